Source: an optimization exercise on an open RTL-to-GDS flow (aim: a short achievable clock period and few clock cycles per item). Production flows keep margins and buffers that such runs may drop.
At most, simulation tests tie the RTL to the original design; equivalence was not proved.
Runs are listed by start time; runs that overlapped did not see each other's results, and the first one shown may already differ from the original design.
Not every run is shown, and edits may drop behaviour that the tests do not exercise.
The RTL of run 1 was laid out without a check of its function.
The clock cells of runs 5 to 13 come from the design's own scripts or RTL, not from TritonCTS.
The flow treats the clock pin as an ideal source. Dropping or thinning the clock tree relies on that and would not hold on a real chip.
No activity file was given, so power comes from the tool's default toggle rates.

==> flow/run.sh <==
#!/bin/bash
# synth_recipe.tcl (not shown) runs the flow's synth.tcl, then flattens the netlist and writes it again
# the make line also repeats each setting of config.mk as NAME=value (left out here)
make -C /OpenROAD-flow-scripts/flow DESIGN_CONFIG=/design/flow/config.mk WORK_HOME=/design/flow/orfs CLKGATE_MAP_FILE= SYNTH_SCRIPT=/design/flow/synth_recipe.tcl finish
==> flow/config.mk <==
export PLATFORM = sky130hd
export DESIGN_NAME = exec_core
export DESIGN_NICKNAME = exec_core
export VERILOG_FILES = /design/flow/design.v
export SDC_FILE = /design/flow/constraint.sdc
export NUM_CORES = 4
export LEC_CHECK = 0
export ABC_CLOCK_PERIOD_IN_PS = 2000
export CAP_MARGIN = 20
export CORE_MARGIN = 2
export CORE_UTILIZATION = 40
export SETUP_SLACK_MARGIN = 5
export SLEW_MARGIN = 20
==> flow/constraint.sdc <==
create_clock -name core_clock -period 9.0 [get_ports {clk_i}]
set_input_delay 1.8000 -clock core_clock [delete_from_list [all_inputs] [get_ports {clk_i}]]
set_output_delay 1.8000 -clock core_clock [all_outputs]
set_load 0.01 [all_outputs]
==> flow/design.v <==
`timescale 1ns/1ps
`default_nettype none
package dproc_pkg;
  localparam int xlen = 32;
  localparam logic [2:0] ALU_ADD   = 3'd0;
  localparam logic [2:0] ALU_XOR   = 3'd1;
  localparam logic [2:0] ALU_OR    = 3'd2;
  localparam logic [2:0] ALU_AND   = 3'd3;
  localparam logic [2:0] ALU_SLT   = 3'd4;
  localparam logic [2:0] ALU_SLTU  = 3'd5;
  localparam logic [2:0] ALU_SHIFT = 3'd6;
  localparam logic [2:0] BR_EQ  = 3'd0;
  localparam logic [2:0] BR_NE  = 3'd1;
  localparam logic [2:0] BR_LT  = 3'd2;
  localparam logic [2:0] BR_GE  = 3'd3;
  localparam logic [2:0] BR_LTU = 3'd4;
  localparam logic [2:0] BR_GEU = 3'd5;
  localparam int rsp_w = 1 + 5 + xlen + 1 + 20;
endpackage
`default_nettype wire
`timescale 1ns/1ps
`default_nettype none
module regfile (
  input  wire logic        clk_i,
  input  wire logic        arst_n_i,
  input  wire logic [31:1] rs1_oh_i,
  input  wire logic [31:1] rs2_oh_i,
  output logic [31:0]      rs1_data_o,
  output logic [31:0]      rs2_data_o,
  input  wire logic        we_i,
  input  wire logic [4:0]  waddr_i,
  input  wire logic [31:0] wdata_i
);
  logic [31:0] regs_q [31:1];
  always_ff @(posedge clk_i or negedge arst_n_i) begin
    if (!arst_n_i) begin
      for (int i = 1; i < 32; i++) begin
        regs_q[i] <= '0;
      end
    end else if (we_i && (waddr_i != 5'd0)) begin
      regs_q[waddr_i] <= wdata_i;
    end
  end
  always_comb begin
    rs1_data_o = '0;
    rs2_data_o = '0;
    for (int i = 1; i < 32; i++) begin
      rs1_data_o = rs1_data_o | ({32{rs1_oh_i[i]}} & regs_q[i]);
      rs2_data_o = rs2_data_o | ({32{rs2_oh_i[i]}} & regs_q[i]);
    end
  end
endmodule
`default_nettype wire
`timescale 1ns/1ps
`default_nettype none
module pipe_reg #(
  parameter int width = 32,
  parameter int depth = 4
) (
  input  wire logic             clk_i,
  input  wire logic             arst_n_i,
  input  wire logic             in_valid_i,
  input  wire logic [width-1:0] in_i,
  output logic                  out_valid_o,
  input  wire logic             out_ready_i,
  output logic [width-1:0]      out_o
);
  localparam int aw = $clog2(depth);
  logic             head_valid_q;
  logic [width-1:0] head_q;
  logic [width-1:0] mem_q [depth];
  logic [aw-1:0]    rd_ptr_q;
  logic [aw-1:0]    wr_ptr_q;
  logic [aw:0]      count_q;
  logic             head_load;
  logic             from_mem;
  logic             push;
  assign head_load = ~head_valid_q | out_ready_i;
  assign from_mem  = (count_q != '0);
  assign push      = in_valid_i & ~(head_load & ~from_mem);
  always_ff @(posedge clk_i or negedge arst_n_i) begin
    if (!arst_n_i) begin
      head_valid_q <= 1'b0;
      rd_ptr_q     <= '0;
      wr_ptr_q     <= '0;
      count_q      <= '0;
    end else begin
      if (head_load) begin
        head_valid_q <= from_mem | in_valid_i;
      end
      if (head_load && from_mem) begin
        rd_ptr_q <= rd_ptr_q + 1'b1;
      end
      if (push) begin
        wr_ptr_q <= wr_ptr_q + 1'b1;
      end
      count_q <= count_q + {{aw{1'b0}}, push} - {{aw{1'b0}}, head_load & from_mem};
    end
  end
  always_ff @(posedge clk_i) begin
    if (head_load) begin
      head_q <= from_mem ? mem_q[rd_ptr_q] : in_i;
    end
  end
  always_ff @(posedge clk_i) begin
    for (int i = 0; i < depth; i++) begin
      if (in_valid_i && (wr_ptr_q == aw'(i))) begin
        mem_q[i] <= in_i;
      end
    end
  end
  assign out_valid_o = head_valid_q;
  assign out_o       = head_q;
endmodule
`default_nettype wire
`timescale 1ns/1ps
`default_nettype none
module alu (
  input  wire logic [31:0] op1_i,
  input  wire logic [31:0] op2_i,
  input  wire logic        sub_i,       
  input  wire logic        fill_i,      
  input  wire logic [4:0]  shl_amt_i,   
  input  wire logic [4:0]  shr_amt_i,   
  input  wire logic        sel_add_i,
  input  wire logic        sel_xor_i,
  input  wire logic        sel_or_i,
  input  wire logic        sel_and_i,
  input  wire logic        sel_slt_i,
  input  wire logic        sel_sltu_i,
  input  wire logic        sel_shl_i,
  input  wire logic        sel_shr_i,
  input  wire logic [5:0]  cond_i,      
  output logic [31:0]      result_o,
  output logic             taken_o
);
  logic [31:0] sum;
  logic [31:0] shl;
  logic [32:0] shr_ext;
  logic        lt, ltu, eq;
  assign sum = op1_i + (op2_i ^ {32{sub_i}}) + {31'd0, sub_i};
  assign eq  = (op1_i == op2_i);
  assign lt  = ($signed(op1_i) < $signed(op2_i));
  assign ltu = (op1_i < op2_i);
  assign shl     = op1_i << shl_amt_i;
  assign shr_ext = $signed({fill_i & op1_i[31], op1_i}) >>> shr_amt_i;
  assign result_o = ({32{sel_add_i}} & sum)
                  | ({32{sel_xor_i}} & (op1_i ^ op2_i))
                  | ({32{sel_or_i}}  & (op1_i | op2_i))
                  | ({32{sel_and_i}} & (op1_i & op2_i))
                  | {31'd0, (sel_slt_i & lt) | (sel_sltu_i & ltu)}
                  | ({32{sel_shl_i}} & shl)
                  | ({32{sel_shr_i}} & shr_ext[31:0]);
  assign taken_o = (cond_i[0] & eq)  | (cond_i[1] & ~eq) |
                   (cond_i[2] & lt)  | (cond_i[3] & ~lt) |
                   (cond_i[4] & ltu) | (cond_i[5] & ~ltu);
endmodule
`default_nettype wire
`timescale 1ns/1ps
`default_nettype none
module exec_core (
  input  wire logic                  clk_i,
  input  wire logic                  arst_n_i,
  input  wire logic                  issue_valid_i,
  output logic                       issue_ready_o,
  input  wire logic [2:0]            issue_alu_op_i,
  input  wire logic                  issue_sub_i,
  input  wire logic                  issue_shift_right_i,
  input  wire logic                  issue_shift_arith_i,
  input  wire logic [4:0]            issue_rs1_i,
  input  wire logic [4:0]            issue_rs2_i,
  input  wire logic                  issue_use_imm_i,
  input  wire logic [31:0]           issue_imm_i,
  input  wire logic [4:0]            issue_rd_i,
  input  wire logic                  issue_write_i,
  input  wire logic                  issue_branch_i,
  input  wire logic [2:0]            issue_branch_cond_i,
  input  wire logic [19:0]           issue_branch_offset_i,
  output logic                       res_valid_o,
  input  wire logic                  res_ready_i,
  output logic                       res_write_o,
  output logic [4:0]                 res_rd_o,
  output logic [31:0]                res_result_o,
  output logic                       res_branch_taken_o,
  output logic [19:0]                res_branch_offset_o
);
  localparam int qdepth = 4;
  logic       ready_q;
  logic [2:0] credit_q;
  logic [2:0] credit_d;
  logic       fire;
  logic       retire;
  assign issue_ready_o = ready_q;
  assign fire          = issue_valid_i & ready_q;
  assign retire        = res_valid_o & res_ready_i;
  assign credit_d      = credit_q + {2'd0, fire} - {2'd0, retire};
  always_ff @(posedge clk_i or negedge arst_n_i) begin
    if (!arst_n_i) begin
      credit_q <= '0;
      ready_q  <= 1'b1;
    end else begin
      credit_q <= credit_d;
      ready_q  <= (credit_d <= 3'(qdepth));
    end
  end
  logic        d_valid_q;
  logic [31:1] d_rs1_oh_q;
  logic [31:1] d_rs2_oh_q;
  logic [4:0]  d_rs1_q;
  logic [4:0]  d_rs2_q;
  logic        d_use_imm_q;
  logic [31:0] d_imm_q;
  logic [4:0]  d_rd_q;
  logic        d_write_q;
  logic        d_wen_q;
  logic        d_sub_q;
  logic        d_fill_q;
  logic [7:0]  d_sel_q;     
  logic [5:0]  d_cond_q;    
  logic [19:0] d_off_q;
  always_ff @(posedge clk_i or negedge arst_n_i) begin
    if (!arst_n_i) begin
      d_valid_q <= 1'b0;
    end else begin
      d_valid_q <= fire;
    end
  end
  always_ff @(posedge clk_i) begin
    for (int i = 1; i < 32; i++) begin
      d_rs1_oh_q[i] <= (issue_rs1_i == 5'(i));
      d_rs2_oh_q[i] <= (issue_rs2_i == 5'(i));
    end
    d_rs1_q     <= issue_rs1_i;
    d_rs2_q     <= issue_rs2_i;
    d_use_imm_q <= issue_use_imm_i;
    d_imm_q     <= issue_imm_i;
    d_rd_q      <= issue_rd_i;
    d_write_q   <= issue_write_i;
    d_wen_q     <= issue_write_i & (issue_rd_i != 5'd0);
    d_sub_q     <= issue_sub_i;
    d_fill_q    <= issue_shift_right_i & issue_shift_arith_i;
    d_sel_q[0]  <= (issue_alu_op_i == dproc_pkg::ALU_ADD);
    d_sel_q[1]  <= (issue_alu_op_i == dproc_pkg::ALU_XOR);
    d_sel_q[2]  <= (issue_alu_op_i == dproc_pkg::ALU_OR);
    d_sel_q[3]  <= (issue_alu_op_i == dproc_pkg::ALU_AND);
    d_sel_q[4]  <= (issue_alu_op_i == dproc_pkg::ALU_SLT);
    d_sel_q[5]  <= (issue_alu_op_i == dproc_pkg::ALU_SLTU);
    d_sel_q[6]  <= (issue_alu_op_i == dproc_pkg::ALU_SHIFT) & ~issue_shift_right_i;
    d_sel_q[7]  <= (issue_alu_op_i == dproc_pkg::ALU_SHIFT) & issue_shift_right_i;
    d_cond_q[0] <= issue_branch_i & (issue_branch_cond_i == dproc_pkg::BR_EQ);
    d_cond_q[1] <= issue_branch_i & (issue_branch_cond_i == dproc_pkg::BR_NE);
    d_cond_q[2] <= issue_branch_i & (issue_branch_cond_i == dproc_pkg::BR_LT);
    d_cond_q[3] <= issue_branch_i & (issue_branch_cond_i == dproc_pkg::BR_GE);
    d_cond_q[4] <= issue_branch_i & (issue_branch_cond_i == dproc_pkg::BR_LTU);
    d_cond_q[5] <= issue_branch_i & (issue_branch_cond_i == dproc_pkg::BR_GEU);
    d_off_q     <= issue_branch_offset_i;
  end
  logic        e_valid_q;
  logic        e_wen_q;
  logic [4:0]  e_rd_q;
  logic        w_valid_q;
  logic        w_wen_q;
  logic [4:0]  w_rd_q;
  logic [31:0] w_result_q;
  logic [31:0] alu_result;
  logic        alu_taken;
  logic [31:0] rf_rs1;
  logic [31:0] rf_rs2;
  logic        fwd_e1, fwd_e2, fwd_w1, fwd_w2;
  logic [31:0] opnd1_d;
  logic [31:0] opnd2_d;
  regfile u_regfile (
    .clk_i      (clk_i),
    .arst_n_i   (arst_n_i),
    .rs1_oh_i   (d_rs1_oh_q),
    .rs2_oh_i   (d_rs2_oh_q),
    .rs1_data_o (rf_rs1),
    .rs2_data_o (rf_rs2),
    .we_i       (w_wen_q),
    .waddr_i    (w_rd_q),
    .wdata_i    (w_result_q)
  );
  assign fwd_e1 = e_wen_q & (e_rd_q == d_rs1_q);
  assign fwd_e2 = e_wen_q & (e_rd_q == d_rs2_q) & ~d_use_imm_q;
  assign fwd_w1 = w_wen_q & (w_rd_q == d_rs1_q);
  assign fwd_w2 = w_wen_q & (w_rd_q == d_rs2_q);
  assign opnd1_d = fwd_e1 ? alu_result : (fwd_w1 ? w_result_q : rf_rs1);
  assign opnd2_d = fwd_e2 ? alu_result :
                   (d_use_imm_q ? d_imm_q : (fwd_w2 ? w_result_q : rf_rs2));
  logic [31:0] e_op1_q;
  logic [31:0] e_op2_q;
  logic [4:0]  e_shl_amt_q;
  logic [4:0]  e_shr_amt_q;
  logic        e_write_q;
  logic        e_sub_q;
  logic        e_fill_q;
  logic [7:0]  e_sel_q;
  logic [5:0]  e_cond_q;
  logic [19:0] e_off_q;
  always_ff @(posedge clk_i or negedge arst_n_i) begin
    if (!arst_n_i) begin
      e_valid_q <= 1'b0;
      e_wen_q   <= 1'b0;
    end else begin
      e_valid_q <= d_valid_q;
      e_wen_q   <= d_valid_q & d_wen_q;
    end
  end
  always_ff @(posedge clk_i) begin
    e_op1_q     <= opnd1_d;
    e_op2_q     <= opnd2_d;
    e_shl_amt_q <= d_sel_q[6] ? opnd2_d[4:0] : 5'd0;
    e_shr_amt_q <= d_sel_q[7] ? opnd2_d[4:0] : 5'd0;
    e_rd_q      <= d_rd_q;
    e_write_q   <= d_write_q;
    e_sub_q     <= d_sub_q;
    e_fill_q    <= d_fill_q;
    e_sel_q     <= d_sel_q;
    e_cond_q    <= d_cond_q;
    e_off_q     <= d_off_q;
  end
  alu u_alu (
    .op1_i      (e_op1_q),
    .op2_i      (e_op2_q),
    .sub_i      (e_sub_q),
    .fill_i     (e_fill_q),
    .shl_amt_i  (e_shl_amt_q),
    .shr_amt_i  (e_shr_amt_q),
    .sel_add_i  (e_sel_q[0]),
    .sel_xor_i  (e_sel_q[1]),
    .sel_or_i   (e_sel_q[2]),
    .sel_and_i  (e_sel_q[3]),
    .sel_slt_i  (e_sel_q[4]),
    .sel_sltu_i (e_sel_q[5]),
    .sel_shl_i  (e_sel_q[6]),
    .sel_shr_i  (e_sel_q[7]),
    .cond_i     (e_cond_q),
    .result_o   (alu_result),
    .taken_o    (alu_taken)
  );
  logic        w_write_q;
  logic        w_taken_q;
  logic [19:0] w_off_q;
  always_ff @(posedge clk_i or negedge arst_n_i) begin
    if (!arst_n_i) begin
      w_valid_q <= 1'b0;
      w_wen_q   <= 1'b0;
    end else begin
      w_valid_q <= e_valid_q;
      w_wen_q   <= e_wen_q;
    end
  end
  always_ff @(posedge clk_i) begin
    w_result_q <= alu_result;
    w_rd_q     <= e_rd_q;
    w_write_q  <= e_write_q;
    w_taken_q  <= alu_taken;
    w_off_q    <= e_off_q;
  end
  logic [dproc_pkg::rsp_w-1:0] q_out;
  pipe_reg #(
    .width (dproc_pkg::rsp_w),
    .depth (qdepth)
  ) u_resq (
    .clk_i       (clk_i),
    .arst_n_i    (arst_n_i),
    .in_valid_i  (w_valid_q),
    .in_i        ({w_write_q, w_rd_q, w_result_q, w_taken_q, w_off_q}),
    .out_valid_o (res_valid_o),
    .out_ready_i (res_ready_i),
    .out_o       (q_out)
  );
  assign {res_write_o, res_rd_o, res_result_o, res_branch_taken_o, res_branch_offset_o} = q_out;
endmodule
`default_nettype wire
==> run notes, run 1 <==
* Status: no timing/DRC/antenna violations
* Hold-fix buffer count after cts at 0
* Final min period at around 3.7 ns
* Initial DRC count at roughly 10000
* Sequential share of power at a little under half
* Vias at just over 60000
* Unique masters post-synth at 80
* Worst Hold Endpoint: e_sel_q[1]
* Worst slew margin at 17.6%
* Slew @ Worst Pin at about 1.2 ns
* Worst R2R Path Depth at 8
* Core Footprint at between 150000 and 200000 um^2
* Hold Crit Depth at 0
* Total negative slack at 0 ns
* Yosys warns at 5
* Sw Pwr at 5450 uW
* DP HPWL at between 150 and 200 mm
* Biggest area consumer among synthesized cells: dfrtp_1
* Port bufs at between 100 and 150
* PostCTS Resize Cnt at 0
* Post-CTS setup repair buffer count at 0
* Cell Area, Synth at 75900 um^2
* Worst endpoint data arrival time at roughly 4.5 ns
* Critical path required time at about 9.8 ns
* Share of cells above drive strength 1 at between 20% and 30%
* Main synth FF type: dfrtp_1
* Leak at between 0.03 and 0.04 uW
* Starting Density at 40.3%
* Total clock buffers created by CTS at roughly 170
* Row count at ~160
* Pre-antenna DRT Iters at 8
* RePlAce Congestion at between 0.9 and 1
* CP Capture Type: register
* Synth Net Count at 6377
* Grt total ovfl at 0
* Final Cycle Share at between 40% and 50%
* Unrepaired setup endpoints after global routing: no
* Syn Area/Cell at 12.3 um^2
* Clk buf depth at 3
* Clk pwr share at between 30% and 40%
* I/O Pins at around 140
* CTS H-tree lvls at 4
* Setup crit start kind: register
* Fin. Hold Viols at 0
* First-pass GRT wire length at between 400 and 500 mm
* Worst vdd rail ir drop at between 200 and 250 uV
* Vias in the first global route at 58744
* Yosys top cell area share at roughly a third
* TritonCTS clock tree: done
* Nets at between 6000 and 7000
* Fmax at around 0.27 GHz
* Synth Instances at between 6000 and 7000
* Sequential area share after synthesis at between 50 and 60%
* Root Driver: clkbuf_16
* Final Util at 45.6%
* Internal Power at between 10000 and 15000 uW
* DRC Markers at 0
* Clock Latency Late Sink at approximately 0.85 ns
* Clock slew at reported path FFs at 0.06 ns
* Total Routing Usage GR at about a third
* Die X at roughly 440 um
* Pwr Density at roughly 220 nW/um^2
* Worst Hold Class: reg -> reg
* Yosys reg bits at roughly 1600
* Asr flop ratio synth at around 62%
* Pins Over Slew Limit at 0
* CP max FO at 48
* Area grow syn2layout at 13.0%
* Power share of the combinational group at ~16%
* Flop-to-flop setup slack at between 5 and 6 ns
* DRT Wirelength at approximately 330 mm
* Largest cells by area after synthesis: dfrtp_1, mux2_2, edfxtp_1
* Worst R2R End: e_shl_amt_q[2]
* Path type of the worst setup path: reg -> reg
* Final setup fails at 0
* Die area at slightly below 200000 um^2
* Pin count of the biggest net entering global routing at 181
* Die height at 440 um
* Setup Skew at around 0.042 ns
* Hold WS at ~0.32 ns
* Max Cap Viol at 0
* Routed vias/inst at between 6 and 7
* EDFF count, synth at between 200 and 300
* Routed Antenna Nets at 0
* Post-DR wirelength/cell at ~38 um
* CTS Sinks at about 1600
* Sw frac at 28.6%
* Initial antenna violation count at 20
* Worst R2R Start: w_rd_q[3]
* Hold_sp: d_sel_q[1]
cell type report:
| cell class | instances | area [um^2] |
|---|---|---|
| antenna | 4 | 10.0 |
| clock buffer | 246 | 4980 |
| clock inverter | 64 | 694 |
| fill | 17089 | 102000 |
| inverter | 136 | 513 |
| multi-input combinational | 3839 | 32900 |
| sequential | 1627 | 40700 |
| tap | 2495 | 3120 |
| timing repair buffer | 314 | 2810 |
state kept, by name, summed over array words and instances (netlist names), 5 cells and up:
signal	flops
d_rs1_oh_q	31
e_shr_amt_q	5
d_rs2_oh_q	31
d_sel_q	8
w_result_q	32
d_rd_q	5
e_op2_q	32
w_rd_q	5
e_cond_q	6
e_off_q	20
e_op1_q	32
u_resq.head_q	59
u_regfile.regs_q	992
d_imm_q	32
d_off_q	20
e_rd_q	5
d_rs2_q	5
w_off_q	20
u_resq.mem_q	236
d_cond_q	6
d_rs1_q	5
e_shl_amt_q	5
e_sel_q	8
worst max-delay path by stage:
stage | from | to | slack (ns)
2_1_floorplan | res_ready_i | u_resq.count_q[2] | 5.13
3_3_place_gp | res_ready_i | u_resq.count_q[2] | 4.74
3_5_place_dp | res_ready_i | u_resq.count_q[2] | 4.78
4_1_cts | e_sub_q | e_op2_q[24] | 5.04
5_1_grt | e_sub_q | e_op1_q[20] | 5.07
6_report | w_rd_q[3] | e_shl_amt_q[2] | 5.27
layout by cell type (no fill, tap or decap), drive strengths merged, types with 21 or more instances in the layout:
| cell type | n |
|---|---|
| mux2i | 56 |
| a22oi | 310 |
| nand2 | 224 |
| nand4 | 135 |
| inv | 144 |
| clkdlybuf4s50 | 142 |
| nand3 | 68 |
| mux4 | 55 |
| mux2 | 1018 |
| and3 | 30 |
| dfrtp | 1008 |
| o211ai | 32 |
| clkbuf | 246 |
| a222oi | 123 |
| buf | 172 |
| a21o | 81 |
| edfxtp | 295 |
| o21ai | 157 |
| xor2 | 52 |
| a221oi | 316 |
| clkinv | 41 |
| o22ai | 23 |
| a211oi | 95 |
| a21oi | 97 |
| a22o | 301 |
| and2 | 21 |
| nor2 | 206 |
| nor3 | 87 |
| dfxtp | 323 |
| nand2b | 22 |
| ha | 138 |
cell usage after synthesis, types with 52 or more instances:
cell type  count
mux2_2      1017
dfrtp_1     1008
clkbuf_1     419
dfxtp_1      323
a221oi_1     314
a22oi_1      310
a22o_1       301
edfxtp_1     295
nand2_1      224
nor2_1       206
o21ai_0      152
ha_1         138
nand4_1      135
inv_1        130
a222oi_1     123
buf_1        113
a21oi_1       97
a211oi_1      95
nor3_1        87
a21o_1        81
nand3_1       68
mux2i_1       56
mux4_2        55
xor2_1        52
layer usage:
layer	vias up	GRT usage, %	wire length [um]
met4	26	22.3	27900
met2	4796	48.2	137000
met1	30563	40.4	119000
met5	-	0.298	247
met3	1622	12.8	43500
li1	23706	-	-
worst max-delay path: stages (launching register included):
cell	delay, ns
dfxtp_1	0.77
xor2_1	0.14
nor4_1	0.50
nand3_4	0.43
buf_4	0.55
a211oi_1	0.64
a21oi_1	0.09
mux2i_1	0.35
and2_1	0.18
stage by stage:
| stage | cells | power, uW | worst slack (ns) | instance area, um^2 |
|---|---|---|---|---|
| 2_1_floorplan | 6153 | 10500 | 5.13 | 75900 |
| 3_3_place_gp | 8409 | 11900 | 4.74 | 80000 |
| 3_5_place_dp | 8410 | 11900 | 4.78 | 80000 |
| 4_1_cts | 8720 | 19100 | 5.04 | 85700 |
| 5_1_grt | 8721 | 19700 | 5.07 | 85800 |
| 6_report | 8725 | 19000 | 5.27 | 85800 |
logic make-up after synthesis:
group / after synthesis / share of synthesized area (%)
and+or+nand+nor: 864 / 5.52
adders and majority gates: 141 / 2.35
AOI/OAI and AO/OA: 1632 / 16.8
xor gates and xnor gates: 73 / 0.861
DFF: 1627 / 53.5
muxes: 1129 / 17.5
buffers and inverters: 687 / 3.47
power groups by stage:
| stage | Combinational [uW] | Clock [uW] | Sequential (uW) |
|---|---|---|---|
| floorplan | 1680 | 0 | 8820 |
| global placement | 2970 | 0 | 8920 |
| detailed placement | 2990 | 0 | 8940 |
| CTS | 3010 | 7240 | 8810 |
| global route | 3220 | 7550 | 8880 |
| finish | 3020 | 7180 | 8830 |
==> run 2, diff against run 1 <==
--- a/flow/design.v
+++ b/flow/design.v
@@ -66,5 +66,5 @@
   output logic [width-1:0]      out_o
 );
-  localparam int aw = $clog2(depth);
+  localparam int aw = 2;   
   logic             head_valid_q;
   logic [width-1:0] head_q;
==> run 2 against run 1 <==
- still clean
- combinational power barely moved
- worst setup slack did not move
- sequential cell count did not move
- sequential share of layout area did not move
- wire length did not move
- count of clock-buffer cells in the layout did not move
- critical path depth did not move
- core utilization did not move
- synthesized area did not move
- die area did not move
- worst hold slack did not move
- critical endpoint unchanged
==> run notes, run 2 <==
* Fin. Hold Viols at 0
* Worst stage delay on the critical path at 0.77 ns
* Nets at approximately 6300
* CP Capture Type: register
* Most common cell in the netlist: mux2_2
* Final Cycle Share at 41.5%
* Setup crit start kind: register
* Biggest area consumer among synthesized cells: dfrtp_1
* DP HPWL at approximately 180 mm
* GRT Max-Usage Layer: met2
* Syn Area/Cell at about 12 um^2
* Initial antenna violation count at 20
* CP max FO at 48
* Yosys reg bits at approximately 1600
* Pre-antenna DRT Iters at 8
* Final min period at about 3.7 ns
* Largest cells by area after synthesis: dfrtp_1, mux2_2, edfxtp_1
* Yosys top cell area share at about a third
* Vias at 60713
* Status: no timing/DRC/antenna violations
* Row count at between 150 and 200
* Most common cell after layout, fill and taps aside: mux2_2
* Routed vias/inst at 6.96
* Grt total ovfl at 0
* Synth cell count leaders: mux2_2, dfrtp_1, clkbuf_1
* Post-CTS setup repair buffer count at 0
* Critical path required time at 9.79 ns
* Unique masters post-synth at 80
* Max reg flops at 992
* Pwr Total at 19000 uW
* Total negative slack at 0 ns
* Pin count of the biggest net entering global routing at roughly 180
* Clock slew at reported path FFs at ~0.06 ns
* CTS Sinks at ~1600
* Share of cells above drive strength 1 at a little over a quarter
* Vias in the first global route at ~59000
* Fmax at between 0.2 and 0.3 GHz
* Top reg by flops: u_regfile.regs_q
* Starting Density at between 40% and 50%
* Worst Hold Class: reg -> reg
* Die height at roughly 440 um
* Setup Skew at roughly 0.042 ns
* Port bufs at approximately 140
* Main synth FF type: dfrtp_1
* Biggest regs: u_regfile.regs_q: 992 flops, u_resq.mem_q: 236 flops, u_resq.head_q: 59 flops
* Routed Antenna Nets at 0
* Area grow syn2layout at 13.0%
* Leak at ~0.037 uW
* Pwr Density at approximately 220 nW/um^2
* Synth Instances at around 6000
* Most frequent cells in the layout: mux2_2, dfrtp_1, a221oi_1
* Die area at between 150000 and 200000 um^2
* Die X at between 400 and 500 um
* Fin cells at 8725
* Root Driver: clkbuf_16
* Worst endpoint data arrival time at approximately 4.5 ns
* CP max stage cell: dfxtp_1
* Worst vdd rail ir drop at 226 uV
* I/O Pins at ~140
* RePlAce Congestion at roughly 0.94
* Total Routing Usage GR at between 30% and 40%
* Asr flop ratio synth at between 60% and 70%
* First-pass GRT wire length at around 450 mm
* Unrepaired setup endpoints after global routing: no
* DRC Markers at 0
* Final setup fails at 0
* Pins Over Slew Limit at 0
* CP Cell Sequence: xor2_1, nor4_1, nand3_4, buf_4, a211oi_1, a21oi_1, mux2i_1, and2_1
* Sequential area share after synthesis at about 53%
* Met3 Track Usage GR at between 10% and 20%
* DRT Wirelength at between 300 and 400 mm
* Global routing usage on met1 at between 40% and 50%
* Slew @ Worst Pin at 1.23 ns
* Total clock buffers created by CTS at between 150 and 200
* DP Cell Count at ~8400
* Initial DRC count at approximately 10000
* Cell Area, Synth at about 76000 um^2
* Path type of the worst setup path: reg -> reg
* EDFF count, synth at 295
* Final Util at a little under half
* Clock Latency Late Sink at approximately 0.85 ns
* Max Cap Viol at 0
* Yosys warns at 5
* Worst slew margin at 17.6%
* Post-DR wirelength/cell at 37.6 um
* Clk buf depth at 3
* CTS H-tree lvls at 4
* TritonCTS clock tree: done
* Met2 Track Usage GR at 48.2%
* Synth Net Count at ~6400
* Core Footprint at around 190000 um^2
[run 2: cell counts after synthesis]
No cell type changed its count.
[run 2: through the flow]
step                      worst slack [ns]  hold WS, ns  cell area (um^2)
after floorplan                       5.13        0.310             75900
after global placement                4.74        0.310             80000
after detailed placement              4.78        0.312             80000
after CTS                             5.04        0.313             85700
after global routing                  5.07        0.323             85800
final                                 5.27        0.318             85800
[run 2: metal layers]
metal | wire length, um | part of all wire, % | up-vias
li1 | - | - | 23706
met1 | 119000 | 36 | 30563
met2 | 137000 | 42 | 4796
met3 | 43500 | 13 | 1622
met4 | 27900 | 8.5 | 26
met5 | 247 | 0.075 | -
[run 2: layout make-up]
type                    count  area [um^2]
repair buffers            314         2810
clock buffers             246         4980
flip-flops and latches   1627        40700
diodes                      4         10.0
multi-input cells        3839        32900
well taps                2495         3120
clock inverters            64          694
fillers                 17089       102000
inverters                 136          513
[run 2: timing repair]
action | CTS | global route
setup endpoints to repair | 0 | 6
gates resized for setup | 0 | 2
hold buffers | 0 | 0
hold endpoints to repair | 0 | 0
[run 2: worst paths after layout]
path                       startpoint                      end  slack (ns)  cells after the start
max                         w_rd_q[3]           e_shl_amt_q[2]        5.27                      8
min                        d_sel_q[1]               e_sel_q[1]        0.32                      0
max reg2reg                 w_rd_q[3]           e_shl_amt_q[2]        5.27                      8
min reg2reg                d_sel_q[1]               e_sel_q[1]        0.32                      0
max in group asynchronous    arst_n_i                w_valid_q        6.05                      3
min in group asynchronous    arst_n_i  u_regfile.regs_q[8][16]        1.02                      1
[run 2: cells by family (layout without fill, tap and decap cells)]
| kind of cell | after synthesis | after routing | synth area share [%] |
|---|---|---|---|
| flip-flops | 1627 | 1627 | 53.5 |
| XOR/XNOR | 73 | 73 | 0.861 |
| buffers and inverters | 687 | 760 | 3.47 |
| adder cells (fa/ha/maj) | 141 | 141 | 2.35 |
| other | 0 | 4 | 0 |
| multiplexers | 1129 | 1129 | 17.5 |
| AO/OA/AOI/OAI | 1632 | 1632 | 16.8 |
| AND/OR/NAND/NOR | 864 | 864 | 5.52 |
[run 2: power by group]
group | switching, uW | total, uW | internal, uW
Combinational | 1830 | 3020 | 1190
Sequential | 535 | 8830 | 8290
Clock | 3080 | 7180 | 4100
Total | 5450 | 19000 | 13600
[run 2: worst max-delay path, delay by kind of cell (launching register included)]
family | cells | cell delay (ns)
compound gates | 2 | 0.73
xor+xnor | 1 | 0.14
buf+inv | 1 | 0.55
flops | 1 | 0.77
mux | 1 | 0.35
simple gates | 3 | 1.11
Testbench counts for the RTL of run 2, summed over its fixed seeds: cycles 8,032, items 8,000.
==> run 3, diff against run 2 <==
==> flow/flow/run.sh (new file) <==
#!/bin/bash
# Standard layout, with timing repair aiming further below the clock period
set -e
export SETUP_SLACK_MARGIN=6.2
bash standard.sh > standard.log 2>&1
==> flow/standard.sh (new file) <==
#!/bin/bash
# synth_recipe.tcl (not shown) runs the flow's synth.tcl, then flattens the netlist and writes it again
# the make line also repeats each setting of config.mk as NAME=value (left out here)
make -C /OpenROAD-flow-scripts/flow DESIGN_CONFIG=/design/flow/config.mk WORK_HOME=/design/flow/orfs CLKGATE_MAP_FILE= SYNTH_SCRIPT=/design/flow/synth_recipe.tcl "${@:-finish}"
--- a/flow/config.mk
+++ b/flow/config.mk
@@ -10,4 +10,3 @@
 export CORE_MARGIN = 2
 export CORE_UTILIZATION = 40
-export SETUP_SLACK_MARGIN = 5
 export SLEW_MARGIN = 20
removed: flow/run.sh
==> run 3 against run 2 <==
- largest power group unchanged
- sequential share of layout area decreased by 1.6 points
- total power increased by 1.9%
- largest cell class unchanged
- still clean
- highest routed layer unchanged
- clock skew increased by 0.023 ns
==> run notes, run 3 <==
* Status: no timing/DRC/antenna violations
* Row count at between 150 and 200
* Clock Latency Late Sink at 0.87 ns
* Sequential area share after synthesis at between 50% and 60%
* Post-DR wirelength/cell at between 30 and 40 um
* Total clock buffers created by CTS at about 170
* DRT Wirelength at about 330 mm
* Final min period at 3.25 ns
* Routed Antenna Nets at 0
* Routed vias/inst at 7.00
* Setup Skew at approximately 0.065 ns
* Slew @ Worst Pin at between 1 and 1.5 ns
* Biggest area consumer among synthesized cells: dfrtp_1
* Worst stage delay on the critical path at ~0.44 ns
* Sw Pwr at around 5700 uW
* Most frequent cells in the layout: mux2_2, dfrtp_1, a22oi_1
* Yosys reg bits at about 1600
* Clock slew at reported path FFs at roughly 0.060 ns
* CP Capture Type: output port
* Critical path required time at approximately 7.2 ns
* Worst slew margin at 20.6%
* Nets at 6462
* Pre-antenna DRT Iters at 10
* CTS Sinks at roughly 1600
* Worst endpoint data arrival time at 1.45 ns
* CP max FO at 1
* TritonCTS clock tree: done
* Grt total ovfl at 0
* Clk pwr share at approximately 38%
* Buffer and inverter count on the worst path at 1
* Fmax at 0.307 GHz
* Synth cell count leaders: mux2_2, dfrtp_1, clkbuf_1
* Port bufs at roughly 140
* Yosys warns at 5
* Flop-to-flop setup slack at roughly 5.8 ns
* Power share of the combinational group at approximately 17%
* Max Cap Viol at 0
* Hold WS at between 0.3 and 0.4 ns
* Starting Density at between 40 and 50%
* Yosys top cell area share at 33.2%
* Vias at 62219
* Most common cell after layout, fill and taps aside: mux2_2
* Pwr Density at around 220 nW/um^2
* Pin count of the biggest net entering global routing at 183
* Main synth FF type: dfrtp_1
* Hold_sp: e_write_q
* Initial antenna violation count at 9
* Die X at 440 um
* Complex-gate fraction of the synthesized area at ~17%
* Leak at around 0.038 uW
* Total negative slack at 0 ns
* Cell Area, Synth at about 76000 um^2
* Most common cell in the netlist: mux2_2
* Share of cells above drive strength 1 at approximately 34%
* Synth Instances at between 6000 and 7000
* Final Util at a little under half
* Crit-path leading delay family: flip-flops
* CP Cell Sequence: buf_2
* Filler cells at between 15000 and 20000
* Worst Hold Class: reg -> reg
* Multiplexer area fraction after synthesis at between 10% and 20%
* RePlAce Congestion at between 0.9 and 1
* Internal Power at 13700 uW
* Max reg flops at 992
* Total Routing Usage GR at 33.6%
* Largest cells by area after synthesis: dfrtp_1, mux2_2, edfxtp_1
* Worst vdd rail ir drop at around 190 uV
* I/O Pins at between 100 and 150
* Adder-cell share of the synthesized area at 2.35%
* DRC Markers at 0
* Simple-gate share of the synthesized area at ~5.5%
* Pre-CTS setup slack at 5.10 ns
* Initial DRC count at 11669
* Biggest regs: u_regfile.regs_q: 992 flops, u_resq.mem_q: 236 flops, u_resq.head_q: 59 flops
* Worst Hold Endpoint: w_write_q
* Unique masters post-synth at 80
* Worst R2R Start: e_sub_q
* Root Driver: clkbuf_16
* Setup WS post-layout at approximately 5.7 ns
* Top reg by flops: u_regfile.regs_q
* Hold Crit Depth at 0
* Stages on worst setup path at 1
* Setup crit start kind: register
* Area grow syn2layout at 17.5%
* Final Cycle Share at between 30 and 40%
* Vias in the first global route at approximately 60000
* Path type of the worst setup path: reg -> out
* Clk buf depth at 3
* Fin. Hold Viols at 0
* Syn Area/Cell at roughly 12 um^2
* Worst R2R End: e_op2_q[31]
* Largest family of logic cells by synthesized area: multiplexers
* Die height at roughly 440 um
* Pins Over Slew Limit at 0
* Hold-fix buffer count after cts at 0
* CP max stage cell: edfxtp_1
* DP HPWL at about 180 mm
* Synth Net Count at 6377
* Unrepaired setup endpoints after global routing: yes
* Sw frac at 29.2%
* Xor and xnor area share after synthesis at 0.861%
* Worst R2R Path Depth at 13
* Final setup fails at 0
* Die area at 193000 um^2
* Asr flop ratio synth at 62.0%
* Sequential share of power at 45.5%
* First-pass GRT wire length at between 400 and 500 mm
* Core Footprint at approximately 190000 um^2
* EDFF count, synth at between 200 and 300
* CTS H-tree lvls at 4
-- run 3: cell counts after synthesis --
Identical to the previous run, type by type.
-- run 3: logic make-up (layout without fill, tap and decap cells) --
logic type	after synthesis	in the layout
compound gates	1632	1632
xor+xnor	73	73
fa+ha+maj	141	141
buf+inv	687	915
flops	1627	1627
mux	1129	1129
other cells	0	10
simple gates	864	865
-- run 3: layout make-up --
class,count,area [um^2],area share (%)
flip-flops and latches,1627,40900,45.8
multi-input cells,3840,34600,38.8
clock buffers,234,4810,5.39
repair buffers,465,4170,4.68
well taps,2495,3120,3.50
clock inverters,79,1050,1.18
inverters,136,523,0.586
diodes,10,25.0,0.0281
repair inverters,1,7.51,0.00842
-- run 3: per-stage QoR --
stage          instance area [um^2]  power, uW  instances
4_1_cts                       87800      19300       8819
6_report                      89200      19400       8887
3_5_place_dp                  80000      11900       8399
3_3_place_gp                  80000      11900       8399
5_1_grt                       89200      20000       8877
2_1_floorplan                 76000      10500       6153
-- run 3: how the worst max path moves through the flow --
| stage | from | endpoint | slack [ns] |
|---|---|---|---|
| finish | u_resq.head_q[22] | res_result_o[1] | 5.75 |
| global route | u_resq.head_q[22] | res_result_o[1] | 5.69 |
| CTS | u_resq.head_q[5] | res_branch_offset_o[5] | 5.68 |
| detailed placement | res_ready_i | u_resq.count_q[2] | 5.10 |
| global placement | res_ready_i | u_resq.count_q[2] | 5.01 |
| floorplan | res_ready_i | u_resq.count_q[2] | 5.25 |
-- run 3: what timing repair did --
action,in CTS,in global routing
hold endpoints to repair,0,0
setup buffers,102,55
pin swaps,87,99
cloned,5,3
setup endpoints to repair,766,356
resized for setup,552,200
-- run 3: power groups by stage --
stage / Clock [uW] / Sequential [uW] / Combinational (uW)
floorplan: 0 / 8820 / 1700
global placement: 0 / 8930 / 2980
detailed placement: 0 / 8940 / 2990
CTS: 7400 / 8800 / 3070
global route: 7720 / 8880 / 3430
finish: 7350 / 8830 / 3210
-- run 3: per-layer routing --
metal	share of wire (%)	global-route usage (%)	up-vias
li1	-	-	24050
met1	35	40.9	31102
met2	42	48.7	5330
met3	14	13.3	1721
met4	8.7	22.8	16
met5	0.055	0	-
==> run 4, diff against run 3 <==
--- a/flow/design.v
+++ b/flow/design.v
@@ -55,6 +55,5 @@
 `default_nettype none
 module pipe_reg #(
-  parameter int width = 32,
-  parameter int depth = 4
+  parameter int width = 32
 ) (
   input  wire logic             clk_i,
@@ -66,17 +65,22 @@
   output logic [width-1:0]      out_o
 );
-  localparam int aw = 2;   
   logic             head_valid_q;
   logic [width-1:0] head_q;
-  logic [width-1:0] mem_q [depth];
-  logic [aw-1:0]    rd_ptr_q;
-  logic [aw-1:0]    wr_ptr_q;
-  logic [aw:0]      count_q;
-  logic             head_load;
-  logic             from_mem;
-  logic             push;
-  assign head_load = ~head_valid_q | out_ready_i;
-  assign from_mem  = (count_q != '0);
-  assign push      = in_valid_i & ~(head_load & ~from_mem);
+  logic [width-1:0] mem_q [8];
+  logic [2:0]       rd_ptr_q;
+  logic [2:0]       wr_ptr_q;
+  logic [2:0]       count_q;      
+  logic             pop;
+  logic [2:0]       rd_ptr_d;
+  logic [2:0]       count_d;
+  logic             rest_empty;   
+  logic [width-1:0] mem_at_rd;
+  logic [width-1:0] mem_at_next;
+  assign pop        = head_valid_q & out_ready_i;
+  assign rd_ptr_d   = rd_ptr_q + {2'd0, pop};
+  assign count_d    = count_q + {2'd0, in_valid_i} - {2'd0, pop};
+  assign mem_at_rd   = mem_q[rd_ptr_q];
+  assign mem_at_next = mem_q[rd_ptr_q + 3'd1];
+  assign rest_empty = pop ? (count_q == 3'd1) : (count_q == 3'd0);
   always_ff @(posedge clk_i or negedge arst_n_i) begin
     if (!arst_n_i) begin
@@ -86,24 +90,16 @@
       count_q      <= '0;
     end else begin
-      if (head_load) begin
-        head_valid_q <= from_mem | in_valid_i;
-      end
-      if (head_load && from_mem) begin
-        rd_ptr_q <= rd_ptr_q + 1'b1;
-      end
-      if (push) begin
-        wr_ptr_q <= wr_ptr_q + 1'b1;
-      end
-      count_q <= count_q + {{aw{1'b0}}, push} - {{aw{1'b0}}, head_load & from_mem};
+      head_valid_q <= (count_d != 3'd0);
+      rd_ptr_q     <= rd_ptr_d;
+      wr_ptr_q     <= wr_ptr_q + {2'd0, in_valid_i};
+      count_q      <= count_d;
     end
   end
   always_ff @(posedge clk_i) begin
-    if (head_load) begin
-      head_q <= from_mem ? mem_q[rd_ptr_q] : in_i;
-    end
+    head_q <= rest_empty ? in_i : (pop ? mem_at_next : mem_at_rd);
   end
   always_ff @(posedge clk_i) begin
-    for (int i = 0; i < depth; i++) begin
-      if (in_valid_i && (wr_ptr_q == aw'(i))) begin
+    for (int i = 0; i < 8; i++) begin
+      if (in_valid_i && (wr_ptr_q == 3'(i))) begin
         mem_q[i] <= in_i;
       end
@@ -119,4 +115,5 @@
   input  wire logic [31:0] op1_i,
   input  wire logic [31:0] op2_i,
+  input  wire logic [31:0] add2_i,      
   input  wire logic        sub_i,       
   input  wire logic        fill_i,      
@@ -136,8 +133,10 @@
 );
   logic [31:0] sum;
+  logic [32:0] sum_ext;
   logic [31:0] shl;
   logic [32:0] shr_ext;
   logic        lt, ltu, eq;
-  assign sum = op1_i + (op2_i ^ {32{sub_i}}) + {31'd0, sub_i};
+  assign sum_ext = {op1_i, 1'b1} + {add2_i, sub_i};
+  assign sum     = sum_ext[32:1];
   assign eq  = (op1_i == op2_i);
   assign lt  = ($signed(op1_i) < $signed(op2_i));
@@ -198,5 +197,5 @@
     if (!arst_n_i) begin
       credit_q <= '0;
-      ready_q  <= 1'b1;
+      ready_q  <= 1'b0;
     end else begin
       credit_q <= credit_d;
@@ -290,4 +289,5 @@
   logic [31:0] e_op1_q;
   logic [31:0] e_op2_q;
+  logic [31:0] e_add2_q;
   logic [4:0]  e_shl_amt_q;
   logic [4:0]  e_shr_amt_q;
@@ -310,4 +310,5 @@
     e_op1_q     <= opnd1_d;
     e_op2_q     <= opnd2_d;
+    e_add2_q    <= opnd2_d ^ {32{d_sub_q}};
     e_shl_amt_q <= d_sel_q[6] ? opnd2_d[4:0] : 5'd0;
     e_shr_amt_q <= d_sel_q[7] ? opnd2_d[4:0] : 5'd0;
@@ -323,4 +324,5 @@
     .op1_i      (e_op1_q),
     .op2_i      (e_op2_q),
+    .add2_i     (e_add2_q),
     .sub_i      (e_sub_q),
     .fill_i     (e_fill_q),
@@ -360,6 +362,5 @@
   logic [dproc_pkg::rsp_w-1:0] q_out;
   pipe_reg #(
-    .width (dproc_pkg::rsp_w),
-    .depth (qdepth)
+    .width (dproc_pkg::rsp_w)
   ) u_resq (
     .clk_i       (clk_i),
==> flow/flow/run.sh (replaced) <==
#!/bin/bash
# Standard layout, with timing repair aiming further below the clock period
set -e
export SETUP_SLACK_MARGIN=6.6
bash standard.sh > standard.log 2>&1
==> run 4 against run 3 <==
- sequential cell count grew 270
- sequential share of layout area shrank 2.5 points
- first-iteration DRC count grew 16%
- fmax grew 1.8%
- count of clock-buffer cells in the layout grew 58
- design area grew 25%
- critical endpoint is now res_branch_offset_o[15]
==> run notes, run 4 <==
* Largest family of logic cells by synthesized area: multiplexers
* CP max FO at 1
* Initial DRC count at between 10000 and 15000
* DR WL met2 at roughly 170 mm
* CP Cell Sequence: buf_6
* Worst endpoint data arrival time at ~1.4 ns
* Hold-fix buffer count after cts at 0
* Clock Latency Late Sink at 0.88 ns
* Synth cell count leaders: mux2_2, dfrtp_1, clkbuf_1
* Routed vias/inst at 7.13
* Final Cycle Share at between 30% and 40%
* Top reg by flops: u_regfile.regs_q
* Worst Hold Class: reg -> reg
* Filler cells at 18939
* Nets at between 7000 and 8000
* Die area at about 230000 um^2
* Share of cells above drive strength 1 at 38.8%
* Asr flop ratio synth at between 50 and 60%
* Core Footprint at between 200000 and 250000 um^2
* Most common cell in the netlist: mux2_2
* Initial antenna violation count at 27
* Starting Density at around 40%
* Row count at about 170
* Clk buf depth at 3
* Setup Skew at roughly 0.077 ns
* Area grow syn2layout at 24.6%
* Status: no timing/DRC/antenna violations
* Worst stage delay on the critical path at ~0.40 ns
* Worst vdd rail ir drop at ~240 uV
* Pin count of the biggest net entering global routing at 128
* CP max stage cell: dfxtp_4
* Most common cell after layout, fill and taps aside: mux2_2
* Met1 Wirelength at about 150 mm
* Biggest regs: u_regfile.regs_q: 992 flops, u_resq.mem_q: 472 flops, u_resq.head_q: 59 flops
* CTS H-tree lvls at 4
* Synth Instances at ~7300
* Worst slew margin at about 19%
* Unrepaired setup endpoints after global routing: yes
* Max reg flops at between 900 and 1000
* Crit-path leading delay family: flip-flops
* Simple-gate share of the synthesized area at slightly below 6%
* CP Capture Type: output port
* Complex-gate fraction of the synthesized area at between 10% and 20%
* Adder-cell share of the synthesized area at between 1.5 and 2%
* Final Cell Area at approximately 110000 um^2
* Root Driver: clkbuf_16
* Fmax at 0.313 GHz
* Critical path required time at 7.20 ns
* Grt total ovfl at 0
* RePlAce Congestion at around 0.95
* Total Routing Usage GR at 35.1%
* Leak at 0.0459 uW
* Yosys warns at 5
* Xor and xnor area share after synthesis at less than 1%
* I/O Pins at between 100 and 150
* Fin. Hold Viols at 0
* Multiplexer area fraction after synthesis at 18.2%
* Setup WS post-layout at roughly 5.8 ns
* Yosys reg bits at about 1900
* Cell Area, Synth at roughly 90000 um^2
* Vias at about 77000
* DP HPWL at 211 mm
* Highest metal layer with signal wires: met5
* Port bufs at ~140
* Main synth FF type: dfrtp_1
* Slew @ Worst Pin at 1.22 ns
* Yosys top cell area share at between 20 and 30%
* Total clock buffers created by CTS at 201
* DP Area at 94800 um^2
* Vias in the first global route at between 70000 and 80000
* Syn Area/Cell at approximately 12 um^2
* Buffer and inverter count on the worst path at 1
* Total negative slack at 0 ns
* Unique masters post-synth at 93
* Die height at ~480 um
* Final min period at about 3.2 ns
* Pins Over Slew Limit at 0
* DRT Wirelength at about 420 mm
* Synth Net Count at around 7500
* Pre-antenna DRT Iters at 12
* Pre-CTS setup slack at between 3 and 4 ns
* Sequential area share after synthesis at 53.3%
* Clock slew at reported path FFs at about 0.06 ns
* Hold WS at just under 0.3 ns
* DRC Markers at 0
* Pwr Density at between 200 and 300 nW/um^2
* TritonCTS clock tree: done
* Setup crit start kind: register
* CTS Sinks at 1897
* Path type of the worst setup path: reg -> out
* Most frequent cells in the layout: mux2_2, dfrtp_1, edfxtp_1
* Final setup fails at 0
* Die X at ~480 um
* Biggest area consumer among synthesized cells: dfrtp_1
* Largest cells by area after synthesis: dfrtp_1, edfxtp_1, mux2_2
* First-pass GRT wire length at roughly 570 mm
* Routed Antenna Nets at 0
* Routed met3 length at 59.5 mm
* Max Cap Viol at 0
* Post-DR wirelength/cell at roughly 39 um
* EDFF count, synth at 472
run 4: cell types whose count changed in the layout (fill, tap and decap cells not counted), moves of 60 or more:
cell      change
edfxtp_1    +177
buf_6       +160
mux2i_1     +102
a21oi_1      +91
mux2_2       +90
a211oi_1     -72
buf_4        +69
dfxtp_4      +60
run 4: per-stage QoR:
step	power, uW	util (%)	instances
after CTS	27100	49.0	10637
after global routing	28900	50.1	10751
after floorplan	14400	-	7281
after global placement	16600	42.6	9911
after detailed placement	16700	42.6	9912
final	28200	50.2	10777
run 4: power by group:
group	internal, uW	switching, uW	total [uW]
Sequential	9720	774	10500
Clock	5080	3690	8770
Combinational	3920	4980	8900
Total	18700	9450	28200
run 4: kinds of logic (layout without fill, tap and decap cells):
group | Yosys count | in the layout
compound gates | 1899 | 1899
flops | 1897 | 1897
mux | 1386 | 1386
simple gates | 1085 | 1090
buf+inv | 798 | 1283
fa+ha+maj | 140 | 140
xor+xnor | 76 | 76
other cells | 0 | 31
run 4: area by class of cell:
type                       instances  area, um^2  share of cell area [%]
sequential                      1897       48300                    43.3
multi-input combinational       4591       42800                    38.3
timing repair buffer             768        9100                    8.16
clock buffer                     292        6020                    5.40
tap                             2975        3720                    3.34
clock inverter                    84         956                   0.857
inverter                         135         562                   0.504
antenna                           31        77.6                  0.0696
timing repair inverter             4        37.5                  0.0337
run 4: routing by layer:
| layer | track usage, % | vias up |
|---|---|---|
| met5 | 0.567 | - |
| met4 | 23.7 | 12 |
| met3 | 13.6 | 2204 |
| met2 | 50.0 | 7086 |
| met1 | 43.7 | 38454 |
| li1 | - | 29128 |
run 4: worst paths after layout:
| check | startpoint | to | slack [ns] | cells past startpoint |
|---|---|---|---|---|
| max in group asynchronous | arst_n_i | u_regfile.regs_q[11][8] | 6.75 | 2 |
| worst min-delay path | d_off_q[10] | e_off_q[10] | 0.29 | 0 |
| min in group asynchronous | arst_n_i | u_regfile.regs_q[29][26] | 0.88 | 1 |
| worst max register to register | d_rs2_oh_q[19] | e_add2_q[2] | 5.95 | 10 |
| worst max-delay path | u_resq.head_q[15] | res_branch_offset_o[15] | 5.81 | 1 |
| worst min register to register | d_off_q[10] | e_off_q[10] | 0.29 | 0 |
run 4: timing repair:
| item | 4_1_cts | 5_1_grt |
|---|---|---|
| pin swaps | 174 | 195 |
| resized for setup | 1201 | 347 |
| setup buffers | 307 | 98 |
| endpoints found under the setup margin | 1872 | 989 |
| gates cloned | 42 | 11 |
Testbench counts for the RTL of run 4, summed over its fixed seeds: cycles 8,032, items 8,000.
==> run 5, diff against run 4 <==
--- a/flow/design.v
+++ b/flow/design.v
@@ -63,5 +63,6 @@
   output logic                  out_valid_o,
   input  wire logic             out_ready_i,
-  output logic [width-1:0]      out_o
+  output logic [width-1:0]      out_o,
+  output logic                  out_busy_o
 );
   logic             head_valid_q;
@@ -74,13 +75,14 @@
   logic [2:0]       rd_ptr_d;
   logic [2:0]       count_d;
-  logic             rest_empty;   
+  logic             head_valid_d;
   logic [width-1:0] mem_at_rd;
   logic [width-1:0] mem_at_next;
-  assign pop        = head_valid_q & out_ready_i;
+  assign pop        = (count_q != 3'd0) & out_ready_i;
   assign rd_ptr_d   = rd_ptr_q + {2'd0, pop};
   assign count_d    = count_q + {2'd0, in_valid_i} - {2'd0, pop};
+  assign head_valid_d = in_valid_i | (out_ready_i ? (count_q >= 3'd2) : (count_q != 3'd0));
+  assign out_busy_o   = (count_q != 3'd0);
   assign mem_at_rd   = mem_q[rd_ptr_q];
   assign mem_at_next = mem_q[rd_ptr_q + 3'd1];
-  assign rest_empty = pop ? (count_q == 3'd1) : (count_q == 3'd0);
   always_ff @(posedge clk_i or negedge arst_n_i) begin
     if (!arst_n_i) begin
@@ -90,5 +92,5 @@
       count_q      <= '0;
     end else begin
-      head_valid_q <= (count_d != 3'd0);
+      head_valid_q <= head_valid_d;
       rd_ptr_q     <= rd_ptr_d;
       wr_ptr_q     <= wr_ptr_q + {2'd0, in_valid_i};
@@ -96,6 +98,10 @@
     end
   end
+  logic [width-1:0] head_if_taken;
+  logic [width-1:0] head_if_kept;
+  assign head_if_taken = (count_q <= 3'd1) ? in_i : mem_at_next;
+  assign head_if_kept  = (count_q == 3'd0) ? in_i : mem_at_rd;
   always_ff @(posedge clk_i) begin
-    head_q <= rest_empty ? in_i : (pop ? mem_at_next : mem_at_rd);
+    head_q <= out_ready_i ? head_if_taken : head_if_kept;
   end
   always_ff @(posedge clk_i) begin
@@ -115,9 +121,14 @@
   input  wire logic [31:0] op1_i,
   input  wire logic [31:0] op2_i,
+  input  wire logic [31:0] add1_i,      
   input  wire logic [31:0] add2_i,      
-  input  wire logic        sub_i,       
+  input  wire logic        cin_i,       
+  input  wire logic [31:0] shl_op_i,    
+  input  wire logic [31:0] shr_op_i,    
   input  wire logic        fill_i,      
   input  wire logic [4:0]  shl_amt_i,   
   input  wire logic [4:0]  shr_amt_i,   
+  input  wire logic [4:0]  shl_amt_n_i, 
+  input  wire logic [4:0]  shr_amt_n_i,
   input  wire logic        sel_add_i,
   input  wire logic        sel_xor_i,
@@ -135,20 +146,40 @@
   logic [32:0] sum_ext;
   logic [31:0] shl;
-  logic [32:0] shr_ext;
+  logic [31:0] shr;
+  logic        fill;
+  logic [31:0] shl_st [6];
+  logic [31:0] shr_st [6];
   logic        lt, ltu, eq;
-  assign sum_ext = {op1_i, 1'b1} + {add2_i, sub_i};
+  assign sum_ext = {add1_i, 1'b1} + {add2_i, cin_i};
   assign sum     = sum_ext[32:1];
   assign eq  = (op1_i == op2_i);
   assign lt  = ($signed(op1_i) < $signed(op2_i));
   assign ltu = (op1_i < op2_i);
-  assign shl     = op1_i << shl_amt_i;
-  assign shr_ext = $signed({fill_i & op1_i[31], op1_i}) >>> shr_amt_i;
-  assign result_o = ({32{sel_add_i}} & sum)
+  assign fill = fill_i & shr_op_i[31];
+  always_comb begin
+    shl_st[0] = shl_op_i;
+    shr_st[0] = shr_op_i;
+    for (int s = 0; s < 5; s++) begin
+      for (int i = 0; i < 32; i++) begin
+        if ((i < 16) ? shl_amt_i[s] : ~shl_amt_n_i[s]) begin
+          shl_st[s+1][i] = (i >= (1 << s)) ? shl_st[s][i - (1 << s)] : 1'b0;
+        end else begin
+          shl_st[s+1][i] = shl_st[s][i];
+        end
+        if ((i < 16) ? shr_amt_i[s] : ~shr_amt_n_i[s]) begin
+          shr_st[s+1][i] = (i + (1 << s) < 32) ? shr_st[s][i + (1 << s)] : fill;
+        end else begin
+          shr_st[s+1][i] = shr_st[s][i];
+        end
+      end
+    end
+  end
+  assign shl = shl_st[5];
+  assign shr = shr_st[5];
+  assign result_o = sum | shl | shr
                   | ({32{sel_xor_i}} & (op1_i ^ op2_i))
                   | ({32{sel_or_i}}  & (op1_i | op2_i))
                   | ({32{sel_and_i}} & (op1_i & op2_i))
-                  | {31'd0, (sel_slt_i & lt) | (sel_sltu_i & ltu)}
-                  | ({32{sel_shl_i}} & shl)
-                  | ({32{sel_shr_i}} & shr_ext[31:0]);
+                  | {31'd0, (sel_slt_i & lt) | (sel_sltu_i & ltu)};
   assign taken_o = (cond_i[0] & eq)  | (cond_i[1] & ~eq) |
                    (cond_i[2] & lt)  | (cond_i[3] & ~lt) |
@@ -190,7 +221,8 @@
   logic       fire;
   logic       retire;
+  logic       res_busy;
   assign issue_ready_o = ready_q;
   assign fire          = issue_valid_i & ready_q;
-  assign retire        = res_valid_o & res_ready_i;
+  assign retire        = res_busy & res_ready_i;
   assign credit_d      = credit_q + {2'd0, fire} - {2'd0, retire};
   always_ff @(posedge clk_i or negedge arst_n_i) begin
@@ -200,5 +232,9 @@
     end else begin
       credit_q <= credit_d;
-      ready_q  <= (credit_d <= 3'(qdepth));
+      case ({fire, retire})
+        2'b10:   ready_q <= (credit_q <= 3'(qdepth - 1));
+        2'b01:   ready_q <= 1'b1;
+        default: ready_q <= (credit_q <= 3'(qdepth));
+      endcase
     end
   end
@@ -289,9 +325,14 @@
   logic [31:0] e_op1_q;
   logic [31:0] e_op2_q;
+  logic [31:0] e_add1_q;
   logic [31:0] e_add2_q;
+  logic        e_cin_q;
+  logic [31:0] e_shl_op_q;
+  logic [31:0] e_shr_op_q;
   logic [4:0]  e_shl_amt_q;
   logic [4:0]  e_shr_amt_q;
+  logic [4:0]  e_shl_amt_n_q;
+  logic [4:0]  e_shr_amt_n_q;
   logic        e_write_q;
-  logic        e_sub_q;
   logic        e_fill_q;
   logic [7:0]  e_sel_q;
@@ -310,10 +351,15 @@
     e_op1_q     <= opnd1_d;
     e_op2_q     <= opnd2_d;
-    e_add2_q    <= opnd2_d ^ {32{d_sub_q}};
+    e_add1_q    <= d_sel_q[0] ? opnd1_d : 32'd0;
+    e_add2_q    <= d_sel_q[0] ? (opnd2_d ^ {32{d_sub_q}}) : 32'd0;
+    e_cin_q     <= d_sel_q[0] & d_sub_q;
+    e_shl_op_q  <= d_sel_q[6] ? opnd1_d : 32'd0;
+    e_shr_op_q  <= d_sel_q[7] ? opnd1_d : 32'd0;
     e_shl_amt_q <= d_sel_q[6] ? opnd2_d[4:0] : 5'd0;
     e_shr_amt_q <= d_sel_q[7] ? opnd2_d[4:0] : 5'd0;
+    e_shl_amt_n_q <= ~(d_sel_q[6] ? opnd2_d[4:0] : 5'd0);
+    e_shr_amt_n_q <= ~(d_sel_q[7] ? opnd2_d[4:0] : 5'd0);
     e_rd_q      <= d_rd_q;
     e_write_q   <= d_write_q;
-    e_sub_q     <= d_sub_q;
     e_fill_q    <= d_fill_q;
     e_sel_q     <= d_sel_q;
@@ -324,9 +370,14 @@
     .op1_i      (e_op1_q),
     .op2_i      (e_op2_q),
+    .add1_i     (e_add1_q),
     .add2_i     (e_add2_q),
-    .sub_i      (e_sub_q),
+    .cin_i      (e_cin_q),
+    .shl_op_i   (e_shl_op_q),
+    .shr_op_i   (e_shr_op_q),
     .fill_i     (e_fill_q),
     .shl_amt_i  (e_shl_amt_q),
     .shr_amt_i  (e_shr_amt_q),
+    .shl_amt_n_i(e_shl_amt_n_q),
+    .shr_amt_n_i(e_shr_amt_n_q),
     .sel_add_i  (e_sel_q[0]),
     .sel_xor_i  (e_sel_q[1]),
@@ -370,5 +421,6 @@
     .out_valid_o (res_valid_o),
     .out_ready_i (res_ready_i),
-    .out_o       (q_out)
+    .out_o       (q_out),
+    .out_busy_o  (res_busy)
   );
   assign {res_write_o, res_rd_o, res_result_o, res_branch_taken_o, res_branch_offset_o} = q_out;
==> flow/flow/run.sh (replaced) <==
#!/bin/bash
# Standard layout with two changes: timing repair aims further below the clock period,
# and the clock tree is a hand-built balanced three-level tree (flow/pre_cts.tcl).
set -e
export SETUP_SLACK_MARGIN=6.6
export PRE_CTS_TCL=$PWD/flow/pre_cts.tcl
bash standard.sh > standard.log 2>&1
==> flow/flow/mycts.tcl (new file) <==
# Balanced two-level clock tree built by hand: the clock port feeds a few root buffers,
# each root feeds a group of leaf buffers, each leaf feeds a cluster of nearby flip-flops.
proc kmeans {pts k iters {slack 1.05}} {
  # pts: list of {x y}; returns list of cluster indices
  set n [llength $pts]
  set cx {}; set cy {}
  # seed centres by sorting on x+y and picking evenly
  set order [lsort -integer -indices [lmap p $pts {expr {[lindex $p 0] + [lindex $p 1]}}]]
  for {set c 0} {$c < $k} {incr c} {
    set p [lindex $pts [lindex $order [expr {int(($c + 0.5) * $n / $k)}]]]
    lappend cx [lindex $p 0]; lappend cy [lindex $p 1]
  }
  set cap [expr {int(ceil(1.0 * $n / $k * $slack))}]
  for {set it 0} {$it < $iters} {incr it} {
    # capacity-limited assignment: points ordered by their best distance
    set cnt [lrepeat $k 0]
    set assign [lrepeat $n -1]
    set cand {}
    set i 0
    foreach p $pts {
      set px [lindex $p 0]; set py [lindex $p 1]
      set ds {}
      for {set c 0} {$c < $k} {incr c} {
        lappend ds [list [expr {abs($px - [lindex $cx $c]) + abs($py - [lindex $cy $c])}] $c]
      }
      set ds [lsort -integer -index 0 $ds]
      lappend cand [list [lindex $ds 0 0] $i $ds]
      incr i
    }
    foreach e [lsort -integer -index 0 $cand] {
      set i [lindex $e 1]
      foreach d [lindex $e 2] {
        set c [lindex $d 1]
        if {[lindex $cnt $c] < $cap} {
          lset assign $i $c
          lset cnt $c [expr {[lindex $cnt $c] + 1}]
          break
        }
      }
    }
    # recentre
    set sx [lrepeat $k 0]; set sy [lrepeat $k 0]
    set i 0
    foreach p $pts {
      set c [lindex $assign $i]
      lset sx $c [expr {[lindex $sx $c] + [lindex $p 0]}]
      lset sy $c [expr {[lindex $sy $c] + [lindex $p 1]}]
      incr i
    }
    for {set c 0} {$c < $k} {incr c} {
      if {[lindex $cnt $c] > 0} {
        lset cx $c [expr {[lindex $sx $c] / [lindex $cnt $c]}]
        lset cy $c [expr {[lindex $sy $c] / [lindex $cnt $c]}]
      }
    }
  }
  return [list $assign $cx $cy]
}

proc build_clock_tree {clk_port leaf_size n_roots buf_name {mid_size 0}} {
  set db [ord::get_db]
  set block [ord::get_db_block]
  set master [$db findMaster $buf_name]
  set clk_net [$block findNet $clk_port]
  set sinks {}
  set pts {}
  foreach it [$clk_net getITerms] {
    set inst [$it getInst]
    set loc [$inst getLocation]
    set m [$inst getMaster]
    lappend sinks $it
    lappend pts [list [expr {[lindex $loc 0] + [$m getWidth] / 2}] [expr {[lindex $loc 1] + [$m getHeight] / 2}]]
  }
  set n [llength $sinks]
  set k [expr {int(ceil(1.0 * $n / $leaf_size))}]
  puts "mycts: $n sinks, $k leaf buffers, $n_roots roots"
  lassign [kmeans $pts $k 12] assign cx cy
  # leaf buffers
  set leaves {}
  for {set c 0} {$c < $k} {incr c} {
    set inst [odb::dbInst_create $block $master "cts_leaf_$c"]
    $inst setLocation [expr {int([lindex $cx $c])}] [expr {int([lindex $cy $c])}]
    $inst setPlacementStatus PLACED
    set net [odb::dbNet_create $block "clknet_leaf_$c"]
    $net setSigType CLOCK
    [$inst findITerm X] connect $net
    lappend leaves $inst
  }
  set i 0
  foreach it $sinks {
    set c [lindex $assign $i]
    $it disconnect
    $it connect [$block findNet "clknet_leaf_$c"]
    incr i
  }
  # optional middle level: groups of about mid_size leaves share one buffer
  set upper $leaves
  set ux $cx; set uy $cy
  if {$mid_size > 1} {
    set nm [expr {int(ceil(1.0 * $k / $mid_size))}]
    set nm [expr {int(ceil(1.0 * $nm / $n_roots)) * $n_roots}]
    set lpts {}
    for {set c 0} {$c < $k} {incr c} { lappend lpts [list [lindex $cx $c] [lindex $cy $c]] }
    lassign [kmeans $lpts $nm 12 1.0] massign mx my
    set mids {}
    for {set m 0} {$m < $nm} {incr m} {
      set inst [odb::dbInst_create $block $master "cts_mid_$m"]
      $inst setLocation [expr {int([lindex $mx $m])}] [expr {int([lindex $my $m])}]
      $inst setPlacementStatus PLACED
      set net [odb::dbNet_create $block "clknet_mid_$m"]
      $net setSigType CLOCK
      [$inst findITerm X] connect $net
      lappend mids $inst
    }
    for {set c 0} {$c < $k} {incr c} {
      [[lindex $leaves $c] findITerm A] connect [$block findNet "clknet_mid_[lindex $massign $c]"]
    }
    puts "mycts: $nm middle buffers"
    set upper $mids
    set ux $mx; set uy $my
  }
  # root buffers over groups of the level below
  set nu [llength $upper]
  set lpts {}
  for {set c 0} {$c < $nu} {incr c} { lappend lpts [list [lindex $ux $c] [lindex $uy $c]] }
  lassign [kmeans $lpts $n_roots 12 1.0] rassign rx ry
  for {set r 0} {$r < $n_roots} {incr r} {
    set inst [odb::dbInst_create $block $master "cts_root_$r"]
    $inst setLocation [expr {int([lindex $rx $r])}] [expr {int([lindex $ry $r])}]
    $inst setPlacementStatus PLACED
    set net [odb::dbNet_create $block "clknet_root_$r"]
    $net setSigType CLOCK
    [$inst findITerm X] connect $net
    [$inst findITerm A] connect $clk_net
  }
  for {set c 0} {$c < $nu} {incr c} {
    [[lindex $upper $c] findITerm A] connect [$block findNet "clknet_root_[lindex $rassign $c]"]
  }
}
==> flow/flow/pre_cts.tcl (new file) <==
# Hook sourced by ORFS cts.tcl before clock tree synthesis.
# Builds a balanced three-level clock tree by hand (clock port -> 4 root buffers ->
# middle buffers (5 leaves each) -> leaf buffers -> about 18 flip-flops each) and then
# stands in for clock_tree_synthesis,
# so the rest of the standard cts step (legalisation, timing repair) runs unchanged.
source [file join [file dirname [info script]] mycts.tcl]
build_clock_tree clk_i 18 4 sky130_fd_sc_hd__clkbuf_16 5
rename clock_tree_synthesis orfs_clock_tree_synthesis
proc clock_tree_synthesis {args} {
  puts "clock tree already built by pre_cts.tcl"
  set_propagated_clock [all_clocks]
}
==> run 5 against run 4 <==
- worst setup slack improved by 0.11 ns
- clock power fell by 33%
- fmax rose by 3.7%
- first-iteration DRC count rose by 13%
- largest cell class unchanged
- highest routed layer unchanged
==> run notes, run 5 <==
* Clock slew at reported path FFs at roughly 0.080 ns
* EDFF count, synth at roughly 470
* Final Cycle Share at approximately 34%
* Cell Area, Synth at ~93000 um^2
* Syn Area/Cell at around 12 um^2
* Pre-antenna DRT Iters at 12
* Setup crit start kind: register
* Setup WS post-layout at about 5.9 ns
* Worst R2R End: e_add2_q[19]
* Initial antenna violation count at 36
* Core Footprint at about 230000 um^2
* Synth cell count leaders: mux2_2, dfrtp_1, clkbuf_1
* Unrepaired setup endpoints after global routing: yes
* Total negative slack at 0 ns
* Status: no timing/DRC/antenna violations
* DP HPWL at approximately 220 mm
* Initial DRC count at roughly 15000
* I/O Pins at 144
* Worst endpoint data arrival time at between 3 and 4 ns
* Multi-input logic area at ~45000 um^2
* Nets at slightly above 8000
* Register area at around 50000 um^2
* Leak at 0.0471 uW
* Most common cell after layout, fill and taps aside: mux2_2
* Worst R2R Start: d_rs2_oh_q[24]
* Final Util at 49.5%
* CP Capture Type: register
* Area grow syn2layout at 23.1%
* Sequential area share after synthesis at between 50% and 60%
* Total Routing Usage GR at roughly a third
* Pre-CTS setup slack at approximately 4.8 ns
* Hold-fix buffer count after cts at 0
* Grt total ovfl at 0
* Yosys top cell area share at 27.3%
* Main synth FF type: dfrtp_1
* Fin cells at approximately 11000
* Pwr Density at about 230 nW/um^2
* Pin count of the biggest net entering global routing at 120
* Row count at about 180
* Share of cells above drive strength 1 at between 30% and 40%
* Most frequent cells in the layout: mux2_2, dfrtp_1, edfxtp_1
* Die X at around 490 um
* Biggest regs: u_regfile.regs_q: 992 flops, u_resq.mem_q: 472 flops, u_resq.head_q: 59 flops
* Worst Hold Endpoint: e_off_q[17]
* Routed vias/inst at ~7.2
* Synth Instances at approximately 7700
* Hold_sp: d_off_q[17]
* Slew @ Worst Pin at approximately 1.3 ns
* Clock Latency Late Sink at around 0.63 ns
* Final min period at around 3 ns
* Worst R2R Path Depth at 9
* Worst vdd rail ir drop at around 240 uV
* Biggest area consumer among synthesized cells: dfrtp_1
* CP max FO at 10
* Worst slew margin at 14.4%
* First-pass GRT wire length at between 500 and 600 mm
* Yosys reg bits at 2000
* Die height at 485 um
* Top reg by flops: u_regfile.regs_q
* DRT Wirelength at ~430 mm
* Largest cells by area after synthesis: dfrtp_1, edfxtp_1, mux2_2
* Post-DR wirelength/cell at approximately 39 um
* Max reg flops at slightly below 1000
* Fin. Hold Viols at 0
* Final setup fails at 0
* Vias at approximately 80000
* Unique masters post-synth at 87
* Fmax at between 0.3 and 0.4 GHz
* Path type of the worst setup path: reg -> reg
* Hold Crit Depth at 0
* DRC Markers at 0
* Filler cells at just under 20000
* Starting Density at around 40%
* Most common cell in the netlist: mux2_2
* Setup Skew at approximately 0.085 ns
* Synth Net Count at about 8000
* Port bufs at around 140
* Asr flop ratio synth at 50.6%
* Max Cap Viol at 0
* DP Cell Count at ~10000
* Worst Hold Class: reg -> reg
* RePlAce Congestion at about 0.97
* Hold WS at 0.324 ns
* Yosys warns at 8
* Vias in the first global route at roughly 76000
* Pins Over Slew Limit at 0
* Flop-to-flop setup slack at ~5.9 ns
* Critical path required time at 9.45 ns
* Die area at 235000 um^2
* Routed Antenna Nets at 0
-- run 5: report_power, final --
group          switching (uW)  total (uW)  internal (uW)  leakage [uW]
clock                    3130        5910           2780       0.00173
sequential                727       10800          10100        0.0226
combinational            5040        8990           3950        0.0228
-- run 5: worst max-delay path by stage --
stage                        from           endpoint  slack, ns  cells past startpoint
6_report           d_rs2_oh_q[24]       e_add2_q[19]       5.92                      9
5_1_grt                   e_cin_q       e_add1_q[19]       5.90                     10
4_1_cts               e_add2_q[0]     e_shr_op_q[19]       5.95                     10
3_3_place_gp   u_resq.rd_ptr_q[0]  u_resq.head_q[50]       4.86                     12
3_5_place_dp   u_resq.rd_ptr_q[0]  u_resq.head_q[27]       4.77                     11
2_1_floorplan         res_ready_i        credit_q[2]       5.62                     11
-- run 5: through the flow --
stage | area (um^2) | total power, uW
floorplan | 93400 | 14400
global placement | 97800 | 16500
detailed placement | 97800 | 16600
CTS | 112000 | 24700
global route | 114000 | 26400
finish | 114000 | 25700
-- run 5: cells by family (layout without fill, tap and decap cells) --
group | count (synthesis) | count (layout) | synth area share, %
other | 0 | 21 | 0
multiplexers | 1304 | 1304 | 16.6
flip-flops | 2000 | 2000 | 53.8
AND/OR/NAND/NOR | 1362 | 1367 | 7.24
adder cells (fa/ha/maj) | 144 | 144 | 1.97
AO/OA/AOI/OAI | 2002 | 2004 | 16.6
buffers and inverters | 821 | 1181 | 3.39
XOR/XNOR | 47 | 47 | 0.445
-- run 5: worst max-delay path, stage by stage, from the launching register on --
cell,delay [ns]
dfxtp_4,0.39
buf_4,0.22
buf_4,0.27
a221oi_1,0.43
nand4_1,0.59
nor3_1,0.38
nor3_1,0.10
a211o_1,0.28
o21a_1,0.15
mux2i_1,0.12
-- run 5: repair_timing --
action	4_1_cts	5_1_grt
pin swaps	336	216
setup buffers	409	90
setup endpoints to repair	2589	1369
hold endpoints to repair	0	0
gates resized for setup	1634	323
cloned	53	9
-- run 5: cell type report --
class / instances / area share (%)
multi-input combinational: 4866 / 39.1
sequential: 2000 / 44.1
timing repair buffer: 890 / 9.82
tap: 3026 / 3.32
antenna: 21 / 0.0461
buffer: 140 / 3.07
inverter: 151 / 0.522
-- run 5: metal layers --
| layer | track usage [%] | share of wire [%] | vias to the layer above |
|---|---|---|---|
| met5 | 1.04 | 0.13 | - |
| met4 | 23.9 | 9.1 | 18 |
| met3 | 14.6 | 16 | 2375 |
| met2 | 49.9 | 41 | 7487 |
| met1 | 42.8 | 34 | 39708 |
| li1 | - | - | 30322 |
Testbench counts for the RTL of run 5, summed over its fixed seeds: cycles 8,032, items 8,000.
==> run 6, diff against run 5 <==
--- a/flow/design.v
+++ b/flow/design.v
@@ -121,9 +121,6 @@
   input  wire logic [31:0] op1_i,
   input  wire logic [31:0] op2_i,
-  input  wire logic [31:0] add1_i,      
   input  wire logic [31:0] add2_i,      
-  input  wire logic        cin_i,       
-  input  wire logic [31:0] shl_op_i,    
-  input  wire logic [31:0] shr_op_i,    
+  input  wire logic        sub_i,       
   input  wire logic        fill_i,      
   input  wire logic [4:0]  shl_amt_i,   
@@ -151,13 +148,13 @@
   logic [31:0] shr_st [6];
   logic        lt, ltu, eq;
-  assign sum_ext = {add1_i, 1'b1} + {add2_i, cin_i};
+  assign sum_ext = {op1_i, 1'b1} + {add2_i, sub_i};
   assign sum     = sum_ext[32:1];
   assign eq  = (op1_i == op2_i);
   assign lt  = ($signed(op1_i) < $signed(op2_i));
   assign ltu = (op1_i < op2_i);
-  assign fill = fill_i & shr_op_i[31];
+  assign fill = fill_i & op1_i[31];
   always_comb begin
-    shl_st[0] = shl_op_i;
-    shr_st[0] = shr_op_i;
+    shl_st[0] = op1_i;
+    shr_st[0] = op1_i;
     for (int s = 0; s < 5; s++) begin
       for (int i = 0; i < 32; i++) begin
@@ -177,9 +174,11 @@
   assign shl = shl_st[5];
   assign shr = shr_st[5];
-  assign result_o = sum | shl | shr
+  assign result_o = ({32{sel_add_i}} & sum)
                   | ({32{sel_xor_i}} & (op1_i ^ op2_i))
                   | ({32{sel_or_i}}  & (op1_i | op2_i))
                   | ({32{sel_and_i}} & (op1_i & op2_i))
-                  | {31'd0, (sel_slt_i & lt) | (sel_sltu_i & ltu)};
+                  | {31'd0, (sel_slt_i & lt) | (sel_sltu_i & ltu)}
+                  | ({32{sel_shl_i}} & shl)
+                  | ({32{sel_shr_i}} & shr);
   assign taken_o = (cond_i[0] & eq)  | (cond_i[1] & ~eq) |
                    (cond_i[2] & lt)  | (cond_i[3] & ~lt) |
@@ -325,9 +324,5 @@
   logic [31:0] e_op1_q;
   logic [31:0] e_op2_q;
-  logic [31:0] e_add1_q;
   logic [31:0] e_add2_q;
-  logic        e_cin_q;
-  logic [31:0] e_shl_op_q;
-  logic [31:0] e_shr_op_q;
   logic [4:0]  e_shl_amt_q;
   logic [4:0]  e_shr_amt_q;
@@ -335,4 +330,5 @@
   logic [4:0]  e_shr_amt_n_q;
   logic        e_write_q;
+  logic        e_sub_q;
   logic        e_fill_q;
   logic [7:0]  e_sel_q;
@@ -351,9 +347,5 @@
     e_op1_q     <= opnd1_d;
     e_op2_q     <= opnd2_d;
-    e_add1_q    <= d_sel_q[0] ? opnd1_d : 32'd0;
-    e_add2_q    <= d_sel_q[0] ? (opnd2_d ^ {32{d_sub_q}}) : 32'd0;
-    e_cin_q     <= d_sel_q[0] & d_sub_q;
-    e_shl_op_q  <= d_sel_q[6] ? opnd1_d : 32'd0;
-    e_shr_op_q  <= d_sel_q[7] ? opnd1_d : 32'd0;
+    e_add2_q    <= opnd2_d ^ {32{d_sub_q}};
     e_shl_amt_q <= d_sel_q[6] ? opnd2_d[4:0] : 5'd0;
     e_shr_amt_q <= d_sel_q[7] ? opnd2_d[4:0] : 5'd0;
@@ -362,4 +354,5 @@
     e_rd_q      <= d_rd_q;
     e_write_q   <= d_write_q;
+    e_sub_q     <= d_sub_q;
     e_fill_q    <= d_fill_q;
     e_sel_q     <= d_sel_q;
@@ -370,9 +363,6 @@
     .op1_i      (e_op1_q),
     .op2_i      (e_op2_q),
-    .add1_i     (e_add1_q),
     .add2_i     (e_add2_q),
-    .cin_i      (e_cin_q),
-    .shl_op_i   (e_shl_op_q),
-    .shr_op_i   (e_shr_op_q),
+    .sub_i      (e_sub_q),
     .fill_i     (e_fill_q),
     .shl_amt_i  (e_shl_amt_q),
==> run 6 against run 5 <==
- clock power down 4.7%
- total power down 4.1%
- synthesized cell count down 5.9%
- largest power group unchanged
- global-route usage down 1.1 points
- sequential power down 4%
- critical endpoint is now e_add2_q[26]
- largest cell class unchanged
- still clean
- die area down 3.7%
- synthesized area down 3.8%
==> run notes, run 6 <==
* Pin count of the biggest net entering global routing at between 150 and 200
* CP Cell Sequence: buf_12, mux4_2, mux4_2, and2_4, a31oi_4, o211ai_1, or4_4, mux2_4, xnor2_2
* Unrepaired setup endpoints after global routing: yes
* Routed Antenna Nets at 0
* Asr flop ratio synth at a little over half
* Final Cycle Share at roughly 35%
* Max reg flops at 992
* Worst vdd rail ir drop at between 300 and 400 uV
* I/O Pins at between 100 and 150
* Leak at about 0.044 uW
* Pre-antenna DRT Iters at 9
* Fin cells at 10428
* Synth cell count leaders: mux2_2, dfrtp_1, clkbuf_1
* Clock slew at reported path FFs at roughly 0.090 ns
* DP HPWL at 207 mm
* Synth Instances at 7229
* Syn Area/Cell at 12.3 um^2
* Synth Net Count at ~7500
* Final Util at between 40% and 50%
* Area grow syn2layout at 19.9%
* Buffer and inverter count on the worst path at 1
* Worst endpoint data arrival time at 3.60 ns
* Fin. Hold Viols at 0
* Cell Area, Synth at 89100 um^2
* Crit-path leading delay family: multiplexers
* Path type of the worst setup path: reg -> reg
* Final min period at 3.11 ns
* Filler cells at between 15000 and 20000
* Largest cells by area after synthesis: dfrtp_1, edfxtp_1, mux2_2
* Die X at 476 um
* Yosys warns at 8
* DRT Wirelength at slightly above 400 mm
* Yosys top cell area share at around 28%
* Top reg by flops: u_regfile.regs_q
* Post-DR wirelength/cell at a little under 40 um
* Status: no timing/DRC/antenna violations
* Sequential area share after synthesis at between 50% and 60%
* Main synth FF type: dfrtp_1
* Port bufs at ~140
* Clock Latency Late Sink at around 0.63 ns
* Unique masters post-synth at 81
* Initial DRC count at between 10000 and 15000
* Grt total ovfl at 0
* DRC Markers at 0
* CP max FO at 11
* Vias at ~75000
* Vias in the first global route at 70289
* Critical path required time at roughly 9.5 ns
* Pwr Density at between 200 and 250 nW/um^2
* Max Cap Viol at 0
* Routed vias/inst at slightly above 7
* Starting Density at between 40% and 50%
* Most common cell on crit path: mux4_2
* Die height at ~480 um
* Most frequent cells in the layout: mux2_2, dfrtp_1, a22oi_1
* Biggest area consumer among synthesized cells: dfrtp_1
* First-pass GRT wire length at approximately 550 mm
* EDFF count, synth at ~470
* Nets at about 7700
* Fmax at 0.321 GHz
* RePlAce Congestion at between 0.9 and 1
* Setup Skew at ~0.10 ns
* Slew @ Worst Pin at around 1.2 ns
* Worst stage delay on the critical path at around 0.56 ns
* Most common cell in the netlist: mux2_2
* Most common cell after layout, fill and taps aside: mux2_2
* CP Capture Type: register
* Row count at roughly 170
* Final setup fails at 0
* Yosys reg bits at ~1900
* Core Footprint at roughly 220000 um^2
* Total Routing Usage GR at between 30% and 40%
* DP Cell Count at around 10000
* Worst Hold Class: reg -> reg
* Die area at around 230000 um^2
* Total negative slack at 0 ns
* Share of cells above drive strength 1 at between 30% and 40%
* Biggest regs: u_regfile.regs_q: 992 flops, u_resq.mem_q: 472 flops, u_resq.head_q: 59 flops
* Worst slew margin at 17.5%
* Pins Over Slew Limit at 0
* Initial antenna violation count at 25
* CP max stage cell: or4_4
* Setup crit start kind: register
==> run 6: cell count changes after synthesis, moves of 67 or more <==
cell      previous run  this run
a221oi_1           462       293
a22oi_1            255       474
and2_1              94        27
nand2_1            414       271
dfxtp_1            517       424
a22o_1             402       284
==> run 6: kinds of logic (layout without fill, tap and decap cells) <==
logic type                 count (synthesis)  after routing  synth area share [%]
DFF                                     1907           1907                  53.8
other                                      0             16                     0
buffers and inverters                    770            975                  3.27
muxes                                   1315           1315                  17.7
xor gates and xnor gates                  68             68                 0.677
adders and majority gates                144            144                  2.05
and+or+nand+nor                         1058           1061                  5.84
AOI/OAI and AO/OA                       1967           1967                  16.7
==> run 6: worst paths after layout <==
kind	start	to	slack, ns	depth (start not counted)
min reg2reg	e_off_q[19]	w_off_q[19]	0.33	0
max in group asynchronous	arst_n_i	u_regfile.regs_q[5][8]	6.64	2
max reg2reg	e_shl_amt_n_q[1]	e_add2_q[26]	5.89	9
min in group asynchronous	arst_n_i	u_regfile.regs_q[23][24]	1.05	1
min	e_off_q[19]	w_off_q[19]	0.33	0
max	e_shl_amt_n_q[1]	e_add2_q[26]	5.89	9
==> run 6: report_power, final <==
part | leakage, uW | total (uW) | switching [uW] | internal (uW)
Combinational | 0.0205 | 8620 | 4870 | 3750
Clock | 0.00165 | 5630 | 2970 | 2660
Sequential | 0.0219 | 10400 | 724 | 9690
Total | 0.0441 | 24700 | 8560 | 16100
==> run 6: timing repair <==
| item | 4_1_cts | 5_1_grt |
|---|---|---|
| gates cloned | 40 | 14 |
| hold buffers | 0 | 0 |
| endpoints found under the setup margin | 2517 | 1096 |
| setup buffers | 217 | 122 |
| gates resized for setup | 1172 | 434 |
| pin swaps | 133 | 176 |
==> run 6: layer usage <==
metal	track usage [%]	share of wire [%]	up-vias
met5	0.533	0.10	-
met4	19.8	8.2	22
met3	12.6	15	2041
met2	49.6	41	6963
met1	42.7	36	37691
li1	-	-	28519
==> run 6: final cells by class <==
cell class	instances	area (um^2)	area share, %
Inverter	127	490	0.459
Buffer	134	3350	3.14
Sequential cell	1907	48500	45.4
Tap cell	2975	3720	3.48
Multi-Input combinational cell	4555	42200	39.5
Antenna cell	16	40.0	0.0375
Timing Repair Buffer	714	8590	8.03
==> run 6: metrics by stage <==
| stage | setup WS [ns] | area, um^2 | power, uW | hold WS (ns) |
|---|---|---|---|---|
| after floorplan | 5.91 | 89900 | 13900 | 0.310 |
| after global placement | 4.94 | 94200 | 15900 | 0.311 |
| after detailed placement | 4.89 | 94200 | 16000 | 0.312 |
| final | 5.89 | 107000 | 24700 | 0.328 |
| after global routing | 5.88 | 107000 | 25300 | 0.333 |
| after CTS | 5.87 | 104000 | 23400 | 0.330 |
Testbench counts for the RTL of run 6, summed over its fixed seeds: cycles 8,032, items 8,000.
==> run 7, diff against run 6 <==
--- a/flow/design.v
+++ b/flow/design.v
@@ -121,6 +121,9 @@
   input  wire logic [31:0] op1_i,
   input  wire logic [31:0] op2_i,
+  input  wire logic [31:0] add1_i,      
   input  wire logic [31:0] add2_i,      
-  input  wire logic        sub_i,       
+  input  wire logic        cin_i,       
+  input  wire logic [31:0] shl_op_i,    
+  input  wire logic [31:0] shr_op_i,    
   input  wire logic        fill_i,      
   input  wire logic [4:0]  shl_amt_i,   
@@ -141,5 +144,4 @@
 );
   logic [31:0] sum;
-  logic [32:0] sum_ext;
   logic [31:0] shl;
   logic [31:0] shr;
@@ -148,13 +150,50 @@
   logic [31:0] shr_st [6];
   logic        lt, ltu, eq;
-  assign sum_ext = {op1_i, 1'b1} + {add2_i, sub_i};
-  assign sum     = sum_ext[32:1];
+  logic [31:0] add_g [6];
+  logic [31:0] add_p [6];
+  logic [31:0] add_x;
+  always_comb begin
+    add_x    = add1_i ^ add2_i;
+    add_g[0] = add1_i & add2_i;
+    add_p[0] = add_x;
+    add_g[0][0] = add_g[0][0] | (add_p[0][0] & cin_i);
+    for (int l = 0; l < 5; l++) begin
+      for (int i = 0; i < 32; i++) begin
+        if (i >= (1 << l)) begin
+          add_g[l+1][i] = add_g[l][i] | (add_p[l][i] & add_g[l][i - (1 << l)]);
+          add_p[l+1][i] = add_p[l][i] & add_p[l][i - (1 << l)];
+        end else begin
+          add_g[l+1][i] = add_g[l][i];
+          add_p[l+1][i] = add_p[l][i];
+        end
+      end
+    end
+    sum = add_x ^ {add_g[5][30:0], cin_i};
+  end
+  logic [31:0] cmp_g [6];
+  logic [31:0] cmp_p [6];
+  always_comb begin
+    cmp_g[0] = op1_i & ~op2_i;
+    cmp_p[0] = op1_i | ~op2_i;
+    cmp_g[0][0] = cmp_g[0][0] | cmp_p[0][0];
+    for (int l = 0; l < 5; l++) begin
+      for (int i = 0; i < 32; i++) begin
+        if (i >= (1 << l)) begin
+          cmp_g[l+1][i] = cmp_g[l][i] | (cmp_p[l][i] & cmp_g[l][i - (1 << l)]);
+          cmp_p[l+1][i] = cmp_p[l][i] & cmp_p[l][i - (1 << l)];
+        end else begin
+          cmp_g[l+1][i] = cmp_g[l][i];
+          cmp_p[l+1][i] = cmp_p[l][i];
+        end
+      end
+    end
+  end
   assign eq  = (op1_i == op2_i);
-  assign lt  = ($signed(op1_i) < $signed(op2_i));
-  assign ltu = (op1_i < op2_i);
-  assign fill = fill_i & op1_i[31];
+  assign ltu = ~cmp_g[5][31];
+  assign lt  = ltu ^ op1_i[31] ^ op2_i[31];
+  assign fill = fill_i & shr_op_i[31];
   always_comb begin
-    shl_st[0] = op1_i;
-    shr_st[0] = op1_i;
+    shl_st[0] = shl_op_i;
+    shr_st[0] = shr_op_i;
     for (int s = 0; s < 5; s++) begin
       for (int i = 0; i < 32; i++) begin
@@ -174,11 +213,9 @@
   assign shl = shl_st[5];
   assign shr = shr_st[5];
-  assign result_o = ({32{sel_add_i}} & sum)
+  assign result_o = sum | shl | shr
                   | ({32{sel_xor_i}} & (op1_i ^ op2_i))
                   | ({32{sel_or_i}}  & (op1_i | op2_i))
                   | ({32{sel_and_i}} & (op1_i & op2_i))
-                  | {31'd0, (sel_slt_i & lt) | (sel_sltu_i & ltu)}
-                  | ({32{sel_shl_i}} & shl)
-                  | ({32{sel_shr_i}} & shr);
+                  | {31'd0, (sel_slt_i & lt) | (sel_sltu_i & ltu)};
   assign taken_o = (cond_i[0] & eq)  | (cond_i[1] & ~eq) |
                    (cond_i[2] & lt)  | (cond_i[3] & ~lt) |
@@ -324,5 +361,9 @@
   logic [31:0] e_op1_q;
   logic [31:0] e_op2_q;
+  logic [31:0] e_add1_q;
   logic [31:0] e_add2_q;
+  logic        e_cin_q;
+  logic [31:0] e_shl_op_q;
+  logic [31:0] e_shr_op_q;
   logic [4:0]  e_shl_amt_q;
   logic [4:0]  e_shr_amt_q;
@@ -330,5 +371,4 @@
   logic [4:0]  e_shr_amt_n_q;
   logic        e_write_q;
-  logic        e_sub_q;
   logic        e_fill_q;
   logic [7:0]  e_sel_q;
@@ -347,5 +387,9 @@
     e_op1_q     <= opnd1_d;
     e_op2_q     <= opnd2_d;
-    e_add2_q    <= opnd2_d ^ {32{d_sub_q}};
+    e_add1_q    <= d_sel_q[0] ? opnd1_d : 32'd0;
+    e_add2_q    <= d_sel_q[0] ? (opnd2_d ^ {32{d_sub_q}}) : 32'd0;
+    e_cin_q     <= d_sel_q[0] & d_sub_q;
+    e_shl_op_q  <= d_sel_q[6] ? opnd1_d : 32'd0;
+    e_shr_op_q  <= d_sel_q[7] ? opnd1_d : 32'd0;
     e_shl_amt_q <= d_sel_q[6] ? opnd2_d[4:0] : 5'd0;
     e_shr_amt_q <= d_sel_q[7] ? opnd2_d[4:0] : 5'd0;
@@ -354,5 +398,4 @@
     e_rd_q      <= d_rd_q;
     e_write_q   <= d_write_q;
-    e_sub_q     <= d_sub_q;
     e_fill_q    <= d_fill_q;
     e_sel_q     <= d_sel_q;
@@ -363,6 +406,9 @@
     .op1_i      (e_op1_q),
     .op2_i      (e_op2_q),
+    .add1_i     (e_add1_q),
     .add2_i     (e_add2_q),
-    .sub_i      (e_sub_q),
+    .cin_i      (e_cin_q),
+    .shl_op_i   (e_shl_op_q),
+    .shr_op_i   (e_shr_op_q),
     .fill_i     (e_fill_q),
     .shl_amt_i  (e_shl_amt_q),
==> run 7 against run 6 <==
- still clean
- register-to-register slack hardly changed
- die area is 4.9% higher
- cell count is 6.4% higher
- clock skew is 0.011 ns higher
- combinational power is 7.5% higher
- fmax is 0.12% lower
- worst hold slack worse by 0.032 ns
- synthesized area is 4.9% higher
- via count is 4.6% higher
- sequential cell count is 93 higher
- first-iteration DRC count is 7.5% lower
- total power is 5.5% higher
==> run notes, run 7 <==
* Status: no timing/DRC/antenna violations
* Hold-fix buffer count after cts at 0
* Register area at between 50000 and 60000 um^2
* Sequential area share after synthesis at approximately 53%
* Biggest regs: u_regfile.regs_q: 992 flops, u_resq.mem_q: 472 flops, u_resq.head_q: 59 flops
* Crit-path leading delay family: compound AO/OA/AOI/OAI gates
* Clock slew at reported path FFs at around 0.090 ns
* Port bufs at approximately 140
* Fin cells at 11100
* CP max stage cell: nor2_1
* Most common cell in the netlist: dfrtp_1
* Unrepaired setup endpoints after global routing: yes
* Max Cap Viol at 0
* DP HPWL at 225 mm
* Routed vias/inst at slightly above 7
* Pins Over Slew Limit at 0
* Slew @ Worst Pin at ~1.2 ns
* Synth Net Count at between 7000 and 8000
* Most frequent cells in the layout: dfrtp_1, mux2_2, edfxtp_1
* First-pass GRT wire length at between 500 and 600 mm
* Core Footprint at about 230000 um^2
* Buffer and inverter count on the worst path at 1
* Total negative slack at 0 ns
* Area grow syn2layout at 21.8%
* Setup crit start kind: register
* Synth cell count leaders: dfrtp_1, mux2_2, dfxtp_1
* Biggest area consumer among synthesized cells: dfrtp_1
* I/O Pins at about 140
* Yosys top cell area share at between 20 and 30%
* Starting Density at 40.2%
* Routed Antenna Nets at 0
* Nets at 8294
* Total Routing Usage GR at between 30 and 40%
* Die X at between 400 and 500 um
* Filler cells at around 20000
* Share of cells above drive strength 1 at about a third
* Worst vdd rail ir drop at 219 uV
* Grt total ovfl at 0
* CP Cell Sequence: buf_12, a222oi_1, nand3_1, nor2_1, a311oi_1, a21oi_1, nor2_1, a211o_1, a21oi_1
* CP max FO at 32
* Initial DRC count at between 10000 and 15000
* Worst slew margin at 18.5%
* Hold_sp: e_off_q[14]
* Fmax at between 0.3 and 0.4 GHz
* Main synth FF type: dfrtp_1
* Yosys reg bits at 2000
* Yosys warns at 12
* Leak at 0.0470 uW
* Initial antenna violation count at 34
* Worst R2R Start: d_rs2_oh_q[15]
* Final Cycle Share at around 35%
* DRT Wirelength at approximately 430 mm
* Most common cell after layout, fill and taps aside: dfrtp_1
* Crit path launch: d_rs2_oh_q[15]
* Fin. Hold Viols at 0
* Largest cells by area after synthesis: dfrtp_1, edfxtp_1, mux2_2
* Die height at about 500 um
* Cell Area, Synth at between 90000 and 100000 um^2
* Multi-input logic area at approximately 45000 um^2
* Vias in the first global route at 74983
* Worst stage delay on the critical path at between 0.8 and 0.9 ns
* Worst endpoint data arrival time at 3.70 ns
* Setup Skew at between 0.1 and 0.15 ns
* Pwr Density at approximately 230 nW/um^2
* Post-DR wirelength/cell at between 30 and 40 um
* DP Area at around 98000 um^2
* Syn Area/Cell at 12.1 um^2
* Critical path required time at between 9 and 10 ns
* Unique masters post-synth at 89
* Final min period at roughly 3.1 ns
* Clock Latency Late Sink at between 0.6 and 0.7 ns
* Final setup fails at 0
* Pre-antenna DRT Iters at 14
* Max reg flops at between 900 and 1000
* Vias at slightly below 80000
* RePlAce Congestion at 0.949
* DRC Markers at 0
* Asr flop ratio synth at 50.6%
* Die area at 238000 um^2
* Row count at 177
* CP Capture Type: register
* Worst Hold Class: reg -> reg
* Pin count of the biggest net entering global routing at roughly 160
* Synth Instances at ~7700
* Path type of the worst setup path: reg -> reg
* Top reg by flops: u_regfile.regs_q
* EDFF count, synth at approximately 470
* DP Cell Count at approximately 10000
* Final Cell Area at approximately 110000 um^2
run 7: path summary, 6_finish.rpt:
kind | slack, ns | end | cells after the start
hold / removal | 0.30 | w_off_q[14] | 0
hold reg to reg | 0.30 | w_off_q[14] | 0
setup / recovery | 5.88 | e_add2_q[29] | 9
setup reg to reg | 5.88 | e_add2_q[29] | 9
min in group asynchronous | 1.11 | u_regfile.regs_q[3][2] | 1
max in group asynchronous | 6.67 | u_resq.rd_ptr_q[0] | 2
run 7: layer usage:
layer	routed length [um]	part of all wire, %	track usage, %	vias to the layer above
met1	150000	35	41.8	39276
met3	62400	15	13.1	2138
li1	-	-	-	30462
met4	37800	8.9	23.0	20
met2	176000	41	49.3	6838
met5	494	0.12	0.408	-
run 7: metrics by stage:
step / hold WS, ns / util (%) / setup slack [ns] / power [uW]
detailed placement: 0.312 / 42.4 / 3.79 / 16900
floorplan: 0.310 / - / 5.64 / 14500
global route: 0.295 / 49.0 / 6.00 / 26800
finish: 0.297 / 49.0 / 5.88 / 26000
global placement: 0.310 / 42.3 / 3.80 / 16800
CTS: 0.292 / 47.8 / 6.03 / 25200
run 7: power by group:
part / switching (uW) / total [uW] / internal [uW] / leakage, uW
combinational: 5090 / 9270 / 4180 / 0.0226
clock: 3150 / 5930 / 2780 / 0.00173
sequential: 728 / 10800 / 10100 / 0.0226
run 7: layout make-up:
type	count	share of cell area, %
Timing Repair Buffer	827	9.07
Multi-Input combinational cell	4925	39.9
Tap cell	3043	3.34
Inverter	142	0.484
Antenna cell	23	0.0505
Buffer	140	3.08
Sequential cell	2000	44.1
run 7: kinds of logic (layout without fill, tap and decap cells):
group	after synthesis	in the layout	synth area share, %
AO/OA/AOI/OAI	2096	2096	16.8
flip-flops	2000	2000	53.3
multiplexers	1352	1352	17.1
AND/OR/NAND/NOR	1252	1257	6.62
buffers and inverters	812	1109	3.38
adder cells (fa/ha/maj)	175	175	2.37
XOR/XNOR	45	45	0.422
other	0	23	0
run 7: what timing repair did:
action                                  4_1_cts  5_1_grt
endpoints found under the setup margin     2575      809
pin swaps                                   351      231
setup buffers                               321      112
cloned                                       45       10
gates resized for setup                    1579      380
Testbench counts for the RTL of run 7, summed over its fixed seeds: cycles 8,032, items 8,000.
==> run 8, diff against run 7 <==
--- a/flow/design.v
+++ b/flow/design.v
@@ -157,5 +157,4 @@
     add_g[0] = add1_i & add2_i;
     add_p[0] = add_x;
-    add_g[0][0] = add_g[0][0] | (add_p[0][0] & cin_i);
     for (int l = 0; l < 5; l++) begin
       for (int i = 0; i < 32; i++) begin
@@ -169,5 +168,5 @@
       end
     end
-    sum = add_x ^ {add_g[5][30:0], cin_i};
+    sum = add_x ^ {add_g[5][30:0] | (add_p[5][30:0] & {31{cin_i}}), cin_i};
   end
   logic [31:0] cmp_g [6];
==> flow/flow/run.sh (replaced) <==
#!/bin/bash
# Standard layout with two changes: timing repair aims further below the clock period,
# and the clock tree is a hand-built balanced tree of clock inverters (flow/pre_cts.tcl).
set -e
export SETUP_SLACK_MARGIN=6.6
export PRE_CTS_TCL=$PWD/flow/pre_cts.tcl
bash standard.sh > standard.log 2>&1
==> flow/flow/mytree.tcl (new file) <==
# Generic balanced clock tree built by hand, level by level from the flip-flops up.
# sizes: fan-out of each level from the bottom (sinks per leaf driver, leaves per next
# driver, ...); the top level always has n_roots drivers fed by the clock port.
source [file join [file dirname [info script]] mycts.tcl]

proc out_term {inst} {
  foreach it [$inst getITerms] {
    if {[$it isOutputSignal]} { return $it }
  }
}
proc in_term {inst} {
  foreach it [$inst getITerms] {
    if {[$it isInputSignal]} { return $it }
  }
}

proc build_tree_levels {clk_port sizes n_roots cell} {
  set db [ord::get_db]
  set block [ord::get_db_block]
  set master [$db findMaster $cell]
  set clk_net [$block findNet $clk_port]
  # current loads: list of {iterm x y}
  set loads {}
  foreach it [$clk_net getITerms] {
    set inst [$it getInst]
    set loc [$inst getLocation]
    set m [$inst getMaster]
    lappend loads [list $it [expr {[lindex $loc 0] + [$m getWidth] / 2}] [expr {[lindex $loc 1] + [$m getHeight] / 2}]]
  }
  set nlev [expr {[llength $sizes] + 1}]
  for {set lev 0} {$lev < $nlev} {incr lev} {
    set n [llength $loads]
    if {$lev == $nlev - 1} {
      set k $n_roots
    } else {
      set k [expr {int(ceil(1.0 * $n / [lindex $sizes $lev]))}]
    }
    set pts [lmap l $loads {list [lindex $l 1] [lindex $l 2]}]
    set slackf [expr {$lev == 0 ? 1.05 : 1.0}]
    lassign [kmeans $pts $k 12 $slackf] assign cx cy
    set newloads {}
    set nets {}
    for {set c 0} {$c < $k} {incr c} {
      set inst [odb::dbInst_create $block $master "cts_l${lev}_$c"]
      $inst setLocation [expr {int([lindex $cx $c])}] [expr {int([lindex $cy $c])}]
      $inst setPlacementStatus PLACED
      set net [odb::dbNet_create $block "clknet_l${lev}_$c"]
      $net setSigType CLOCK
      [out_term $inst] connect $net
      lappend nets $net
      lappend newloads [list [in_term $inst] [lindex $cx $c] [lindex $cy $c]]
    }
    set i 0
    foreach l $loads {
      set it [lindex $l 0]
      $it disconnect
      $it connect [lindex $nets [lindex $assign $i]]
      incr i
    }
    puts "mytree: level $lev: $k drivers for $n loads"
    set loads $newloads
  }
  foreach l $loads { [lindex $l 0] connect $clk_net }
}
==> flow/flow/pre_cts.tcl (replaced) <==
# Hook sourced by ORFS cts.tcl before clock tree synthesis.
# Builds a balanced clock tree by hand from four levels of clkinv_16 (an even count, so
# the flip-flops see the clock's own polarity): clock port -> 4 roots -> 2 each ->
# 4 each -> leaf inverters driving about 16 nearby flip-flops each. It then stands in
# for clock_tree_synthesis, so the rest of the standard cts step (legalisation, timing
# repair) runs unchanged.
source [file join [file dirname [info script]] mytree.tcl]
build_tree_levels clk_i {16 4 4} 4 sky130_fd_sc_hd__clkinv_16
# cts.tcl runs repair_clock_inverters after this hook; it would clone the tree's
# inverters next to every flip-flop, so it is skipped as well
rename repair_clock_inverters orfs_repair_clock_inverters
proc repair_clock_inverters {args} {
  puts "clock inverters left as built by pre_cts.tcl"
}
rename clock_tree_synthesis orfs_clock_tree_synthesis
proc clock_tree_synthesis {args} {
  puts "clock tree already built by pre_cts.tcl"
  set_propagated_clock [all_clocks]
}
==> run 8 against run 7 <==
- critical path depth did not move
- largest power group unchanged
- clock skew is 0.058 ns lower
- cell count increased by 0.82%
- core utilization increased by 0.99 points
- worst setup slack improved by 0.11 ns
- fmax grew 3.6%
- wire length up 2.9%
- still clean on timing, DRC and antenna
- critical path type unchanged
- die area barely moved
==> run notes, run 8 <==
* Vias in the first global route at between 70000 and 80000
* Initial antenna violation count at 30
* Synth Instances at a little under 8000
* Grt total ovfl at 0
* Main synth FF type: dfrtp_1
* Pwr Density at between 200 and 250 nW/um^2
* Total Routing Usage GR at a little over a third
* Setup Skew at ~0.054 ns
* DP HPWL at approximately 230 mm
* Setup crit start kind: register
* Leak at 0.0477 uW
* DRC Markers at 0
* First-pass GRT wire length at about 600 mm
* Largest cells by area after synthesis: dfrtp_1, edfxtp_1, mux2_2
* Pins Over Slew Limit at 0
* Fin cells at around 11000
* Most common cell after layout, fill and taps aside: mux2_2
* EDFF count, synth at ~470
* Pin count of the biggest net entering global routing at between 100 and 150
* Clock Latency Late Sink at slightly below 0.5 ns
* Final setup fails at 0
* Fmax at about 0.33 GHz
* RePlAce Congestion at roughly 0.96
* Biggest regs: u_regfile.regs_q: 992 flops, u_resq.mem_q: 472 flops, u_resq.head_q: 59 flops
* Cell Area, Synth at 93500 um^2
* Most frequent cells in the layout: mux2_2, dfrtp_1, edfxtp_1
* Clock slew at reported path FFs at ~0.050 ns
* CP Capture Type: register
* Status: no timing/DRC/antenna violations
* Final Util at about 50%
* Critical path required time at 9.37 ns
* DP Cell Count at 10465
* Unrepaired setup endpoints after global routing: yes
* Nets at 8389
* Synth cell count leaders: mux2_2, dfrtp_1, dfxtp_1
* Most common cell in the netlist: mux2_2
* Asr flop ratio synth at 50.6%
* Worst Hold Class: reg -> reg
* DRT Wirelength at between 400 and 500 mm
* Biggest area consumer among synthesized cells: dfrtp_1
* Max Cap Viol at 0
* Sequential area share after synthesis at 53.3%
* Port bufs at 143
* Unique masters post-synth at 98
* Worst endpoint data arrival time at roughly 3.4 ns
* Final Cycle Share at around 33%
* Slew @ Worst Pin at between 1 and 1.5 ns
* Top reg by flops: u_regfile.regs_q
* Initial DRC count at roughly 14000
* Area grow syn2layout at 24.3%
* Max reg flops at 992
* Vias at between 70000 and 80000
* Syn Area/Cell at 12.1 um^2
* Share of cells above drive strength 1 at 36.9%
* Routed Antenna Nets at 0
* Die X at 487 um
* Row count at between 150 and 200
* Yosys warns at 12
* Starting Density at approximately 40%
* Path type of the worst setup path: reg -> reg
* Core Footprint at 233000 um^2
* Yosys reg bits at 2000
* Fin. Hold Viols at 0
* Hold WS at 0.270 ns
* Synth Net Count at 7986
* Total negative slack at 0 ns
* Worst slew margin at between 10% and 20%
* Filler cells at approximately 20000
* CP max FO at 20
* Pre-antenna DRT Iters at 11
* Worst vdd rail ir drop at 275 uV
* Yosys top cell area share at a little over a quarter
* Die area at 238000 um^2
* I/O Pins at 144
* Routed vias/inst at ~7.1
* Post-DR wirelength/cell at roughly 40 um
* Final min period at 3.01 ns
* Hold-fix buffer count after cts at 0
* Die height at around 500 um
run 8: worst max-delay path: stages (launching register included):
cell,delay (ns)
dfxtp_2,0.55
buf_6,0.38
a22o_1,0.23
a221oi_1,0.29
nand4_1,0.14
nor3_1,0.56
nand2_1,0.13
o211ai_1,0.23
o21ai_4,0.17
and2_1,0.18
run 8: cells by family (layout without fill, tap and decap cells):
kind of cell	count (synthesis)	in the layout	share of synthesized area (%)
buffers and inverters	807	1201	3.34
AND/OR/NAND/NOR	1230	1237	6.43
adder cells (fa/ha/maj)	175	175	2.37
AO/OA/AOI/OAI	2066	2066	16.4
flip-flops	2000	2000	53.3
XOR/XNOR	45	45	0.422
other	0	19	0
multiplexers	1405	1405	17.8
run 8: where the power goes:
group          internal [uW]  switching [uW]  total, uW
sequential             10100             745      10900
combinational           4020            5240       9260
clock                   1340            5180       6520
run 8: per-layer routing:
layer  share of wire (%)  routed length [um]  GRT usage [%]  vias to the layer above
met4                 9.6               42000           25.6                       10
met5               0.016                  71              0                        -
met3                  15               64000           13.2                     2291
met2                  41              181000           50.4                     7282
li1                    -                   -              -                    30469
met1                  35              152000           43.2                    39936
run 8: area by class of cell:
cell class,count,area (um^2),area share [%]
Antenna cell,19,47.5,0.0409
Inverter,318,5670,4.88
Multi-Input combinational cell,4928,45400,39.1
Sequential cell,2000,50300,43.3
Tap cell,3043,3810,3.28
Timing Repair Buffer,883,11000,9.44
run 8: path summary, 6_finish.rpt:
check / start / to / slack (ns) / cells after the start
worst max register to register: d_rs1_oh_q[29] / e_add1_q[21] / 5.99 / 9
worst min-delay path: d_off_q[11] / e_off_q[11] / 0.27 / 0
min in group asynchronous: arst_n_i / u_regfile.regs_q[20][18] / 1.23 / 1
worst min register to register: d_off_q[11] / e_off_q[11] / 0.27 / 0
max in group asynchronous: arst_n_i / u_regfile.regs_q[29][15] / 6.71 / 3
worst max-delay path: d_rs1_oh_q[29] / e_add1_q[21] / 5.99 / 9
run 8: per-stage QoR:
stage | setup slack, ns | area (um^2) | total power (uW)
floorplan | 5.61 | 94100 | 14700
global placement | 4.07 | 98700 | 17000
detailed placement | 4.05 | 98700 | 17100
CTS | 6.09 | 113000 | 25400
global route | 6.02 | 116000 | 27600
finish | 5.99 | 116000 | 26700
run 8: what timing repair did:
action | 4_1_cts | 5_1_grt
setup buffers | 341 | 128
resized for setup | 1464 | 497
setup endpoints to repair | 2684 | 894
pin swaps | 208 | 260
cloned | 52 | 17
Testbench counts for the RTL of run 8, summed over its fixed seeds: cycles 8,032, items 8,000.
==> run 9, diff against run 8 <==
--- a/flow/design.v
+++ b/flow/design.v
@@ -277,6 +277,11 @@
   logic [31:1] d_rs1_oh_q;
   logic [31:1] d_rs2_oh_q;
-  logic [4:0]  d_rs1_q;
-  logic [4:0]  d_rs2_q;
+  logic        d_fe1_q;     
+  logic        d_fw1_q;     
+  logic        d_fe2_q;
+  logic        d_fw2_q;
+  logic        e_wen_q;
+  logic [4:0]  e_rd_q;
+  logic        fe1_n, fw1_n, fe2_n, fw2_n;
   logic        d_use_imm_q;
   logic [31:0] d_imm_q;
@@ -289,4 +294,8 @@
   logic [5:0]  d_cond_q;    
   logic [19:0] d_off_q;
+  assign fe1_n = d_valid_q & d_wen_q & (d_rd_q == issue_rs1_i);
+  assign fw1_n = e_wen_q & (e_rd_q == issue_rs1_i);
+  assign fe2_n = d_valid_q & d_wen_q & (d_rd_q == issue_rs2_i) & ~issue_use_imm_i;
+  assign fw2_n = e_wen_q & (e_rd_q == issue_rs2_i) & ~issue_use_imm_i;
   always_ff @(posedge clk_i or negedge arst_n_i) begin
     if (!arst_n_i) begin
@@ -298,9 +307,11 @@
   always_ff @(posedge clk_i) begin
     for (int i = 1; i < 32; i++) begin
-      d_rs1_oh_q[i] <= (issue_rs1_i == 5'(i));
-      d_rs2_oh_q[i] <= (issue_rs2_i == 5'(i));
+      d_rs1_oh_q[i] <= (issue_rs1_i == 5'(i)) & ~fe1_n & ~fw1_n;
+      d_rs2_oh_q[i] <= (issue_rs2_i == 5'(i)) & ~issue_use_imm_i & ~fe2_n & ~fw2_n;
     end
-    d_rs1_q     <= issue_rs1_i;
-    d_rs2_q     <= issue_rs2_i;
+    d_fe1_q     <= fe1_n;
+    d_fw1_q     <= fw1_n & ~fe1_n;
+    d_fe2_q     <= fe2_n;
+    d_fw2_q     <= fw2_n & ~fe2_n;
     d_use_imm_q <= issue_use_imm_i;
     d_imm_q     <= issue_imm_i;
@@ -327,6 +338,4 @@
   end
   logic        e_valid_q;
-  logic        e_wen_q;
-  logic [4:0]  e_rd_q;
   logic        w_valid_q;
   logic        w_wen_q;
@@ -351,11 +360,29 @@
     .wdata_i    (w_result_q)
   );
-  assign fwd_e1 = e_wen_q & (e_rd_q == d_rs1_q);
-  assign fwd_e2 = e_wen_q & (e_rd_q == d_rs2_q) & ~d_use_imm_q;
-  assign fwd_w1 = w_wen_q & (w_rd_q == d_rs1_q);
-  assign fwd_w2 = w_wen_q & (w_rd_q == d_rs2_q);
-  assign opnd1_d = fwd_e1 ? alu_result : (fwd_w1 ? w_result_q : rf_rs1);
-  assign opnd2_d = fwd_e2 ? alu_result :
-                   (d_use_imm_q ? d_imm_q : (fwd_w2 ? w_result_q : rf_rs2));
+  assign fwd_e1 = d_fe1_q;
+  assign fwd_e2 = d_fe2_q;
+  assign fwd_w1 = d_fw1_q;
+  assign fwd_w2 = d_fw2_q;
+  assign opnd1_d = fwd_e1 ? alu_result : other1;
+  assign opnd2_d = fwd_e2 ? alu_result : other2;
+  logic [31:0] other1;
+  logic [31:0] other2;
+  logic        add_e1, add_o1, add_e2, add_o2;
+  logic        shl_e1, shl_o1, shl_e2, shl_o2;
+  logic        shr_e1, shr_o1, shr_e2, shr_o2;
+  assign other1 = rf_rs1 | (w_result_q & {32{fwd_w1}});
+  assign other2 = rf_rs2 | (w_result_q & {32{fwd_w2}}) | (d_imm_q & {32{d_use_imm_q}});
+  assign add_e1 = d_sel_q[0] & fwd_e1;
+  assign add_o1 = d_sel_q[0] & ~fwd_e1;
+  assign add_e2 = d_sel_q[0] & fwd_e2;
+  assign add_o2 = d_sel_q[0] & ~fwd_e2;
+  assign shl_e1 = d_sel_q[6] & fwd_e1;
+  assign shl_o1 = d_sel_q[6] & ~fwd_e1;
+  assign shl_e2 = d_sel_q[6] & fwd_e2;
+  assign shl_o2 = d_sel_q[6] & ~fwd_e2;
+  assign shr_e1 = d_sel_q[7] & fwd_e1;
+  assign shr_o1 = d_sel_q[7] & ~fwd_e1;
+  assign shr_e2 = d_sel_q[7] & fwd_e2;
+  assign shr_o2 = d_sel_q[7] & ~fwd_e2;
   logic [31:0] e_op1_q;
   logic [31:0] e_op2_q;
@@ -386,13 +413,14 @@
     e_op1_q     <= opnd1_d;
     e_op2_q     <= opnd2_d;
-    e_add1_q    <= d_sel_q[0] ? opnd1_d : 32'd0;
-    e_add2_q    <= d_sel_q[0] ? (opnd2_d ^ {32{d_sub_q}}) : 32'd0;
+    e_add1_q    <= (alu_result & {32{add_e1}}) | (other1 & {32{add_o1}});
+    e_add2_q    <= ((alu_result ^ {32{d_sub_q}}) & {32{add_e2}}) |
+                   ((other2 ^ {32{d_sub_q}}) & {32{add_o2}});
     e_cin_q     <= d_sel_q[0] & d_sub_q;
-    e_shl_op_q  <= d_sel_q[6] ? opnd1_d : 32'd0;
-    e_shr_op_q  <= d_sel_q[7] ? opnd1_d : 32'd0;
-    e_shl_amt_q <= d_sel_q[6] ? opnd2_d[4:0] : 5'd0;
-    e_shr_amt_q <= d_sel_q[7] ? opnd2_d[4:0] : 5'd0;
-    e_shl_amt_n_q <= ~(d_sel_q[6] ? opnd2_d[4:0] : 5'd0);
-    e_shr_amt_n_q <= ~(d_sel_q[7] ? opnd2_d[4:0] : 5'd0);
+    e_shl_op_q  <= (alu_result & {32{shl_e1}}) | (other1 & {32{shl_o1}});
+    e_shr_op_q  <= (alu_result & {32{shr_e1}}) | (other1 & {32{shr_o1}});
+    e_shl_amt_q <= (alu_result[4:0] & {5{shl_e2}}) | (other2[4:0] & {5{shl_o2}});
+    e_shr_amt_q <= (alu_result[4:0] & {5{shr_e2}}) | (other2[4:0] & {5{shr_o2}});
+    e_shl_amt_n_q <= ~((alu_result[4:0] & {5{shl_e2}}) | (other2[4:0] & {5{shl_o2}}));
+    e_shr_amt_n_q <= ~((alu_result[4:0] & {5{shr_e2}}) | (other2[4:0] & {5{shr_o2}}));
     e_rd_q      <= d_rd_q;
     e_write_q   <= d_write_q;
==> run 9 against run 8 <==
- die area down 1.7%
- cell count fell by 2.8%
- core utilization decreased by 1.2 points
- clock skew increased by 0.018 ns
- wire length down 3.4%
- highest routed layer unchanged
- largest cell class unchanged
- still clean on timing, DRC and antenna
- clock power about the same
- combinational power fell by 21%
- synthesized area fell by 1.7%
- sequential share of layout area up 1.8 points
- via count fell by 2.7%
==> run notes, run 9 <==
* CP Capture Type: register
* I/O Pins at 144
* First-pass GRT wire length at a little under 600 mm
* EDFF count, synth at between 400 and 500
* Pre-antenna DRT Iters at 8
* Post-DR wirelength/cell at 39.0 um
* Port bufs at 143
* Die X at ~480 um
* Synth Net Count at approximately 8000
* Critical path required time at between 9 and 10 ns
* Max reg flops at between 900 and 1000
* Vias in the first global route at around 75000
* Routed vias/inst at 7.15
* Asr flop ratio synth at 50.7%
* Setup Skew at 0.0722 ns
* Hold WS at ~0.32 ns
* Leak at about 0.045 uW
* Area grow syn2layout at 21.0%
* Biggest area consumer among synthesized cells: dfrtp_1
* Most common cell in the netlist: mux2_2
* Cell Area, Synth at 91800 um^2
* Hold-fix buffer count after cts at 0
* Grt total ovfl at 0
* Biggest regs: u_regfile.regs_q: 992 flops, u_resq.mem_q: 472 flops, u_resq.head_q: 59 flops
* Fin cells at about 11000
* DP Area at just under 100000 um^2
* Final min period at approximately 3.1 ns
* Final setup fails at 0
* Total Routing Usage GR at 34.7%
* Yosys reg bits at roughly 2000
* Setup crit start kind: register
* Worst Hold Class: reg -> reg
* Worst vdd rail ir drop at ~260 uV
* DRC Markers at 0
* Synth Instances at 7613
* Main synth FF type: dfrtp_1
* Worst endpoint data arrival time at between 3 and 4 ns
* Clock Latency Late Sink at between 0.5 and 0.6 ns
* Status: no timing/DRC/antenna violations
* Final Cycle Share at a little over a third
* Filler cells at about 20000
* Max Cap Viol at 0
* Synth cell count leaders: mux2_2, dfrtp_1, a22oi_1
* Setup WS post-layout at roughly 5.9 ns
* Initial DRC count at 13789
* Sequential area share after synthesis at between 50 and 60%
* DP HPWL at 222 mm
* Die height at ~480 um
* Share of cells above drive strength 1 at a little over a third
* Total negative slack at 0 ns
* CP max FO at 3
* Unique masters post-synth at 96
* Slew @ Worst Pin at approximately 1.2 ns
* Fmax at 0.319 GHz
* Core Footprint at roughly 230000 um^2
* Syn Area/Cell at approximately 12 um^2
* Pre-CTS setup slack at ~4.5 ns
* DP Cell Count at roughly 10000
* Row count at around 180
* Starting Density at between 40% and 50%
* Routed Antenna Nets at 0
* Pin count of the biggest net entering global routing at 123
* DRT Wirelength at 425 mm
* Pins Over Slew Limit at 0
* Fin. Hold Viols at 0
* Die area at 233000 um^2
* Pwr Density at between 200 and 250 nW/um^2
* Unrepaired setup endpoints after global routing: yes
* Final Cell Area at around 110000 um^2
* Vias at roughly 78000
* Initial antenna violation count at 22
* Largest cells by area after synthesis: dfrtp_1, edfxtp_1, mux2_2
* Most common cell after layout, fill and taps aside: mux2_2
* Worst slew margin at between 10% and 20%
* Path type of the worst setup path: reg -> reg
* Yosys top cell area share at around 28%
* Top reg by flops: u_regfile.regs_q
* Nets at just over 8000
* Yosys warns at 12
* Clock slew at reported path FFs at ~0.050 ns
* Most frequent cells in the layout: mux2_2, dfrtp_1, a22oi_1
* RePlAce Congestion at 0.932
run 9: cell count changes in the layout (fill, tap and decap cells not counted), moves of 61 or more:
cell | previous run | this run
nand3_1 | 69 | 135
buf_4 | 377 | 276
o21ai_1 | 126 | 65
nand2_1 | 283 | 204
a22oi_1 | 290 | 537
o21ai_0 | 202 | 133
mux2i_1 | 229 | 123
run 9: path summary, 6_finish.rpt:
check                            start                       to  slack [ns]  cells past startpoint
setup / recovery           e_add2_q[8]           e_shl_op_q[31]        5.87                     10
hold / removal             e_off_q[13]              w_off_q[13]        0.32                      0
setup reg to reg           e_add2_q[8]           e_shl_op_q[31]        5.87                     10
hold reg to reg            e_off_q[13]              w_off_q[13]        0.32                      0
max in group asynchronous     arst_n_i  u_regfile.regs_q[8][11]        6.68                      3
min in group asynchronous     arst_n_i  u_regfile.regs_q[8][17]        1.21                      1
run 9: cells by family after synthesis:
logic type      Yosys count  share of synthesized area [%]
buf+inv                 810                           3.36
mux                    1262                           16.4
compound gates         2123                           17.0
simple gates           1205                           6.30
fa+ha+maj               175                           2.41
xor+xnor                 44                          0.420
flops                  1994                           54.1
run 9: routing by layer:
metal  part of all wire (%)  vias up  wire length (um)  GRT usage [%]
li1                       -    29634                 -              -
met4                    9.6       12             40600           25.6
met5                  0.033        -               140              0
met2                     41     7135            174000           49.6
met1                     35    38949            149000           43.2
met3                     14     2105             61200           12.0
run 9: what timing repair did:
action                      CTS  global route
setup endpoints to repair  2598          1050
cloned                       36             4
gates resized for setup    1257           369
pin swaps                   238           168
setup buffers               250            96
run 9: final cells by class:
cell class / instances / area, um^2 / share of cell area (%)
timing repair buffer: 705 / 8050 / 7.24
multi-input combinational: 4819 / 43500 / 39.1
inverter: 340 / 5740 / 5.17
sequential: 1994 / 50100 / 45.1
tap: 3009 / 3760 / 3.39
antenna: 12 / 30.0 / 0.0270
run 9: report_power, final:
part	switching [uW]	internal [uW]
Combinational	4340	3000
Sequential	675	10000
Clock	5160	1340
Total	10200	14400
run 9: worst max-delay path, cell delays in order (launching register included):
cell,delay (ns)
dfxtp_2,0.33
ha_4,0.29
nand2_4,0.07
o211ai_1,0.58
a21boi_2,0.17
a211o_4,0.40
a32o_2,0.29
or3_4,0.41
a211oi_4,0.24
buf_6,0.16
nor3_2,0.05
run 9: per-stage QoR:
stage               util (%)  power, uW
floorplan                  -      14100
global placement        42.6      16100
detailed placement      42.6      16200
CTS                     47.7      24000
global route            48.8      25400
finish                  48.8      24600
Testbench counts for the RTL of run 9, summed over its fixed seeds: cycles 8,032, items 8,000.
==> run 10, diff against run 9 <==
--- a/flow/design.v
+++ b/flow/design.v
@@ -277,11 +277,6 @@
   logic [31:1] d_rs1_oh_q;
   logic [31:1] d_rs2_oh_q;
-  logic        d_fe1_q;     
-  logic        d_fw1_q;     
-  logic        d_fe2_q;
-  logic        d_fw2_q;
-  logic        e_wen_q;
-  logic [4:0]  e_rd_q;
-  logic        fe1_n, fw1_n, fe2_n, fw2_n;
+  logic [4:0]  d_rs1_q;
+  logic [4:0]  d_rs2_q;
   logic        d_use_imm_q;
   logic [31:0] d_imm_q;
@@ -294,8 +289,4 @@
   logic [5:0]  d_cond_q;    
   logic [19:0] d_off_q;
-  assign fe1_n = d_valid_q & d_wen_q & (d_rd_q == issue_rs1_i);
-  assign fw1_n = e_wen_q & (e_rd_q == issue_rs1_i);
-  assign fe2_n = d_valid_q & d_wen_q & (d_rd_q == issue_rs2_i) & ~issue_use_imm_i;
-  assign fw2_n = e_wen_q & (e_rd_q == issue_rs2_i) & ~issue_use_imm_i;
   always_ff @(posedge clk_i or negedge arst_n_i) begin
     if (!arst_n_i) begin
@@ -307,11 +298,9 @@
   always_ff @(posedge clk_i) begin
     for (int i = 1; i < 32; i++) begin
-      d_rs1_oh_q[i] <= (issue_rs1_i == 5'(i)) & ~fe1_n & ~fw1_n;
-      d_rs2_oh_q[i] <= (issue_rs2_i == 5'(i)) & ~issue_use_imm_i & ~fe2_n & ~fw2_n;
+      d_rs1_oh_q[i] <= (issue_rs1_i == 5'(i));
+      d_rs2_oh_q[i] <= (issue_rs2_i == 5'(i));
     end
-    d_fe1_q     <= fe1_n;
-    d_fw1_q     <= fw1_n & ~fe1_n;
-    d_fe2_q     <= fe2_n;
-    d_fw2_q     <= fw2_n & ~fe2_n;
+    d_rs1_q     <= issue_rs1_i;
+    d_rs2_q     <= issue_rs2_i;
     d_use_imm_q <= issue_use_imm_i;
     d_imm_q     <= issue_imm_i;
@@ -338,4 +327,6 @@
   end
   logic        e_valid_q;
+  logic        e_wen_q;
+  logic [4:0]  e_rd_q;
   logic        w_valid_q;
   logic        w_wen_q;
@@ -360,10 +351,11 @@
     .wdata_i    (w_result_q)
   );
-  assign fwd_e1 = d_fe1_q;
-  assign fwd_e2 = d_fe2_q;
-  assign fwd_w1 = d_fw1_q;
-  assign fwd_w2 = d_fw2_q;
-  assign opnd1_d = fwd_e1 ? alu_result : other1;
-  assign opnd2_d = fwd_e2 ? alu_result : other2;
+  assign fwd_e1 = e_wen_q & (e_rd_q == d_rs1_q);
+  assign fwd_e2 = e_wen_q & (e_rd_q == d_rs2_q) & ~d_use_imm_q;
+  assign fwd_w1 = w_wen_q & (w_rd_q == d_rs1_q);
+  assign fwd_w2 = w_wen_q & (w_rd_q == d_rs2_q);
+  assign opnd1_d = fwd_e1 ? alu_result : (fwd_w1 ? w_result_q : rf_rs1);
+  assign opnd2_d = fwd_e2 ? alu_result :
+                   (d_use_imm_q ? d_imm_q : (fwd_w2 ? w_result_q : rf_rs2));
   logic [31:0] other1;
   logic [31:0] other2;
@@ -371,6 +363,6 @@
   logic        shl_e1, shl_o1, shl_e2, shl_o2;
   logic        shr_e1, shr_o1, shr_e2, shr_o2;
-  assign other1 = rf_rs1 | (w_result_q & {32{fwd_w1}});
-  assign other2 = rf_rs2 | (w_result_q & {32{fwd_w2}}) | (d_imm_q & {32{d_use_imm_q}});
+  assign other1 = fwd_w1 ? w_result_q : rf_rs1;
+  assign other2 = d_use_imm_q ? d_imm_q : (fwd_w2 ? w_result_q : rf_rs2);
   assign add_e1 = d_sel_q[0] & fwd_e1;
   assign add_o1 = d_sel_q[0] & ~fwd_e1;
==> run 10 against run 9 <==
- still clean on timing, DRC and antenna
- wire length down 1.3%
- sequential share of layout area is 0.79 points lower
- clock power down 0.6%
- sequential cell count increased by 6
- largest cell class unchanged
- largest power group unchanged
==> run notes, run 10 <==
* Unique masters post-synth at 85
* Max Cap Viol at 0
* Grt total ovfl at 0
* Starting Density at approximately two fifths
* Worst Hold Endpoint: e_rd_q[4]
* Crit path launch: e_shl_amt_q[0]
* Sequential area share after synthesis at ~54%
* Worst R2R Start: e_shl_amt_q[0]
* Hold-fix buffer count after cts at 0
* Highest metal layer with signal wires: met5
* Share of cells above drive strength 1 at approximately 35%
* DRC Markers at 0
* Pwr Total at approximately 27000 uW
* Path type of the worst setup path: reg -> reg
* DRT Wirelength at about 420 mm
* Worst Hold Class: reg -> reg
* Pwr Density at 236 nW/um^2
* Final setup fails at 0
* Final Cycle Share at about a third
* Initial antenna violation count at 31
* Cell Area, Synth at between 90000 and 100000 um^2
* Worst slew margin at around 15%
* Critical path required time at approximately 9.4 ns
* DR WL met2 at ~170 mm
* Pin count of the biggest net entering global routing at 86
* Nets at approximately 8200
* Fmax at between 0.3 and 0.4 GHz
* Clock slew at reported path FFs at 0.06 ns
* Setup crit start kind: register
* Core Footprint at between 200000 and 250000 um^2
* Clock Latency Late Sink at around 0.5 ns
* Die area at ~240000 um^2
* CP Capture Type: register
* Vias at approximately 78000
* DP HPWL at about 220 mm
* Met1 Wirelength at around 150 mm
* RePlAce Congestion at 0.950
* Main synth FF type: dfrtp_1
* Hold_sp: d_rd_q[4]
* Filler cells at just under 20000
* Status: no timing/DRC/antenna violations
* Most common cell in the netlist: mux2_2
* Pre-antenna DRT Iters at 10
* Hold Crit Depth at 0
* Yosys warns at 12
* Die X at approximately 490 um
* Slew @ Worst Pin at approximately 1.3 ns
* Most common cell after layout, fill and taps aside: mux2_2
* Asr flop ratio synth at 50.6%
* Largest cells by area after synthesis: dfrtp_1, edfxtp_1, mux2_2
* Routed vias/inst at between 7 and 8
* Top reg by flops: u_regfile.regs_q
* Port bufs at ~140
* Yosys top cell area share at approximately 27%
* CP max FO at 7
* Routed met3 length at 60.2 mm
* Total Routing Usage GR at ~34%
* Setup Skew at 0.0759 ns
* Worst endpoint data arrival time at approximately 3.3 ns
* Post-DR wirelength/cell at between 30 and 40 um
* Multi-input logic area at 44200 um^2
* Most frequent cells in the layout: mux2_2, dfrtp_1, edfxtp_1
* Flop-to-flop setup slack at around 6.1 ns
* Leak at approximately 0.047 uW
* Register area at about 50000 um^2
* Synth Net Count at a little under 8000
* Hold WS at between 0.2 and 0.3 ns
* Worst R2R Path Depth at 12
* Synth Instances at about 7700
* First-pass GRT wire length at about 570 mm
* Unrepaired setup endpoints after global routing: yes
* Vias in the first global route at 74250
* Total negative slack at 0 ns
* Die height at 486 um
* Routed Antenna Nets at 0
* Worst vdd rail ir drop at about 250 uV
* Final Cell Area at between 100000 and 150000 um^2
* Pins Over Slew Limit at 0
* I/O Pins at about 140
* Max reg flops at 992
* EDFF count, synth at 472
* Final min period at 2.92 ns
* DP Area at 98000 um^2
* Syn Area/Cell at about 12 um^2
* Biggest regs: u_regfile.regs_q: 992 flops, u_resq.mem_q: 472 flops, u_resq.head_q: 59 flops
* Yosys reg bits at 2000
* Biggest area consumer among synthesized cells: dfrtp_1
* Initial DRC count at 13365
* Area grow syn2layout at 22.4%
* Fin. Hold Viols at 0
* Worst R2R End: e_shl_op_q[31]
* Synth cell count leaders: mux2_2, dfrtp_1, dfxtp_1
* Row count at roughly 180
==> run 10: changes by cell type after synthesis, moves of 38 or more <==
| cell | delta |
|---|---|
| a22oi_1 | -199 |
| o21ai_0 | +178 |
| mux2i_1 | +98 |
| nand3_1 | -93 |
| nor2_1 | -87 |
| and2_1 | +66 |
| a21oi_1 | -61 |
| nand2_1 | +52 |
| a221oi_1 | +38 |
==> run 10: what timing repair did <==
action                     4_1_cts  5_1_grt
gates cloned                    31       21
pin swaps                      208      216
resized for setup             1274      416
setup buffers                  268      111
setup endpoints to repair     2412     1010
==> run 10: worst max-delay path, stage by stage (launching register included) <==
cell and delay [ns]:
dfxtp_4 0.41, buf_6 0.12, buf_12 0.09, mux4_2 0.54
mux2i_2 0.21, buf_4 0.16, nand2_4 0.05, o21ai_4 0.12
o211ai_1 0.30, nor2b_1 0.22, mux2i_2 0.12, a21o_4 0.28
and2_4 0.16
==> run 10: worst max-delay path by stage <==
stage | endpoint | slack [ns] | depth (start not counted)
after floorplan | credit_q[2] | 5.62 | 11
after global placement | u_resq.head_q[54] | 3.84 | 9
after detailed placement | u_resq.head_q[47] | 3.81 | 11
after CTS | e_shl_op_q[31] | 6.09 | 10
after global routing | e_add1_q[31] | 6.02 | 12
final | e_shl_op_q[31] | 6.08 | 12
==> run 10: cell type report <==
| class | count | share of cell area (%) |
|---|---|---|
| diodes | 30 | 0.0662 |
| multi-input cells | 4893 | 38.9 |
| inverters | 323 | 5.01 |
| flip-flops and latches | 2000 | 44.3 |
| well taps | 3026 | 3.34 |
| repair inverters | 1 | 0.00772 |
| repair buffers | 763 | 8.35 |
==> run 10: cells by family after synthesis <==
logic type	share of synthesized area, %
AOI/OAI and AO/OA	16.7
DFF	53.7
muxes	17.3
and+or+nand+nor	6.08
buffers and inverters	3.36
adders and majority gates	2.39
xor gates and xnor gates	0.519
==> run 10: where the power goes <==
group          switching (uW)  leakage [uW]  total, uW  internal, uW
Clock                    5120       0.00193       6460          1340
Sequential                731        0.0226      10800         10100
Combinational            5290        0.0220       9450          4160
==> run 10: per-stage QoR <==
step / std cells / util, % / worst slack (ns)
4_1_cts: 10874 / 47.9 / 6.09
6_report: 11036 / 49.3 / 6.08
5_1_grt: 11008 / 49.2 / 6.02
3_3_place_gp: 10405 / 42.5 / 3.84
3_5_place_dp: 10406 / 42.5 / 3.81
2_1_floorplan: 7702 / - / 5.62
==> run 10: layer usage <==
layer / GRT usage [%] / vias up
li1: - / 29941
met1: 42.0 / 38950
met2: 48.5 / 7022
met3: 12.3 / 2083
met4: 22.2 / 24
met5: 0.959 / -
Testbench counts for the RTL of run 10, summed over its fixed seeds: cycles 8,032, items 8,000.
==> run 11, diff against run 10 <==
==> flow/design.v: back to that of run 9 <==
==> flow/flow/run.sh (replaced) <==
#!/bin/bash
# Standard layout (standard.sh) with three changes:
#  - synthesis maps with flow/abc_map.script (flow/synth_map.tcl), registers unchanged;
#  - timing repair aims further below the clock period;
#  - the clock tree is a hand-built balanced tree of clock inverters (flow/pre_cts.tcl).
set -e
export SETUP_SLACK_MARGIN=6.6
export PRE_CTS_TCL=$PWD/flow/pre_cts.tcl
export FLOW_ABC_MAP_SCRIPT=$PWD/flow/abc_map.script
bash standard.sh SYNTH_SCRIPT=$PWD/flow/synth_map.tcl finish > standard.log 2>&1
==> flow/flow/abc_map.script (new file) <==
strash
dch
map -D 1000
topo
buffer -p
upsize -D 1000
dnsize -D 1000
stime -p
==> flow/flow/synth_map.tcl (new file) <==
# The standard flow's synthesis script (synth_recipe.tcl) unchanged, except that the final ABC
# mapping runs flow/abc_map.script (classic delay-driven "map") in place of ORFS's
# abc_speed.script. Flip-flops are mapped before ABC and ABC gets no -dff, so the
# registers, their names and their cells are those of the standard synthesis.
proc synth {args} { yosys synth -nofsm -noshare {*}$args }
proc abc {args} {
  set i [lsearch -exact $args -script]
  if {$i >= 0} {
    set args [lreplace $args [expr {$i + 1}] [expr {$i + 1}] $::env(FLOW_ABC_MAP_SCRIPT)]
  }
  yosys abc {*}$args
}
source $::env(SCRIPTS_DIR)/synth.tcl
# left out here: clear keep_hierarchy, flatten, clean up, hide names made inside functions, write 1_2_yosys.v
==> run 11 against run 10 <==
- total power fell by 7.0%
- design area grew 5.9%
- sequential power about the same
- core utilization rose by 3.1 points
- worst setup slack worse by 0.10 ns
- synthesized cell count is 31% higher
- cell count increased by 25%
- sequential share of layout area fell by 2.6 points
- synthesized area down 0.66%
- via count rose by 17%
- worst hold slack better by 0.045 ns
- register-to-register slack worse by 0.10 ns
==> run notes, run 11 <==
* Routed vias/inst at approximately 6.7
* Unrepaired setup endpoints after global routing: yes
* Most common cell in the netlist: nand2_1
* Largest cells by area after synthesis: dfrtp_1, edfxtp_1, dfxtp_1
* Setup Skew at between 0.1 and 0.15 ns
* Initial antenna violation count at 33
* Die X at a little under 500 um
* Clock Latency Late Sink at approximately 0.53 ns
* CP Capture Type: register
* DP HPWL at 283 mm
* Nets at between 10000 and 15000
* Clk pwr share at roughly a quarter
* CP max FO at 4
* Critical path required time at approximately 9.4 ns
* Biggest regs: u_regfile.regs_q: 992 flops, u_resq.mem_q: 472 flops, u_resq.head_q: 59 flops
* Final min period at 3.02 ns
* Worst R2R Path Depth at 10
* Sw frac at a little over two fifths
* Asr flop ratio synth at 50.7%
* Global routing usage on met1 at 50.1%
* DRC Markers at 0
* Sequential share of power at a little over two fifths
* Routed Antenna Nets at 0
* Worst endpoint data arrival time at ~3.4 ns
* Syn Area/Cell at roughly 9 um^2
* Slew @ Worst Pin at 1.17 ns
* Fin. Hold Viols at 0
* Worst Hold Class: reg -> reg
* Top reg by flops: u_regfile.regs_q
* I/O Pins at between 100 and 150
* Port bufs at 143
* Final Cycle Share at 33.6%
* RePlAce Congestion at approximately 1
* Synth Net Count at 10345
* Filler cells at roughly 20000
* Sequential area share after synthesis at 53.9%
* Synth Instances at around 10000
* Total negative slack at 0 ns
* Yosys top cell area share at between 20% and 30%
* EDFF count, synth at around 470
* Unique masters post-synth at 68
* Fmax at 0.331 GHz
* Final setup fails at 0
* Main synth FF type: dfrtp_1
* Yosys reg bits at about 2000
* Pwr Density at between 200 and 250 nW/um^2
* Power share of the combinational group at a little under 30%
* Die height at roughly 480 um
* Max Cap Viol at 0
* Row count at roughly 180
* Pins Over Slew Limit at 0
* Initial DRC count at around 17000
* Status: no timing/DRC/antenna violations
* Vias at between 90000 and 100k
* DRT Wirelength at around 480 mm
* GRT Max-Usage Layer: met2
* Vias in the first global route at between 80000 and 90000
* Starting Density at 40.2%
* Synth cell count leaders: nand2_1, o21ai_0, dfrtp_1
* Share of cells above drive strength 1 at ~24%
* Clock slew at reported path FFs at around 0.050 ns
* Worst slew margin at 22.0%
* Core Footprint at ~230000 um^2
* Pre-antenna DRT Iters at 10
* Cell Area, Synth at around 92000 um^2
* Grt total ovfl at 0
* Leak at roughly 0.045 uW
* Worst vdd rail ir drop at between 200 and 300 uV
* First-pass GRT wire length at 644 mm
* Hold Crit Depth at 0
* Most common cell after layout, fill and taps aside: nand2_1
* Sw Pwr at 10600 uW
* Most frequent cells in the layout: nand2_1, o21ai_0, dfrtp_1
* Post-DR wirelength/cell at between 30 and 40 um
* Die area at between 200000 and 250000 um^2
* Yosys warns at 12
* Met3 Track Usage GR at roughly 15%
* Setup crit start kind: register
* Area grow syn2layout at 30.4%
* Biggest area consumer among synthesized cells: dfrtp_1
* Internal Power at between 10000 and 15000 uW
* Met2 Track Usage GR at a little over half
* Max reg flops at 992
* Path type of the worst setup path: reg -> reg
* Pwr Total at 24900 uW
* Total Routing Usage GR at a little under two fifths
* Pin count of the biggest net entering global routing at roughly 120
-- run 11: cell types whose count changed after synthesis, moves of 220 or more --
cell	before	now
inv_1	148	955
mux2_2	1068	1
mux2i_1	240	9
nor2_1	249	469
a22oi_1	338	568
o21ai_0	413	1466
a22o_1	286	13
nand2_1	331	1614
-- run 11: cell families (layout without fill, tap and decap cells) --
group,Yosys count,in the layout,share of synthesized area [%]
compound gates,3481,3482,23.8
simple gates,2708,2713,12.4
flops,1994,1994,53.9
buf+inv,1683,2300,6.96
fa+ha+maj,175,175,2.40
xor+xnor,36,36,0.342
mux,10,10,0.110
other cells,0,18,0
-- run 11: worst max-delay path: stages (launching register included) --
cell and delay [ns]:
dfxtp_2 0.32, buf_12 0.13, clkinv_8 0.04, buf_12 0.11
buf_8 0.12, o221ai_4 0.11, a221oi_4 0.63, nand4_1 0.64
nor4_2 0.38, buf_6 0.26, o21ai_2 0.07
-- run 11: routing by layer --
metal  wire length (um)  up-vias
li1                   -    37058
met1             172000    44696
met2             188000     7936
met3              78500     1926
met4              37700       38
met5                531        -
-- run 11: repair_timing --
item | in CTS | in global routing
hold buffers | 0 | 0
setup buffers | 398 | 236
setup endpoints to repair | 2445 | 1114
pin swaps | 305 | 380
gates resized for setup | 1908 | 986
cloned | 48 | 20
-- run 11: final timing paths --
check	start	end	slack, ns
max in group asynchronous	arst_n_i	u_regfile.regs_q[13][13]	6.60
worst min register to register	e_off_q[16]	w_off_q[16]	0.32
worst max-delay path	d_rs1_oh_q[15]	e_op1_q[26]	5.98
min in group asynchronous	arst_n_i	u_regfile.regs_q[24][4]	1.27
worst max register to register	d_rs1_oh_q[15]	e_op1_q[26]	5.98
worst min-delay path	e_off_q[16]	w_off_q[16]	0.32
-- run 11: cell type report --
type / instances / area (um^2) / area share [%]
Timing Repair Buffer: 1141 / 13600 / 11.3
Multi-Input combinational cell: 6416 / 43500 / 36.2
Inverter: 1154 / 9200 / 7.66
Antenna cell: 18 / 45.0 / 0.0375
Sequential cell: 1994 / 50000 / 41.6
Timing Repair inverter: 5 / 37.5 / 0.0312
Tap cell: 3026 / 3790 / 3.15
-- run 11: through the flow --
step | hold WS [ns] | setup WS, ns | std cells | util (%) | instance area (um^2)
after floorplan | 0.310 | 5.97 | 10087 | - | 92700
after global placement | 0.310 | 3.93 | 12864 | 42.6 | 97800
after detailed placement | 0.312 | 4.00 | 12865 | 42.6 | 97900
after CTS | 0.325 | 6.16 | 13480 | 49.5 | 113000
after global routing | 0.329 | 6.09 | 13738 | 52.3 | 120000
final | 0.323 | 5.98 | 13754 | 52.4 | 120000
-- run 11: power by group through the flow --
stage / clock network [uW] / registers (uW) / logic (uW)
2_1_floorplan: 0 / 10800 / 2990
3_3_place_gp: 0 / 11000 / 5260
3_5_place_dp: 0 / 11000 / 5320
4_1_cts: 6620 / 10900 / 6720
5_1_grt: 7070 / 11000 / 7630
6_report: 6550 / 10900 / 7400
Testbench counts for the RTL of run 11, summed over its fixed seeds: cycles 8,032, items 8,000.
==> run 12, diff against run 11 <==
--- a/flow/design.v
+++ b/flow/design.v
@@ -79,6 +79,12 @@
   logic [width-1:0] mem_at_next;
   assign pop        = (count_q != 3'd0) & out_ready_i;
-  assign rd_ptr_d   = rd_ptr_q + {2'd0, pop};
-  assign count_d    = count_q + {2'd0, in_valid_i} - {2'd0, pop};
+  logic [2:0]       rd_ptr_inc;
+  logic [2:0]       count_kept;
+  logic [2:0]       count_taken;
+  assign rd_ptr_inc  = rd_ptr_q + 3'd1;
+  assign count_kept  = count_q + {2'd0, in_valid_i};
+  assign count_taken = count_kept - 3'd1;
+  assign rd_ptr_d   = pop ? rd_ptr_inc : rd_ptr_q;
+  assign count_d    = pop ? count_taken : count_kept;
   assign head_valid_d = in_valid_i | (out_ready_i ? (count_q >= 3'd2) : (count_q != 3'd0));
   assign out_busy_o   = (count_q != 3'd0);
@@ -260,5 +266,10 @@
   assign fire          = issue_valid_i & ready_q;
   assign retire        = res_busy & res_ready_i;
-  assign credit_d      = credit_q + {2'd0, fire} - {2'd0, retire};
+  logic [2:0] credit_inc;
+  logic [2:0] credit_dec;
+  assign credit_inc    = credit_q + 3'd1;
+  assign credit_dec    = credit_q - 3'd1;
+  assign credit_d      = (fire & ~retire) ? credit_inc :
+                         (retire & ~fire) ? credit_dec : credit_q;
   always_ff @(posedge clk_i or negedge arst_n_i) begin
     if (!arst_n_i) begin
@@ -277,11 +288,6 @@
   logic [31:1] d_rs1_oh_q;
   logic [31:1] d_rs2_oh_q;
-  logic        d_fe1_q;     
-  logic        d_fw1_q;     
-  logic        d_fe2_q;
-  logic        d_fw2_q;
-  logic        e_wen_q;
-  logic [4:0]  e_rd_q;
-  logic        fe1_n, fw1_n, fe2_n, fw2_n;
+  logic [4:0]  d_rs1_q;
+  logic [4:0]  d_rs2_q;
   logic        d_use_imm_q;
   logic [31:0] d_imm_q;
@@ -294,8 +300,4 @@
   logic [5:0]  d_cond_q;    
   logic [19:0] d_off_q;
-  assign fe1_n = d_valid_q & d_wen_q & (d_rd_q == issue_rs1_i);
-  assign fw1_n = e_wen_q & (e_rd_q == issue_rs1_i);
-  assign fe2_n = d_valid_q & d_wen_q & (d_rd_q == issue_rs2_i) & ~issue_use_imm_i;
-  assign fw2_n = e_wen_q & (e_rd_q == issue_rs2_i) & ~issue_use_imm_i;
   always_ff @(posedge clk_i or negedge arst_n_i) begin
     if (!arst_n_i) begin
@@ -307,11 +309,9 @@
   always_ff @(posedge clk_i) begin
     for (int i = 1; i < 32; i++) begin
-      d_rs1_oh_q[i] <= (issue_rs1_i == 5'(i)) & ~fe1_n & ~fw1_n;
-      d_rs2_oh_q[i] <= (issue_rs2_i == 5'(i)) & ~issue_use_imm_i & ~fe2_n & ~fw2_n;
+      d_rs1_oh_q[i] <= (issue_rs1_i == 5'(i));
+      d_rs2_oh_q[i] <= (issue_rs2_i == 5'(i));
     end
-    d_fe1_q     <= fe1_n;
-    d_fw1_q     <= fw1_n & ~fe1_n;
-    d_fe2_q     <= fe2_n;
-    d_fw2_q     <= fw2_n & ~fe2_n;
+    d_rs1_q     <= issue_rs1_i;
+    d_rs2_q     <= issue_rs2_i;
     d_use_imm_q <= issue_use_imm_i;
     d_imm_q     <= issue_imm_i;
@@ -338,4 +338,6 @@
   end
   logic        e_valid_q;
+  logic        e_wen_q;
+  logic [4:0]  e_rd_q;
   logic        w_valid_q;
   logic        w_wen_q;
@@ -360,10 +362,11 @@
     .wdata_i    (w_result_q)
   );
-  assign fwd_e1 = d_fe1_q;
-  assign fwd_e2 = d_fe2_q;
-  assign fwd_w1 = d_fw1_q;
-  assign fwd_w2 = d_fw2_q;
-  assign opnd1_d = fwd_e1 ? alu_result : other1;
-  assign opnd2_d = fwd_e2 ? alu_result : other2;
+  assign fwd_e1 = e_wen_q & (e_rd_q == d_rs1_q);
+  assign fwd_e2 = e_wen_q & (e_rd_q == d_rs2_q) & ~d_use_imm_q;
+  assign fwd_w1 = w_wen_q & (w_rd_q == d_rs1_q);
+  assign fwd_w2 = w_wen_q & (w_rd_q == d_rs2_q);
+  assign opnd1_d = fwd_e1 ? alu_result : (fwd_w1 ? w_result_q : rf_rs1);
+  assign opnd2_d = fwd_e2 ? alu_result :
+                   (d_use_imm_q ? d_imm_q : (fwd_w2 ? w_result_q : rf_rs2));
   logic [31:0] other1;
   logic [31:0] other2;
@@ -371,6 +374,6 @@
   logic        shl_e1, shl_o1, shl_e2, shl_o2;
   logic        shr_e1, shr_o1, shr_e2, shr_o2;
-  assign other1 = rf_rs1 | (w_result_q & {32{fwd_w1}});
-  assign other2 = rf_rs2 | (w_result_q & {32{fwd_w2}}) | (d_imm_q & {32{d_use_imm_q}});
+  assign other1 = fwd_w1 ? w_result_q : rf_rs1;
+  assign other2 = d_use_imm_q ? d_imm_q : (fwd_w2 ? w_result_q : rf_rs2);
   assign add_e1 = d_sel_q[0] & fwd_e1;
   assign add_o1 = d_sel_q[0] & ~fwd_e1;
==> run 12 against run 11 <==
- still clean
- first-iteration DRC count is 12% higher
- register-to-register slack better by 0.24 ns
- worst hold slack worse by 0.0066 ns
==> run notes, run 12 <==
* Power share of the combinational group at 33.1%
* Worst endpoint data arrival time at about 1.1 ns
* Row count at around 180
* EDFF count, synth at between 400 and 500
* Worst slew margin at 15.7%
* Fin cells at between 10000 and 15000
* Routed vias/inst at between 6 and 7
* Status: no timing/DRC/antenna violations
* Total negative slack at 0 ns
* CP Capture Type: output port
* Most common cell in the netlist: nand2_1
* Initial antenna violation count at 50
* Biggest regs: u_regfile.regs_q: 992 flops, u_resq.mem_q: 472 flops, u_resq.head_q: 59 flops
* Biggest area consumer among synthesized cells: dfrtp_1
* Worst R2R Start: d_rs2_oh_q[18]
* Hold_sp: d_off_q[6]
* Die height at approximately 490 um
* Unrepaired setup endpoints after global routing: yes
* Port bufs at around 140
* CP Cell Sequence: buf_6
* Buffer and inverter count on the worst path at 1
* Setup WS post-layout at approximately 6.2 ns
* Post-DR wirelength/cell at 38.5 um
* Sequential share of power at 42.2%
* Pin count of the biggest net entering global routing at between 80 and 90
* Setup Skew at 0.0764 ns
* DP HPWL at approximately 300 mm
* Worst vdd rail ir drop at 289 uV
* Fmax at 0.351 GHz
* CP max stage cell: dfxtp_4
* Top reg by flops: u_regfile.regs_q
* CP max FO at 1
* Internal Power at 14900 uW
* Pre-antenna DRT Iters at 14
* Clock slew at reported path FFs at around 0.05 ns
* Max reg flops at 992
* RePlAce Congestion at 1.04
* Pins Over Slew Limit at 0
* Crit path launch: u_resq.head_q[54]
* Most frequent cells in the layout: nand2_1, o21ai_0, dfrtp_1
* Starting Density at approximately two fifths
* Cell Area, Synth at 92600 um^2
* Share of cells above drive strength 1 at approximately a quarter
* Grt total ovfl at 0
* Unique masters post-synth at 79
* First-pass GRT wire length at 705 mm
* Pre-CTS setup slack at 4.52 ns
* Worst stage delay on the critical path at 0.42 ns
* Syn Area/Cell at between 9 and 10 um^2
* Asr flop ratio synth at roughly 50%
* Final setup fails at 0
* DRC Markers at 0
* DRT Wirelength at roughly 540 mm
* Final min period at between 2 and 3 ns
* Most common cell after layout, fill and taps aside: nand2_1
* Pwr Density at ~220 nW/um^2
* Path type of the worst setup path: reg -> out
* Sw Pwr at 11800 uW
* Main synth FF type: dfrtp_1
* Total Routing Usage GR at between 40% and 50%
* Die X at roughly 490 um
* Initial DRC count at 18828
* Crit-path leading delay family: flip-flops
* Hold-fix buffer count after cts at 0
* Yosys top cell area share at between 20% and 30%
* Vias at approximately 96000
* Yosys reg bits at 2000
* Nets at about 11000
* DP Cell Count at approximately 13000
* Slew @ Worst Pin at between 1 and 1.5 ns
* Largest cells by area after synthesis: dfrtp_1, edfxtp_1, dfxtp_1
* Worst Hold Class: reg -> reg
* Final Cycle Share at 31.6%
* Vias in the first global route at 86063
* I/O Pins at 144
* Sequential area share after synthesis at 53.8%
* Area grow syn2layout at 31.0%
* Clk pwr share at ~25%
* Sw frac at about 44%
* Critical path required time at between 7 and 8 ns
* Core Footprint at 230000 um^2
* Setup crit start kind: register
* Fin. Hold Viols at 0
* Synth cell count leaders: nand2_1, o21ai_0, dfrtp_1
* Routed Antenna Nets at 0
* Clock Latency Late Sink at approximately 0.52 ns
* Die area at roughly 240000 um^2
* Yosys warns at 12
* Synth Instances at between 10000 and 15000
* Synth Net Count at 10446
* Max Cap Viol at 0
* Leak at ~0.047 uW
run 12: cell count changes in the layout (fill, tap and decap cells not counted), sizes merged, moves of 38 or more:
cell,change
a2111oi,-52
o221ai,+64
o21ai,-212
a22oi,+64
nand2,+241
o22ai,+52
diode,+38
nand3,+62
run 12: layer usage:
metal  wire length (um)  GRT usage, %
met1             182000          52.2
met3              87200          18.5
met4              53700          32.1
met2             212000          59.1
met5                614          1.25
run 12: kinds of logic after synthesis:
kind of cell               count (synthesis)  share of synthesized area, %
xor gates and xnor gates                  29                         0.274
muxes                                     13                         0.142
AOI/OAI and AO/OA                       3314                          23.0
buffers and inverters                   1656                          6.86
and+or+nand+nor                         3003                          13.6
DFF                                     2000                          53.8
adders and majority gates                174                          2.37
run 12: final cells by class:
class                      instances  area, um^2
fill                           20176      109000
timing repair inverter             5        30.0
timing repair buffer            1151       14200
sequential                      2000       50200
inverter                        1119        9240
multi-input combinational       6551       43600
antenna                           56         140
tap                             3026        3790
run 12: worst reg2reg max path, cell delays in order, from the launching register on:
cell and delay (ns):
dfxtp_1 0.34, buf_12 0.17, clkinvlp_4 0.15, buf_12 0.17, o22ai_2 0.13, nor3_4 0.20
nand4_1 0.65, nand2_2 0.37, nand2_4 0.10, o21ai_4 0.10, xor2_1 0.21, o21ai_1 0.08
run 12: final timing paths:
| check | to | slack (ns) | depth (start not counted) |
|---|---|---|---|
| min in group asynchronous | u_regfile.regs_q[12][8] | 1.21 | 1 |
| max reg2reg | e_add2_q[24] | 6.22 | 11 |
| min | e_off_q[6] | 0.32 | 0 |
| min reg2reg | e_off_q[6] | 0.32 | 0 |
| max | res_rd_o[1] | 6.15 | 1 |
| max in group asynchronous | u_regfile.regs_q[30][0] | 6.65 | 2 |
run 12: through the flow:
step           area, um^2  hold WS [ns]  util [%]  power, uW
2_1_floorplan       92700         0.310         -      14300
6_report           121000         0.316      52.7      26800
3_3_place_gp        97500         0.311      42.4      17000
4_1_cts            115000         0.318      49.9      25200
5_1_grt            121000         0.329      52.7      27400
3_5_place_dp        97600         0.312      42.4      17100
run 12: what timing repair did:
item / CTS / global route
setup buffers: 470 / 209
resized for setup: 1980 / 1011
setup endpoints to repair: 2460 / 1214
hold endpoints to repair: 0 / 0
gates cloned: 63 / 30
pin swaps: 264 / 385
run 12: power groups by stage:
stage | Sequential [uW] | Clock (uW) | Combinational (uW)
2_1_floorplan | 11000 | 0 | 3280
3_3_place_gp | 11300 | 0 | 5740
3_5_place_dp | 11300 | 0 | 5790
4_1_cts | 11200 | 6630 | 7360
5_1_grt | 11300 | 7100 | 9030
6_report | 11300 | 6610 | 8860
Testbench counts for the RTL of run 12, summed over its fixed seeds: cycles 8,032, items 8,000.
==> run 13, diff against run 12 <==
--- a/flow/config.mk
+++ b/flow/config.mk
@@ -9,4 +9,4 @@
 export CAP_MARGIN = 20
 export CORE_MARGIN = 2
-export CORE_UTILIZATION = 40
+export CORE_UTILIZATION = 50
 export SLEW_MARGIN = 20
==> run 13 against run 12 <==
- still clean
- first-iteration DRC count up 5.6%
- register-to-register slack about the same
- critical endpoint unchanged
- synthesized cell count did not move
- largest cell class unchanged
==> run notes, run 13 <==
* Status: no timing/DRC/antenna violations
* Adder-cell share of the synthesized area at under 10%
* Final Util at between 60% and 70%
* Worst Hold Class: reg -> reg
* Row count at 157
* Cell Area, Synth at just over 90000 um^2
* Path type of the worst setup path: reg -> out
* Max reg flops at roughly 1000
* Most frequent cells in the layout: nand2_1, o21ai_0, dfrtp_1
* Biggest regs: u_regfile.regs_q: 992 flops, u_resq.mem_q: 472 flops, u_resq.head_q: 59 flops
* Worst slew margin at 12.2%
* Worst R2R Path Depth at 12
* DRT Wirelength at ~530 mm
* Hold Crit Depth at 0
* Critical path required time at 7.20 ns
* DRC Markers at 0
* Biggest area consumer among synthesized cells: dfrtp_1
* Grt total ovfl at 0
* Port bufs at approximately 140
* Final min period at around 2.8 ns
* Die X at between 400 and 500 um
* Die height at ~430 um
* Setup crit start kind: register
* Final setup fails at 0
* Largest family of logic cells by synthesized area: compound AO/OA/AOI/OAI gates
* Yosys reg bits at 2000
* Largest cells by area after synthesis: dfrtp_1, edfxtp_1, dfxtp_1
* Final Cell Area at 121000 um^2
* Pwr Density at 222 nW/um^2
* Routed Antenna Nets at 0
* Complex-gate fraction of the synthesized area at 23.0%
* Share of cells above drive strength 1 at 24.2%
* Most common cell in the netlist: nand2_1
* Unrepaired setup endpoints after global routing: yes
* First-pass GRT wire length at a little under 700 mm
* CP max FO at 1
* Area grow syn2layout at 30.8%
* DP Area at 96900 um^2
* Worst R2R End: e_add2_q[12]
* Synth cell count leaders: nand2_1, o21ai_0, dfrtp_1
* Flop-to-flop setup slack at about 6.2 ns
* Total negative slack at 0 ns
* Top reg by flops: u_regfile.regs_q
* Starting Density at around half
* Simple-gate share of the synthesized area at a little over an eighth
* Worst R2R Start: d_rs2_oh_q[5]
* EDFF count, synth at around 470
* Most common cell after layout, fill and taps aside: nand2_1
* Synth Instances at 10189
* RePlAce Congestion at between 1 and 1.5
* CP Cell Sequence: buf_6
* Main synth FF type: dfrtp_1
* Core Footprint at ~180000 um^2
* Worst stage delay on the critical path at between 0.4 and 0.5 ns
* Post-DR wirelength/cell at 39.8 um
* Fmax at 0.356 GHz
* Sequential area share after synthesis at 53.8%
* Clock slew at reported path FFs at ~0.070 ns
* CP Capture Type: output port
* Pin count of the biggest net entering global routing at 131
* Slew @ Worst Pin at around 1.3 ns
* Asr flop ratio synth at between 50 and 60%
* Initial antenna violation count at 55
* Leak at roughly 0.047 uW
* Fin. Hold Viols at 0
* Worst vdd rail ir drop at between 200 and 250 uV
* Multiplexer area fraction after synthesis at 0.142%
* Routed vias/inst at ~7.3
* Worst endpoint data arrival time at ~1.0 ns
* Crit-path leading delay family: flip-flops
* Vias in the first global route at ~85000
* Worst Hold Endpoint: e_sel_q[1]
* I/O Pins at 144
* Hold_sp: d_sel_q[1]
* Yosys warns at 12
* Xor and xnor area share after synthesis at less than 1%
* Unique masters post-synth at 79
* Nets at between 10000 and 15000
* DP HPWL at 287 mm
* Vias at approximately 100000
* Yosys top cell area share at between 20% and 30%
* Clock Latency Late Sink at roughly 0.5 ns
* Syn Area/Cell at between 9 and 10 um^2
* Pre-antenna DRT Iters at 14
* Final Cycle Share at 31.2%
* Synth Net Count at between 10000 and 15000
* CP max stage cell: dfxtp_4
* Stages on worst setup path at 1
* Buffer and inverter count on the worst path at 1
* Pins Over Slew Limit at 0
* Setup Skew at about 0.055 ns
* Initial DRC count at between 15000 and 20000
* Total Routing Usage GR at a little over half
* Die area at between 150000 and 200000 um^2
* Max Cap Viol at 0
run 13: cell types whose count changed in the layout (fill, tap and decap cells not counted), sizes merged, moves of 7 or more:
cell	change
inv	+10
clkdlybuf4s50	-7
clkbuf	+30
clkinvlp	-10
bufbuf	-14
buf	+24
run 13: how the worst max path moves through the flow:
stage | from | end | slack (ns)
after floorplan | res_ready_i | credit_q[2] | 5.96
after global placement | w_rd_q[1] | e_shr_op_q[21] | 4.89
after detailed placement | res_ready_i | u_resq.head_q[49] | 4.88
after CTS | ready_q | issue_ready_o | 6.20
after global routing | ready_q | issue_ready_o | 6.17
final | u_resq.head_q[54] | res_rd_o[1] | 6.19
run 13: layout make-up:
type	count	area [um^2]
Multi-Input combinational cell	6545	43300
Fill cell	14523	62400
Timing Repair inverter	3	27.5
Sequential cell	2000	50200
Tap cell	2464	3080
Inverter	1119	9200
Antenna cell	61	153
Timing Repair Buffer	1192	15100
run 13: per-layer routing:
layer  part of all wire (%)  vias up  global-route usage (%)
met5                   0.11        -                       0
met4                     12       37                    42.0
met3                     17     3450                    22.5
met2                     39    10321                    71.6
met1                     32    46509                    63.6
li1                       -    37471                       -
run 13: timing repair:
item,4_1_cts,5_1_grt
endpoints found under the setup margin,2510,1136
gates cloned,49,54
gates resized for setup,1709,1155
endpoints found under the hold margin,0,0
hold buffers,0,0
pin swaps,204,411
setup buffers,379,328
run 13: stage by stage:
stage,hold WS [ns],instances,setup WS [ns],total power [uW]
after floorplan,0.310,10189,5.96,14300
after global placement,0.310,12342,4.89,16900
after detailed placement,0.312,12344,4.88,17000
after CTS,0.316,12941,6.20,24900
after global routing,0.324,13327,6.17,27500
final,0.314,13384,6.19,26900
run 13: cells by family (layout without fill, tap and decap cells):
logic type,Yosys count,after routing
AOI/OAI and AO/OA,3314,3314
xor gates and xnor gates,29,29
adders and majority gates,174,174
buffers and inverters,1656,2314
DFF,2000,2000
muxes,13,13
other,0,61
and+or+nand+nor,3003,3015
run 13: worst register-to-register path, cell delays in order, from the launching register on:
cell,delay [ns]
dfxtp_4,0.48
clkinv_4,0.25
buf_12,0.26
o221ai_1,0.22
nor2_1,0.09
nand4_1,0.27
nand2_1,0.13
o21ai_2,0.18
nand2_2,0.12
o21ai_1,0.17
nand2_1,0.08
nand2_1,0.16
o2bb2ai_1,0.23
run 13: where the power goes:
part / internal [uW] / switching (uW) / leakage [uW]
sequential: 10300 / 860 / 0.0225
clock: 1340 / 5220 / 0.00193
combinational: 3310 / 5860 / 0.0228
total: 15000 / 11900 / 0.0472

port drivers added, routing unchanged:
The results above use ideal ports. As a check the final layouts listed here were re-extracted and re-timed, cells and wires unchanged.
Step 1, drivers: a clkbuf_16 drives clk_i and a buf_2 each remaining input, both assumed.
Step 2 also shifts input and output timing later by t, the mid clock arrival at the registers, as if the neighbouring blocks saw the same clock.
a / b / c = ideal / step 1 / step 2; a / b = the first two.
run | t (ns) | slack for setup (ns) | slew at the worst register clock pin (ns) | cell pins on the clock port's net
run 1 | 0.923 | 5.268 / 5.220 / 4.752 | 0.07 / 0.07 | 1
run 2 | 0.923 | 5.268 / 5.220 / 4.752 | 0.07 / 0.07 | 1
run 3 | 0.941 | 5.747 / 5.643 / 5.413 | 0.08 / 0.08 | 1
run 4 | 0.928 | 5.806 / 5.717 / 5.204 | 0.07 / 0.07 | 1
run 5 | 0.790 | 5.920 / 5.879 / 5.692 | 0.09 / 0.09 | 4
run 6 | 0.798 | 5.887 / 5.859 / 5.792 | 0.10 / 0.10 | 4
run 7 | 0.815 | 5.883 / 5.819 / 5.639 | 0.09 / 0.09 | 4
run 8 | 0.783 | 5.990 / 5.877 / 5.713 | 0.06 / 0.06 | 4
run 9 | 0.800 | 5.866 / 5.852 / 5.757 | 0.06 / 0.06 | 4
run 10 | 0.790 | 6.079 / 5.863 / 5.585 | 0.06 / 0.06 | 4
run 11 | 0.819 | 5.979 / 5.852 / 5.601 | 0.07 / 0.07 | 4
run 12 | 0.822 | 6.155 / 5.803 / 5.884 | 0.07 / 0.07 | 4
run 13 | 0.805 | 6.189 / 5.853 / 5.905 | 0.07 / 0.07 | 4
After both steps every run listed still meets setup and hold. The setup slack of run 4, which loses most, moves by -0.089 ns with the drivers and by -0.602 ns with both steps.
